What follows belongs to an exercise in optimizing a design on an open flow for small area, a short achievable clock period and few clock cycles; a production flow would make more cautious choices. Function was checked by simulation only, so behaviour that the tests miss may differ from the original. The runs stand in the order in which they began. Some may have run side by side, so a run need not build on the results above it, and the first need not be the original design. Not every run is shown, and edits may drop behaviour that the tests do not exercise. Power figures rest on the tool's default switching activity, not on a simulated workload.

==> constraint.sdc <==
create_clock -name core_clock -period 5.0 [get_ports {clock}]
set_input_delay 1.0000 -clock core_clock [delete_from_list [all_inputs] [get_ports {clock}]]
set_output_delay 1.0000 -clock core_clock [all_outputs]
set_load 0.01 [all_outputs]
==> run.sh <==
#!/bin/bash
# synth_recipe.tcl (not shown) runs the flow's synth.tcl, then flattens the netlist and writes it again
# the make line also repeats each setting of config.mk as NAME=value (left out here)
make -C /OpenROAD-flow-scripts/flow DESIGN_CONFIG=/design/flow/config.mk WORK_HOME=/design/flow/orfs CLKGATE_MAP_FILE= SYNTH_SCRIPT=/design/flow/synth_recipe.tcl finish
==> config.mk <==
export PLATFORM = sky130hd
export DESIGN_NAME = ap_top
export DESIGN_NICKNAME = ap_top
export VERILOG_FILES = /design/flow/design.v
export SDC_FILE = /design/flow/constraint.sdc
export NUM_CORES = 4
export LEC_CHECK = 0
export CAP_MARGIN = 20
export CORE_MARGIN = 2
export CORE_UTILIZATION = 40
export SLEW_MARGIN = 20
==> design.v <==
package ap_cam_pkg;
  typedef enum logic [1:0] {
    COL_A = 2'd0,
    COL_B = 2'd1,
    COL_C = 2'd2
  } column_e;
  typedef struct packed {
    logic                     write;
    column_e                  col;
    logic [4-1:0]  row;
    logic [8-1:0] data;
  } host_req_t;
  typedef struct packed {
    logic                     en;
    logic [4-1:0]  row;
    logic [8-1:0] data;
  } host_wr_t;
  typedef struct packed {
    logic [9-1:0] key;
    logic [9-1:0] mask;
  } search_t;
  typedef struct packed {
    logic                    en;
    logic [9-1:0] data;
    logic [9-1:0] mask;
  } par_wr_t;
endpackage
package ap_op_pkg;
  typedef enum logic [2:0] {
    OP_OR  = 3'd0,
    OP_XOR = 3'd1,
    OP_AND = 3'd2,
    OP_NOT = 3'd3,
    OP_ADD = 3'd4
  } op_e;
  typedef struct packed {
    logic       key_a;
    logic       key_b;
    logic       val_c;
    logic [1:0] unused;
  } pass_logic_t;
  typedef struct packed {
    logic key_a;
    logic key_b;
    logic key_carry;
    logic val_sum;
    logic val_carry;
  } pass_arith_t;
  typedef union packed {
    pass_logic_t lgc;
    pass_arith_t arith;
  } pass_entry_u;
endpackage
`timescale 1ns/1ps
module cam_column
#(
  parameter int WIDTH = 8
) (
  input  logic                              clock,
  input  logic                              rst,
  input  ap_cam_pkg::host_wr_t              host_wr,
  input  logic [4-1:0]           read_row,
  output logic [WIDTH-1:0]                  read_data,
  input  ap_cam_pkg::search_t               search,
  output logic [16-1:0]               tags,
  input  ap_cam_pkg::par_wr_t               par_wr,
  input  logic [16-1:0]               par_rows
);
  logic [WIDTH-1:0] mem [16];
  logic [WIDTH-1:0] key;
  logic [WIDTH-1:0] mask;
  logic [WIDTH-1:0] wr_data;
  logic [WIDTH-1:0] wr_mask;
  assign key     = search.key[WIDTH-1:0];
  assign mask    = search.mask[WIDTH-1:0];
  assign wr_data = par_wr.data[WIDTH-1:0];
  assign wr_mask = par_wr.mask[WIDTH-1:0];
  always_comb begin
    for (int r = 0; r < 16; r++) begin
      tags[r] = ((mem[r] ^ key) & mask) == '0;
    end
  end
  assign read_data = mem[read_row];
  always_ff @(posedge clock) begin
    if (!rst) begin
      if (par_wr.en) begin
        for (int r = 0; r < 16; r++) begin
          if (par_rows[r]) begin
            mem[r] <= (mem[r] & ~wr_mask) | (wr_data & wr_mask);
          end
        end
      end
      if (host_wr.en) begin
        mem[host_wr.row] <= WIDTH'(host_wr.data);
      end
    end
  end
endmodule
`timescale 1ns/1ps
module pass_sequencer
(
  input  logic                              clock,
  input  logic                              rst,
  input  ap_op_pkg::op_e                    op,
  input  logic                              op_valid,
  output logic                              op_ready,
  output logic                              op_done,
  input  logic                              req_valid,
  output logic                              busy,
  output ap_cam_pkg::search_t               search_a,
  output ap_cam_pkg::search_t               search_b,
  output ap_cam_pkg::search_t               search_c,
  input  logic [16-1:0]               tags_a,
  input  logic [16-1:0]               tags_b,
  input  logic [16-1:0]               tags_c,
  output ap_cam_pkg::par_wr_t               par_wr,
  output logic [16-1:0]               par_rows
);
  typedef enum logic [2:0] {
    IDLE,
    CLEAR,
    COMPARE,
    WRITE,
    DONE
  } state_e;
  localparam logic [9-1:0] carry_sel = 9'(1) << 8;
  state_e      state;
  ap_op_pkg::op_e         op_q;
  logic [2:0]  bit_cnt;
  logic [2:0]  pass_cnt;
  logic [2:0]  pass_count;
  ap_op_pkg::pass_entry_u entry;
  logic        is_add;
  logic        last_pass;
  logic        last_bit;
  logic [9-1:0] bit_sel;
  logic key_a;
  logic key_b;
  logic key_carry;
  logic val_bit;
  logic val_carry;
  assign op_ready = (state == IDLE) && !req_valid;
  assign op_done  = (state == DONE);
  assign busy     = (state != IDLE);
  always_comb begin
    entry      = '0;
    pass_count = 3'd4;
    entry.lgc.key_a = pass_cnt[1];
    entry.lgc.key_b = pass_cnt[0];
    case (op_q)
      ap_op_pkg::OP_OR:  entry.lgc.val_c = pass_cnt[1] | pass_cnt[0];
      ap_op_pkg::OP_XOR: entry.lgc.val_c = pass_cnt[1] ^ pass_cnt[0];
      ap_op_pkg::OP_AND: entry.lgc.val_c = pass_cnt[1] & pass_cnt[0];
      ap_op_pkg::OP_NOT: entry.lgc.val_c = ~pass_cnt[1];
      ap_op_pkg::OP_ADD: begin
        pass_count = 3'd5;
        case (pass_cnt)
          3'd0:    entry.arith = {1'b1, 1'b1, 1'b1, 1'b1, 1'b1};
          3'd1:    entry.arith = {1'b0, 1'b0, 1'b1, 1'b1, 1'b0};
          3'd2:    entry.arith = {1'b1, 1'b1, 1'b0, 1'b0, 1'b1};
          3'd3:    entry.arith = {1'b0, 1'b1, 1'b0, 1'b1, 1'b0};
          default: entry.arith = {1'b1, 1'b0, 1'b0, 1'b1, 1'b0};
        endcase
      end
      default: entry = '0;
    endcase
  end
  assign is_add    = (op_q == ap_op_pkg::OP_ADD);
  assign last_pass = (pass_cnt == pass_count - 3'd1);
  assign last_bit  = (bit_cnt == 3'(8 - 1));
  assign bit_sel   = 9'(1) << bit_cnt;
  assign key_a     = entry.arith.key_a;
  assign key_b     = entry.arith.key_b;
  assign key_carry = is_add & entry.arith.key_carry;
  assign val_bit   = is_add ? entry.arith.val_sum : entry.lgc.val_c;
  assign val_carry = is_add & entry.arith.val_carry;
  always_ff @(posedge clock) begin
    if (rst) begin
      state    <= IDLE;
      op_q     <= ap_op_pkg::OP_OR;
      bit_cnt  <= '0;
      pass_cnt <= '0;
    end else begin
      case (state)
        IDLE: begin
          if (op_valid && op_ready) begin
            op_q     <= op;
            bit_cnt  <= '0;
            pass_cnt <= '0;
            state    <= CLEAR;
          end
        end
        CLEAR:   state <= COMPARE;
        COMPARE: state <= WRITE;
        WRITE: begin
          if (last_pass) begin
            pass_cnt <= '0;
            if (last_bit) begin
              state <= DONE;
            end else begin
              bit_cnt <= bit_cnt + 3'd1;
              state   <= COMPARE;
            end
          end else begin
            pass_cnt <= pass_cnt + 3'd1;
            state    <= COMPARE;
          end
        end
        default: state <= IDLE;
      endcase
    end
  end
  always_ff @(posedge clock) begin
    if (state == COMPARE) begin
      search_a.key  <= {9{key_a}} & bit_sel;
      search_a.mask <= bit_sel;
      search_b.key  <= {9{key_b}} & bit_sel;
      search_b.mask <= bit_sel;
      search_c.key  <= {9{key_carry}} & carry_sel;
      search_c.mask <= is_add ? (bit_sel | carry_sel) : bit_sel;
    end
  end
  always_comb begin
    par_wr   = '0;
    par_rows = tags_a & tags_b & tags_c;
    if (state == CLEAR) begin
      par_wr.en   = 1'b1;
      par_wr.mask = '1;
      par_rows    = '1;
    end else if (state == WRITE) begin
      par_wr.en   = 1'b1;
      par_wr.data = ({9{val_bit}} & bit_sel)
                  | ({9{val_carry}} & carry_sel);
      par_wr.mask = is_add ? (bit_sel | carry_sel) : bit_sel;
    end
  end
endmodule
`timescale 1ns/1ps
module host_port
(
  input  logic                              clock,
  input  logic                              rst,
  input  ap_cam_pkg::host_req_t             req,
  input  logic                              req_valid,
  output logic                              req_ready,
  input  logic                              busy,
  output ap_cam_pkg::host_wr_t              wr_a,
  output ap_cam_pkg::host_wr_t              wr_b,
  output ap_cam_pkg::host_wr_t              wr_c,
  output logic [4-1:0]           read_row,
  input  logic [8-1:0]          data_a,
  input  logic [8-1:0]          data_b,
  input  logic [9-1:0]           data_c,
  output logic [9-1:0]           rsp_data,
  output logic                              rsp_valid
);
  logic accept;
  logic wr_accept;
  assign req_ready = !busy;
  assign accept    = req_valid && req_ready;
  assign wr_accept = accept && req.write;
  assign read_row  = req.row;
  always_comb begin
    wr_a.en   = wr_accept && (req.col == ap_cam_pkg::COL_A);
    wr_a.row  = req.row;
    wr_a.data = req.data;
    wr_b.en   = wr_accept && (req.col == ap_cam_pkg::COL_B);
    wr_b.row  = req.row;
    wr_b.data = req.data;
    wr_c.en   = wr_accept && (req.col == ap_cam_pkg::COL_C);
    wr_c.row  = req.row;
    wr_c.data = req.data;
  end
  always_ff @(posedge clock) begin
    if (rst) begin
      rsp_valid <= 1'b0;
    end else begin
      rsp_valid <= accept && !req.write;
    end
  end
  always_ff @(posedge clock) begin
    case (req.col)
      ap_cam_pkg::COL_A:   rsp_data <= {1'b0, data_a};
      ap_cam_pkg::COL_B:   rsp_data <= {1'b0, data_b};
      default: rsp_data <= data_c;
    endcase
  end
endmodule
`timescale 1ns/1ps
module ap_top
(
  input  logic                     clock,
  input  logic                     rst,
  input  logic                     req_write,
  input  logic [1:0]               req_col,
  input  logic [4-1:0]  req_row,
  input  logic [8-1:0] req_data,
  input  logic                     req_valid,
  output logic                     req_ready,
  output logic [9-1:0]  rsp_data,
  output logic                     rsp_valid,
  input  logic [2:0]               op,
  input  logic                     op_valid,
  output logic                     op_ready,
  output logic                     op_done
);
  ap_cam_pkg::host_req_t     req;
  assign req.write = req_write;
  assign req.col   = ap_cam_pkg::column_e'(req_col);
  assign req.row   = req_row;
  assign req.data  = req_data;
  logic                     busy;
  ap_cam_pkg::host_wr_t      wr_a;
  ap_cam_pkg::host_wr_t      wr_b;
  ap_cam_pkg::host_wr_t      wr_c;
  logic [4-1:0]   read_row;
  logic [8-1:0]  data_a;
  logic [8-1:0]  data_b;
  logic [9-1:0]   data_c;
  ap_cam_pkg::search_t       search_a;
  ap_cam_pkg::search_t       search_b;
  ap_cam_pkg::search_t       search_c;
  logic [16-1:0]       tags_a;
  logic [16-1:0]       tags_b;
  logic [16-1:0]       tags_c;
  ap_cam_pkg::par_wr_t       par_wr;
  logic [16-1:0]       par_rows;
  cam_column #(.WIDTH(8)) col_a (
    .clock     (clock),
    .rst       (rst),
    .host_wr   (wr_a),
    .read_row  (read_row),
    .read_data (data_a),
    .search    (search_a),
    .tags      (tags_a),
    .par_wr    ('0),
    .par_rows  ('0)
  );
  cam_column #(.WIDTH(8)) col_b (
    .clock     (clock),
    .rst       (rst),
    .host_wr   (wr_b),
    .read_row  (read_row),
    .read_data (data_b),
    .search    (search_b),
    .tags      (tags_b),
    .par_wr    ('0),
    .par_rows  ('0)
  );
  cam_column #(.WIDTH(9)) col_c (
    .clock     (clock),
    .rst       (rst),
    .host_wr   (wr_c),
    .read_row  (read_row),
    .read_data (data_c),
    .search    (search_c),
    .tags      (tags_c),
    .par_wr    (par_wr),
    .par_rows  (par_rows)
  );
  pass_sequencer u_seq (
    .clock     (clock),
    .rst       (rst),
    .op        (ap_op_pkg::op_e'(op)),
    .op_valid  (op_valid),
    .op_ready  (op_ready),
    .op_done   (op_done),
    .req_valid (req_valid),
    .busy      (busy),
    .search_a  (search_a),
    .search_b  (search_b),
    .search_c  (search_c),
    .tags_a    (tags_a),
    .tags_b    (tags_b),
    .tags_c    (tags_c),
    .par_wr    (par_wr),
    .par_rows  (par_rows)
  );
  host_port u_host (
    .clock     (clock),
    .rst       (rst),
    .req       (req),
    .req_valid (req_valid),
    .req_ready (req_ready),
    .busy      (busy),
    .wr_a      (wr_a),
    .wr_b      (wr_b),
    .wr_c      (wr_c),
    .read_row  (read_row),
    .data_a    (data_a),
    .data_b    (data_b),
    .data_c    (data_c),
    .rsp_data  (rsp_data),
    .rsp_valid (rsp_valid)
  );
endmodule
==> out/qor.yml, run 1 <==
timing:
  fmax_ghz: 0.2741
  slew_violations: 0
  fin_crit_ps: 3648
  skew_ps: 23.77
  maxSlewHeadroom_pct: 15.32
  finalCritPeriodShare_pct: 72.96
  rsz0062_at_grt: "false"
  setup_viol: 0
  finalHoldViolCount: 0
  worst_pin_slew_ps: 1269
  tns_ps: 0
die:
  start_util_pct: 40.49
  die_h_um: 251.4
  coreArea_mm2: 0.06047
  num_rows: 90
  die_x_um: 251.4
  io_pins: 35
  die_area_mm2: 0.06320
detailed_routing:
  wire_per_inst_um: 30.80
  vias: 18610
  drc: 0
  wl_um: 88320
  dr.first_iter.drc_count: 2673
  dr.pass1.iters: 8
  vias_per_cell: 6.487
  ant_nets: 0
synthesis:
  async_flop_share_pct: 0
  synth.avg_cell_area_um2: 12.08
  syn_area_mm2: 0.02448
  synth_common_cells: "410 x edfxtp_1, 250 x xor2_1, 184 x nand2_1, 133 x o21ai_1, 127 x a21oi_1"
  yosys_most_used_dff: "edfxtp_1"
  synth_edf_count: 410
  synth.top_cell.area_share_pct: 50.29
  synthTopCellsByArea: "edfxtp_1 50%, mux4_2 10%, xor2_1 8.9%, dfxtp_1 3.1%, nand2_1 2.8%"
  synth-seq-area-share_pct: 53.39
  yosysWarnings: 4
  synth_cell_types: 61
  synth_cells: 2027
  ys_seq_elements: 448
  syn_nets: 2060
  synth.most_common_cell: "edfxtp_1"
  yosys.area.top_type: "edfxtp_1"
power:
  swShare_pct: 24.89
  pwr-share-clk_pct: 44.2
  switchingPower_mw: 2.276
  p_comb_share_pct: 9.5
  power.density_mw_per_mm2: 330.5
  p_total_mw: 9.143
  seqPwrFrac_pct: 46.4
  ir_drop_mv: 0.3196
  internal_power_mw: 6.867
  leakagePower_nw: 9.319
clocking:
  root_buffer: "clkbuf_16"
  insertion_delay_ps: 630
  cts_htree_levels: 2
  cts_setup_buffers: 0
  cts_tree: "done"
  cts_inserted_buffers: 50
  ctsHoldBuffers: 0
  cts_resized: 0
  cts.sinks: 448
  path_clk_slew_ps: 60
  max-clock-path-buffers: 3
final_layout:
  final_cells: 2868
  utilization_pct: 45.75
  diodes: 0
  finalNetCount: 2077
  layout-drive-gt1-share_pct: 16.16
  syn2layout_area_growth_pct: 13.00
placed_design:
  dp_hpwl_um: 59520
  placed_cells_incl_taps: 2774
  place_congestion: 0.9414
  port-buffer-count: 34
worst_setup_path:
  cp_slowest_cell: "or4_2"
  end_kind: "register"
  critPathRequiredTime_ps: 5250
  crit_arrival_ps: 3900
  reg2reg_depth: 6
  crit_buf_inv: 1
  cp_top_family: "simple AND/OR/NAND/NOR gates"
  worst_setup_path_start_kind: "primary input"
  crit_path_cell_trace: "clkdlybuf4s50_1 > or4_2 > nor3_4 > nor2_1 > a21oi_1"
  reg2reg_slack_ps: 1470
  timing.rr.end: "col_c.mem[11][3]"
  path_max_fanout: 10
  r2r_start: "u_seq.search_b[3]"
  path_class: "in -> reg"
  cp_slowest_stage_delay_ps: 1110
run:
  max_cap_viol_count: 0
global_routing:
  antenna_found_initial: 5
  grt.total_usage_pct: 27.77
  grt_max_degree: 64
  grt_pass1_wl_um: 127200
  grt_pass1_vias: 17880
  overflow: 0
hold_path:
  worstHoldPathCells: 2
  min_from: "u_seq.op_q[2]"
  hold_path_class: "reg -> reg"
  holdPathEnd: "u_seq.op_q[2]"
status:
  status: "finished clean"
## power by group through the flow
| stage | sequential, mW | clock [mW] | combinational, mW |
|---|---|---|---|
| 2_1_floorplan | 4.24 | 0 | 0.513 |
| 3_3_place_gp | 4.31 | 0 | 0.831 |
| 5_1_grt | 4.24 | 4.22 | 0.897 |
| 3_5_place_dp | 4.31 | 0 | 0.836 |
| 6_report | 4.24 | 4.04 | 0.865 |
| 4_1_cts | 4.23 | 4.06 | 0.839 |
## through the flow
stage                     setup WS [ps]  hold WS (ps)  instance area [um^2]
final                              1352         488.6                 27670
after global placement            812.2         464.2                 25860
after detailed placement          730.1         481.9                 25860
after global routing               1241         511.8                 27670
after CTS                          1389         489.6                 27650
after floorplan                    1643         448.4                 24480
## cell type report
| class | count | area (um^2) |
|---|---|---|
| inverters | 19 | 71.32 |
| clock buffers | 72 | 1404 |
| multi-input cells | 1397 | 10750 |
| fillers | 5322 | 32800 |
| clock inverters | 22 | 386.6 |
| flip-flops and latches | 448 | 13070 |
| well taps | 782 | 978.4 |
| repair buffers | 128 | 999.7 |
## worst max path at each step
stage               slack, ps          endpoint        from  cells after the start
floorplan                1640   col_c.mem[5][0]  req_col[1]                      8
global placement          810   col_c.mem[3][5]  req_col[0]                      6
detailed placement        730   col_c.mem[5][2]  req_col[0]                      5
CTS                      1390   col_c.mem[5][6]  req_col[0]                      5
global route             1240  col_c.mem[11][0]  req_col[0]                      5
finish                   1350  col_c.mem[11][3]  req_col[0]                      5
## layout by cell type, fill, tap and decap left out, types with 10 or more instances in the layout
cell type	instances
clkbuf_16	50
dfxtp_1	38
or4_1	15
a221oi_1	24
a21oi_1	126
nor3_1	27
o22ai_1	33
edfxtp_1	410
xor2_1	250
nand2b_1	14
o21ai_0	114
or3_1	13
buf_4	95
a22o_1	43
xnor2_1	22
clkbuf_1	15
clkdlybuf4s50_1	23
nor2_1	62
nand4_1	36
nor2b_1	10
o21ai_1	133
inv_1	14
nand3_1	16
nand2_1	184
mux4_2	110
a21o_1	20
nor3_4	14
a22oi_1	26
ha_1	11
## tightest hold or removal path, stage by stage, from the launching register on
cell	delay, ps
dfxtp_1	320
nand2_1	60
a21oi_1	60
## metal layers
metal / global-route usage [%] / vias to the layer above / routed length, um
li1: - / 7731 / -
met1: 37.91 / 9226 / 34640
met2: 42.49 / 1346 / 38720
met3: 6.678 / 294 / 10570
met4: 11.65 / 8 / 4339
met5: 0 / - / 46
## flip-flops by register name (all words and copies together) (netlist names), named ones only
register and count:
u_seq.state 3, u_seq.bit_cnt 3, u_seq.search_a 8, u_seq.op_q 3, col_c.mem 128, u_seq.search_b 16
u_host.rsp_valid 1, u_host.rsp_data 9, col_a.mem 128, u_seq.pass_cnt 3, col_b.mem 128, u_seq.search_c 2
## logic make-up (layout without fill, tap and decap cells)
family                   count (synthesis)  in the layout  synth area share [%]
AND/OR/NAND/NOR                        451            451                 9.694
adder cells (fa/ha/maj)                 11             11                0.5621
multiplexers                           110            110                 10.12
buffers and inverters                  182            241                 3.041
AO/OA/AOI/OAI                          553            553                 13.46
flip-flops                             448            448                 53.39
XOR/XNOR                               272            272                 9.730
Testbench counts, summed over its fixed seeds: cycles 15,800.
==> run 2: changes to the inputs <==
==> design.v (replaced) <==
package ap_cam_pkg;
  typedef enum logic [1:0] {
    COL_A = 2'd0,
    COL_B = 2'd1,
    COL_C = 2'd2
  } column_e;
  typedef struct packed {
    logic                     write;
    column_e                  col;
    logic [4-1:0]  row;
    logic [8-1:0] data;
  } host_req_t;
  typedef struct packed {
    logic                     en;
    logic [4-1:0]  row;
    logic [8-1:0] data;
  } host_wr_t;
  typedef struct packed {
    logic [9-1:0] key;
    logic [9-1:0] mask;
  } search_t;
  typedef struct packed {
    logic                    en;
    logic [9-1:0] data;
    logic [9-1:0] mask;
  } par_wr_t;
endpackage
package ap_op_pkg;
  typedef enum logic [2:0] {
    OP_OR  = 3'd0,
    OP_XOR = 3'd1,
    OP_AND = 3'd2,
    OP_NOT = 3'd3,
    OP_ADD = 3'd4
  } op_e;
  typedef struct packed {
    logic       key_a;
    logic       key_b;
    logic       val_c;
    logic [1:0] unused;
  } pass_logic_t;
  typedef struct packed {
    logic key_a;
    logic key_b;
    logic key_carry;
    logic val_sum;
    logic val_carry;
  } pass_arith_t;
  typedef union packed {
    pass_logic_t lgc;
    pass_arith_t arith;
  } pass_entry_u;
endpackage
`timescale 1ns/1ps
module ap_top
(
  input  logic                     clock,
  input  logic                     rst,
  input  logic                     req_write,
  input  logic [1:0]               req_col,
  input  logic [4-1:0]  req_row,
  input  logic [8-1:0] req_data,
  input  logic                     req_valid,
  output logic                     req_ready,
  output logic [9-1:0]  rsp_data,
  output logic                     rsp_valid,
  input  logic [2:0]               op,
  input  logic                     op_valid,
  output logic                     op_ready,
  output logic                     op_done
);
  localparam int ROWS = 16;
  localparam int W    = 8;
  localparam int CW   = 9;
  logic [W-1:0]  mem_a [ROWS];
  logic [W-1:0]  mem_b [ROWS];
  logic [CW-1:0] mem_c [ROWS];
  logic [ROWS-1:0] lazy;           
  logic [2:0]      op_q;
  logic in_op;
  logic                  pend;
  logic [4-1:0] pend_row;
  logic [W-1:0]  ra;
  logic [W-1:0]  rb;
  logic [CW-1:0] rc;
  logic          sel_a, sel_b, sel_c, sel_f;
  logic accept, wr, rd, wr_a, wr_b, wr_c, op_acc, mat_now, cap_en;
  logic [CW-1:0] alu;
  logic [CW-1:0] wd;
  assign req_ready = !in_op;
  assign op_ready  = !in_op && !req_valid;
  assign op_done   = in_op;
  assign accept = req_valid && !in_op && !rst;
  assign wr     = accept && req_write;
  assign rd     = accept && !req_write;
  assign wr_a   = wr && (req_col == 2'd0);
  assign wr_b   = wr && (req_col == 2'd1);
  assign wr_c   = wr && (req_col == 2'd2);
  assign op_acc = op_valid && !in_op && !req_valid && !rst;
  assign mat_now = pend && !wr_c;
  assign cap_en  = !(pend && wr_c);
  always_comb begin
    case (op_q)
      3'd0:    alu = {1'b0, ra | rb};
      3'd1:    alu = {1'b0, ra ^ rb};
      3'd2:    alu = {1'b0, ra & rb};
      3'd3:    alu = {1'b0, ~ra};
      3'd4:    alu = {1'b0, ra} + {1'b0, rb};
      default: alu = '0;
    endcase
  end
  always_ff @(posedge clock) begin
    if (rst) begin
      in_op     <= 1'b0;
      rsp_valid <= 1'b0;
    end else begin
      in_op     <= op_acc;
      rsp_valid <= rd;
    end
  end
  always_ff @(posedge clock) begin
    if (op_acc) begin
      op_q <= op;
    end
  end
  always_ff @(posedge clock) begin
    if ((wr_a || wr_b) && lazy[req_row]) begin
      pend     <= 1'b1;
      pend_row <= req_row;
    end else if (!(pend && wr_c && (req_row != pend_row))) begin
      pend     <= 1'b0;
    end
  end
  assign wd = wr_c ? CW'(req_data) : alu;
  for (genvar r = 0; r < ROWS; r++) begin : g_row
    always_ff @(posedge clock) begin
      if (wr_a && (req_row == r)) mem_a[r] <= req_data;
      if (wr_b && (req_row == r)) mem_b[r] <= req_data;
      if ((wr_c && (req_row == r)) || (mat_now && (pend_row == r))) mem_c[r] <= wd;
    end
    always_ff @(posedge clock) begin
      if (op_acc) begin
        lazy[r] <= 1'b1;
      end else if (wr && (req_row == r) && (req_col != 2'd3)) begin
        lazy[r] <= 1'b0;
      end
    end
  end
  always_ff @(posedge clock) begin
    if (cap_en) begin
      ra <= mem_a[req_row];
      rb <= mem_b[req_row];
      rc <= (pend && (pend_row == req_row)) ? alu : mem_c[req_row];
    end
  end
  always_ff @(posedge clock) begin
    sel_a <= (req_col == 2'd0);
    sel_b <= (req_col == 2'd1);
    sel_c <= req_col[1] && !lazy[req_row];
    sel_f <= req_col[1] && lazy[req_row];
  end
  assign rsp_data = ({CW{sel_a}} & CW'(ra))
                  | ({CW{sel_b}} & CW'(rb))
                  | ({CW{sel_c}} & rc)
                  | ({CW{sel_f}} & alu);
endmodule
==> out/qor.yml, run 2 <==
final_layout:
  finalNetCount: 1381
  utilization_pct: 46.62
  largest_register: "mem_c"
  largest_reg_flops: 144
  syn2layout_area_growth_pct: 15.43
  diodes: 0
  final_cells: 1986
  top_regs: "mem_c: 144 flops, mem_a: 128 flops, mem_b: 128 flops"
  layout-drive-gt1-share_pct: 15.95
  layout_common_cells: "432 x edfxtp_1, 90 x buf_4, 76 x nor2_1"
  layout_commonest_cell: "edfxtp_1"
die:
  die_h_um: 220.6
  start_util_pct: 40.39
  num_rows: 79
  die_x_um: 220.6
  io_pins: 35
  die_area_mm2: 0.04866
  coreArea_mm2: 0.04646
placed_design:
  dp_hpwl_um: 41180
  placed_cells_incl_taps: 1899
  port-buffer-count: 34
  place_congestion: 0.9031
timing:
  fmax_ghz: 0.2240
  setup_viol: 0
  skew_ps: 18.81
  fin_crit_ps: 4464
  finalCritPeriodShare_pct: 89.28
  tns_ps: 0
  worst_pin_slew_ps: 1220
  finalHoldViolCount: 0
  maxSlewHeadroom_pct: 18.49
  whs_ps: 458.1
  slew_violations: 0
  rsz0062_at_grt: "false"
clocking:
  cts_inserted_buffers: 48
  ctsHoldBuffers: 0
  cts_tree: "done"
  cts.sinks: 455
  insertion_delay_ps: 590
  root_buffer: "clkbuf_16"
  max-clock-path-buffers: 3
  cts_setup_buffers: 0
  cts_htree_levels: 2
  cts_resized: 0
  path_clk_slew_ps: 50
synthesis:
  synthTopCellsByArea: "edfxtp_1 69%, dfxtp_1 2.5%, a22oi_1 2.2%, mux2_2 1.8%, nor2_1 1.5%"
  synth-seq-area-share_pct: 71.59
  synth.top_cell.area_share_pct: 69.13
  async_flop_share_pct: 0
  synth.avg_cell_area_um2: 15.10
  syn_nets: 1282
  synth_common_cells: "432 x edfxtp_1, 76 x nor2_1, 68 x nand2_1, 56 x a22oi_1, 55 x o21ai_0"
  ys_seq_elements: 455
  yosysWarnings: 4
  yosys.area.top_type: "edfxtp_1"
  synth_cells: 1243
  yosys_most_used_dff: "edfxtp_1"
  synth_edf_count: 432
  synth_cell_types: 78
  synth.most_common_cell: "edfxtp_1"
  syn_area_mm2: 0.01876
worst_setup_path:
  path_class: "reg -> out"
  crit_arrival_ps: 3460
  worst_setup_path_start_kind: "register"
  path_max_fanout: 4
  critPathRequiredTime_ps: 4000
  end_kind: "output port"
detailed_routing:
  vias: 12390
  wire_per_inst_um: 30.84
  dr.pass1.iters: 6
  ant_nets: 0
  drc: 0
  vias_per_cell: 6.239
  dr.first_iter.drc_count: 1931
  wl_um: 61260
global_routing:
  grt_max_degree: 48
  grt.total_usage_pct: 25.63
  grt_pass1_wl_um: 87080
  grt_pass1_vias: 12000
  antenna_found_initial: 2
  overflow: 0
power:
  ir_drop_mv: 0.2512
  leakagePower_nw: 7.063
  power.density_mw_per_mm2: 386.9
status:
  status: "finished clean"
hold_path:
  hold_path_class: "reg -> reg"
run:
  max_cap_viol_count: 0
[run 2: cell count changes after synthesis, moves of 30 or more]
cell / change
o21ai_0: -59
mux4_2: -100
a22oi_1: +30
xor2_1: -245
o21ai_1: -133
nand4_1: -30
clkbuf_1: -81
mux2_2: +30
a21oi_1: -89
nand2_1: -116
[run 2: path summary, 6_finish.rpt]
check                             start           to  slack (ps)  cells after the start
worst max register to register    in_op  mem_c[5][1]        1990                      4
worst min-delay path            lazy[2]      lazy[2]         460                      2
worst min register to register  lazy[2]      lazy[2]         460                      2
worst max-delay path              ra[0]  rsp_data[6]         540                      9
[run 2: layout make-up]
cell class	instances	area, um^2
Fill cell	4036	24800
Sequential cell	455	13430
Multi-Input combinational cell	679	4840
Clock buffer	62	1296
Timing Repair Buffer	124	1026
Tap cell	607	759.5
Clock inverter	25	177.7
Inverter	34	127.6
[run 2: critical path, stage by stage, from the launching register on]
cell and delay (ps):
edfxtp_1 400, ha_1 250, inv_1 80, fa_1 420, nor2b_1 210, o2111ai_1 190, a31o_2 270, a31oi_1 380
o21ai_0 170, clkdlybuf4s50_1 500
[run 2: kinds of logic after synthesis]
group	after synthesis	share of synthesized area [%]
flops	455	71.59
compound gates	333	12.94
simple gates	263	7.168
buf+inv	109	2.801
mux	58	3.961
fa+ha+maj	17	1.174
xor+xnor	8	0.3734
[run 2: through the flow]
| step | setup WS (ps) | area [um^2] | power [mW] |
|---|---|---|---|
| global placement | 933.8 | 20170 | 5.058 |
| CTS | 569.7 | 21650 | 8.406 |
| floorplan | 2003 | 18760 | 4.726 |
| finish | 536.1 | 21660 | 8.380 |
| global route | 399.8 | 21660 | 8.624 |
| detailed placement | 875.5 | 20170 | 5.068 |
[run 2: metal layers]
layer / track usage, % / share of wire (%)
met1: 34.23 / 38
met2: 39.31 / 45
met3: 7.684 / 12
met4: 10.29 / 4.4
met5: 0 / 0.016
[run 2: report_power, final]
part | total (mW) | switching (mW) | internal (mW)
Combinational | 0.722 | 0.479 | 0.244
Sequential | 4.29 | 0.0384 | 4.25
Clock | 3.37 | 1.44 | 1.93
Total | 8.38 | 1.96 | 6.42
Testbench counts for the RTL of run 2, summed over its fixed seeds: cycles 2,696.
==> run 3: changes to the inputs <==
--- a/design.v
+++ b/design.v
@@ -80,15 +80,20 @@
   logic in_op;
-  logic                  pend;
+  logic idle;
+  logic                    pend;
   logic [4-1:0] pend_row;
-  logic [W-1:0]  ra;
-  logic [W-1:0]  rb;
-  logic [CW-1:0] rc;
-  logic          sel_a, sel_b, sel_c, sel_f;
+  logic [CW-1:0] rsp_q;
   logic accept, wr, rd, wr_a, wr_b, wr_c, op_acc, mat_now, cap_en;
+  logic [W-1:0]  a_r;
+  logic [W-1:0]  b_r;
+  logic [CW-1:0] c_r;
+  logic          lz_r;
   logic [CW-1:0] alu;
+  logic [CW-1:0] c_val;
+  logic [CW-1:0] rsp_d;
   logic [CW-1:0] wd;
-  assign req_ready = !in_op;
-  assign op_ready  = !in_op && !req_valid;
+  assign req_ready = idle;
+  assign op_ready  = idle && !req_valid;
   assign op_done   = in_op;
-  assign accept = req_valid && !in_op && !rst;
+  assign rsp_data  = rsp_q;
+  assign accept = req_valid && idle && !rst;
   assign wr     = accept && req_write;
@@ -98,14 +103,28 @@
   assign wr_c   = wr && (req_col == 2'd2);
-  assign op_acc = op_valid && !in_op && !req_valid && !rst;
+  assign op_acc = op_valid && idle && !req_valid && !rst;
   assign mat_now = pend && !wr_c;
   assign cap_en  = !(pend && wr_c);
+  assign a_r  = mem_a[req_row];
+  assign b_r  = mem_b[req_row];
+  assign c_r  = mem_c[req_row];
+  assign lz_r = lazy[req_row];
   always_comb begin
     case (op_q)
-      3'd0:    alu = {1'b0, ra | rb};
-      3'd1:    alu = {1'b0, ra ^ rb};
-      3'd2:    alu = {1'b0, ra & rb};
-      3'd3:    alu = {1'b0, ~ra};
-      3'd4:    alu = {1'b0, ra} + {1'b0, rb};
+      3'd0:    alu = {1'b0, a_r | b_r};
+      3'd1:    alu = {1'b0, a_r ^ b_r};
+      3'd2:    alu = {1'b0, a_r & b_r};
+      3'd3:    alu = {1'b0, ~a_r};
+      3'd4:    alu = {1'b0, a_r} + {1'b0, b_r};
       default: alu = '0;
     endcase
+  end
+  always_comb begin
+    if (pend && (pend_row == req_row)) c_val = rsp_q;
+    else if (lz_r)                     c_val = alu;
+    else                               c_val = c_r;
+  end
+  always_comb begin
+    if (!req_write && (req_col == 2'd0))      rsp_d = CW'(a_r);
+    else if (!req_write && (req_col == 2'd1)) rsp_d = CW'(b_r);
+    else                                      rsp_d = c_val;
   end
@@ -114,2 +133,3 @@
       in_op     <= 1'b0;
+      idle      <= 1'b1;
       rsp_valid <= 1'b0;
@@ -117,2 +137,3 @@
       in_op     <= op_acc;
+      idle      <= !op_acc;
       rsp_valid <= rd;
@@ -126,3 +147,3 @@
   always_ff @(posedge clock) begin
-    if ((wr_a || wr_b) && lazy[req_row]) begin
+    if ((wr_a || wr_b) && lz_r) begin
       pend     <= 1'b1;
@@ -133,3 +154,8 @@
   end
-  assign wd = wr_c ? CW'(req_data) : alu;
+  always_ff @(posedge clock) begin
+    if (cap_en) begin
+      rsp_q <= rsp_d;
+    end
+  end
+  assign wd = wr_c ? CW'(req_data) : rsp_q;
   for (genvar r = 0; r < ROWS; r++) begin : g_row
@@ -148,19 +174,2 @@
   end
-  always_ff @(posedge clock) begin
-    if (cap_en) begin
-      ra <= mem_a[req_row];
-      rb <= mem_b[req_row];
-      rc <= (pend && (pend_row == req_row)) ? alu : mem_c[req_row];
-    end
-  end
-  always_ff @(posedge clock) begin
-    sel_a <= (req_col == 2'd0);
-    sel_b <= (req_col == 2'd1);
-    sel_c <= req_col[1] && !lazy[req_row];
-    sel_f <= req_col[1] && lazy[req_row];
-  end
-  assign rsp_data = ({CW{sel_a}} & CW'(ra))
-                  | ({CW{sel_b}} & CW'(rb))
-                  | ({CW{sel_c}} & rc)
-                  | ({CW{sel_f}} & alu);
 endmodule
--- a/config.mk
+++ b/config.mk
@@ -10,2 +10,3 @@
 export CORE_UTILIZATION = 40
+export SETUP_SLACK_MARGIN = 2.5
 export SLEW_MARGIN = 20
==> out/qor.yml, run 3 <==
status:
  status: "finished clean"
final_layout:
  multi_input_area_mm2: 0.006107
  regArea_mm2: 0.01289
  syn2layout_area_growth_pct: 28.87
  fillers: 3747
  layout_commonest_cell: "edfxtp_1"
  largest_register: "mem_c"
  largest_reg_flops: 144
  layout_common_cells: "416 x edfxtp_1, 152 x buf_4, 74 x nand2_1"
  layout-drive-gt1-share_pct: 30.06
  final_area_mm2: 0.02408
  top_regs: "mem_c: 144 flops, mem_a: 128 flops, mem_b: 128 flops"
  finalNetCount: 1556
  diodes: 0
clocking:
  cts_tree: "done"
  root_buffer: "clkbuf_16"
  max-clock-path-buffers: 3
  insertion_delay_ps: 590
  path_clk_slew_ps: 60
  cts_inserted_buffers: 45
  cts.sinks: 436
  ctsHoldBuffers: 0
  cts_htree_levels: 2
placed_design:
  dp_hpwl_um: 45120
  placed_area_mm2: 0.02056
  place_congestion: 0.9350
  post-place-ws_ps: -49.02
  port-buffer-count: 34
detailed_routing:
  drc: 0
  vias: 13760
  dr.first_iter.drc_count: 2138
  wire_per_inst_um: 32.10
  ant_nets: 0
  dr.pass1.iters: 6
  wl_um: 69240
  vias_per_cell: 6.380
worst_setup_path:
  cpMostUsedCell: "buf_4"
  worst_setup_path_start_kind: "primary input"
  reg2reg_slack_ps: 1490
  cp_slowest_cell: "ha_1"
  crit_path_cell_trace: "buf_16 > buf_12 > buf_4 > nor2_4 > buf_4 > a22oi_1 > o32ai_1 > nor2_1 > a31oi_2 > buf_4 > ha_1 > o21ai_0 > o21ba_4 > o31ai_4 > xor2_1 > o221ai_1 > a22o_1 > o2bb2ai_2"
  critPathRequiredTime_ps: 5340
  cp_slowest_stage_delay_ps: 310
  path_max_fanout: 7
  crit_arrival_ps: 4180
  path_class: "in -> reg"
  end_kind: "register"
power:
  power.density_mw_per_mm2: 351.7
  ir_drop_mv: 0.2246
  leakagePower_nw: 8.190
  p_total_mw: 8.469
die:
  die_h_um: 220.1
  start_util_pct: 40.30
  die_x_um: 220.1
  num_rows: 79
  die_area_mm2: 0.04845
  coreArea_mm2: 0.04636
  io_pins: 35
synthesis:
  synthTopCellsByArea: "edfxtp_1 67%, mux2i_1 2.6%, dfxtp_1 2.1%, mux2_2 1.7%, nor2_1 1.7%"
  syn_nets: 1340
  yosys.area.top_type: "edfxtp_1"
  yosys_most_used_dff: "edfxtp_1"
  syn_area_mm2: 0.01868
  synth-seq-area-share_pct: 69.01
  synth.most_common_cell: "edfxtp_1"
  async_flop_share_pct: 0
  synth_cells: 1301
  yosysWarnings: 4
  synth_common_cells: "416 x edfxtp_1, 84 x nor2_1, 79 x nand2_1, 59 x o21ai_0, 49 x mux2i_1"
  synth_cell_types: 87
  synth_edf_count: 416
  synth.avg_cell_area_um2: 14.36
  synth.top_cell.area_share_pct: 66.86
  ys_seq_elements: 436
timing:
  setup_slack_ps: 1161
  tns_ps: 0
  fin_crit_ps: 3839
  setup_viol: 0
  maxSlewHeadroom_pct: 37.19
  skew_ps: 24.79
  whs_ps: 468.0
  finalCritPeriodShare_pct: 76.77
  finalHoldViolCount: 0
  fmax_ghz: 0.2605
  slew_violations: 0
  worst_pin_slew_ps: 939.2
  rsz0062_at_grt: "true"
global_routing:
  overflow: 0
  grt.total_usage_pct: 28.51
  grt_pass1_wl_um: 96650
  grt_max_degree: 34
  grt_pass1_vias: 13060
  antenna_found_initial: 1
hold_path:
  hold_path_class: "reg -> reg"
run:
  max_cap_viol_count: 0
-- run 3: cells by family (layout without fill, tap and decap cells) --
family	Yosys count	count (layout)	synth area share, %
AOI/OAI and AO/OA	349	349	13.54
xor gates and xnor gates	8	8	0.3750
adders and majority gates	17	17	1.179
muxes	84	84	4.936
buffers and inverters	116	364	3.348
and+or+nand+nor	291	292	7.614
DFF	436	436	69.01
-- run 3: area by class of cell --
| type | count | share of cell area, % |
|---|---|---|
| Clock buffer | 56 | 5.025 |
| Clock inverter | 24 | 0.9354 |
| Inverter | 29 | 0.4677 |
| Multi-Input combinational cell | 750 | 25.37 |
| Sequential cell | 436 | 53.55 |
| Tap cell | 607 | 3.154 |
| Timing Repair Buffer | 254 | 11.47 |
| Timing Repair inverter | 1 | 0.03118 |
-- run 3: report_power, final --
group | leakage, nW | switching [mW] | internal, mW
combinational | 3.56 | 0.632 | 0.400
clock | 0.695 | 1.42 | 1.92
sequential | 3.94 | 0.0185 | 4.08
total | 8.19 | 2.07 | 6.40
-- run 3: final timing paths --
check,startpoint,end,cells after the start
setup / recovery,req_row[3],rsp_q[6],18
hold / removal,lazy[6],lazy[6],2
setup reg to reg,mem_a[13][1],rsp_q[6],14
hold reg to reg,lazy[6],lazy[6],2
-- run 3: what timing repair did --
action	in CTS	in global routing
pin swaps	57	31
setup endpoints to repair	418	218
setup buffers	78	20
cloned	6	3
gates resized for setup	162	33
-- run 3: metrics by stage --
stage,std cells,util (%)
after floorplan,1301,-
after global placement,1970,44.35
after detailed placement,1970,44.35
after CTS,2134,51.24
after global routing,2157,51.94
final,2157,51.94
-- run 3: critical path: cells and delay by family --
family,cells,cell delay (ps)
and+or+nand+nor,2,340
AOI/OAI and AO/OA,9,1480
adders and majority gates,1,310
buffers and inverters,5,870
xor gates and xnor gates,1,160
-- run 3: routing by layer --
metal | wire length (um) | part of all wire (%) | global-route usage (%)
met4 | 4049 | 5.8 | 14.38
met5 | 10 | 0.014 | 0
met2 | 30690 | 44 | 43.49
met1 | 26260 | 38 | 38.66
met3 | 8226 | 12 | 6.046
Testbench counts for the RTL of run 3, summed over its fixed seeds: cycles 2,696.
==> run 4: changes to the inputs <==
--- a/config.mk
+++ b/config.mk
@@ -7,2 +7,3 @@
 export LEC_CHECK = 0
+export ABC_AREA = 1
 export CAP_MARGIN = 20
==> out/qor.yml, run 4 <==
global_routing:
  grt_pass1_vias: 12310
  grt_pass1_wl_um: 81390
  grt.total_usage_pct: 23.65
  antenna_found_initial: 0
  grt_max_degree: 34
  overflow: 0
die:
  die_x_um: 216.7
  die_h_um: 216.7
  io_pins: 35
  num_rows: 77
  die_area_mm2: 0.04697
  start_util_pct: 40.76
  coreArea_mm2: 0.04441
detailed_routing:
  vias: 13050
  drc: 0
  vias_per_cell: 5.305
  ant_nets: 0
  dr.first_iter.drc_count: 1328
  wire_per_inst_um: 22.70
  wl_um: 55850
  dr.pass1.iters: 5
run:
  max_cap_viol_count: 0
clocking:
  cts_inserted_buffers: 45
  ctsHoldBuffers: 0
  root_buffer: "clkbuf_16"
  path_clk_slew_ps: 60
  insertion_delay_ps: 560
  cts_tree: "done"
  max-clock-path-buffers: 3
  cts_htree_levels: 2
  cts.sinks: 436
worst_setup_path:
  crit_path_cell_trace: "buf_6 > buf_12 > inv_12 > nand2_8 > nor2_4 > buf_6 > buf_4 > nand2_1 > nand2_1 > nor2_1 > nand2_1 > o22ai_4 > inv_2 > ha_4 > inv_2 > o21ai_0 > nand2_1 > nand3_2 > buf_4 > nand2_1 > a21boi_2 > o211ai_1 > a21oi_1"
  crit_arrival_ps: 3650
  cpMostUsedCell: "nand2_1"
  cp_slowest_cell: "nor2_4"
  path_class: "in -> reg"
  cp_slowest_stage_delay_ps: 350
  critPathRequiredTime_ps: 5300
  path_max_fanout: 7
  end_kind: "register"
  crit_buf_inv: 8
  cp_top_family: "buffers and inverters"
  worst_setup_path_start_kind: "primary input"
final_layout:
  syn2layout_area_growth_pct: 27.11
  largest_reg_flops: 144
  top_regs: "mem_c: 144 flops, mem_a: 128 flops, mem_b: 128 flops"
  final_cells: 2460
  utilization_pct: 51.81
  largest_register: "mem_c"
  layout-drive-gt1-share_pct: 23.66
  layout_common_cells: "620 x nand2_1, 416 x edfxtp_1, 116 x buf_4"
  final_area_mm2: 0.02301
  fillers: 3806
  layout_commonest_cell: "nand2_1"
  finalNetCount: 1873
  diodes: 0
timing:
  finalCritPeriodShare_pct: 67.05
  setup_slack_ps: 1648
  finalHoldViolCount: 0
  setup_viol: 0
  skew_ps: 24.37
  maxSlewHeadroom_pct: 15.13
  worst_pin_slew_ps: 1263
  fmax_ghz: 0.2983
  slew_violations: 0
  whs_ps: 463.3
  rsz0062_at_grt: "true"
  fin_crit_ps: 3352
  tns_ps: 0
synthesis:
  yosys_most_used_dff: "edfxtp_1"
  syn_area_mm2: 0.01810
  synth_common_cells: "671 x nand2_1, 416 x edfxtp_1, 140 x nor2_1, 76 x inv_1, 49 x nand4_1"
  synth_edf_count: 416
  synth.top_cell.area_share_pct: 69.01
  ys_seq_elements: 436
  synthTopCellsByArea: "edfxtp_1 69%, nand2_1 14%, nor2_1 2.9%, dfxtp_1 2.2%, nand4_1 1.7%"
  synth_cell_types: 33
  synth.most_common_cell: "nand2_1"
  yosysWarnings: 4
  synth-seq-area-share_pct: 71.22
  async_flop_share_pct: 0
  yosys.area.top_type: "edfxtp_1"
  syn_nets: 1677
  synth_cells: 1638
  synth.avg_cell_area_um2: 11.05
placed_design:
  placed_area_mm2: 0.01986
  placed_cells_incl_taps: 2272
  place_congestion: 0.8936
  port-buffer-count: 34
  dp_hpwl_um: 35550
  post-place-ws_ps: 317.2
status:
  status: "finished clean"
power:
  ir_drop_mv: 0.3576
  p_total_mw: 8.120
  leakagePower_nw: 8.625
  power.density_mw_per_mm2: 352.9
hold_path:
  hold_path_class: "reg -> reg"
run 4: cell types whose count changed after synthesis, sizes merged, moves of 32 or more:
cell   change
mux2      -32
nor2      +64
mux2i     -49
nand4     +45
inv       +50
a22oi     -35
nand2    +592
run 4: worst paths after layout:
| path | start | endpoint | slack [ps] | cells past startpoint |
|---|---|---|---|---|
| max | req_row[2] | rsp_q[8] | 1650 | 23 |
| min | lazy[12] | lazy[12] | 460 | 2 |
| max reg2reg | mem_a[3][0] | rsp_q[2] | 2300 | 17 |
| min reg2reg | lazy[12] | lazy[12] | 460 | 2 |
run 4: worst register-to-register path: stages, from the launching register on:
cell and delay (ps):
edfxtp_1 410, nand2_4 90, nand2_2 50, a21oi_2 140, nand2_1 90, nor2_2 180, nand2_2 120, ha_4 180
fa_2 410, or2_4 240, nand3_2 70, o211ai_1 70, a21oi_1 130, nand2_1 60, nand2_1 50, nand2_1 50
nand2_1 50, nand2_1 40
run 4: cells by family (layout without fill, tap and decap cells):
family          after synthesis  after routing  share of synthesized area (%)
simple gates                955            956                          21.49
flops                       436            436                          71.22
buf+inv                     132            361                          2.979
compound gates               94             94                          2.903
fa+ha+maj                    17             17                          1.216
xor+xnor                      4              4                         0.1935
run 4: timing repair:
item,CTS,global route
setup buffers,83,18
setup endpoints to repair,578,131
pin swaps,74,57
cloned,5,1
resized for setup,179,54
run 4: where the power goes:
group	total (mW)	internal, mW	switching, mW
clock	3.17	1.82	1.35
combinational	0.841	0.303	0.538
sequential	4.11	4.09	0.0234
run 4: per-layer routing:
| layer | part of all wire (%) | wire (um) | GRT usage [%] |
|---|---|---|---|
| met5 | 0 | 0 | 0 |
| met4 | 3.1 | 1707 | 7.329 |
| met3 | 8.0 | 4447 | 2.767 |
| met2 | 48 | 26830 | 39.22 |
| met1 | 41 | 22860 | 32.76 |
run 4: layout make-up:
cell class / instances / area, um^2 / share of cell area, %
clock inverters: 21 / 146.4 / 0.6362
multi-input cells: 1071 / 5657 / 24.58
repair buffers: 198 / 2009 / 8.733
flip-flops and latches: 436 / 12890 / 56.03
well taps: 592 / 740.7 / 3.219
inverters: 82 / 340.3 / 1.479
clock buffers: 60 / 1225 / 5.323
==> run 5: changes to the inputs <==
--- a/design.v
+++ b/design.v
@@ -78,3 +78,4 @@
   logic [ROWS-1:0] lazy;           
-  logic [2:0]      op_q;
+  logic [3:0] tt_q;
+  logic       add_q;
   logic in_op;
@@ -82,5 +83,9 @@
   logic                    pend;
+  logic                    pend_held;
   logic [4-1:0] pend_row;
+  logic [CW-1:0]           hold_q;
+  logic [CW-1:0]           pend_val;
   logic [CW-1:0] rsp_q;
-  logic accept, wr, rd, wr_a, wr_b, wr_c, op_acc, mat_now, cap_en;
+  logic accept, wr, rd, wr_a, wr_b, wr_c, op_acc, mat_now, defer, fwd;
+  logic [ROWS-1:0] rsel;
   logic [W-1:0]  a_r;
@@ -89,6 +94,8 @@
   logic          lz_r;
+  logic          use_alu;
   logic [CW-1:0] alu;
-  logic [CW-1:0] c_val;
+  logic [CW-1:0] other;
   logic [CW-1:0] rsp_d;
   logic [CW-1:0] wd;
+  logic [3:0]    tt_d;
   assign req_ready = idle;
@@ -104,28 +111,59 @@
   assign op_acc = op_valid && idle && !req_valid && !rst;
-  assign mat_now = pend && !wr_c;
-  assign cap_en  = !(pend && wr_c);
-  assign a_r  = mem_a[req_row];
-  assign b_r  = mem_b[req_row];
-  assign c_r  = mem_c[req_row];
-  assign lz_r = lazy[req_row];
-  always_comb begin
-    case (op_q)
-      3'd0:    alu = {1'b0, a_r | b_r};
-      3'd1:    alu = {1'b0, a_r ^ b_r};
-      3'd2:    alu = {1'b0, a_r & b_r};
-      3'd3:    alu = {1'b0, ~a_r};
-      3'd4:    alu = {1'b0, a_r} + {1'b0, b_r};
-      default: alu = '0;
+  assign defer    = pend && wr_c;
+  assign mat_now  = pend && !wr_c;
+  assign pend_val = pend_held ? hold_q : rsp_q;
+  assign rsel = ROWS'(1) << req_row;
+  always_comb begin
+    a_r  = '0;
+    b_r  = '0;
+    c_r  = '0;
+    lz_r = 1'b0;
+    for (int r = 0; r < ROWS; r++) begin
+      a_r  = a_r  | ({W{rsel[r]}}  & mem_a[r]);
+      b_r  = b_r  | ({W{rsel[r]}}  & mem_b[r]);
+      c_r  = c_r  | ({CW{rsel[r]}} & mem_c[r]);
+      lz_r = lz_r | (rsel[r] & lazy[r]);
+    end
+  end
+  logic [W-1:0] g0, p0, g1, p1, g2, p2, g3;
+  logic [W:0]   cy;
+  always_comb begin
+    g0 = a_r & b_r;
+    p0 = a_r ^ b_r;
+    for (int i = 0; i < W; i++) begin
+      g1[i] = (i >= 1) ? (g0[i] | (p0[i] & g0[i-1])) : g0[i];
+      p1[i] = (i >= 1) ? (p0[i] & p0[i-1]) : p0[i];
+    end
+    for (int i = 0; i < W; i++) begin
+      g2[i] = (i >= 2) ? (g1[i] | (p1[i] & g1[i-2])) : g1[i];
+      p2[i] = (i >= 2) ? (p1[i] & p1[i-2]) : p1[i];
+    end
+    for (int i = 0; i < W; i++) begin
+      g3[i] = (i >= 4) ? (g2[i] | (p2[i] & g2[i-4])) : g2[i];
+    end
+    cy = {g3, 1'b0};
+    for (int i = 0; i < W; i++) begin
+      alu[i] = tt_q[{a_r[i], b_r[i]}] ^ (add_q & cy[i]);
+    end
+    alu[W] = add_q & cy[W];
+  end
+  always_comb begin
+    case (op)
+      3'd0:    tt_d = 4'b1110;
+      3'd1:    tt_d = 4'b0110;
+      3'd2:    tt_d = 4'b1000;
+      3'd3:    tt_d = 4'b0011;
+      3'd4:    tt_d = 4'b0110;
+      default: tt_d = 4'b0000;
     endcase
   end
-  always_comb begin
-    if (pend && (pend_row == req_row)) c_val = rsp_q;
-    else if (lz_r)                     c_val = alu;
-    else                               c_val = c_r;
-  end
-  always_comb begin
-    if (!req_write && (req_col == 2'd0))      rsp_d = CW'(a_r);
-    else if (!req_write && (req_col == 2'd1)) rsp_d = CW'(b_r);
-    else                                      rsp_d = c_val;
-  end
+  assign fwd     = pend && (pend_row == req_row);
+  assign use_alu = lz_r && (req_write || req_col[1]);
+  always_comb begin
+    if (!req_write && (req_col == 2'd0))      other = CW'(a_r);
+    else if (!req_write && (req_col == 2'd1)) other = CW'(b_r);
+    else if (fwd)                             other = pend_val;
+    else                                      other = c_r;
+  end
+  assign rsp_d = use_alu ? alu : other;
   always_ff @(posedge clock) begin
@@ -143,3 +181,4 @@
     if (op_acc) begin
-      op_q <= op;
+      tt_q  <= tt_d;
+      add_q <= (op == 3'd4);
     end
@@ -150,17 +189,15 @@
       pend_row <= req_row;
-    end else if (!(pend && wr_c && (req_row != pend_row))) begin
+    end else if (!(defer && (req_row != pend_row))) begin
       pend     <= 1'b0;
     end
-  end
-  always_ff @(posedge clock) begin
-    if (cap_en) begin
-      rsp_q <= rsp_d;
-    end
-  end
-  assign wd = wr_c ? CW'(req_data) : rsp_q;
+    pend_held <= defer;
+    hold_q    <= pend_val;
+    rsp_q     <= rsp_d;
+  end
+  assign wd = wr_c ? CW'(req_data) : pend_val;
   for (genvar r = 0; r < ROWS; r++) begin : g_row
     always_ff @(posedge clock) begin
-      if (wr_a && (req_row == r)) mem_a[r] <= req_data;
-      if (wr_b && (req_row == r)) mem_b[r] <= req_data;
-      if ((wr_c && (req_row == r)) || (mat_now && (pend_row == r))) mem_c[r] <= wd;
+      if (wr_a && rsel[r]) mem_a[r] <= req_data;
+      if (wr_b && rsel[r]) mem_b[r] <= req_data;
+      if ((wr_c && rsel[r]) || (mat_now && (pend_row == r))) mem_c[r] <= wd;
     end
@@ -169,3 +206,3 @@
         lazy[r] <= 1'b1;
-      end else if (wr && (req_row == r) && (req_col != 2'd3)) begin
+      end else if (wr && rsel[r] && (req_col != 2'd3)) begin
         lazy[r] <= 1'b0;
==> out/qor.yml, run 5 <==
worst_setup_path:
  path_max_fanout: 8
  reg2reg_slack_ps: 2710
  crit_arrival_ps: 3390
  reg2reg_depth: 10
  r2r_start: "idle"
  worst_setup_path_start_kind: "primary input"
  crit_buf_inv: 5
  timing.rr.end: "mem_c[5][5]"
  path_class: "in -> reg"
  crit_path_cell_trace: "buf_12 > buf_12 > nand4_1 > clkinvlp_4 > buf_6 > buf_8 > nand2_1 > o21ai_0 > a221oi_1 > nand4_1 > o21ai_0 > o21ai_0 > nand2_1 > nand2_1"
  cp_top_family: "buffers and inverters"
  end_kind: "register"
  cp_slowest_stage_delay_ps: 440
  critPathRequiredTime_ps: 5480
  cp_slowest_cell: "a221oi_1"
die:
  coreArea_mm2: 0.04636
  die_h_um: 220.4
  die_x_um: 220.4
  num_rows: 79
  io_pins: 35
  start_util_pct: 40.39
  die_area_mm2: 0.04856
detailed_routing:
  dr.pass1.iters: 5
  drc: 0
  vias_per_cell: 5.562
  vias: 13990
  wl_um: 61830
  wire_per_inst_um: 24.58
  dr.first_iter.drc_count: 1775
  ant_nets: 0
timing:
  tns_ps: 0
  setup_viol: 0
  worst_pin_slew_ps: 1143
  maxSlewHeadroom_pct: 23.31
  rsz0062_at_grt: "true"
  fin_crit_ps: 2911
  whs_ps: 448.2
  finalHoldViolCount: 0
  fmax_ghz: 0.3435
  slew_violations: 0
  skew_ps: 22.87
  finalCritPeriodShare_pct: 58.22
clocking:
  max-clock-path-buffers: 3
  insertion_delay_ps: 590
  ctsHoldBuffers: 0
  root_buffer: "clkbuf_16"
  path_clk_slew_ps: 60
  cts.sinks: 448
  cts_htree_levels: 2
  cts_tree: "done"
  cts_inserted_buffers: 47
synthesis:
  synth_edf_count: 409
  syn_nets: 1686
  yosys_most_used_dff: "edfxtp_1"
  async_flop_share_pct: 0
  ys_seq_elements: 448
  synth.top_cell.area_share_pct: 65.59
  synth.most_common_cell: "nand2_1"
  synth.avg_cell_area_um2: 11.27
  yosysWarnings: 4
  synth-seq-area-share_pct: 69.76
  synth_cells: 1661
  synth_cell_types: 42
  syn_area_mm2: 0.01873
  yosys.area.top_type: "edfxtp_1"
  synthTopCellsByArea: "edfxtp_1 66%, nand2_1 9.5%, dfxtp_1 4.2%, nand4_1 3.8%, nor2_1 3.1%"
  synth_common_cells: "474 x nand2_1, 409 x edfxtp_1, 155 x nor2_1, 113 x nand4_1, 109 x inv_1"
placed_design:
  port-buffer-count: 34
  place_congestion: 0.9354
  dp_hpwl_um: 38250
global_routing:
  grt_pass1_wl_um: 88810
  grt.total_usage_pct: 25.47
  grt_max_degree: 36
  grt_pass1_vias: 13330
  overflow: 0
  antenna_found_initial: 1
final_layout:
  layout_common_cells: "450 x nand2_1, 409 x edfxtp_1, 134 x buf_4"
  largest_reg_flops: 144
  layout_commonest_cell: "nand2_1"
  layout-drive-gt1-share_pct: 22.27
  utilization_pct: 51.78
  largest_register: "mem_c"
  diodes: 0
  finalNetCount: 1896
  fillers: 3904
  syn2layout_area_growth_pct: 28.18
  top_regs: "mem_c: 144 flops, mem_a: 128 flops, mem_b: 128 flops"
status:
  status: "finished clean"
hold_path:
  worstHoldPathCells: 2
  holdPathEnd: "hold_q[4]"
  min_from: "hold_q[4]"
  hold_path_class: "reg -> reg"
power:
  leakagePower_nw: 9.071
  power.density_mw_per_mm2: 367.9
  p_total_mw: 8.832
  ir_drop_mv: 0.2482
run:
  max_cap_viol_count: 0
## run 5: how the worst max path moves through the flow
stage                           from  slack (ps)  cells after the start       end
after floorplan           req_row[0]        2000                     20  rsp_q[7]
after global placement    req_row[0]         700                     19  rsp_q[7]
after detailed placement  req_row[0]         660                     17  rsp_q[8]
after CTS                 req_row[2]        2260                     20  rsp_q[7]
after global routing      req_row[3]        1990                     20  rsp_q[7]
final                     req_row[3]        2090                     14  rsp_q[7]
## run 5: layout make-up
type                            count  area [um^2]  area share, %
Tap cell                          607        759.5          3.164
Timing Repair inverter              1        6.256        0.02606
Clock inverter                     28        334.1          1.392
Clock buffer                       58         1249          5.202
Multi-Input combinational cell   1021         5648          23.53
Sequential cell                   448        13060          54.42
Inverter                          128        570.5          2.377
Timing Repair Buffer              224         2374          9.888
## run 5: tightest hold or removal path, stage by stage, from the launching register on
cell	delay, ps
dfxtp_1	300
nand2_1	40
nand2_1	70
## run 5: through the flow
stage,worst slack [ps],cells,cell area (um^2)
after global placement,700.3,2314,20400
after detailed placement,656.3,2314,20410
after floorplan,2002,1661,19170
final,2089,2515,24000
after global routing,1991,2515,24000
after CTS,2256,2499,23660
## run 5: cell families after synthesis
group	Yosys count	synth area share, %
compound gates	182	5.893
xor+xnor	7	0.3274
fa+ha+maj	3	0.2005
buf+inv	194	4.457
flops	448	69.76
simple gates	827	19.36
## run 5: metal layers
layer | global-route usage (%) | part of all wire (%)
met3 | 6.433 | 11
met1 | 34.91 | 40
met5 | 0 | 0.0065
met4 | 9.508 | 3.7
met2 | 39.21 | 45
## run 5: repair_timing
item                       4_1_cts  5_1_grt
setup buffers                   89       16
setup endpoints to repair      446      181
gates cloned                    10        0
gates resized for setup        174       54
hold endpoints to repair         0        0
pin swaps                       50       41
## run 5: report_power, final
part           internal, mW  leakage, nW  switching (mW)  total (mW)
Sequential             4.23         4.01          0.0288        4.26
Combinational         0.321         4.29           0.637       0.958
Clock                  2.14        0.771            1.48        3.62
Testbench counts for the RTL of run 5, summed over its fixed seeds: cycles 2,696.
==> run 6: changes to the inputs <==
--- a/config.mk
+++ b/config.mk
@@ -7,3 +7,2 @@
 export LEC_CHECK = 0
-export ABC_AREA = 1
 export CAP_MARGIN = 20
==> out/qor.yml, run 6 <==
synthesis:
  synth.most_common_cell: "edfxtp_1"
  syn_area_mm2: 0.01808
  synth_common_cells: "409 x edfxtp_1, 90 x nor2_1, 85 x a22oi_1, 58 x nand2_1, 47 x clkbuf_1"
  synth-seq-area-share_pct: 72.23
  ys_seq_elements: 448
  synth.top_cell.area_share_pct: 67.92
  yosys.area.top_type: "edfxtp_1"
  syn_nets: 1223
  yosys_most_used_dff: "edfxtp_1"
  synthTopCellsByArea: "edfxtp_1 68%, dfxtp_1 4.3%, a22oi_1 3.5%, mux2i_1 2.0%, nor2_1 1.9%"
  async_flop_share_pct: 0
  synth_cell_types: 80
  synth.avg_cell_area_um2: 15.09
  synth_cells: 1198
  synth_edf_count: 409
  yosysWarnings: 4
placed_design:
  placed_cells_incl_taps: 1800
  dp_hpwl_um: 36290
  placed_area_mm2: 0.01989
  place_congestion: 0.8943
  port-buffer-count: 34
die:
  io_pins: 35
  coreArea_mm2: 0.04441
  die_x_um: 216.6
  die_area_mm2: 0.04693
  num_rows: 77
  die_h_um: 216.6
  start_util_pct: 40.72
timing:
  worst_pin_slew_ps: 1018
  finalHoldViolCount: 0
  setup_viol: 0
  fin_crit_ps: 3120
  rsz0062_at_grt: "true"
  skew_ps: 21.06
  fmax_ghz: 0.3205
  tns_ps: 0
  slew_violations: 0
  finalCritPeriodShare_pct: 62.40
  whs_ps: 469.8
  maxSlewHeadroom_pct: 31.94
final_layout:
  largest_register: "mem_c"
  top_regs: "mem_c: 144 flops, mem_a: 128 flops, mem_b: 128 flops"
  final_area_mm2: 0.02411
  syn2layout_area_growth_pct: 33.33
  layout_commonest_cell: "edfxtp_1"
  largest_reg_flops: 144
  final_cells: 2030
  finalNetCount: 1427
  layout-drive-gt1-share_pct: 32.75
  layout_common_cells: "409 x edfxtp_1, 107 x buf_4, 78 x a22oi_1"
  diodes: 0
clocking:
  cts_htree_levels: 2
  path_clk_slew_ps: 60
  max-clock-path-buffers: 3
  cts.sinks: 448
  cts_tree: "done"
  root_buffer: "clkbuf_16"
  insertion_delay_ps: 590
  cts_inserted_buffers: 46
detailed_routing:
  drc: 0
  wl_um: 60870
  dr.first_iter.drc_count: 1644
  ant_nets: 0
  vias: 12540
  vias_per_cell: 6.178
  wire_per_inst_um: 29.98
  dr.pass1.iters: 6
global_routing:
  grt_pass1_wl_um: 85130
  grt_pass1_vias: 11940
  grt_max_degree: 34
  overflow: 0
  grt.total_usage_pct: 25.34
  antenna_found_initial: 0
worst_setup_path:
  end_kind: "register"
  cp_slowest_cell: "or4_1"
  crit_arrival_ps: 3630
  path_max_fanout: 6
  worst_setup_path_start_kind: "primary input"
  critPathRequiredTime_ps: 5510
  cpMostUsedCell: "buf_16"
  cp_slowest_stage_delay_ps: 530
  crit_path_cell_trace: "buf_16 > buf_12 > buf_16 > clkinvlp_4 > a31oi_2 > o221ai_2 > nor4b_4 > buf_4 > o22ai_4 > o211ai_2 > a221oi_4 > or4_1 > nand3_1"
  path_class: "in -> reg"
status:
  status: "finished clean"
power:
  power.density_mw_per_mm2: 356.5
  ir_drop_mv: 0.2340
  swShare_pct: 23.44
  p_total_mw: 8.596
  pwr-share-clk_pct: 39.2
  leakagePower_nw: 8.050
  p_comb_share_pct: 11.4
  switchingPower_mw: 2.014
  internal_power_mw: 6.581
  seqPwrFrac_pct: 49.4
hold_path:
  hold_path_class: "reg -> reg"
run:
  max_cap_viol_count: 0
run 6: changes by cell type after synthesis, sizes merged, moves of 22 or more:
cell    delta
mux2      +23
mux2i     +36
buf       -22
a22oi     +75
o21ai     -44
clkbuf    +35
a22o      +25
a221oi    +22
nor2      -78
nand4    -101
nand2    -416
nand3     -30
inv      -105
run 6: metal layers:
layer  up-vias  GRT usage, %  routed length [um]
met3       156         4.674                6048
met4         0         9.315                2505
met1      6373         34.18               23380
met5         -             0                   0
li1       5234             -                   -
met2       779         41.06               28940
run 6: area by class of cell:
| cell class | count | area [um^2] |
|---|---|---|
| clock buffer | 65 | 1296 |
| clock inverter | 19 | 168.9 |
| fill | 3445 | 20300 |
| inverter | 20 | 78.83 |
| multi-input combinational | 651 | 5854 |
| sequential | 448 | 13060 |
| tap | 592 | 740.7 |
| timing repair buffer | 235 | 2908 |
run 6: path summary, 6_finish.rpt:
check | cells past startpoint | start | end | slack, ps
max | 13 | req_row[3] | rsp_q[6] | 1880
min | 2 | lazy[15] | lazy[15] | 470
max reg2reg | 10 | mem_b[3][1] | rsp_q[6] | 2320
min reg2reg | 2 | lazy[15] | lazy[15] | 470
run 6: cells by family (layout without fill, tap and decap cells):
family | count (synthesis) | after routing | synth area share, %
adder cells (fa/ha/maj) | 4 | 4 | 0.2629
AND/OR/NAND/NOR | 286 | 286 | 8.732
flip-flops | 448 | 448 | 72.23
multiplexers | 61 | 61 | 3.674
buffers and inverters | 99 | 339 | 2.664
XOR/XNOR | 8 | 8 | 0.3874
AO/OA/AOI/OAI | 292 | 292 | 12.05
run 6: power groups by stage:
stage          Sequential (mW)  Clock, mW  Combinational (mW)
2_1_floorplan             4.33          0               0.416
3_3_place_gp              4.33          0               0.706
3_5_place_dp              4.33          0               0.718
4_1_cts                   4.25       3.39               0.863
5_1_grt                   4.25       3.53                1.03
6_report                  4.25       3.37               0.979
run 6: stage by stage:
step,setup slack (ps),utilization (%)
finish,1880,54.29
global route,1816,54.29
CTS,1950,52.71
detailed placement,598.8,44.79
global placement,615.1,44.79
floorplan,1553,-
run 6: timing repair:
item	4_1_cts	5_1_grt
endpoints found under the hold margin	0	0
resized for setup	164	74
gates cloned	11	5
hold buffers	0	0
setup endpoints to repair	553	172
pin swaps	75	47
setup buffers	100	30
run 6: worst max-delay path, delay by kind of cell:
kind	cells	cell delay (ps)
AOI/OAI and AO/OA	5	910
buffers and inverters	5	780
and+or+nand+nor	3	900
==> run 7: changes to the inputs <==
--- a/design.v
+++ b/design.v
@@ -131,3 +131,3 @@
     g0 = a_r & b_r;
-    p0 = a_r ^ b_r;
+    p0 = a_r | b_r;
     for (int i = 0; i < W; i++) begin
--- a/config.mk
+++ b/config.mk
@@ -7,2 +7,3 @@
 export LEC_CHECK = 0
+export ABC_AREA = 1
 export CAP_MARGIN = 20
==> out/qor.yml, run 7 <==
worst_setup_path:
  path_max_fanout: 9
  worst_setup_path_start_kind: "primary input"
  cpMostUsedCell: "buf_4"
  end_kind: "register"
  crit_buf_inv: 5
  cp_top_family: "compound AO/OA/AOI/OAI gates"
  cp_slowest_stage_delay_ps: 270
  cp_slowest_cell: "o21ai_0"
  critPathRequiredTime_ps: 5460
  crit_path_cell_trace: "buf_8 > nor2_4 > buf_4 > nand3_4 > clkinvlp_4 > buf_4 > buf_4 > a22o_1 > a211oi_2 > nand3_1 > o21ai_0 > nand3_1 > nand2_1 > nand2_1"
  path_class: "in -> reg"
  crit_arrival_ps: 3070
timing:
  fmax_ghz: 0.3831
  worst_pin_slew_ps: 1035
  rsz0062_at_grt: "true"
  skew_ps: 17.03
  finalHoldViolCount: 0
  tns_ps: 0
  maxSlewHeadroom_pct: 30.75
  slew_violations: 0
  finalCritPeriodShare_pct: 52.20
  fin_crit_ps: 2610
  setup_viol: 0
detailed_routing:
  dr.pass1.iters: 5
  wl_um: 59780
  vias_per_cell: 5.635
  drc: 0
  ant_nets: 0
  vias: 13950
  wire_per_inst_um: 24.15
  dr.first_iter.drc_count: 1536
synthesis:
  yosys_most_used_dff: "edfxtp_1"
  synth_edf_count: 409
  synth_cell_types: 37
  synth_cells: 1646
  syn_area_mm2: 0.01875
  synth-seq-area-share_pct: 69.68
  async_flop_share_pct: 0
  syn_nets: 1668
  synth.avg_cell_area_um2: 11.39
  yosys.area.top_type: "edfxtp_1"
  synth_common_cells: "457 x nand2_1, 409 x edfxtp_1, 145 x nor2_1, 144 x nand4_1, 98 x inv_1"
  yosysWarnings: 4
  synth.top_cell.area_share_pct: 65.52
  synth.most_common_cell: "nand2_1"
  ys_seq_elements: 448
  synthTopCellsByArea: "edfxtp_1 66%, nand2_1 9.2%, nand4_1 4.8%, dfxtp_1 4.2%, nor2_1 2.9%"
final_layout:
  regArea_mm2: 0.01306
  fillers: 3878
  largest_register: "mem_c"
  finalNetCount: 1858
  layout_common_cells: "420 x nand2_1, 409 x edfxtp_1, 144 x nand4_1"
  layout_commonest_cell: "nand2_1"
  layout-drive-gt1-share_pct: 24.18
  multi_input_area_mm2: 0.005807
  top_regs: "mem_c: 144 flops, mem_a: 128 flops, mem_b: 128 flops"
  largest_reg_flops: 144
  syn2layout_area_growth_pct: 28.99
  diodes: 0
  utilization_pct: 52.16
status:
  status: "finished clean"
global_routing:
  antenna_found_initial: 0
  grt.total_usage_pct: 24.74
  overflow: 0
  grt_max_degree: 54
  grt_pass1_vias: 13340
  grt_pass1_wl_um: 87810
power:
  ir_drop_mv: 0.2774
  power.density_mw_per_mm2: 355.8
  leakagePower_nw: 8.988
  p_total_mw: 8.603
die:
  io_pins: 35
  num_rows: 79
  coreArea_mm2: 0.04636
  die_h_um: 220.5
  die_x_um: 220.5
  die_area_mm2: 0.04861
  start_util_pct: 40.44
run:
  max_cap_viol_count: 0
clocking:
  max-clock-path-buffers: 3
  cts_tree: "done"
  cts_inserted_buffers: 47
  insertion_delay_ps: 580
  cts_htree_levels: 2
  cts.sinks: 448
  root_buffer: "clkbuf_16"
  path_clk_slew_ps: 60
hold_path:
  hold_path_class: "reg -> reg"
placed_design:
  dp_hpwl_um: 36270
  port-buffer-count: 34
  place_congestion: 0.8925
run 7: cell families (layout without fill, tap and decap cells):
| group | Yosys count | after routing | synth area share [%] |
|---|---|---|---|
| flops | 448 | 448 | 69.68 |
| simple gates | 848 | 850 | 20.04 |
| compound gates | 157 | 157 | 5.260 |
| buf+inv | 186 | 407 | 4.692 |
| xor+xnor | 7 | 7 | 0.3271 |
run 7: power breakdown:
group	switching [mW]	internal [mW]
clock	1.41	1.94
combinational	0.653	0.333
sequential	0.0341	4.23
total	2.10	6.51
run 7: repair_timing:
action / CTS / global route
endpoints found under the hold margin: 0 / 0
hold buffers: 0 / 0
pin swaps: 73 / 43
endpoints found under the setup margin: 506 / 284
gates cloned: 8 / 2
resized for setup: 225 / 73
setup buffers: 88 / 31
run 7: per-stage QoR:
stage | std cells | hold slack [ps] | area [um^2] | worst slack, ps
5_1_grt | 2476 | 486.5 | 24180 | 2293
6_report | 2476 | 458.8 | 24180 | 2390
3_3_place_gp | 2265 | 436.6 | 20150 | 554.7
4_1_cts | 2443 | 457.4 | 23570 | 2480
2_1_floorplan | 1646 | 422.4 | 19210 | 2378
3_5_place_dp | 2265 | 444.5 | 20150 | 549.3
run 7: path summary, 6_finish.rpt:
kind | end | startpoint | slack (ps) | cells past startpoint
worst max register to register | rsp_q[4] | pend_row[1] | 2840 | 8
worst max-delay path | rsp_q[1] | req_row[0] | 2390 | 14
worst min-delay path | lazy[0] | lazy[0] | 460 | 2
worst min register to register | lazy[0] | lazy[0] | 460 | 2
run 7: cell type report:
type                    instances  share of cell area [%]
repair buffers                217                   10.82
inverters                     107                   2.018
clock inverters                13                  0.5640
well taps                     607                   3.141
clock buffers                  69                   5.371
flip-flops and latches        448                   54.03
repair inverters                1                 0.04657
multi-input cells            1014                   24.02
run 7: tightest hold or removal path, cell delays in order (launching register included):
cell,delay [ps]
dfxtp_1,300
o21ai_0,60
nand2_1,50
run 7: routing by layer:
layer	vias to the layer above	part of all wire, %	wire length (um)	GRT usage (%)
met5	-	0	0	0
met4	0	4.4	2602	10.11
met3	148	7.5	4495	3.725
met2	662	46	27760	39.13
met1	6882	42	24930	34.28
li1	6261	-	-	-
Testbench counts for the RTL of run 7, summed over its fixed seeds: cycles 2,696.
==> run 8: changes to the inputs <==
--- a/config.mk
+++ b/config.mk
@@ -10,3 +10,3 @@
 export CORE_MARGIN = 2
-export CORE_UTILIZATION = 40
+export CORE_UTILIZATION = 65
 export SETUP_SLACK_MARGIN = 2.5
==> out/qor.yml, run 8 <==
synthesis:
  yosysWarnings: 4
  synth_cells: 1646
  syn_area_mm2: 0.01875
  synth.most_common_cell: "nand2_1"
  ys_seq_elements: 448
  synthTopCellsByArea: "edfxtp_1 66%, nand2_1 9.2%, nand4_1 4.8%, dfxtp_1 4.2%, nor2_1 2.9%"
  synth.top_cell.area_share_pct: 65.52
  synth.avg_cell_area_um2: 11.39
  async_flop_share_pct: 0
  yosys_most_used_dff: "edfxtp_1"
  synth-seq-area-share_pct: 69.68
  synth_cell_types: 37
  synth_edf_count: 409
  syn_nets: 1668
  synth_common_cells: "457 x nand2_1, 409 x edfxtp_1, 145 x nor2_1, 144 x nand4_1, 98 x inv_1"
  yosys.area.top_type: "edfxtp_1"
detailed_routing:
  vias: 14980
  vias_per_cell: 6.649
  met1_length_um: 21460
  dr.first_iter.drc_count: 2662
  dr.pass1.iters: 9
  ant_nets: 0
  top_layer_used: "met5"
  wire_per_inst_um: 27.38
  dr_wl_met2_um: 27460
  wl_um: 61700
  drc: 0
  wl_met3_um: 9228
timing:
  skew_ps: 27.70
  worst_pin_slew_ps: 915.9
  finalHoldViolCount: 0
  tns_ps: 0
  maxSlewHeadroom_pct: 38.75
  slew_violations: 0
  rsz0062_at_grt: "true"
  fmax_ghz: 0.3618
  fin_crit_ps: 2764
  finalCritPeriodShare_pct: 55.28
  setup_viol: 0
clocking:
  cts_tree: "done"
  insertion_delay_ps: 580
  max-clock-path-buffers: 3
  path_clk_slew_ps: 60
  ctsHoldBuffers: 0
  cts_inserted_buffers: 45
  cts_htree_levels: 2
  cts.sinks: 448
  root_buffer: "clkbuf_16"
worst_setup_path:
  critPathRequiredTime_ps: 5450
  reg2reg_slack_ps: 2850
  end_kind: "register"
  reg2reg_depth: 8
  crit_start: "req_row[3]"
  crit_arrival_ps: 3210
  timing.rr.end: "mem_c[12][2]"
  path_max_fanout: 8
  r2r_start: "idle"
  worst_setup_path_start_kind: "primary input"
  path_class: "in -> reg"
die:
  coreArea_mm2: 0.02855
  start_util_pct: 65.66
  io_pins: 35
  die_x_um: 173.8
  die_h_um: 173.8
  num_rows: 62
  die_area_mm2: 0.03021
hold_path:
  worstHoldPathCells: 2
  min_from: "lazy[4]"
  holdPathEnd: "lazy[4]"
  hold_path_class: "reg -> reg"
placed_design:
  port-buffer-count: 34
  dp_hpwl_um: 33650
  placed_cells_incl_taps: 2057
  placed_area_mm2: 0.01999
  place_congestion: 0.9454
power:
  pwr-share-clk_pct: 37.8
  power.density_mw_per_mm2: 357.1
  leakagePower_nw: 8.990
  switchingPower_mw: 2.114
  ir_drop_mv: 0.3412
  internal_power_mw: 6.412
  p_total_mw: 8.526
  p_comb_share_pct: 12.2
  swShare_pct: 24.79
  seqPwrFrac_pct: 50.0
final_layout:
  top_regs: "mem_c: 144 flops, mem_a: 128 flops, mem_b: 128 flops"
  final_area_mm2: 0.02387
  final_cells: 2253
  finalNetCount: 1856
  syn2layout_area_growth_pct: 27.36
  layout_common_cells: "410 x nand2_1, 409 x edfxtp_1, 144 x nand4_1"
  layout-drive-gt1-share_pct: 24.32
  largest_register: "mem_c"
  layout_commonest_cell: "nand2_1"
  largest_reg_flops: 144
global_routing:
  antenna_found_initial: 3
  grt_pass1_wl_um: 84010
  overflow: 0
  grt.total_usage_pct: 37.97
  grt_max_degree: 47
  grt_pass1_vias: 13660
status:
  status: "finished clean"
run:
  max_cap_viol_count: 0
run 8: stage by stage:
step / hold WS, ps / setup WS (ps) / utilization [%]
after floorplan: 422.4 / 2378 / -
after global placement: 441.5 / 813.6 / 70.02
after detailed placement: 439.5 / 756.1 / 70.03
after CTS: 455.8 / 2466 / 79.89
after global routing: 501.2 / 2271 / 83.61
final: 462.1 / 2236 / 83.63
run 8: cells by family (layout without fill, tap and decap cells):
family | count (synthesis) | after routing | share of synthesized area, %
AO/OA/AOI/OAI | 157 | 157 | 5.260
XOR/XNOR | 7 | 7 | 0.3271
buffers and inverters | 186 | 405 | 4.692
flip-flops | 448 | 448 | 69.68
other | 0 | 2 | 0
AND/OR/NAND/NOR | 848 | 850 | 20.04
run 8: power by group through the flow:
| stage | combinational, mW | clock [mW] | sequential [mW] |
|---|---|---|---|
| 2_1_floorplan | 0.427 | 0 | 4.34 |
| 3_3_place_gp | 0.731 | 0 | 4.34 |
| 3_5_place_dp | 0.743 | 0 | 4.34 |
| 4_1_cts | 0.874 | 3.19 | 4.26 |
| 5_1_grt | 1.08 | 3.36 | 4.26 |
| 6_report | 1.04 | 3.23 | 4.26 |
run 8: critical path: stages:
cell        delay [ps]
buf_16             130
buf_12             150
nand4_4             80
clkinvlp_4         130
buf_12             160
nand2_1             70
nand2_1             60
nor2_1             270
nand2_1            180
nor2_4             250
nor2_2              90
nand2_2             90
nand2_2             70
nand2_2            100
nand3_4             90
nand2_2             90
nand3_2             70
nand2_2             80
nand2_2             40
run 8: what timing repair did:
action / CTS / global route
gates resized for setup: 160 / 138
setup buffers: 56 / 44
pin swaps: 42 / 69
cloned: 8 / 6
setup endpoints to repair: 468 / 145
run 8: worst max-delay path by stage:
stage / end / slack, ps / cells after the start
after floorplan: rsp_q[7] / 2380 / 19
after global placement: rsp_q[5] / 810 / 19
after detailed placement: rsp_q[5] / 760 / 19
after CTS: rsp_q[5] / 2470 / 17
after global routing: rsp_q[8] / 2270 / 19
final: rsp_q[8] / 2240 / 19
run 8: routing by layer:
metal  vias to the layer above  track usage (%)
met1                      7101            53.60
li1                       6254                -
met4                         4            16.46
met3                       303            8.377
met5                         -                0
met2                      1318            57.80
run 8: cell type report:
| type | count | area (um^2) |
|---|---|---|
| Sequential cell | 448 | 13060 |
| Clock inverter | 20 | 160.2 |
| Tap cell | 384 | 480.5 |
| Timing Repair Buffer | 217 | 2620 |
| Inverter | 107 | 466.7 |
| Antenna cell | 2 | 5.005 |
| Fill cell | 1488 | 4673 |
| Multi-Input combinational cell | 1014 | 5847 |
| Clock buffer | 60 | 1224 |
| Timing Repair inverter | 1 | 8.758 |
==> run 9: changes to the inputs <==
--- a/design.v
+++ b/design.v
@@ -104,3 +104,3 @@
   assign rsp_data  = rsp_q;
-  assign accept = req_valid && idle && !rst;
+  assign accept = req_valid && idle;
   assign wr     = accept && req_write;
@@ -115,2 +115,10 @@
   assign rsel = ROWS'(1) << req_row;
+  logic [3:0]    lo_sel;
+  logic [3:0]    hi_sel;
+  logic [W-1:0]  ga [4];
+  logic [W-1:0]  gb [4];
+  logic [CW-1:0] gc [4];
+  logic [3:0]    gl;
+  assign lo_sel = 4'(1) << req_row[1:0];
+  assign hi_sel = 4'(1) << req_row[3:2];
   always_comb begin
@@ -120,7 +128,17 @@
     lz_r = 1'b0;
-    for (int r = 0; r < ROWS; r++) begin
-      a_r  = a_r  | ({W{rsel[r]}}  & mem_a[r]);
-      b_r  = b_r  | ({W{rsel[r]}}  & mem_b[r]);
-      c_r  = c_r  | ({CW{rsel[r]}} & mem_c[r]);
-      lz_r = lz_r | (rsel[r] & lazy[r]);
+    for (int g = 0; g < 4; g++) begin
+      ga[g] = '0;
+      gb[g] = '0;
+      gc[g] = '0;
+      gl[g] = 1'b0;
+      for (int j = 0; j < 4; j++) begin
+        ga[g] = ga[g] | ({W{lo_sel[j]}}  & mem_a[4*g+j]);
+        gb[g] = gb[g] | ({W{lo_sel[j]}}  & mem_b[4*g+j]);
+        gc[g] = gc[g] | ({CW{lo_sel[j]}} & mem_c[4*g+j]);
+        gl[g] = gl[g] | (lo_sel[j] & lazy[4*g+j]);
+      end
+      a_r  = a_r  | ({W{hi_sel[g]}}  & ga[g]);
+      b_r  = b_r  | ({W{hi_sel[g]}}  & gb[g]);
+      c_r  = c_r  | ({CW{hi_sel[g]}} & gc[g]);
+      lz_r = lz_r | (hi_sel[g] & gl[g]);
     end
--- a/config.mk
+++ b/config.mk
@@ -10,3 +10,3 @@
 export CORE_MARGIN = 2
-export CORE_UTILIZATION = 65
+export CORE_UTILIZATION = 40
 export SETUP_SLACK_MARGIN = 2.5
==> out/qor.yml, run 9 <==
timing:
  worst_pin_slew_ps: 922.3
  rsz0062_at_grt: "true"
  fin_crit_ps: 2580
  finalHoldViolCount: 0
  finalCritPeriodShare_pct: 51.60
  setup_viol: 0
  slew_violations: 0
  maxSlewHeadroom_pct: 38.29
  skew_ps: 19.90
  tns_ps: 0
  fmax_ghz: 0.3876
final_layout:
  layout-drive-gt1-share_pct: 23.96
  finalNetCount: 1715
  final_area_mm2: 0.02359
  syn2layout_area_growth_pct: 28.44
  top_regs: "mem_c: 144 flops, mem_a: 128 flops, mem_b: 128 flops"
  largest_register: "mem_c"
  layout_commonest_cell: "edfxtp_1"
  fillers: 3796
  largest_reg_flops: 144
  layout_common_cells: "409 x edfxtp_1, 387 x nand2_1, 132 x nand3_1"
status:
  status: "finished clean"
synthesis:
  synthTopCellsByArea: "edfxtp_1 67%, nand2_1 9.5%, dfxtp_1 4.3%, nand3_1 3.8%, a22o_1 2.9%"
  ys_seq_elements: 448
  yosysWarnings: 7
  synth_cell_types: 34
  yosys_most_used_dff: "edfxtp_1"
  syn_area_mm2: 0.01837
  synth_cells: 1564
  yosys.area.top_type: "edfxtp_1"
  synth_edf_count: 409
  synth.avg_cell_area_um2: 11.75
  async_flop_share_pct: 0
  synth-seq-area-share_pct: 71.11
  synth.top_cell.area_share_pct: 66.86
  syn_nets: 1586
  synth_common_cells: "465 x nand2_1, 409 x edfxtp_1, 141 x nand3_1, 88 x o21ai_0, 68 x nor2_1"
  synth.most_common_cell: "nand2_1"
clocking:
  cts.sinks: 448
  max-clock-path-buffers: 3
  ctsHoldBuffers: 0
  root_buffer: "clkbuf_16"
  cts_inserted_buffers: 48
  cts_htree_levels: 2
  cts_tree: "done"
  path_clk_slew_ps: 60
  insertion_delay_ps: 590
placed_design:
  dp_hpwl_um: 32810
  place_congestion: 0.8479
  port-buffer-count: 34
  placed_area_mm2: 0.02010
hold_path:
  worstHoldPathCells: 2
  min_from: "lazy[9]"
  holdPathEnd: "lazy[9]"
  hold_path_class: "reg -> reg"
power:
  power.density_mw_per_mm2: 369.1
  leakagePower_nw: 8.493
  ir_drop_mv: 0.2348
die:
  io_pins: 35
  die_x_um: 218.3
  start_util_pct: 40.48
  coreArea_mm2: 0.04538
  die_h_um: 218.3
  num_rows: 78
  die_area_mm2: 0.04765
worst_setup_path:
  critPathRequiredTime_ps: 5480
  reg2reg_depth: 8
  crit_arrival_ps: 3060
  reg2reg_slack_ps: 2880
  cpMostUsedCell: "buf_12"
  timing.rr.end: "rsp_q[3]"
  worst_setup_path_start_kind: "primary input"
  cp_slowest_cell: "bufbuf_16"
  crit_path_cell_trace: "buf_12 > buf_12 > nor2_4 > buf_4 > buf_12 > bufbuf_16 > a22o_1 > o21ai_0 > nand2_1 > a21oi_2 > a31oi_1 > o21ai_1 > nand2_1"
  path_max_fanout: 38
  cp_top_family: "compound AO/OA/AOI/OAI gates"
  end_kind: "register"
  cp_slowest_stage_delay_ps: 320
  path_class: "in -> reg"
  cp.depth: 13
  crit_buf_inv: 5
  r2r_start: "pend_row[1]"
global_routing:
  overflow: 0
  antenna_found_initial: 0
  grt_pass1_wl_um: 81460
  grt.total_usage_pct: 23.45
  grt_pass1_vias: 12580
  grt_max_degree: 44
detailed_routing:
  drc: 0
  wire_per_inst_um: 23.66
  vias: 12990
  dr.first_iter.drc_count: 1159
  vias_per_cell: 5.570
  wl_um: 55190
  dr.pass1.iters: 5
  ant_nets: 0
run:
  max_cap_viol_count: 0
## run 9: cell count changes in the layout (fill, tap and decap cells not counted), sizes merged, moves of 10 or more
cell and change:
nand3 +73, a22o +44, buf -62, a41oi +10
nand4 -122, o21ai +64, nor2 -87, a221oi -12
inv -47
## run 9: metrics by stage
step                      total power [mW]  setup WS, ps  utilization (%)  cells  hold slack, ps
final                                8.708          2420            51.99   2333           455.5
after global routing                 8.957          2316            51.99   2332           485.2
after CTS                            8.721          2464            51.63   2325           458.4
after detailed placement             5.081          1076            44.30   2154           449.5
after global placement               5.071          1045            44.30   2154           444.9
after floorplan                      4.765          2473                -   1564           436.0
## run 9: cell type report
class                   instances  area [um^2]  area share, %
repair buffers                153         2106          8.925
repair inverters                1        3.754        0.01591
flip-flops and latches        448        13060          55.37
inverters                      57        240.2          1.018
multi-input cells             984         5861          24.84
clock inverters                25        232.7         0.9864
diodes                          1        2.502        0.01061
clock buffers                  64         1334          5.653
well taps                     600        750.7          3.182
## run 9: worst max-delay path by stage
stage | from | end | slack [ps]
floorplan | req_row[1] | mem_c[9][0] | 2470
global placement | req_row[2] | rsp_q[3] | 1040
detailed placement | req_row[2] | rsp_q[4] | 1080
CTS | req_row[0] | rsp_q[6] | 2460
global route | req_row[0] | rsp_q[3] | 2320
finish | req_row[0] | rsp_q[7] | 2420
## run 9: tightest hold or removal path: stages (launching register included)
cell     delay [ps]
dfxtp_1         300
o21ai_0          60
nand2_1          50
## run 9: metal layers
metal,track usage (%),wire (um),vias up
li1,-,-,5891
met5,0,0,-
met1,32.15,23490,6546
met2,36.86,25710,453
met3,4.523,4021,104
met4,9.252,1969,0
## run 9: logic make-up (layout without fill, tap and decap cells)
logic type,after synthesis,count (layout),share of synthesized area (%)
flip-flops,448,448,71.11
AND/OR/NAND/NOR,727,728,16.53
XOR/XNOR,7,7,0.3337
other,0,1,0
multiplexers,8,8,0.4904
buffers and inverters,133,300,3.303
AO/OA/AOI/OAI,241,241,8.235
## run 9: what timing repair did
item / in CTS / in global routing
pin swaps: 76 / 30
endpoints found under the hold margin: 0 / 0
cloned: 15 / 0
setup buffers: 67 / 7
endpoints found under the setup margin: 582 / 225
gates resized for setup: 187 / 41
## run 9: report_power, final
group,internal (mW),leakage (nW),switching [mW]
clock,2.08,0.754,1.44
sequential,4.22,4.01,0.0288
combinational,0.325,3.72,0.621
total,6.62,8.49,2.09
Testbench counts for the RTL of run 9, summed over its fixed seeds: cycles 2,696.
==> run 10: changes to the inputs <==
--- a/design.v
+++ b/design.v
@@ -205,6 +205,8 @@
     if ((wr_a || wr_b) && lz_r) begin
-      pend     <= 1'b1;
+      pend <= 1'b1;
+    end else if (!(defer && (req_row != pend_row))) begin
+      pend <= 1'b0;
+    end
+    if (!defer) begin
       pend_row <= req_row;
-    end else if (!(defer && (req_row != pend_row))) begin
-      pend     <= 1'b0;
     end
==> out/qor.yml, run 10 <==
worst_setup_path:
  reg2reg_slack_ps: 2590
  worst_setup_path_start_kind: "primary input"
  end_kind: "register"
  path_class: "in -> reg"
  path_max_fanout: 29
  critPathRequiredTime_ps: 5460
  r2r_start: "pend_row[1]"
  timing.rr.end: "rsp_q[3]"
  crit_arrival_ps: 3140
  reg2reg_depth: 8
synthesis:
  syn_area_mm2: 0.01846
  yosys.area.top_type: "edfxtp_1"
  synth_edf_count: 409
  async_flop_share_pct: 0
  synth.avg_cell_area_um2: 11.47
  synthTopCellsByArea: "edfxtp_1 67%, nand2_1 10%, dfxtp_1 4.2%, a22o_1 3.3%, nor2_1 2.8%"
  synth_cells: 1609
  ys_seq_elements: 448
  synth-seq-area-share_pct: 70.77
  synth_common_cells: "493 x nand2_1, 409 x edfxtp_1, 139 x nor2_1, 95 x nand3_1, 74 x o21ai_0"
  yosysWarnings: 7
  syn_nets: 1631
  synth.most_common_cell: "nand2_1"
  synth.top_cell.area_share_pct: 66.54
  yosys_most_used_dff: "edfxtp_1"
  synth_cell_types: 36
hold_path:
  holdPathEnd: "lazy[0]"
  hold_path_class: "reg -> reg"
  min_from: "lazy[0]"
  worstHoldPathCells: 2
clocking:
  max-clock-path-buffers: 3
  cts_htree_levels: 2
  path_clk_slew_ps: 60
  insertion_delay_ps: 580
  root_buffer: "clkbuf_16"
  cts_inserted_buffers: 46
  ctsHoldBuffers: 0
  cts.sinks: 448
  cts_tree: "done"
timing:
  slew_violations: 0
  setup_slack_ps: 2321
  rsz0062_at_grt: "true"
  worst_pin_slew_ps: 1084
  skew_ps: 16.73
  finalHoldViolCount: 0
  maxSlewHeadroom_pct: 27.60
  setup_viol: 0
  fmax_ghz: 0.3733
  tns_ps: 0
  fin_crit_ps: 2679
  finalCritPeriodShare_pct: 53.58
final_layout:
  largest_reg_flops: 144
  largest_register: "mem_c"
  layout_common_cells: "451 x nand2_1, 409 x edfxtp_1, 85 x nand3_1"
  syn2layout_area_growth_pct: 28.61
  final_area_mm2: 0.02374
  top_regs: "mem_c: 144 flops, mem_a: 128 flops, mem_b: 128 flops"
  diodes: 0
  layout-drive-gt1-share_pct: 22.62
  finalNetCount: 1781
  fillers: 3828
  layout_commonest_cell: "nand2_1"
power:
  ir_drop_mv: 0.2342
  leakagePower_nw: 8.625
  power.density_mw_per_mm2: 370.5
placed_design:
  placed_area_mm2: 0.02010
  port-buffer-count: 34
  dp_hpwl_um: 35320
  post-place-ws_ps: 894.0
  place_congestion: 0.9399
global_routing:
  grt_pass1_wl_um: 83370
  antenna_found_initial: 1
  grt_pass1_vias: 12790
  overflow: 0
  grt_max_degree: 58
  grt.total_usage_pct: 23.89
detailed_routing:
  wl_um: 57890
  drc: 0
  vias_per_cell: 5.620
  dr.pass1.iters: 5
  dr.first_iter.drc_count: 1454
  vias: 13460
  ant_nets: 0
  wire_per_inst_um: 24.17
die:
  start_util_pct: 40.58
  die_x_um: 218.8
  die_area_mm2: 0.04788
  coreArea_mm2: 0.04548
  num_rows: 78
  die_h_um: 218.8
  io_pins: 35
run:
  max_cap_viol_count: 0
status:
  status: "finished clean"
run 10: cell types whose count changed in the layout (fill, tap and decap cells not counted), moves of 7 or more:
| cell | before | now |
|---|---|---|
| nand3_1 | 132 | 85 |
| nand2_1 | 387 | 451 |
| a22o_1 | 60 | 69 |
| buf_12 | 36 | 43 |
| nand2_2 | 61 | 37 |
| o21ai_0 | 57 | 48 |
| nor2_1 | 15 | 76 |
| clkinv_2 | 5 | 12 |
| nand2_4 | 15 | 6 |
| buf_4 | 53 | 66 |
| mux2_2 | 8 | 0 |
run 10: metal layers:
metal / track usage (%) / up-vias / part of all wire [%]
met2: 37.78 / 665 / 46
met4: 8.761 / 0 / 3.6
li1: - / 6049 / -
met3: 2.966 / 120 / 8.2
met5: 0 / - / 0
met1: 33.97 / 6627 / 42
run 10: logic make-up after synthesis:
group / count (synthesis) / synth area share, %
DFF: 448 / 70.77
AOI/OAI and AO/OA: 262 / 9.016
xor gates and xnor gates: 6 / 0.2847
and+or+nand+nor: 770 / 16.96
buffers and inverters: 123 / 2.963
run 10: how the worst max path moves through the flow:
stage / to / slack [ps] / startpoint / cells past startpoint
global placement: rsp_q[3] / 890 / req_row[1] / 13
finish: rsp_q[3] / 2320 / req_row[0] / 14
global route: rsp_q[3] / 2260 / req_row[1] / 14
floorplan: mem_c[13][0] / 2430 / req_row[2] / 6
detailed placement: rsp_q[3] / 890 / req_row[1] / 14
CTS: rsp_q[3] / 2460 / req_row[3] / 15
run 10: critical path: stages:
cell and delay (ps):
buf_16 140, inv_8 70, nor2_4 40, buf_12 140, buf_4 140, buf_12 120, bufbuf_16 300, a22o_1 190
o21ai_1 240, nand3_1 180, o22ai_1 270, nor2_1 80, o21ai_1 120, nand2_1 80
run 10: power breakdown:
| group | switching (mW) | internal (mW) |
|---|---|---|
| Sequential | 0.0362 | 4.21 |
| Combinational | 0.657 | 0.371 |
| Clock | 1.43 | 2.09 |
| Total | 2.12 | 6.68 |
run 10: area by class of cell:
| class | instances | area (um^2) | area share (%) |
|---|---|---|---|
| repair buffers | 170 | 2210 | 9.309 |
| repair inverters | 1 | 8.758 | 0.03690 |
| inverters | 53 | 246.5 | 1.038 |
| clock inverters | 25 | 267.8 | 1.128 |
| multi-input cells | 1039 | 5926 | 24.96 |
| clock buffers | 59 | 1264 | 5.324 |
| well taps | 600 | 750.7 | 3.163 |
| flip-flops and latches | 448 | 13060 | 55.04 |
run 10: per-stage QoR:
stage	hold slack [ps]	total power [mW]	instances	util, %
after floorplan	422.4	4.770	1609	-
after global placement	442.0	5.103	2210	44.20
after detailed placement	446.2	5.114	2210	44.20
after CTS	457.7	8.741	2360	50.71
after global routing	488.7	9.050	2395	52.19
final	461.9	8.794	2395	52.19
run 10: what timing repair did:
item                       in CTS  in global routing
setup buffers                  56                 31
resized for setup             127                102
setup endpoints to repair     520                206
pin swaps                      39                 40
cloned                         10                  4
Testbench counts for the RTL of run 10, summed over its fixed seeds: cycles 2,696.
==> run 11: changes to the inputs <==
--- a/config.mk
+++ b/config.mk
@@ -11,3 +11,3 @@
 export CORE_UTILIZATION = 40
-export SETUP_SLACK_MARGIN = 2.5
+export SETUP_SLACK_MARGIN = 2.3
 export SLEW_MARGIN = 20
==> out/qor.yml, run 11 <==
final_layout:
  utilization_pct: 49.68
  fillers: 4023
  layout_common_cells: "479 x nand2_1, 409 x edfxtp_1, 98 x nor2_1"
  layout-drive-gt1-share_pct: 16.43
  top_regs: "mem_c: 144 flops, mem_a: 128 flops, mem_b: 128 flops"
  syn2layout_area_growth_pct: 22.41
  diodes: 0
  finalNetCount: 1757
  layout_commonest_cell: "nand2_1"
  largest_reg_flops: 144
  largest_register: "mem_c"
placed_design:
  dp_hpwl_um: 34230
  port-buffer-count: 34
  place_congestion: 0.9336
worst_setup_path:
  crit_arrival_ps: 3140
  reg2reg_slack_ps: 2790
  cp_slowest_cell: "nand3_1"
  crit_path_cell_trace: "buf_16 > inv_16 > nor2_4 > buf_12 > buf_12 > clkbuf_16 > a22o_1 > o21ai_1 > nand3_1 > o21ai_2 > o21ai_1 > o21ai_1 > o21ai_1"
  path_max_fanout: 22
  end_kind: "register"
  critPathRequiredTime_ps: 5460
  timing.rr.end: "rsp_q[8]"
  cpMostUsedCell: "o21ai_1"
  worst_setup_path_start_kind: "primary input"
  r2r_start: "pend_row[0]"
  cp_slowest_stage_delay_ps: 280
  reg2reg_depth: 7
  path_class: "in -> reg"
global_routing:
  grt.total_usage_pct: 22.59
  antenna_found_initial: 0
  grt_pass1_vias: 12350
  grt_max_degree: 51
  overflow: 0
  grt_pass1_wl_um: 79690
timing:
  fmax_ghz: 0.3728
  tns_ps: 0
  finalHoldViolCount: 0
  slew_violations: 0
  finalCritPeriodShare_pct: 53.65
  worst_pin_slew_ps: 951.6
  rsz0062_at_grt: "true"
  maxSlewHeadroom_pct: 36.33
  setup_viol: 0
  skew_ps: 27.62
  fin_crit_ps: 2683
synthesis:
  yosys_most_used_dff: "edfxtp_1"
  async_flop_share_pct: 0
  syn_nets: 1631
  synthTopCellsByArea: "edfxtp_1 67%, nand2_1 10%, dfxtp_1 4.2%, a22o_1 3.3%, nor2_1 2.8%"
  syn_area_mm2: 0.01846
  yosysWarnings: 7
  synth-seq-area-share_pct: 70.77
  synth_edf_count: 409
  synth_cells: 1609
  synth_common_cells: "493 x nand2_1, 409 x edfxtp_1, 139 x nor2_1, 95 x nand3_1, 74 x o21ai_0"
  synth_cell_types: 36
  yosys.area.top_type: "edfxtp_1"
  ys_seq_elements: 448
  synth.most_common_cell: "nand2_1"
  synth.top_cell.area_share_pct: 66.54
  synth.avg_cell_area_um2: 11.47
clocking:
  cts.sinks: 448
  cts_tree: "done"
  cts_htree_levels: 2
  max-clock-path-buffers: 3
  insertion_delay_ps: 600
  root_buffer: "clkbuf_16"
  path_clk_slew_ps: 60
  cts_inserted_buffers: 47
detailed_routing:
  drc: 0
  wire_per_inst_um: 24.02
  dr.first_iter.drc_count: 1541
  wl_um: 56950
  vias: 13310
  ant_nets: 0
  dr.pass1.iters: 7
  vias_per_cell: 5.613
power:
  ir_drop_mv: 0.2803
  power.density_mw_per_mm2: 378.3
  p_total_mw: 8.547
  leakagePower_nw: 8.212
hold_path:
  worstHoldPathCells: 2
  holdPathEnd: "hold_q[0]"
  min_from: "hold_q[0]"
  hold_path_class: "reg -> reg"
die:
  io_pins: 35
  start_util_pct: 40.58
  die_x_um: 218.8
  coreArea_mm2: 0.04548
  die_area_mm2: 0.04788
  num_rows: 78
  die_h_um: 218.8
status:
  status: "finished clean"
run:
  max_cap_viol_count: 0
-- run 11: cell counts after synthesis --
No cell type changed its count.
-- run 11: where the power goes --
part | total, mW | leakage (nW) | switching [mW] | internal, mW
registers | 4.25 | 4.02 | 0.0352 | 4.21
logic | 0.895 | 3.47 | 0.606 | 0.289
clock network | 3.40 | 0.719 | 1.46 | 1.94
-- run 11: routing by layer --
metal  global-route usage [%]  share of wire [%]
met5                        0                  0
met4                    7.185                3.2
met3                    3.881                8.5
met1                    31.66                 42
met2                    35.93                 46
-- run 11: how the worst max path moves through the flow --
stage	slack, ps	start	to
after floorplan	2180	req_row[1]	mem_a[0][0]
after global placement	830	req_row[0]	rsp_q[7]
after detailed placement	850	req_row[0]	rsp_q[8]
after CTS	2240	req_row[1]	rsp_q[8]
after global routing	2210	req_write	mem_a[11][1]
final	2320	req_row[0]	rsp_q[0]
-- run 11: critical path: cells and delay by family --
kind,cells,cell delay [ps]
simple gates,2,360
compound gates,6,1020
buf+inv,5,730
-- run 11: logic make-up after synthesis --
kind of cell / after synthesis / synth area share (%)
flip-flops: 448 / 70.77
XOR/XNOR: 6 / 0.2847
AND/OR/NAND/NOR: 770 / 16.96
buffers and inverters: 123 / 2.963
AO/OA/AOI/OAI: 262 / 9.016
-- run 11: area by class of cell --
type | count | area (um^2) | share of cell area (%)
Clock buffer | 62 | 1264 | 5.593
Sequential cell | 448 | 13060 | 57.82
Multi-Input combinational cell | 1040 | 5371 | 23.77
Inverter | 53 | 246.5 | 1.091
Tap cell | 600 | 750.7 | 3.323
Timing Repair inverter | 2 | 17.52 | 0.07753
Timing Repair Buffer | 143 | 1668 | 7.382
Clock inverter | 23 | 212.7 | 0.9415
-- run 11: per-stage QoR --
| stage | hold slack [ps] | area, um^2 | worst slack [ps] | instances |
|---|---|---|---|---|
| 3_3_place_gp | 438.8 | 19810 | 830.1 | 2230 |
| 6_report | 455.0 | 22590 | 2317 | 2371 |
| 3_5_place_dp | 449.5 | 19810 | 851.1 | 2230 |
| 2_1_floorplan | 422.4 | 18600 | 2177 | 1609 |
| 5_1_grt | 477.5 | 22590 | 2215 | 2371 |
| 4_1_cts | 459.8 | 21700 | 2239 | 2330 |
-- run 11: timing repair --
action                     in CTS  in global routing
hold buffers                    0                  0
setup endpoints to repair     428                259
setup buffers                  12                 30
pin swaps                       5                 25
gates resized for setup        67                 78
gates cloned                    3                 11
==> run 12: changes to the inputs <==
--- a/config.mk
+++ b/config.mk
@@ -11,3 +11,3 @@
 export CORE_UTILIZATION = 40
-export SETUP_SLACK_MARGIN = 2.3
+export SETUP_SLACK_MARGIN = 2.0
 export SLEW_MARGIN = 20
==> out/qor.yml, run 12 <==
die:
  die_x_um: 218.8
  die_h_um: 218.8
  io_pins: 35
  num_rows: 78
  start_util_pct: 40.58
  coreArea_mm2: 0.04548
  die_area_mm2: 0.04788
global_routing:
  met2_usage_pct: 36.20
  met3_usage_pct: 3.548
  busiest_layer: "met2"
  grt_max_degree: 59
  overflow: 0
  grt.total_usage_pct: 22.10
  grt_pass1_vias: 12390
  globalRouteMet1Util_pct: 30.43
  antenna_found_initial: 1
  grt_pass1_wl_um: 78540
synthesis:
  syn_area_mm2: 0.01846
  synth.avg_cell_area_um2: 11.47
  async_flop_share_pct: 0
  synth_edf_count: 409
  synth-seq-area-share_pct: 70.77
  synth.top_cell.area_share_pct: 66.54
  synth_common_cells: "493 x nand2_1, 409 x edfxtp_1, 139 x nor2_1, 95 x nand3_1, 74 x o21ai_0"
  synth.most_common_cell: "nand2_1"
  yosysWarnings: 7
  yosys_most_used_dff: "edfxtp_1"
  ys_seq_elements: 448
  synth_cell_types: 36
  synthTopCellsByArea: "edfxtp_1 67%, nand2_1 10%, dfxtp_1 4.2%, a22o_1 3.3%, nor2_1 2.8%"
  syn_nets: 1631
  yosys.area.top_type: "edfxtp_1"
  synth_cells: 1609
clocking:
  cts_htree_levels: 2
  ctsHoldBuffers: 0
  path_clk_slew_ps: 60
  cts.sinks: 448
  insertion_delay_ps: 570
  root_buffer: "clkbuf_16"
  cts_tree: "done"
  max-clock-path-buffers: 3
  cts_inserted_buffers: 45
detailed_routing:
  dr.first_iter.drc_count: 1208
  ant_nets: 0
  wl_um: 53620
  vias_per_cell: 5.478
  dr.pass1.iters: 6
  wire_per_inst_um: 22.64
  drc: 0
  vias: 12970
status:
  status: "finished clean"
final_layout:
  top_regs: "mem_c: 144 flops, mem_a: 128 flops, mem_b: 128 flops"
  syn2layout_area_growth_pct: 17.52
  largest_register: "mem_c"
  diodes: 0
  layout_common_cells: "491 x nand2_1, 409 x edfxtp_1, 123 x nor2_1"
  layout_commonest_cell: "nand2_1"
  largest_reg_flops: 144
  finalNetCount: 1755
  utilization_pct: 47.69
  layout-drive-gt1-share_pct: 12.22
placed_design:
  post-place-ws_ps: 1115
  port-buffer-count: 34
  dp_hpwl_um: 34370
  place_congestion: 0.9149
worst_setup_path:
  path_max_fanout: 16
  worst_setup_path_start_kind: "primary input"
  critPathRequiredTime_ps: 5270
  path_class: "in -> reg"
  end_kind: "register"
  crit_arrival_ps: 3190
timing:
  setup_viol: 0
  rsz0062_at_grt: "true"
  fin_crit_ps: 2926
  setup_slack_ps: 2074
  skew_ps: 34.87
  fmax_ghz: 0.3418
  maxSlewHeadroom_pct: 33.22
  tns_ps: 0
  finalCritPeriodShare_pct: 58.52
  slew_violations: 0
  finalHoldViolCount: 0
  worst_pin_slew_ps: 1001
power:
  leakagePower_nw: 8.005
  ir_drop_mv: 0.2206
  power.density_mw_per_mm2: 379.7
run:
  max_cap_viol_count: 0
hold_path:
  hold_path_class: "reg -> reg"
==> run 12: cell types whose count changed in the layout (fill, tap and decap cells not counted), moves of 16 or more <==
cell     change
buf_12      -16
buf_4       +25
nor2_1      +25
o22ai_1     +16
o22ai_4     -16
==> run 12: power breakdown <==
part	internal (mW)	switching, mW	total (mW)
Clock	1.80	1.39	3.18
Combinational	0.253	0.546	0.799
Sequential	4.21	0.0398	4.25
Total	6.26	1.97	8.24
==> run 12: cells by family after synthesis <==
| group | Yosys count | share of synthesized area (%) |
|---|---|---|
| AOI/OAI and AO/OA | 262 | 9.016 |
| xor gates and xnor gates | 6 | 0.2847 |
| buffers and inverters | 123 | 2.963 |
| DFF | 448 | 70.77 |
| and+or+nand+nor | 770 | 16.96 |
==> run 12: worst paths after layout <==
check,from,endpoint,slack (ps),cells past startpoint
worst min-delay path,lazy[11],lazy[11],460,2
worst max-delay path,req_write,mem_a[10][7],2070,6
worst max register to register,pend_row[1],rsp_q[0],2680,9
worst min register to register,lazy[11],lazy[11],460,2
==> run 12: repair_timing <==
item | in CTS | in global routing
setup buffers | 0 | 11
resized for setup | 10 | 42
pin swaps | 1 | 2
hold endpoints to repair | 0 | 0
endpoints found under the setup margin | 38 | 152
cloned | 1 | 5
==> run 12: cell type report <==
| cell class | instances | area [um^2] |
|---|---|---|
| fillers | 4162 | 23790 |
| flip-flops and latches | 448 | 13060 |
| multi-input cells | 1039 | 4925 |
| repair buffers | 145 | 1353 |
| clock buffers | 66 | 1257 |
| well taps | 600 | 750.7 |
| inverters | 53 | 222.7 |
| clock inverters | 16 | 111.4 |
| repair inverters | 1 | 7.507 |
==> run 12: per-layer routing <==
| metal | routed length (um) | share of wire, % |
|---|---|---|
| met1 | 22930 | 43 |
| met2 | 25430 | 47 |
| met3 | 3849 | 7.2 |
| met4 | 1404 | 2.6 |
| met5 | 0 | 0 |
==> run 12: stage by stage <==
stage                     hold WS [ps]  std cells  area (um^2)  power (mW)
final                            456.1       2368        21690       8.235
after global routing             488.2       2368        21690       8.497
after CTS                        457.8       2352        21350       8.243
after detailed placement         449.5       2269        19960       5.085
after global placement           436.9       2269        19960       5.075
after floorplan                  422.4       1609        18460       4.727
==> run 12: worst max-delay path, cell delays in order <==
cell and delay, ps:
clkdlybuf4s50_1 660, inv_1 100, nor3_1 290, nand2_1 490
nor2_1 390, buf_4 240
==> run 13: changes to the inputs <==
--- a/design.v
+++ b/design.v
@@ -82,10 +82,11 @@
   logic idle;
-  logic                    pend;
-  logic                    pend_held;
-  logic [4-1:0] pend_row;
-  logic [CW-1:0]           hold_q;
-  logic [CW-1:0]           pend_val;
+  logic                    wq_v;
+  logic                    wq_mat;
+  logic [1:0]              wq_col;
+  logic [4-1:0] wq_row;
+  logic [W-1:0]            wq_data;
   logic [CW-1:0] rsp_q;
-  logic accept, wr, rd, wr_a, wr_b, wr_c, op_acc, mat_now, defer, fwd;
-  logic [ROWS-1:0] rsel;
+  logic accept, wr, rd, op_acc;
+  logic wq_a, wq_b, wq_c;
+  logic hit, mat_hit;
   logic [W-1:0]  a_r;
@@ -98,3 +99,3 @@
   logic [CW-1:0] rsp_d;
-  logic [CW-1:0] wd;
+  logic [CW-1:0] wd_c;
   logic [3:0]    tt_d;
@@ -107,10 +108,3 @@
   assign rd     = accept && !req_write;
-  assign wr_a   = wr && (req_col == 2'd0);
-  assign wr_b   = wr && (req_col == 2'd1);
-  assign wr_c   = wr && (req_col == 2'd2);
   assign op_acc = op_valid && idle && !req_valid && !rst;
-  assign defer    = pend && wr_c;
-  assign mat_now  = pend && !wr_c;
-  assign pend_val = pend_held ? hold_q : rsp_q;
-  assign rsel = ROWS'(1) << req_row;
   logic [3:0]    lo_sel;
@@ -177,9 +171,10 @@
   end
-  assign fwd     = pend && (pend_row == req_row);
-  assign use_alu = lz_r && (req_write || req_col[1]);
-  always_comb begin
-    if (!req_write && (req_col == 2'd0))      other = CW'(a_r);
-    else if (!req_write && (req_col == 2'd1)) other = CW'(b_r);
-    else if (fwd)                             other = pend_val;
-    else                                      other = c_r;
+  assign hit     = wq_v && (wq_row == req_row);
+  assign mat_hit = wq_mat && (wq_row == req_row);
+  assign use_alu = (lz_r || mat_hit) && (req_write || req_col[1]);
+  always_comb begin
+    if (req_col == 2'd0)                 other = (hit && (wq_col == 2'd0)) ? CW'(wq_data) : CW'(a_r);
+    else if (req_col == 2'd1)            other = (hit && (wq_col == 2'd1)) ? CW'(wq_data) : CW'(b_r);
+    else if (hit && (wq_col == 2'd2))    other = CW'(wq_data);
+    else                                 other = c_r;
   end
@@ -204,20 +199,18 @@
   always_ff @(posedge clock) begin
-    if ((wr_a || wr_b) && lz_r) begin
-      pend <= 1'b1;
-    end else if (!(defer && (req_row != pend_row))) begin
-      pend <= 1'b0;
-    end
-    if (!defer) begin
-      pend_row <= req_row;
-    end
-    pend_held <= defer;
-    hold_q    <= pend_val;
-    rsp_q     <= rsp_d;
-  end
-  assign wd = wr_c ? CW'(req_data) : pend_val;
+    wq_v    <= wr;
+    wq_mat  <= wr && !req_col[1] && lz_r;
+    wq_col  <= req_col;
+    wq_row  <= req_row;
+    wq_data <= req_data;
+    rsp_q   <= rsp_d;
+  end
+  assign wq_a = wq_v && (wq_col == 2'd0);
+  assign wq_b = wq_v && (wq_col == 2'd1);
+  assign wq_c = wq_v && (wq_col == 2'd2);
+  assign wd_c = wq_mat ? rsp_q : CW'(wq_data);
   for (genvar r = 0; r < ROWS; r++) begin : g_row
     always_ff @(posedge clock) begin
-      if (wr_a && rsel[r]) mem_a[r] <= req_data;
-      if (wr_b && rsel[r]) mem_b[r] <= req_data;
-      if ((wr_c && rsel[r]) || (mat_now && (pend_row == r))) mem_c[r] <= wd;
+      if (wq_a && (wq_row == r)) mem_a[r] <= wq_data;
+      if (wq_b && (wq_row == r)) mem_b[r] <= wq_data;
+      if ((wq_c || wq_mat) && (wq_row == r)) mem_c[r] <= wd_c;
     end
@@ -226,3 +219,3 @@
         lazy[r] <= 1'b1;
-      end else if (wr && rsel[r] && (req_col != 2'd3)) begin
+      end else if (wr && (req_row == r) && (req_col != 2'd3)) begin
         lazy[r] <= 1'b0;
--- a/config.mk
+++ b/config.mk
@@ -11,3 +11,3 @@
 export CORE_UTILIZATION = 40
-export SETUP_SLACK_MARGIN = 2.0
+export SETUP_SLACK_MARGIN = 2.3
 export SLEW_MARGIN = 20
==> out/qor.yml, run 13 <==
status:
  status: "finished clean"
clocking:
  cts_tree: "done"
  cts_htree_levels: 2
  root_buffer: "clkbuf_16"
  cts.sinks: 449
  path_clk_slew_ps: 60
  max-clock-path-buffers: 3
  ctsHoldBuffers: 0
  cts_inserted_buffers: 47
  insertion_delay_ps: 590
synthesis:
  synth_cell_types: 37
  yosys_most_used_dff: "edfxtp_1"
  synth.top_cell.area_share_pct: 65.26
  ys_seq_elements: 449
  synthTopCellsByArea: "edfxtp_1 65%, nand2_1 10%, dfxtp_1 4.7%, nand3_1 3.7%, o21ai_0 2.3%"
  async_flop_share_pct: 0
  synth.avg_cell_area_um2: 11.23
  syn_nets: 1682
  synth.most_common_cell: "nand2_1"
  yosysWarnings: 7
  synth-seq-area-share_pct: 69.98
  synth_cells: 1660
  yosys.area.top_type: "edfxtp_1"
  syn_area_mm2: 0.01864
  synth_edf_count: 405
  synth_common_cells: "519 x nand2_1, 405 x edfxtp_1, 139 x nand3_1, 99 x nor2_1"
power:
  leakagePower_nw: 8.055
  internal_power_mw: 6.193
  swShare_pct: 23.96
  pwr-share-clk_pct: 39.7
  p_comb_share_pct: 9.0
  ir_drop_mv: 0.2343
  power.density_mw_per_mm2: 374.0
  seqPwrFrac_pct: 51.3
  switchingPower_mw: 1.952
die:
  start_util_pct: 40.29
  die_area_mm2: 0.04833
  coreArea_mm2: 0.04626
  die_x_um: 219.9
  num_rows: 79
  die_h_um: 219.9
  io_pins: 35
final_layout:
  layout-drive-gt1-share_pct: 11.52
  syn2layout_area_growth_pct: 16.85
  layout_common_cells: "510 x nand2_1, 405 x edfxtp_1, 136 x nand3_1"
  fillers: 4176
  diodes: 0
  top_regs: "mem_c: 144 flops, mem_a: 128 flops, mem_b: 128 flops"
  finalNetCount: 1768
  largest_reg_flops: 144
  layout_commonest_cell: "nand2_1"
  largest_register: "mem_c"
global_routing:
  grt_max_degree: 44
  overflow: 0
  grt_pass1_vias: 12220
  grt_pass1_wl_um: 77980
  antenna_found_initial: 0
  grt.total_usage_pct: 22.06
timing:
  whs_ps: 461.6
  maxSlewHeadroom_pct: 31.50
  slew_violations: 0
  fin_crit_ps: 2633
  finalCritPeriodShare_pct: 52.65
  tns_ps: 0
  skew_ps: 37.74
  setup_viol: 0
  worst_pin_slew_ps: 1024
  rsz0062_at_grt: "true"
  fmax_ghz: 0.3799
  finalHoldViolCount: 0
worst_setup_path:
  critPathRequiredTime_ps: 5490
  reg2reg_depth: 3
  path_max_fanout: 41
  cpMostUsedCell: "nand2_1"
  r2r_start: "wq_col[0]"
  cp_top_family: "buffers and inverters"
  timing.rr.end: "mem_a[8][7]"
  worst_setup_path_start_kind: "primary input"
  cp_slowest_stage_delay_ps: 300
  crit_buf_inv: 5
  crit_path_cell_trace: "buf_8 > clkinv_16 > nor2_4 > buf_4 > buf_8 > a22o_1 > o21ai_1 > nand2_1 > nor3_2 > nand2_1 > o21ai_4 > inv_4 > nor2_1 > nand2_1 > nand2_1"
  end_kind: "register"
  crit_arrival_ps: 3120
  cp_slowest_cell: "buf_8"
  path_class: "in -> reg"
  reg2reg_slack_ps: 2420
hold_path:
  worstHoldPathCells: 2
  holdPathEnd: "lazy[6]"
  hold_path_class: "reg -> reg"
  min_from: "lazy[6]"
placed_design:
  dp_hpwl_um: 33030
  port-buffer-count: 34
  place_congestion: 0.8682
detailed_routing:
  wl_um: 53500
  vias: 12950
  wire_per_inst_um: 22.41
  ant_nets: 0
  drc: 0
  dr.first_iter.drc_count: 1303
  dr.pass1.iters: 5
  vias_per_cell: 5.423
run:
  max_cap_viol_count: 0
-- run 13: changes by cell type in the layout (fill, tap and decap cells not counted), sizes merged, moves of 7 or more --
cell / delta
nand2: +23
nand4: +9
inv: +44
buf: -36
nor2: -30
clkinv: +8
nand3: +44
a31oi: -9
clkbuf: -7
o22ai: -20
a22o: -32
a21oi: +13
-- run 13: area by class of cell --
type,count,area (um^2),share of cell area [%]
flip-flops and latches,449,13040,59.89
multi-input cells,1043,5015,23.03
clock buffers,60,1246,5.723
repair buffers,109,1126,5.171
well taps,607,759.5,3.488
inverters,94,420.4,1.930
clock inverters,23,147.6,0.6780
repair inverters,2,20.02,0.09193
-- run 13: worst reg2reg max path: stages (launching register included) --
cell,delay (ps)
dfxtp_1,350
inv_1,160
nand3_1,630
nor2_1,1050
-- run 13: per-layer routing --
metal,share of wire [%],vias to the layer above,track usage (%),wire [um]
met5,0,-,0,0
met4,2.3,0,6.443,1237
met3,8.0,85,4.569,4295
met2,47,508,34.76,25020
met1,43,6377,30.86,22950
li1,-,5975,-,-
-- run 13: power groups by stage --
stage | Clock, mW | Sequential [mW] | Combinational (mW)
after global routing | 3.42 | 4.18 | 0.793
after detailed placement | 0 | 4.25 | 0.643
final | 3.24 | 4.18 | 0.733
after CTS | 3.29 | 4.18 | 0.696
after floorplan | 0 | 4.27 | 0.362
after global placement | 0 | 4.25 | 0.640
-- run 13: worst max path at each step --
stage,start,endpoint,cells past startpoint
4_1_cts,req_row[1],rsp_q[6],17
3_5_place_dp,req_row[2],rsp_q[6],15
2_1_floorplan,req_row[0],rsp_q[2],14
3_3_place_gp,req_row[2],rsp_q[6],15
6_report,req_row[0],rsp_q[1],15
5_1_grt,req_row[1],rsp_q[6],17
-- run 13: repair_timing --
action                                  in CTS  in global routing
gates cloned                                 5                  3
setup buffers                               23                  8
pin swaps                                    9                 11
gates resized for setup                     56                 43
endpoints found under the setup margin      21                 23
-- run 13: cells by family after synthesis --
logic type / count (synthesis) / share of synthesized area, %
flops: 449 / 69.98
compound gates: 219 / 7.163
simple gates: 816 / 18.27
xor+xnor: 6 / 0.2820
buf+inv: 170 / 4.297
-- run 13: stage by stage --
stage | instance area [um^2] | power (mW) | setup WS [ps] | std cells | util (%)
finish | 21780 | 8.145 | 2367 | 2387 | 47.08
global route | 21780 | 8.391 | 2254 | 2387 | 47.08
CTS | 21510 | 8.157 | 2301 | 2376 | 46.49
detailed placement | 19600 | 4.898 | 885.2 | 2265 | 42.38
global placement | 19600 | 4.892 | 892.5 | 2265 | 42.38
floorplan | 18640 | 4.628 | 2422 | 1660 | -
Testbench counts for the RTL of run 13, summed over its fixed seeds: cycles 2,696.
==> run 14: changes to the inputs <==
--- a/config.mk
+++ b/config.mk
@@ -11,3 +11,3 @@
 export CORE_UTILIZATION = 40
-export SETUP_SLACK_MARGIN = 2.3
+export SETUP_SLACK_MARGIN = 2.5
 export SLEW_MARGIN = 20
==> out/qor.yml, run 14 <==
status:
  status: "finished clean"
timing:
  setup_viol: 0
  finalCritPeriodShare_pct: 54.24
  whs_ps: 457.1
  fmax_ghz: 0.3688
  slew_violations: 0
  worst_pin_slew_ps: 1068
  skew_ps: 28.80
  finalHoldViolCount: 0
  maxSlewHeadroom_pct: 28.57
  rsz0062_at_grt: "true"
  fin_crit_ps: 2712
  tns_ps: 0
synthesis:
  yosys.area.top_type: "edfxtp_1"
  synth_cell_types: 37
  synthTopCellsByArea: "edfxtp_1 65%, nand2_1 10%, dfxtp_1 4.7%, nand3_1 3.7%, o21ai_0 2.3%"
  synth_cells: 1660
  syn_nets: 1682
  synth_edf_count: 405
  synth.most_common_cell: "nand2_1"
  yosys_most_used_dff: "edfxtp_1"
  yosysWarnings: 7
  synth-seq-area-share_pct: 69.98
  async_flop_share_pct: 0
  synth_common_cells: "519 x nand2_1, 405 x edfxtp_1, 139 x nand3_1, 99 x nor2_1"
  synth.avg_cell_area_um2: 11.23
  synth.top_cell.area_share_pct: 65.26
  ys_seq_elements: 449
  syn_area_mm2: 0.01864
global_routing:
  antenna_found_initial: 1
  grt_pass1_wl_um: 81820
  grt_pass1_vias: 12440
  grt.total_usage_pct: 23.37
  overflow: 0
  grt_max_degree: 39
hold_path:
  worstHoldPathCells: 2
  holdPathEnd: "lazy[13]"
  min_from: "lazy[13]"
  hold_path_class: "reg -> reg"
worst_setup_path:
  r2r_start: "wq_col[0]"
  crit_arrival_ps: 2910
  worst_setup_path_start_kind: "register"
  reg2reg_depth: 3
  timing.rr.end: "mem_a[1][2]"
  critPathRequiredTime_ps: 5200
  path_class: "reg -> reg"
  path_max_fanout: 17
  end_kind: "register"
  reg2reg_slack_ps: 2290
clocking:
  root_buffer: "clkbuf_16"
  max-clock-path-buffers: 3
  cts.sinks: 449
  path_clk_slew_ps: 60
  cts_tree: "done"
  ctsHoldBuffers: 0
  cts_htree_levels: 2
  insertion_delay_ps: 590
  cts_inserted_buffers: 49
die:
  num_rows: 79
  die_x_um: 219.9
  die_h_um: 219.9
  io_pins: 35
  die_area_mm2: 0.04833
  coreArea_mm2: 0.04626
  start_util_pct: 40.29
detailed_routing:
  dr.pass1.iters: 6
  dr.first_iter.drc_count: 1609
  drc: 0
  wl_um: 57190
  ant_nets: 0
  vias: 13510
  vias_per_cell: 5.544
  wire_per_inst_um: 23.47
final_layout:
  layout_common_cells: "465 x nand2_1, 405 x edfxtp_1, 129 x nand3_1"
  largest_register: "mem_c"
  layout-drive-gt1-share_pct: 19.08
  top_regs: "mem_c: 144 flops, mem_a: 128 flops, mem_b: 128 flops"
  layout_commonest_cell: "nand2_1"
  finalNetCount: 1812
  largest_reg_flops: 144
  syn2layout_area_growth_pct: 23.48
placed_design:
  place_congestion: 0.9205
  dp_hpwl_um: 32990
  port-buffer-count: 34
power:
  ir_drop_mv: 0.2258
  leakagePower_nw: 8.560
  power.density_mw_per_mm2: 369.5
run:
  max_cap_viol_count: 0
-- run 14: cell counts after synthesis --
No cell type changed its count.
-- run 14: repair_timing --
action | CTS | global route
pin swaps | 28 | 52
setup endpoints to repair | 160 | 195
setup buffers | 51 | 19
cloned | 13 | 3
resized for setup | 135 | 153
-- run 14: area by class of cell --
cell class | count | area (um^2)
repair inverters | 4 | 33.78
diodes | 1 | 2.502
inverters | 94 | 397.9
fillers | 4067 | 23250
clock inverters | 24 | 161.4
flip-flops and latches | 449 | 13040
multi-input cells | 1042 | 5492
well taps | 607 | 759.5
repair buffers | 150 | 1770
clock buffers | 66 | 1353
-- run 14: metrics by stage --
stage               setup slack, ps  power [mW]  std cells  instance area (um^2)  utilization, %
global placement               1026       4.901       2260                 19630           42.44
finish                         2288       8.503       2437                 23010           49.75
CTS                            2331       8.442       2414                 22340           48.29
detailed placement            992.5       4.907       2260                 19630           42.44
global route                   2261       8.744       2436                 23010           49.74
floorplan                      2478       4.635       1660                 18710               -
-- run 14: cell families (layout without fill, tap and decap cells) --
group | after synthesis | in the layout | synth area share, %
AND/OR/NAND/NOR | 816 | 817 | 18.27
buffers and inverters | 170 | 338 | 4.297
flip-flops | 449 | 449 | 69.98
AO/OA/AOI/OAI | 219 | 219 | 7.163
other | 0 | 1 | 0
XOR/XNOR | 6 | 6 | 0.2820
-- run 14: power breakdown --
part	switching, mW	internal [mW]
sequential	0.0377	4.14
clock	1.46	1.99
combinational	0.557	0.313
-- run 14: worst max-delay path, stage by stage, from the launching register on --
cell	delay [ps]
dfxtp_1	340
inv_1	170
nand3_1	680
nor2_1	1090
-- run 14: worst max path at each step --
stage	start	cells past startpoint	to
after global placement	req_row[2]	16	rsp_q[7]
after global routing	wq_col[0]	3	mem_a[8][1]
final	wq_col[0]	3	mem_a[1][2]
after floorplan	req_row[0]	19	rsp_q[8]
after detailed placement	req_row[2]	16	rsp_q[7]
after CTS	wq_col[0]	3	mem_a[1][2]
-- run 14: routing by layer --
| layer | global-route usage (%) | part of all wire [%] | up-vias |
|---|---|---|---|
| met2 | 37.26 | 47 | 642 |
| met1 | 32.74 | 42 | 6684 |
| li1 | - | - | 6085 |
| met5 | 0 | 0 | - |
| met4 | 6.711 | 2.8 | 0 |
| met3 | 4.251 | 8.5 | 99 |
==> run 15: changes to the inputs <==
==> flow/run.sh (new file) <==
#!/bin/bash
# The standard layout (standard.sh) with two resizer settings changed:
# - ports are buffered with buf_4 rather than the delay-cell buffer that
#   buffer_ports picks by default (every port still gets its buffer);
# - gate sizing may change a cell's footprint (the platform holds it to the
#   same footprint by default), so timing repair can upsize weak drivers.
# All of make's output goes to standard.log; ORFS's own logs stay in orfs/logs.
set -o pipefail
bash standard.sh MATCH_CELL_FOOTPRINT=0 "BUFFER_PORTS_ARGS=-buffer_cell sky130_fd_sc_hd__buf_4" finish > standard.log 2>&1
==> standard.sh (new file) <==
#!/bin/bash
# synth_recipe.tcl (not shown) runs the flow's synth.tcl, then flattens the netlist and writes it again
# the make line also repeats each setting of config.mk as NAME=value (left out here)
make -C /OpenROAD-flow-scripts/flow DESIGN_CONFIG=/design/flow/config.mk WORK_HOME=/design/flow/orfs CLKGATE_MAP_FILE= SYNTH_SCRIPT=/design/flow/synth_recipe.tcl "${@:-finish}"
--- a/config.mk
+++ b/config.mk
@@ -11,3 +11,3 @@
 export CORE_UTILIZATION = 40
-export SETUP_SLACK_MARGIN = 2.5
+export SETUP_SLACK_MARGIN = 2.3
 export SLEW_MARGIN = 20
removed: run.sh
==> out/qor.yml, run 15 <==
synthesis:
  yosys.area.top_type: "edfxtp_1"
  syn_area_mm2: 0.01864
  synth_cell_types: 37
  synth.avg_cell_area_um2: 11.23
  ys_seq_elements: 449
  synth_cells: 1660
  synth.top_cell.area_share_pct: 65.26
  synth_common_cells: "519 x nand2_1, 405 x edfxtp_1, 139 x nand3_1, 99 x nor2_1"
  synthTopCellsByArea: "edfxtp_1 65%, nand2_1 10%, dfxtp_1 4.7%, nand3_1 3.7%, o21ai_0 2.3%"
  synth_edf_count: 405
  synth-seq-area-share_pct: 69.98
  yosys_most_used_dff: "edfxtp_1"
  yosysWarnings: 7
  async_flop_share_pct: 0
  syn_nets: 1682
  synth.most_common_cell: "nand2_1"
clocking:
  cts_inserted_buffers: 48
  cts.sinks: 449
  max-clock-path-buffers: 3
  cts_htree_levels: 2
  insertion_delay_ps: 600
  cts_tree: "done"
  ctsHoldBuffers: 0
  path_clk_slew_ps: 60
  root_buffer: "clkbuf_16"
die:
  io_pins: 35
  start_util_pct: 40.29
  num_rows: 79
  coreArea_mm2: 0.04626
  die_h_um: 219.9
  die_x_um: 219.9
  die_area_mm2: 0.04833
run:
  max_cap_viol_count: 0
worst_setup_path:
  path_max_fanout: 10
  path_class: "in -> reg"
  cp_top_family: "simple AND/OR/NAND/NOR gates"
  cp_slowest_cell: "a21oi_1"
  crit_path_cell_trace: "buf_4 > inv_1 > nor2_2 > buf_4 > clkinvlp_4 > a21oi_1 > nor2_1 > nand2_1 > nand2_1 > nand3_1 > nand2_1 > nand3_1 > nand2_1 > nand2_1 > nand2_1"
  cpMostUsedCell: "nand2_1"
  cp_slowest_stage_delay_ps: 360
  crit_arrival_ps: 3110
  crit_buf_inv: 4
  end_kind: "register"
  critPathRequiredTime_ps: 5470
  worst_setup_path_start_kind: "primary input"
placed_design:
  post-place-ws_ps: 1150
  placed_area_mm2: 0.01951
  place_congestion: 0.8297
  dp_hpwl_um: 32670
  port-buffer-count: 34
final_layout:
  layout-drive-gt1-share_pct: 13.19
  utilization_pct: 46.91
  finalNetCount: 1763
  top_regs: "mem_c: 144 flops, mem_a: 128 flops, mem_b: 128 flops"
  largest_register: "mem_c"
  final_area_mm2: 0.02170
  layout_common_cells: "509 x nand2_1, 405 x edfxtp_1, 139 x nand3_1"
  diodes: 0
  layout_commonest_cell: "nand2_1"
  largest_reg_flops: 144
  syn2layout_area_growth_pct: 16.44
power:
  pwr-share-clk_pct: 41.8
  seqPwrFrac_pct: 49.9
  ir_drop_mv: 0.2797
  swShare_pct: 23.53
  power.density_mw_per_mm2: 386.3
  switchingPower_mw: 1.972
  internal_power_mw: 6.411
  p_comb_share_pct: 8.3
  leakagePower_nw: 8.077
timing:
  finalCritPeriodShare_pct: 52.80
  setup_slack_ps: 2360
  fmax_ghz: 0.3788
  fin_crit_ps: 2640
  skew_ps: 25.87
  tns_ps: 0
  setup_viol: 0
  maxSlewHeadroom_pct: 28.13
  worst_pin_slew_ps: 1074
  rsz0062_at_grt: "true"
  slew_violations: 0
  whs_ps: 460.6
  finalHoldViolCount: 0
detailed_routing:
  vias_per_cell: 5.426
  wl_um: 52520
  drc: 0
  ant_nets: 0
  dr.pass1.iters: 6
  vias: 12960
  dr.first_iter.drc_count: 1514
  wire_per_inst_um: 21.99
status:
  status: "finished clean"
global_routing:
  grt.total_usage_pct: 21.77
  grt_pass1_vias: 12540
  grt_pass1_wl_um: 78040
  antenna_found_initial: 1
  grt_max_degree: 48
  overflow: 0
hold_path:
  hold_path_class: "reg -> reg"
==> run 15: cell counts after synthesis <==
No cell type changed its count.
==> run 15: per-layer routing <==
| metal | track usage [%] | share of wire, % |
|---|---|---|
| met4 | 7.293 | 2.8 |
| met1 | 30.82 | 44 |
| met2 | 34.01 | 46 |
| met3 | 3.768 | 7.8 |
| met5 | 0 | 0 |
==> run 15: per-stage QoR <==
| step | total power, mW | instances |
|---|---|---|
| after floorplan | 4.628 | 1660 |
| after global placement | 4.880 | 2261 |
| after detailed placement | 4.884 | 2261 |
| after CTS | 8.395 | 2372 |
| after global routing | 8.639 | 2388 |
| final | 8.383 | 2388 |
==> run 15: power by group through the flow <==
stage                     clock (mW)  combinational, mW  sequential, mW
after floorplan                    0              0.362            4.27
after global placement             0              0.623            4.26
after detailed placement           0              0.626            4.26
after CTS                       3.55              0.661            4.18
after global routing            3.69              0.761            4.18
final                           3.51              0.695            4.18
==> run 15: cell type report <==
type                    instances  area (um^2)
clock buffers                  72         1358
clock inverters                18        195.2
fillers                      4166        24560
inverters                      94        374.1
multi-input cells            1043         4984
flip-flops and latches        449        13040
well taps                     607        759.5
repair buffers                105        988.4
==> run 15: cell families after synthesis <==
kind of cell | count (synthesis) | synth area share (%)
AOI/OAI and AO/OA | 219 | 7.163
xor gates and xnor gates | 6 | 0.2820
buffers and inverters | 170 | 4.297
DFF | 449 | 69.98
and+or+nand+nor | 816 | 18.27
==> run 15: repair_timing <==
| action | in CTS | in global routing |
|---|---|---|
| setup buffers | 19 | 13 |
| cloned | 2 | 3 |
| pin swaps | 6 | 11 |
| endpoints found under the setup margin | 10 | 30 |
| gates resized for setup | 33 | 45 |
==> run 15: final timing paths <==
kind / start / end / slack (ps) / cells past startpoint
min reg2reg: lazy[12] / lazy[12] / 460 / 2
min: lazy[12] / lazy[12] / 460 / 2
max reg2reg: wq_col[0] / mem_a[4][4] / 2390 / 3
max: req_row[2] / rsp_q[7] / 2360 / 15
==> run 15: tightest hold or removal path, cell delays in order, from the launching register on <==
cell and delay, ps:
dfxtp_1 310, o21ai_0 60, nand2_1 50
==> run 16: changes to the inputs <==
==> flow/run.sh (replaced) <==
#!/bin/bash
# The standard layout (standard.sh) with three settings changed:
# - ports are buffered with buf_4 rather than the delay-cell buffer that
#   buffer_ports picks by default (every port still gets its buffer);
# - gate sizing may change a cell's footprint (the platform holds it to the
#   same footprint by default), so timing repair can upsize weak drivers;
# - clock tree synthesis adds no dummy loads (the clock tree is otherwise
#   built with ORFS's default arguments).
# All of make's output goes to standard.log; ORFS's own logs stay in orfs/logs.
set -o pipefail
bash standard.sh MATCH_CELL_FOOTPRINT=0 \
  "BUFFER_PORTS_ARGS=-buffer_cell sky130_fd_sc_hd__buf_4" \
  "CTS_ARGS=-sink_clustering_enable -repair_clock_nets -dont_use_dummy_load" \
  finish > standard.log 2>&1
==> out/qor.yml, run 16 <==
status:
  status: "finished clean"
hold_path:
  holdPathEnd: "lazy[12]"
  hold_path_class: "reg -> reg"
  worstHoldPathCells: 2
  min_from: "lazy[12]"
placed_design:
  place_congestion: 0.8297
  port-buffer-count: 34
  post-place-ws_ps: 1150
  dp_hpwl_um: 32670
  placed_cells_incl_taps: 2261
  placed_area_mm2: 0.01951
worst_setup_path:
  end_kind: "register"
  r2r_start: "wq_col[0]"
  timing.rr.end: "mem_a[15][7]"
  path_max_fanout: 17
  critPathRequiredTime_ps: 5170
  reg2reg_slack_ps: 2370
  crit_arrival_ps: 2800
  worst_setup_path_start_kind: "register"
  path_class: "reg -> reg"
  reg2reg_depth: 3
run:
  max_cap_viol_count: 0
final_layout:
  final_area_mm2: 0.02142
  layout-drive-gt1-share_pct: 12.58
  final_cells: 2348
  layout_common_cells: "507 x nand2_1, 405 x edfxtp_1, 139 x nand3_1"
  syn2layout_area_growth_pct: 14.94
  utilization_pct: 46.31
  largest_reg_flops: 144
  diodes: 0
  layout_commonest_cell: "nand2_1"
  largest_register: "mem_c"
  top_regs: "mem_c: 144 flops, mem_a: 128 flops, mem_b: 128 flops"
  finalNetCount: 1765
die:
  num_rows: 79
  die_x_um: 219.9
  die_area_mm2: 0.04833
  die_h_um: 219.9
  io_pins: 35
  start_util_pct: 40.29
  coreArea_mm2: 0.04626
power:
  switchingPower_mw: 1.814
  leakagePower_nw: 7.933
  internal_power_mw: 6.048
  power.density_mw_per_mm2: 367.0
  p_total_mw: 7.862
  pwr-share-clk_pct: 37.9
  seqPwrFrac_pct: 53.2
  ir_drop_mv: 0.2625
  p_comb_share_pct: 8.9
  swShare_pct: 23.07
global_routing:
  overflow: 0
  grt_pass1_wl_um: 77830
  grt_max_degree: 48
  grt_pass1_vias: 12440
  grt.total_usage_pct: 21.76
  antenna_found_initial: 1
synthesis:
  synth.top_cell.area_share_pct: 65.26
  synthTopCellsByArea: "edfxtp_1 65%, nand2_1 10%, dfxtp_1 4.7%, nand3_1 3.7%, o21ai_0 2.3%"
  async_flop_share_pct: 0
  synth_comb_area_leader: "simple AND/OR/NAND/NOR gates"
  synth.avg_cell_area_um2: 11.23
  synth.most_common_cell: "nand2_1"
  synth_simple_gate_area_share_pct: 18.27
  syn_nets: 1682
  synth_common_cells: "519 x nand2_1, 405 x edfxtp_1, 139 x nand3_1, 99 x nor2_1"
  synth_fa_ha_area_share_pct: 0
  yosys-mux-area-fraction_pct: 0
  synth_edf_count: 405
  yosys_most_used_dff: "edfxtp_1"
  synth_cell_types: 37
  synth_cells: 1660
  synth-seq-area-share_pct: 69.98
  synth_xor_area_share_pct: 0.2820
  synth-compound-area-share_pct: 7.163
  ys_seq_elements: 449
  syn_area_mm2: 0.01864
  yosysWarnings: 7
  yosys.area.top_type: "edfxtp_1"
timing:
  finalHoldViolCount: 0
  maxSlewHeadroom_pct: 29.94
  fin_crit_ps: 2629
  finalCritPeriodShare_pct: 52.58
  whs_ps: 459.1
  setup_viol: 0
  skew_ps: 65.40
  tns_ps: 0
  worst_pin_slew_ps: 1047
  rsz0062_at_grt: "true"
  fmax_ghz: 0.3804
  setup_slack_ps: 2371
  slew_violations: 0
detailed_routing:
  ant_nets: 0
  wl_um: 52280
  drc: 0
  vias: 12910
  dr.first_iter.drc_count: 1453
  dr.pass1.iters: 6
  wire_per_inst_um: 22.27
  vias_per_cell: 5.499
clocking:
  cts_tree: "done"
  path_clk_slew_ps: 60
  ctsHoldBuffers: 0
  cts.sinks: 449
  cts_inserted_buffers: 48
  insertion_delay_ps: 590
  max-clock-path-buffers: 3
  cts_htree_levels: 2
  root_buffer: "clkbuf_16"
==> run 16: cell counts after synthesis <==
Identical to the previous run, type by type.
==> run 16: cell type report <==
type / count / area [um^2]
multi-input combinational: 1043 / 5002
fill: 4188 / 24840
clock buffer: 48 / 1201
timing repair buffer: 107 / 1041
tap: 607 / 759.5
inverter: 94 / 374.1
sequential: 449 / 13040
==> run 16: layer usage <==
layer | global-route usage, % | up-vias | wire (um)
met4 | 6.756 | 0 | 1348
li1 | - | 5940 | -
met1 | 30.77 | 6355 | 22930
met2 | 34.15 | 530 | 23950
met3 | 3.920 | 86 | 4052
met5 | 0 | - | 0
==> run 16: worst max-delay path by stage <==
| stage | from | endpoint | slack (ps) | depth (start not counted) |
|---|---|---|---|---|
| floorplan | req_row[0] | rsp_q[2] | 2420 | 14 |
| global placement | req_row[0] | rsp_q[6] | 1190 | 17 |
| detailed placement | req_row[0] | rsp_q[6] | 1150 | 17 |
| CTS | req_row[3] | rsp_q[8] | 2300 | 17 |
| global route | wq_col[0] | mem_a[2][6] | 2250 | 3 |
| finish | wq_col[0] | mem_a[15][7] | 2370 | 3 |
==> run 16: logic make-up (layout without fill, tap and decap cells) <==
family	after synthesis	after routing
xor gates and xnor gates	6	6
and+or+nand+nor	816	818
AOI/OAI and AO/OA	219	219
DFF	449	449
buffers and inverters	170	249
==> run 16: timing repair <==
action | CTS | global route
setup buffers | 19 | 15
hold endpoints to repair | 0 | 0
pin swaps | 6 | 15
endpoints found under the setup margin | 11 | 32
gates resized for setup | 33 | 55
gates cloned | 2 | 3
==> run 16: power groups by stage <==
stage,combinational [mW],sequential (mW),clock [mW]
floorplan,0.362,4.27,0
global placement,0.623,4.26,0
detailed placement,0.626,4.26,0
CTS,0.661,4.18,3.02
global route,0.769,4.19,3.16
finish,0.702,4.18,2.98
==> run 16: critical path: stages (launching register included) <==
cell and delay, ps:
dfxtp_1 350, inv_1 170, nand3_1 670, nor2_1 1040
==> run 17: changes to the inputs <==
--- a/config.mk
+++ b/config.mk
@@ -11,3 +11,3 @@
 export CORE_UTILIZATION = 40
-export SETUP_SLACK_MARGIN = 2.3
-export SLEW_MARGIN = 20
+export SETUP_SLACK_MARGIN = 2.7
+export SLEW_MARGIN = 60
==> out/qor.yml, run 17 <==
die:
  die_area_mm2: 0.04833
  die_x_um: 219.9
  num_rows: 79
  start_util_pct: 40.29
  io_pins: 35
  coreArea_mm2: 0.04626
  die_h_um: 219.9
detailed_routing:
  drc: 0
  ant_nets: 0
  vias: 13330
  dr.first_iter.drc_count: 1438
  wl_um: 56190
  wire_per_inst_um: 23.39
  dr.pass1.iters: 5
  vias_per_cell: 5.548
placed_design:
  dp_hpwl_um: 32610
  place_congestion: 0.8853
  port-buffer-count: 34
synthesis:
  ys_seq_elements: 449
  yosysWarnings: 7
  synth.avg_cell_area_um2: 11.23
  synth-seq-area-share_pct: 69.98
  synth.most_common_cell: "nand2_1"
  syn_area_mm2: 0.01864
  synth.top_cell.area_share_pct: 65.26
  synth_common_cells: "519 x nand2_1, 405 x edfxtp_1, 139 x nand3_1, 99 x nor2_1"
  synth_edf_count: 405
  syn_nets: 1682
  yosys_most_used_dff: "edfxtp_1"
  synth_cell_types: 37
  synth_cells: 1660
  yosys.area.top_type: "edfxtp_1"
  synthTopCellsByArea: "edfxtp_1 65%, nand2_1 10%, dfxtp_1 4.7%, nand3_1 3.7%, o21ai_0 2.3%"
  async_flop_share_pct: 0
worst_setup_path:
  cp.depth: 17
  cp_slowest_cell: "nor2_4"
  endpoint: "rsp_q[2]"
  path_max_fanout: 6
  crit_buf_inv: 4
  cpMostUsedCell: "nand2_1"
  crit_start: "req_row[0]"
  cp_top_family: "simple AND/OR/NAND/NOR gates"
  crit_path_cell_trace: "buf_16 > nor2_4 > buf_6 > buf_6 > clkbuf_16 > nand2_1 > nand4_1 > nand2_1 > nand2_4 > nor2_4 > nor2_4 > nand2_4 > nand2_4 > nand2_1 > xnor2_2 > nand2_1 > nand2_1"
  reg2reg_slack_ps: 2850
  cp_slowest_stage_delay_ps: 260
  critPathRequiredTime_ps: 5510
  path_class: "in -> reg"
  crit_arrival_ps: 3010
  end_kind: "register"
  worst_setup_path_start_kind: "primary input"
  reg2reg_depth: 5
  r2r_start: "wq_col[0]"
  timing.rr.end: "mem_c[0][5]"
final_layout:
  diodes: 0
  fillers: 3997
  top_regs: "mem_c: 144 flops, mem_a: 128 flops, mem_b: 128 flops"
  regArea_mm2: 0.01305
  largest_reg_flops: 144
  layout_common_cells: "451 x nand2_1, 405 x edfxtp_1, 129 x nand3_1"
  syn2layout_area_growth_pct: 22.98
  layout-drive-gt1-share_pct: 22.95
  multi_input_area_mm2: 0.005629
  finalNetCount: 1819
  largest_register: "mem_c"
  layout_commonest_cell: "nand2_1"
timing:
  worst_pin_slew_ps: 569.2
  tns_ps: 0
  finalCritPeriodShare_pct: 49.90
  finalHoldViolCount: 0
  slew_violations: 0
  rsz0062_at_grt: "true"
  maxSlewHeadroom_pct: 62.01
  setup_viol: 0
  fin_crit_ps: 2495
  skew_ps: 84.93
  fmax_ghz: 0.4008
global_routing:
  grt_pass1_wl_um: 80380
  grt.total_usage_pct: 22.91
  grt_max_degree: 44
  antenna_found_initial: 0
  overflow: 0
  grt_pass1_vias: 12270
power:
  leakagePower_nw: 8.469
  p_total_mw: 8.020
  power.density_mw_per_mm2: 349.9
  ir_drop_mv: 0.2424
run:
  max_cap_viol_count: 0
clocking:
  path_clk_slew_ps: 60
  ctsHoldBuffers: 0
  cts_tree: "done"
  max-clock-path-buffers: 3
  cts_inserted_buffers: 47
  cts.sinks: 449
  root_buffer: "clkbuf_16"
  cts_htree_levels: 2
  insertion_delay_ps: 600
status:
  status: "finished clean"
hold_path:
  hold_path_class: "reg -> reg"
## run 17: worst min path at each step
stage                     slack (ps)         from  cells past startpoint         end
after detailed placement         450      lazy[2]                      2     lazy[2]
after global placement           440      lazy[3]                      2     lazy[3]
final                            460      lazy[0]                      2     lazy[0]
after global routing             480  req_data[0]                      1  wq_data[0]
after CTS                        460      lazy[2]                      2     lazy[2]
after floorplan                  440      lazy[1]                      2     lazy[1]
## run 17: layer usage
layer  track usage [%]  wire length [um]  vias up
met5                 0                 0        -
met4             6.667              1365        0
met3             5.190              5513       84
met2             36.45             26340      633
met1             31.46             22970     6549
li1                  -                 -     6060
## run 17: cell families after synthesis
group,count (synthesis),synth area share (%)
buf+inv,170,4.297
simple gates,816,18.27
compound gates,219,7.163
xor+xnor,6,0.2820
flops,449,69.98
## run 17: cell type report
type / instances / share of cell area, %
clock buffer: 47 / 5.132
timing repair inverter: 2 / 0.09826
inverter: 94 / 1.758
timing repair buffer: 162 / 8.216
tap: 607 / 3.314
sequential: 449 / 56.92
multi-input combinational: 1041 / 24.56
## run 17: through the flow
step	cell area [um^2]	util [%]	worst slack, ps	hold WS, ps	cells
2_1_floorplan	18740	-	2486	436.0	1660
3_3_place_gp	19570	42.30	1234	444.9	2260
3_5_place_dp	19810	42.82	1179	452.9	2263
4_1_cts	22280	48.16	2641	460.6	2377
5_1_grt	22920	49.55	2421	475.8	2402
6_report	22920	49.55	2505	459.7	2402
## run 17: what timing repair did
action	in CTS	in global routing
resized for setup	129	113
pin swaps	36	86
setup buffers	49	21
setup endpoints to repair	19	10
cloned	18	4
## run 17: report_power, final
part	total [mW]	internal, mW	switching [mW]
Sequential	4.18	4.14	0.0354
Clock	2.96	1.64	1.32
Combinational	0.876	0.319	0.557
Total	8.02	6.10	1.92
## run 17: worst register-to-register path, cell delays in order, from the launching register on
cell and delay (ps):
dfxtp_1 370, inv_1 210, nand3_1 110, nand2_1 400, inv_1 280, nor2_4 390
==> run 18: changes to the inputs <==
--- a/config.mk
+++ b/config.mk
@@ -11,3 +11,3 @@
 export CORE_UTILIZATION = 40
-export SETUP_SLACK_MARGIN = 2.7
+export SETUP_SLACK_MARGIN = 2.6
 export SLEW_MARGIN = 60
==> out/qor.yml, run 18 <==
die:
  die_h_um: 219.9
  die_area_mm2: 0.04833
  start_util_pct: 40.29
  die_x_um: 219.9
  coreArea_mm2: 0.04626
  io_pins: 35
  num_rows: 79
timing:
  skew_ps: 78.81
  setup_viol: 0
  finalCritPeriodShare_pct: 49.12
  slew_violations: 0
  fmax_ghz: 0.4072
  fin_crit_ps: 2456
  whs_ps: 461.0
  tns_ps: 0
  rsz0062_at_grt: "true"
  maxSlewHeadroom_pct: 62.21
  finalHoldViolCount: 0
  worst_pin_slew_ps: 566.2
clocking:
  cts_htree_levels: 2
  root_buffer: "clkbuf_16"
  insertion_delay_ps: 600
  max-clock-path-buffers: 3
  cts_tree: "done"
  ctsHoldBuffers: 0
  cts.sinks: 449
  cts_inserted_buffers: 47
  path_clk_slew_ps: 60
power:
  power.density_mw_per_mm2: 352.5
  ir_drop_mv: 0.2452
  leakagePower_nw: 8.381
  p_total_mw: 8.000
synthesis:
  yosysWarnings: 7
  ys_seq_elements: 449
  synth_cell_types: 37
  async_flop_share_pct: 0
  synth.avg_cell_area_um2: 11.23
  syn_nets: 1682
  syn_area_mm2: 0.01864
  synth_cells: 1660
  synth.most_common_cell: "nand2_1"
  yosys_most_used_dff: "edfxtp_1"
  synthTopCellsByArea: "edfxtp_1 65%, nand2_1 10%, dfxtp_1 4.7%, nand3_1 3.7%, o21ai_0 2.3%"
  synth.top_cell.area_share_pct: 65.26
  synth_edf_count: 405
  synth-seq-area-share_pct: 69.98
  yosys.area.top_type: "edfxtp_1"
  synth_common_cells: "519 x nand2_1, 405 x edfxtp_1, 139 x nand3_1, 99 x nor2_1"
final_layout:
  regArea_mm2: 0.01305
  layout_commonest_cell: "nand2_1"
  largest_register: "mem_c"
  syn2layout_area_growth_pct: 21.79
  multi_input_area_mm2: 0.005548
  final_area_mm2: 0.02270
  largest_reg_flops: 144
  finalNetCount: 1811
  layout-drive-gt1-share_pct: 21.49
  final_cells: 2394
  top_regs: "mem_c: 144 flops, mem_a: 128 flops, mem_b: 128 flops"
  diodes: 0
  fillers: 4038
  layout_common_cells: "466 x nand2_1, 405 x edfxtp_1, 131 x nand3_1"
worst_setup_path:
  end_kind: "register"
  reg2reg_depth: 5
  timing.rr.end: "mem_c[0][5]"
  worst_setup_path_start_kind: "primary input"
  reg2reg_slack_ps: 2850
  crit_arrival_ps: 2920
  path_class: "in -> reg"
  path_max_fanout: 8
  crit_start: "req_row[0]"
  critPathRequiredTime_ps: 5460
  r2r_start: "wq_col[0]"
detailed_routing:
  dr.pass1.iters: 5
  vias_per_cell: 5.547
  drc: 0
  dr.first_iter.drc_count: 1449
  wl_um: 55590
  wire_per_inst_um: 23.22
  vias: 13280
  ant_nets: 0
global_routing:
  met2_usage_pct: 35.72
  grt_pass1_wl_um: 79840
  overflow: 0
  grt_max_degree: 44
  globalRouteMet1Util_pct: 31.61
  grt.total_usage_pct: 22.66
  met3_usage_pct: 4.803
  grt_pass1_vias: 12160
  antenna_found_initial: 0
  busiest_layer: "met2"
hold_path:
  holdPathEnd: "lazy[7]"
  worstHoldPathCells: 2
  hold_path_class: "reg -> reg"
  min_from: "lazy[7]"
placed_design:
  place_congestion: 0.8853
  port-buffer-count: 34
  placed_area_mm2: 0.01981
  dp_hpwl_um: 32610
  placed_cells_incl_taps: 2263
status:
  status: "finished clean"
run:
  max_cap_viol_count: 0
==> run 18: changes by cell type in the layout (fill, tap and decap cells not counted), sizes merged <==
cell    delta
buf        -9
clkbuf     +1
==> run 18: worst max-delay path by stage <==
| stage | depth (start not counted) | to |
|---|---|---|
| floorplan | 19 | rsp_q[8] |
| CTS | 19 | rsp_q[4] |
| global route | 19 | rsp_q[8] |
| global placement | 16 | rsp_q[2] |
| detailed placement | 16 | rsp_q[2] |
| finish | 19 | rsp_q[8] |
==> run 18: cell families (layout without fill, tap and decap cells) <==
group / Yosys count / after routing / share of synthesized area (%)
AND/OR/NAND/NOR: 816 / 816 / 18.27
flip-flops: 449 / 449 / 69.98
AO/OA/AOI/OAI: 219 / 219 / 7.163
buffers and inverters: 170 / 297 / 4.297
XOR/XNOR: 6 / 6 / 0.2820
==> run 18: per-layer routing <==
layer	vias to the layer above	wire length, um
met5	-	0
met1	6525	23450
met3	83	4895
met2	624	25840
li1	6047	-
met4	0	1395
==> run 18: worst max-delay path, cell delays in order <==
cell and delay (ps):
buf_16 140, nor2_4 60, buf_12 150, buf_6 120
clkbuf_16 160, nand2_2 50, nand2_1 60, o21ai_2 170
nand2_2 120, nor2_4 180, nand2_1 80, nand2_2 120
nand2_4 80, nand2_2 60, nand3_2 100, nand2_1 80
nand3_1 60, nand2_1 60, nand2_1 40
==> run 18: power breakdown <==
| part | total (mW) | internal, mW | leakage, nW | switching, mW |
|---|---|---|---|---|
| Sequential | 4.18 | 4.14 | 4.00 | 0.0351 |
| Clock | 2.96 | 1.64 | 0.579 | 1.32 |
| Combinational | 0.857 | 0.309 | 3.80 | 0.547 |
| Total | 8.00 | 6.09 | 8.38 | 1.91 |
==> run 18: area by class of cell <==
cell class | count | area share [%]
Inverter | 94 | 1.775
Multi-Input combinational cell | 1041 | 24.44
Timing Repair Buffer | 154 | 7.679
Tap cell | 607 | 3.346
Sequential cell | 449 | 57.48
Clock buffer | 47 | 5.182
Timing Repair inverter | 2 | 0.09922
==> run 18: timing repair <==
item                                    CTS  global route
endpoints found under the setup margin   12            10
pin swaps                                19            63
gates resized for setup                  99           109
cloned                                   14             7
setup buffers                            42            20
==> run 18: metrics by stage <==
| stage | setup slack [ps] | util (%) |
|---|---|---|
| after global routing | 2470 | 49.07 |
| after floorplan | 2486 | - |
| after global placement | 1234 | 42.30 |
| after CTS | 2587 | 47.57 |
| final | 2544 | 49.07 |
| after detailed placement | 1179 | 42.82 |
==> run 19: changes to the inputs <==
==> flow/run.sh (replaced) <==
#!/bin/bash
# The standard layout (standard.sh) with these settings changed:
# - ports are buffered with buf_4 rather than the delay-cell buffer that
#   buffer_ports picks by default (every port still gets its buffer);
# - gate sizing may change a cell's footprint (the platform holds it to the
#   same footprint by default), so timing repair can upsize weak drivers;
# - clock tree synthesis adds no dummy loads and clusters up to 30 sinks
#   within 100 um under each leaf buffer (ORFS's defaults otherwise).
# All of make's output goes to standard.log; ORFS's own logs stay in orfs/logs.
set -o pipefail
bash standard.sh MATCH_CELL_FOOTPRINT=0 \
  "BUFFER_PORTS_ARGS=-buffer_cell sky130_fd_sc_hd__buf_4" \
  "CTS_ARGS=-sink_clustering_enable -repair_clock_nets -dont_use_dummy_load -sink_clustering_size 30 -sink_clustering_max_diameter 100" \
  finish > standard.log 2>&1
==> out/qor.yml, run 19 <==
status:
  status: "finished clean"
final_layout:
  finalNetCount: 1788
  layout_common_cells: "465 x nand2_1, 405 x edfxtp_1, 129 x nand3_1"
  layout-drive-gt1-share_pct: 20.29
  diodes: 0
  layout_commonest_cell: "nand2_1"
  final_cells: 2371
  fillers: 4107
  top_regs: "mem_c: 144 flops, mem_a: 128 flops, mem_b: 128 flops"
  syn2layout_area_growth_pct: 18.25
  largest_register: "mem_c"
  largest_reg_flops: 144
synthesis:
  yosysWarnings: 7
  yosys.area.top_type: "edfxtp_1"
  synth_cells: 1660
  synth_common_cells: "519 x nand2_1, 405 x edfxtp_1, 139 x nand3_1, 99 x nor2_1"
  synth.avg_cell_area_um2: 11.23
  synthTopCellsByArea: "edfxtp_1 65%, nand2_1 10%, dfxtp_1 4.7%, nand3_1 3.7%, o21ai_0 2.3%"
  synth.top_cell.area_share_pct: 65.26
  async_flop_share_pct: 0
  syn_nets: 1682
  synth_cell_types: 37
  synth_edf_count: 405
  yosys_most_used_dff: "edfxtp_1"
  ys_seq_elements: 449
  syn_area_mm2: 0.01864
  synth-seq-area-share_pct: 69.98
  synth.most_common_cell: "nand2_1"
worst_setup_path:
  crit_arrival_ps: 2900
  path_class: "in -> reg"
  end_kind: "register"
  timing.rr.end: "mem_c[0][5]"
  r2r_start: "wq_col[0]"
  path_max_fanout: 33
  reg2reg_slack_ps: 2770
  crit_path_cell_trace: "buf_16 > clkinv_16 > nor2_4 > buf_4 > buf_4 > clkbuf_16 > a22o_1 > o21ai_1 > nand2_1 > a221oi_4 > nor2_1 > nand2_1 > nand2_1"
  reg2reg_depth: 5
  cpMostUsedCell: "nand2_1"
  cp_top_family: "buffers and inverters"
  cp_slowest_stage_delay_ps: 290
  cp_slowest_cell: "a221oi_4"
  crit_buf_inv: 5
  crit_start: "req_row[0]"
  critPathRequiredTime_ps: 5440
  worst_setup_path_start_kind: "primary input"
timing:
  tns_ps: 0
  worst_pin_slew_ps: 560.6
  fmax_ghz: 0.4078
  rsz0062_at_grt: "true"
  setup_viol: 0
  finalHoldViolCount: 0
  slew_violations: 0
  maxSlewHeadroom_pct: 62.59
  finalCritPeriodShare_pct: 49.04
  skew_ps: 85.82
  fin_crit_ps: 2452
power:
  ir_drop_mv: 0.2145
  leakagePower_nw: 8.063
  power.density_mw_per_mm2: 311.4
clocking:
  max-clock-path-buffers: 3
  cts.sinks: 449
  cts_inserted_buffers: 20
  insertion_delay_ps: 560
  root_buffer: "clkbuf_16"
  cts_tree: "done"
  path_clk_slew_ps: 120
  cts_htree_levels: 1
global_routing:
  antenna_found_initial: 0
  overflow: 0
  grt_max_degree: 44
  grt.total_usage_pct: 22.40
  grt_pass1_vias: 12000
  grt_pass1_wl_um: 79290
die:
  coreArea_mm2: 0.04626
  die_area_mm2: 0.04833
  die_h_um: 219.9
  num_rows: 79
  start_util_pct: 40.29
  io_pins: 35
  die_x_um: 219.9
detailed_routing:
  vias_per_cell: 5.565
  wl_um: 55530
  dr.first_iter.drc_count: 1426
  wire_per_inst_um: 23.42
  dr.pass1.iters: 5
  ant_nets: 0
  drc: 0
  vias: 13200
run:
  max_cap_viol_count: 0
placed_design:
  dp_hpwl_um: 32610
  placed_cells_incl_taps: 2263
  port-buffer-count: 34
  place_congestion: 0.8853
hold_path:
  worstHoldPathCells: 2
  holdPathEnd: "lazy[2]"
  hold_path_class: "reg -> reg"
  min_from: "lazy[2]"
[run 19: cell counts after synthesis]
Identical to the previous run, type by type.
[run 19: power breakdown]
group / internal, mW / switching, mW
logic: 0.309 / 0.546
clock network: 0.723 / 1.11
registers: 4.14 / 0.0360
[run 19: metrics by stage]
step	utilization (%)	area [um^2]	hold WS, ps	worst slack [ps]	total power [mW]
finish	47.64	22040	470.2	2548	6.863
global placement	42.30	19570	444.9	1234	4.884
floorplan	-	18740	436.0	2486	4.638
global route	47.64	22040	493.1	2473	7.069
CTS	46.38	21450	468.8	2595	6.806
detailed placement	42.82	19810	452.9	1179	4.900
[run 19: area by class of cell]
cell class / count / area (um^2) / share of cell area [%]
multi-input combinational: 1041 / 5515 / 25.03
inverter: 94 / 405.4 / 1.839
timing repair buffer: 158 / 1789 / 8.119
clock buffer: 20 / 500.5 / 2.271
timing repair inverter: 2 / 22.52 / 0.1022
sequential: 449 / 13050 / 59.20
tap: 607 / 759.5 / 3.446
[run 19: what timing repair did]
item | in CTS | in global routing
endpoints found under the setup margin | 13 | 10
hold buffers | 0 | 0
resized for setup | 115 | 103
setup buffers | 47 | 21
pin swaps | 26 | 59
gates cloned | 15 | 5
[run 19: how the worst max path moves through the flow]
| stage | endpoint | slack [ps] | cells past startpoint |
|---|---|---|---|
| after floorplan | rsp_q[8] | 2490 | 19 |
| after global placement | rsp_q[2] | 1230 | 16 |
| after detailed placement | rsp_q[2] | 1180 | 16 |
| after CTS | rsp_q[3] | 2590 | 16 |
| after global routing | rsp_q[4] | 2470 | 19 |
| final | rsp_q[8] | 2550 | 13 |
[run 19: logic make-up after synthesis]
group           after synthesis  share of synthesized area [%]
buf+inv                     170                          4.297
compound gates              219                          7.163
xor+xnor                      6                         0.2820
simple gates                816                          18.27
flops                       449                          69.98
[run 19: metal layers]
metal  track usage, %  part of all wire, %
met5                0                    0
met4            5.414                  2.2
met3            3.147                  8.7
met2            36.10                   47
met1            32.10                   42
[run 19: tightest hold or removal path, cell delays in order (launching register included)]
cell and delay, ps:
dfxtp_1 330, o21ai_0 70, nand2_1 40
==> run 20: changes to the inputs <==
--- a/config.mk
+++ b/config.mk
@@ -10,3 +10,3 @@
 export CORE_MARGIN = 2
-export CORE_UTILIZATION = 40
+export CORE_UTILIZATION = 55
 export SETUP_SLACK_MARGIN = 2.6
==> out/qor.yml, run 20 <==
clocking:
  cts_inserted_buffers: 19
  root_buffer: "clkbuf_16"
  cts.sinks: 449
  max-clock-path-buffers: 3
  cts_tree: "done"
  cts_htree_levels: 1
  insertion_delay_ps: 570
  ctsHoldBuffers: 0
  path_clk_slew_ps: 120
synthesis:
  syn_nets: 1682
  synth_edf_count: 405
  synth_cell_types: 37
  synth.top_cell.area_share_pct: 65.26
  syn_area_mm2: 0.01864
  yosysWarnings: 7
  yosys_most_used_dff: "edfxtp_1"
  synth_common_cells: "519 x nand2_1, 405 x edfxtp_1, 139 x nand3_1, 99 x nor2_1"
  synth.avg_cell_area_um2: 11.23
  ys_seq_elements: 449
  yosys.area.top_type: "edfxtp_1"
  async_flop_share_pct: 0
  synth.most_common_cell: "nand2_1"
  synth-seq-area-share_pct: 69.98
  synth_cells: 1660
  synthTopCellsByArea: "edfxtp_1 65%, nand2_1 10%, dfxtp_1 4.7%, nand3_1 3.7%, o21ai_0 2.3%"
timing:
  fmax_ghz: 0.4046
  setup_viol: 0
  maxSlewHeadroom_pct: 57.92
  skew_ps: 39.31
  setup_slack_ps: 2528
  tns_ps: 0
  worst_pin_slew_ps: 630.5
  rsz0062_at_grt: "true"
  fin_crit_ps: 2472
  whs_ps: 465.8
  slew_violations: 0
  finalCritPeriodShare_pct: 49.44
  finalHoldViolCount: 0
detailed_routing:
  vias: 13090
  ant_nets: 0
  vias_per_cell: 5.940
  dr.pass1.iters: 6
  wl_um: 55630
  drc: 0
  wire_per_inst_um: 25.25
  dr.first_iter.drc_count: 1475
worst_setup_path:
  critPathRequiredTime_ps: 5500
  crit_path_cell_trace: "buf_16 > clkinvlp_4 > nor2_4 > buf_12 > buf_6 > buf_12 > nand2_4 > nand2_4 > o21ai_4 > nand2_2 > nor2_4 > inv_2 > o21ai_0 > o21ai_0 > nand2_1 > nand3_2 > nand2_1"
  cp_slowest_cell: "o21ai_0"
  worst_setup_path_start_kind: "primary input"
  crit_arrival_ps: 2970
  path_class: "in -> reg"
  path_max_fanout: 8
  end_kind: "register"
  cp_slowest_stage_delay_ps: 250
final_layout:
  regArea_mm2: 0.01305
  layout_common_cells: "477 x nand2_1, 405 x edfxtp_1, 132 x nand3_1"
  finalNetCount: 1778
  layout_commonest_cell: "nand2_1"
  fillers: 2589
  largest_reg_flops: 144
  layout-drive-gt1-share_pct: 18.81
  largest_register: "mem_c"
  multi_input_area_mm2: 0.005503
  top_regs: "mem_c: 144 flops, mem_a: 128 flops, mem_b: 128 flops"
  syn2layout_area_growth_pct: 15.77
  final_area_mm2: 0.02158
placed_design:
  place_congestion: 0.9198
  dp_hpwl_um: 33110
  post-place-ws_ps: 903.4
  port-buffer-count: 34
  placed_area_mm2: 0.01962
global_routing:
  globalRouteMet1Util_pct: 44.81
  grt_pass1_vias: 12340
  grt.total_usage_pct: 31.60
  overflow: 0
  grt_pass1_wl_um: 81760
  met3_usage_pct: 4.155
  antenna_found_initial: 0
  busiest_layer: "met2"
  met2_usage_pct: 50.82
  grt_max_degree: 37
die:
  coreArea_mm2: 0.03345
  die_h_um: 188.1
  io_pins: 35
  num_rows: 67
  die_x_um: 188.1
  start_util_pct: 55.72
  die_area_mm2: 0.03537
run:
  max_cap_viol_count: 0
status:
  status: "finished clean"
power:
  leakagePower_nw: 7.919
  power.density_mw_per_mm2: 314.4
  ir_drop_mv: 0.3231
  p_total_mw: 6.784
hold_path:
  hold_path_class: "reg -> reg"
[run 20: final timing paths]
kind | cells past startpoint | endpoint | slack [ps] | start
worst max-delay path | 17 | rsp_q[1] | 2530 | req_row[1]
worst min-delay path | 2 | lazy[13] | 470 | lazy[13]
worst max register to register | 13 | rsp_q[7] | 2820 | wq_row[1]
worst min register to register | 2 | lazy[13] | 470 | lazy[13]
[run 20: critical path: cells and delay by family]
kind            cells  cell delay (ps)
buf+inv             6              700
simple gates        8              690
compound gates      3              550
[run 20: power breakdown]
part / leakage, nW / internal, mW / total, mW / switching, mW
logic: 3.69 / 0.286 / 0.824 / 0.538
registers: 4.00 / 4.14 / 4.17 / 0.0378
clock network: 0.234 / 0.690 / 1.79 / 1.10
[run 20: through the flow]
stage	util, %	instances
after floorplan	-	1660
after global placement	58.01	2105
after detailed placement	58.67	2107
after CTS	63.79	2194
after global routing	64.50	2202
final	64.50	2203
[run 20: final cells by class]
type	count	area share (%)
multi-input cells	1042	25.50
repair buffers	148	7.272
clock buffers	19	2.204
flip-flops and latches	449	60.46
repair inverters	2	0.1044
diodes	1	0.01160
well taps	448	2.598
inverters	94	1.844
[run 20: logic make-up after synthesis]
| logic type | count (synthesis) | synth area share [%] |
|---|---|---|
| buffers and inverters | 170 | 4.297 |
| xor gates and xnor gates | 6 | 0.2820 |
| AOI/OAI and AO/OA | 219 | 7.163 |
| and+or+nand+nor | 816 | 18.27 |
| DFF | 449 | 69.98 |
[run 20: layer usage]
metal / part of all wire [%] / wire length [um]
met4: 3.9 / 2155
met5: 0 / 0
met1: 41 / 23070
met2: 47 / 26210
met3: 7.5 / 4196
[run 20: repair_timing]
| item | in CTS | in global routing |
|---|---|---|
| resized for setup | 126 | 45 |
| endpoints found under the setup margin | 14 | 10 |
| setup buffers | 53 | 8 |
| cloned | 15 | 0 |
| pin swaps | 33 | 29 |
==> run 21: changes to the inputs <==
==> flow/run.sh (replaced) <==
#!/bin/bash
# The standard layout (standard.sh) with these settings changed:
# - ports are buffered with buf_4 rather than the delay-cell buffer that
#   buffer_ports picks by default (every port still gets its buffer);
# - gate sizing may change a cell's footprint (the platform holds it to the
#   same footprint by default), so timing repair can upsize weak drivers;
# - clock tree synthesis adds no dummy loads and clusters up to 24 sinks
#   within 80 um under each leaf buffer (ORFS's defaults otherwise).
# All of make's output goes to standard.log; ORFS's own logs stay in orfs/logs.
set -o pipefail
bash standard.sh MATCH_CELL_FOOTPRINT=0 \
  "BUFFER_PORTS_ARGS=-buffer_cell sky130_fd_sc_hd__buf_4" \
  "CTS_ARGS=-sink_clustering_enable -repair_clock_nets -dont_use_dummy_load -sink_clustering_size 24 -sink_clustering_max_diameter 80" \
  finish > standard.log 2>&1
--- a/config.mk
+++ b/config.mk
@@ -10,3 +10,3 @@
 export CORE_MARGIN = 2
-export CORE_UTILIZATION = 55
+export CORE_UTILIZATION = 40
 export SETUP_SLACK_MARGIN = 2.6
==> out/qor.yml, run 21 <==
status:
  status: "finished clean"
die:
  die_area_mm2: 0.04833
  die_h_um: 219.9
  io_pins: 35
  start_util_pct: 40.29
  coreArea_mm2: 0.04626
  num_rows: 79
  die_x_um: 219.9
final_layout:
  syn2layout_area_growth_pct: 17.73
  largest_register: "mem_c"
  utilization_pct: 47.43
  top_regs: "mem_c: 144 flops, mem_a: 128 flops, mem_b: 128 flops"
  layout_common_cells: "476 x nand2_1, 405 x edfxtp_1, 131 x nand3_1"
  diodes: 0
  largest_reg_flops: 144
  finalNetCount: 1784
  layout-drive-gt1-share_pct: 19.20
  fillers: 4081
  final_area_mm2: 0.02194
  layout_commonest_cell: "nand2_1"
detailed_routing:
  dr.first_iter.drc_count: 1418
  wire_per_inst_um: 22.78
  vias: 12940
  drc: 0
  vias_per_cell: 5.466
  dr.pass1.iters: 5
  wl_um: 53920
  ant_nets: 0
worst_setup_path:
  reg2reg_slack_ps: 2880
  timing.rr.end: "mem_c[0][5]"
  crit_arrival_ps: 2920
  crit_path_cell_trace: "buf_16 > nor2_4 > buf_12 > buf_4 > nand2_1 > nand2_1 > o21ai_2 > nand2_2 > nor2_4 > buf_4 > a21oi_1 > o21ai_0 > o21ai_0 > nand2_1 > nand3_2 > nand2_1"
  cp_slowest_stage_delay_ps: 220
  r2r_start: "wq_col[0]"
  path_max_fanout: 10
  reg2reg_depth: 5
  cpMostUsedCell: "nand2_1"
  critPathRequiredTime_ps: 5440
  end_kind: "register"
  cp_slowest_cell: "nor2_4"
  path_class: "in -> reg"
  worst_setup_path_start_kind: "primary input"
timing:
  rsz0062_at_grt: "true"
  finalHoldViolCount: 0
  setup_slack_ps: 2515
  fmax_ghz: 0.4023
  maxSlewHeadroom_pct: 61.94
  tns_ps: 0
  setup_viol: 0
  slew_violations: 0
  whs_ps: 463.5
  worst_pin_slew_ps: 570.3
  skew_ps: 68.62
  finalCritPeriodShare_pct: 49.71
  fin_crit_ps: 2485
placed_design:
  dp_hpwl_um: 32610
  post-place-ws_ps: 1179
  placed_area_mm2: 0.01981
  port-buffer-count: 34
  place_congestion: 0.8853
clocking:
  root_buffer: "clkbuf_16"
  max-clock-path-buffers: 3
  path_clk_slew_ps: 70
  insertion_delay_ps: 600
  cts_htree_levels: 1
  cts_inserted_buffers: 27
  cts_tree: "done"
  cts.sinks: 449
hold_path:
  worstHoldPathCells: 2
  min_from: "lazy[2]"
  hold_path_class: "reg -> reg"
  holdPathEnd: "lazy[2]"
synthesis:
  synth_cell_types: 37
  synth_xor_area_share_pct: 0.2820
  ys_seq_elements: 449
  syn_nets: 1682
  yosys-mux-area-fraction_pct: 0
  synth.top_cell.area_share_pct: 65.26
  synth_common_cells: "519 x nand2_1, 405 x edfxtp_1, 139 x nand3_1, 99 x nor2_1"
  synth_cells: 1660
  async_flop_share_pct: 0
  synth-seq-area-share_pct: 69.98
  synth.avg_cell_area_um2: 11.23
  synth_comb_area_leader: "simple AND/OR/NAND/NOR gates"
  yosys_most_used_dff: "edfxtp_1"
  synth_fa_ha_area_share_pct: 0
  synthTopCellsByArea: "edfxtp_1 65%, nand2_1 10%, dfxtp_1 4.7%, nand3_1 3.7%, o21ai_0 2.3%"
  yosys.area.top_type: "edfxtp_1"
  yosysWarnings: 7
  synth-compound-area-share_pct: 7.163
  synth_edf_count: 405
  syn_area_mm2: 0.01864
  synth.most_common_cell: "nand2_1"
  synth_simple_gate_area_share_pct: 18.27
global_routing:
  grt.total_usage_pct: 22.06
  globalRouteMet1Util_pct: 31.14
  overflow: 0
  grt_max_degree: 44
  antenna_found_initial: 0
  met3_usage_pct: 3.561
  busiest_layer: "met2"
  grt_pass1_vias: 11940
  met2_usage_pct: 35.72
  grt_pass1_wl_um: 78200
run:
  max_cap_viol_count: 0
power:
  leakagePower_nw: 8.043
  ir_drop_mv: 0.2169
  power.density_mw_per_mm2: 324.0
run 21: cell counts after synthesis:
No cell type changed its count.
run 21: layout make-up:
cell class                 count  area, um^2  share of cell area, %
sequential                   449       13050                  59.46
multi-input combinational   1041        5444                  24.81
timing repair buffer         147        1590                  7.248
tap                          607       759.5                  3.461
clock buffer                  27       675.6                  3.079
inverter                      94       402.9                  1.836
timing repair inverter         2       22.52                 0.1026
run 21: what timing repair did:
action                     CTS  global route
resized for setup          107            72
cloned                      14             1
hold buffers                 0             0
setup endpoints to repair   11            10
setup buffers               44            18
pin swaps                   22            40
run 21: critical path, delay by kind of cell:
kind                   cells  cell delay, ps
and+or+nand+nor            8             800
AOI/OAI and AO/OA          4             440
buffers and inverters      4             660
run 21: cells by family (layout without fill, tap and decap cells):
kind of cell | after synthesis | after routing
AO/OA/AOI/OAI | 219 | 219
XOR/XNOR | 6 | 6
buffers and inverters | 170 | 270
flip-flops | 449 | 449
AND/OR/NAND/NOR | 816 | 816
run 21: layer usage:
metal | share of wire, % | vias to the layer above
met2 | 47 | 535
met5 | 0 | -
li1 | - | 5973
met4 | 2.3 | 0
met3 | 8.3 | 77
met1 | 43 | 6352
run 21: worst max-delay path by stage:
stage | startpoint | endpoint | slack [ps]
2_1_floorplan | req_row[0] | rsp_q[8] | 2490
3_3_place_gp | req_row[1] | rsp_q[2] | 1230
3_5_place_dp | req_row[1] | rsp_q[2] | 1180
4_1_cts | req_row[0] | rsp_q[3] | 2600
5_1_grt | req_row[0] | rsp_q[4] | 2470
6_report | req_row[0] | rsp_q[1] | 2510
run 21: per-stage QoR:
stage	instances	total power, mW
floorplan	1660	4.638
detailed placement	2263	4.900
finish	2367	7.110
global route	2367	7.314
global placement	2260	4.884
CTS	2348	7.068
run 21: power breakdown:
group | internal [mW] | switching, mW | leakage [nW]
clock network | 0.956 | 1.17 | 0.333
logic | 0.288 | 0.529 | 3.71
registers | 4.14 | 0.0351 | 4.00
total | 5.38 | 1.73 | 8.04
==> run 22: changes to the inputs <==
--- a/config.mk
+++ b/config.mk
@@ -11,3 +11,3 @@
 export CORE_UTILIZATION = 40
-export SETUP_SLACK_MARGIN = 2.6
+export SETUP_SLACK_MARGIN = 2.7
 export SLEW_MARGIN = 60
==> out/qor.yml, run 22 <==
worst_setup_path:
  crit_buf_inv: 4
  cp_top_family: "simple AND/OR/NAND/NOR gates"
  path_class: "in -> reg"
  cpMostUsedCell: "nand2_1"
  cp_slowest_stage_delay_ps: 300
  cp.depth: 17
  end_kind: "register"
  crit_arrival_ps: 2980
  crit_path_cell_trace: "buf_16 > nor2_4 > buf_12 > buf_6 > buf_4 > nand2_1 > nand2_1 > o21ai_2 > nand2_2 > nor2_4 > nor2_4 > nand2_4 > nand2_4 > nand2_1 > xnor2_2 > nand2_1 > nand2_1"
  critPathRequiredTime_ps: 5490
  worst_setup_path_start_kind: "primary input"
  reg2reg_depth: 5
  cp_slowest_cell: "nor2_4"
  path_max_fanout: 8
clocking:
  cts.sinks: 449
  max-clock-path-buffers: 3
  ctsHoldBuffers: 0
  cts_inserted_buffers: 27
  cts_htree_levels: 1
  path_clk_slew_ps: 70
  insertion_delay_ps: 600
  root_buffer: "clkbuf_16"
  cts_tree: "done"
timing:
  finalHoldViolCount: 0
  slew_violations: 0
  fmax_ghz: 0.4017
  finalCritPeriodShare_pct: 49.79
  worst_pin_slew_ps: 563.2
  maxSlewHeadroom_pct: 62.41
  rsz0062_at_grt: "true"
  setup_viol: 0
  fin_crit_ps: 2490
  skew_ps: 66.50
  whs_ps: 463.8
  tns_ps: 0
die:
  start_util_pct: 40.29
  die_x_um: 219.9
  num_rows: 79
  coreArea_mm2: 0.04626
  die_h_um: 219.9
  io_pins: 35
  die_area_mm2: 0.04833
placed_design:
  port-buffer-count: 34
  dp_hpwl_um: 32610
  placed_area_mm2: 0.01981
  place_congestion: 0.8853
detailed_routing:
  wire_per_inst_um: 22.99
  vias_per_cell: 5.542
  vias: 13140
  dr.pass1.iters: 5
  drc: 0
  ant_nets: 0
  dr.first_iter.drc_count: 1482
  wl_um: 54500
synthesis:
  synth_comb_area_leader: "simple AND/OR/NAND/NOR gates"
  syn_nets: 1682
  async_flop_share_pct: 0
  synth_cells: 1660
  synth_fa_ha_area_share_pct: 0
  yosys-mux-area-fraction_pct: 0
  synth.most_common_cell: "nand2_1"
  synth.top_cell.area_share_pct: 65.26
  yosys_most_used_dff: "edfxtp_1"
  yosys.area.top_type: "edfxtp_1"
  yosysWarnings: 7
  synth_cell_types: 37
  synth.avg_cell_area_um2: 11.23
  synth_xor_area_share_pct: 0.2820
  synth-seq-area-share_pct: 69.98
  synth_edf_count: 405
  syn_area_mm2: 0.01864
  synthTopCellsByArea: "edfxtp_1 65%, nand2_1 10%, dfxtp_1 4.7%, nand3_1 3.7%, o21ai_0 2.3%"
  synth_simple_gate_area_share_pct: 18.27
  ys_seq_elements: 449
  synth-compound-area-share_pct: 7.163
  synth_common_cells: "519 x nand2_1, 405 x edfxtp_1, 139 x nand3_1, 99 x nor2_1"
final_layout:
  finalNetCount: 1788
  largest_register: "mem_c"
  layout_common_cells: "478 x nand2_1, 405 x edfxtp_1, 131 x nand3_1"
  syn2layout_area_growth_pct: 18.50
  layout_commonest_cell: "nand2_1"
  final_area_mm2: 0.02208
  diodes: 0
  fillers: 4090
  layout-drive-gt1-share_pct: 19.50
  top_regs: "mem_c: 144 flops, mem_a: 128 flops, mem_b: 128 flops"
  largest_reg_flops: 144
global_routing:
  overflow: 0
  grt_pass1_vias: 11980
  antenna_found_initial: 0
  grt.total_usage_pct: 22.15
  grt_max_degree: 44
  grt_pass1_wl_um: 78560
hold_path:
  worstHoldPathCells: 2
  hold_path_class: "reg -> reg"
power:
  ir_drop_mv: 0.2214
  power.density_mw_per_mm2: 322.6
  leakagePower_nw: 8.106
status:
  status: "finished clean"
run:
  max_cap_viol_count: 0
## run 22: cell counts after synthesis
No cell type changed its count.
## run 22: cell type report
class | count | area, um^2 | share of cell area, %
repair buffers | 151 | 1705 | 7.722
well taps | 607 | 759.5 | 3.439
multi-input cells | 1041 | 5472 | 24.78
clock buffers | 27 | 675.6 | 3.059
repair inverters | 2 | 22.52 | 0.1020
inverters | 94 | 402.9 | 1.824
flip-flops and latches | 449 | 13050 | 59.08
## run 22: through the flow
stage	instances	total power [mW]	setup WS [ps]	utilization, %
final	2371	7.123	2510	47.74
after global routing	2371	7.332	2434	47.74
after CTS	2354	7.087	2616	46.95
after detailed placement	2263	4.900	1179	42.82
after global placement	2260	4.884	1234	42.30
after floorplan	1660	4.638	2486	-
## run 22: cell families (layout without fill, tap and decap cells)
logic type / Yosys count / in the layout
and+or+nand+nor: 816 / 816
DFF: 449 / 449
xor gates and xnor gates: 6 / 6
buffers and inverters: 170 / 274
AOI/OAI and AO/OA: 219 / 219
## run 22: report_power, final
| part | internal, mW | total [mW] | switching, mW |
|---|---|---|---|
| registers | 4.14 | 4.17 | 0.0355 |
| clock network | 0.956 | 2.12 | 1.16 |
| logic | 0.299 | 0.833 | 0.534 |
## run 22: what timing repair did
action,4_1_cts,5_1_grt
setup buffers,50,13
gates resized for setup,144,42
pin swaps,37,26
endpoints found under the setup margin,19,10
cloned,14,4
## run 22: worst reg2reg max path, stage by stage, from the launching register on
cell and delay [ps]:
dfxtp_1 370, inv_1 210, nand3_1 110, nand2_1 410, inv_1 280, nor2_4 380
## run 22: final timing paths
kind / startpoint / to / slack, ps
worst max-delay path: req_row[0] / rsp_q[2] / 2510
worst min-delay path: lazy[11] / lazy[11] / 460
worst max register to register: wq_col[0] / mem_c[0][5] / 2910
worst min register to register: lazy[11] / lazy[11] / 460
## run 22: routing by layer
layer | global-route usage, % | wire, um | vias up
li1 | - | - | 5985
met1 | 31.60 | 23160 | 6495
met2 | 35.36 | 25640 | 598
met3 | 3.520 | 4673 | 62
met4 | 5.727 | 1024 | 0
met5 | 0 | 0 | -
==> run 23: changes to the inputs <==
--- a/design.v
+++ b/design.v
@@ -106,3 +106,3 @@
   assign accept = req_valid && idle;
-  assign wr     = accept && req_write;
+  assign wr     = accept && req_write && !rst;
   assign rd     = accept && !req_write;
--- a/config.mk
+++ b/config.mk
@@ -11,3 +11,3 @@
 export CORE_UTILIZATION = 40
-export SETUP_SLACK_MARGIN = 2.7
+export SETUP_SLACK_MARGIN = 2.6
 export SLEW_MARGIN = 60
==> out/qor.yml, run 23 <==
worst_setup_path:
  critPathRequiredTime_ps: 5490
  crit_arrival_ps: 2950
  path_max_fanout: 18
  worst_setup_path_start_kind: "primary input"
  end_kind: "register"
  path_class: "in -> reg"
die:
  start_util_pct: 40.60
  io_pins: 35
  die_area_mm2: 0.04790
  die_h_um: 218.9
  die_x_um: 218.9
  num_rows: 78
  coreArea_mm2: 0.04548
power:
  leakagePower_nw: 7.768
  seqPwrFrac_pct: 60.1
  pwr-share-clk_pct: 29.2
  p_comb_share_pct: 10.7
  internal_power_mw: 5.263
  switchingPower_mw: 1.646
  power.density_mw_per_mm2: 322.3
  ir_drop_mv: 0.2246
  swShare_pct: 23.83
synthesis:
  async_flop_share_pct: 0
  synth.most_common_cell: "nand2_1"
  yosys_most_used_dff: "edfxtp_1"
  synth_cell_types: 33
  syn_area_mm2: 0.01846
  yosysWarnings: 7
  synth_edf_count: 405
  synth-seq-area-share_pct: 70.64
  synth_cells: 1658
  ys_seq_elements: 449
  synthTopCellsByArea: "edfxtp_1 66%, nand2_1 10%, dfxtp_1 4.8%, nand3_1 4.1%, o21ai_0 2.8%"
  syn_nets: 1680
  synth.top_cell.area_share_pct: 65.87
  yosys.area.top_type: "edfxtp_1"
  synth_common_cells: "516 x nand2_1, 405 x edfxtp_1, 153 x nand3_1, 105 x o21ai_0, 97 x nor2_1"
  synth.avg_cell_area_um2: 11.14
global_routing:
  antenna_found_initial: 0
  grt_max_degree: 51
  grt_pass1_wl_um: 78400
  grt_pass1_vias: 12260
  overflow: 0
  grt.total_usage_pct: 21.88
detailed_routing:
  ant_nets: 0
  wl_um: 52510
  dr.pass1.iters: 8
  wire_per_inst_um: 22.58
  vias_per_cell: 5.537
  vias: 12880
  dr.first_iter.drc_count: 1485
  drc: 0
final_layout:
  layout_commonest_cell: "nand2_1"
  largest_reg_flops: 144
  fillers: 4159
  syn2layout_area_growth_pct: 16.09
  final_area_mm2: 0.02144
  finalNetCount: 1749
  layout_common_cells: "498 x nand2_1, 405 x edfxtp_1, 149 x nand3_1"
  layout-drive-gt1-share_pct: 15.65
  largest_register: "mem_c"
  top_regs: "mem_c: 144 flops, mem_a: 128 flops, mem_b: 128 flops"
timing:
  setup_viol: 0
  finalCritPeriodShare_pct: 49.22
  whs_ps: 459.2
  finalHoldViolCount: 0
  tns_ps: 0
  rsz0062_at_grt: "true"
  maxSlewHeadroom_pct: 61.43
  fmax_ghz: 0.4064
  skew_ps: 85.94
  worst_pin_slew_ps: 577.9
  slew_violations: 0
  fin_crit_ps: 2461
clocking:
  cts_inserted_buffers: 25
  root_buffer: "clkbuf_16"
  max-clock-path-buffers: 3
  cts_htree_levels: 1
  path_clk_slew_ps: 100
  insertion_delay_ps: 590
  cts.sinks: 449
  cts_tree: "done"
placed_design:
  placed_area_mm2: 0.01975
  port-buffer-count: 34
  place_congestion: 0.8806
  dp_hpwl_um: 32640
status:
  status: "finished clean"
hold_path:
  hold_path_class: "reg -> reg"
run:
  max_cap_viol_count: 0
==> run 23: stage by stage <==
step / util, % / setup slack, ps / total power, mW / instances
finish: 47.13 / 2539 / 6.909 / 2326
global route: 47.13 / 2442 / 7.123 / 2325
CTS: 46.46 / 2589 / 6.909 / 2311
detailed placement: 43.42 / 796.1 / 4.853 / 2250
global placement: 42.75 / 968.4 / 4.833 / 2246
floorplan: - / 2563 / 4.597 / 1658
==> run 23: critical path, cell delays in order <==
cell and delay [ps]:
buf_16 140, clkinv_16 70, nor2_4 40, buf_12 140
buf_8 140, buf_4 210, a22o_1 190, o21ai_0 350
nand2_1 120, a221oi_2 290, nor2_1 90, nand3_1 80
nand2_1 50
==> run 23: cells by family after synthesis <==
kind of cell / Yosys count / synth area share, %
xor+xnor: 4 / 0.1897
compound gates: 215 / 6.912
simple gates: 821 / 18.43
buf+inv: 169 / 3.829
flops: 449 / 70.64
==> run 23: metal layers <==
layer | vias to the layer above | GRT usage, % | wire (um)
met5 | - | 0 | 0
met2 | 489 | 35.46 | 24510
li1 | 5925 | - | -
met1 | 6401 | 31.92 | 22870
met4 | 0 | 4.392 | 1058
met3 | 63 | 2.550 | 4074
==> run 23: repair_timing <==
action	4_1_cts	5_1_grt
endpoints found under the setup margin	16	9
setup buffers	29	9
cloned	7	3
gates resized for setup	97	44
hold buffers	0	0
pin swaps	20	17
==> run 23: power groups by stage <==
stage / combinational [mW] / sequential [mW] / clock (mW)
finish: 0.740 / 4.15 / 2.02
CTS: 0.703 / 4.15 / 2.05
floorplan: 0.349 / 4.25 / 0
global placement: 0.596 / 4.24 / 0
detailed placement: 0.614 / 4.24 / 0
global route: 0.801 / 4.16 / 2.16
==> run 23: layout make-up <==
cell class              count  area (um^2)  share of cell area (%)
well taps                 600        750.7                   3.502
repair buffers            118         1271                   5.930
flip-flops and latches    449        13050                   60.87
inverters                  92        421.7                   1.967
clock buffers              25        625.6                   2.919
diodes                      1        2.502                 0.01167
multi-input cells        1041         5315                   24.80
==> run 23: final timing paths <==
| check | cells after the start | from | slack (ps) | to |
|---|---|---|---|---|
| setup / recovery | 13 | req_row[0] | 2540 | rsp_q[8] |
| hold / removal | 2 | lazy[5] | 460 | lazy[5] |
| setup reg to reg | 4 | wq_mat | 2740 | mem_c[15][3] |
| hold reg to reg | 2 | lazy[5] | 460 | lazy[5] |
Testbench counts for the RTL of run 23, summed over its fixed seeds: cycles 2,696.
==> run 24: changes to the inputs <==
--- a/config.mk
+++ b/config.mk
@@ -10,3 +10,3 @@
 export CORE_MARGIN = 2
-export CORE_UTILIZATION = 40
+export CORE_UTILIZATION = 50
 export SETUP_SLACK_MARGIN = 2.6
==> out/qor.yml, run 24 <==
status:
  status: "finished clean"
synthesis:
  yosysWarnings: 7
  synth.most_common_cell: "nand2_1"
  synth_cells: 1658
  ys_seq_elements: 449
  yosys_most_used_dff: "edfxtp_1"
  yosys.area.top_type: "edfxtp_1"
  synth_edf_count: 405
  synth-seq-area-share_pct: 70.64
  async_flop_share_pct: 0
  synth_common_cells: "516 x nand2_1, 405 x edfxtp_1, 153 x nand3_1, 105 x o21ai_0, 97 x nor2_1"
  synth.avg_cell_area_um2: 11.14
  syn_nets: 1680
  synthTopCellsByArea: "edfxtp_1 66%, nand2_1 10%, dfxtp_1 4.8%, nand3_1 4.1%, o21ai_0 2.8%"
  syn_area_mm2: 0.01846
  synth.top_cell.area_share_pct: 65.87
  synth_cell_types: 33
die:
  die_x_um: 196.2
  die_area_mm2: 0.03848
  coreArea_mm2: 0.03652
  die_h_um: 196.2
  num_rows: 70
  start_util_pct: 50.55
  io_pins: 35
worst_setup_path:
  critPathRequiredTime_ps: 5460
  path_max_fanout: 9
  path_class: "in -> reg"
  crit_buf_inv: 6
  cpMostUsedCell: "buf_12"
  reg2reg_slack_ps: 2870
  cp_top_family: "buffers and inverters"
  cp_slowest_stage_delay_ps: 250
  crit_arrival_ps: 2910
  cp_slowest_cell: "o21ai_2"
  crit_path_cell_trace: "buf_16 > buf_12 > nor2_4 > buf_12 > buf_6 > buf_12 > buf_8 > a22o_1 > o21ai_2 > nand3_2 > o221ai_4 > nand3_2 > nand2_1 > nand2_1"
  end_kind: "register"
  worst_setup_path_start_kind: "primary input"
global_routing:
  antenna_found_initial: 0
  grt.total_usage_pct: 27.12
  grt_pass1_vias: 12190
  grt_max_degree: 56
  overflow: 0
  grt_pass1_wl_um: 76910
detailed_routing:
  ant_nets: 0
  drc: 0
  dr.pass1.iters: 8
  dr.first_iter.drc_count: 1177
  wire_per_inst_um: 23.86
  wl_um: 52740
  vias_per_cell: 5.856
  vias: 12940
clocking:
  ctsHoldBuffers: 0
  cts_htree_levels: 1
  insertion_delay_ps: 550
  cts.sinks: 449
  max-clock-path-buffers: 3
  cts_tree: "done"
  root_buffer: "clkbuf_16"
  path_clk_slew_ps: 100
  cts_inserted_buffers: 23
timing:
  tns_ps: 0
  fmax_ghz: 0.4074
  finalCritPeriodShare_pct: 49.09
  finalHoldViolCount: 0
  maxSlewHeadroom_pct: 61.29
  slew_violations: 0
  rsz0062_at_grt: "true"
  worst_pin_slew_ps: 580.0
  fin_crit_ps: 2455
  setup_viol: 0
  whs_ps: 451.8
  skew_ps: 25.67
final_layout:
  multi_input_area_mm2: 0.005373
  diodes: 0
  utilization_pct: 58.93
  regArea_mm2: 0.01304
  syn2layout_area_growth_pct: 16.58
  largest_register: "mem_c"
  fillers: 2967
  largest_reg_flops: 144
  finalNetCount: 1766
  top_regs: "mem_c: 144 flops, mem_a: 128 flops, mem_b: 128 flops"
  final_cells: 2210
  layout_common_cells: "486 x nand2_1, 405 x edfxtp_1, 145 x nand3_1"
  layout-drive-gt1-share_pct: 17.97
  layout_commonest_cell: "nand2_1"
power:
  ir_drop_mv: 0.2764
  leakagePower_nw: 7.897
  power.density_mw_per_mm2: 318.9
run:
  max_cap_viol_count: 0
hold_path:
  hold_path_class: "reg -> reg"
placed_design:
  placed_cells_incl_taps: 2127
  port-buffer-count: 34
  dp_hpwl_um: 31920
  place_congestion: 0.9481
-- run 24: cell counts after synthesis --
No cell type changed its count.
-- run 24: path summary, 6_finish.rpt --
kind                            startpoint           to  cells after the start
worst max-delay path            req_row[0]     rsp_q[6]                     14
worst min register to register     lazy[7]      lazy[7]                      2
worst min-delay path               lazy[7]      lazy[7]                      2
worst max register to register        wq_v  mem_c[2][8]                      6
-- run 24: cells by family after synthesis --
logic type                Yosys count  share of synthesized area (%)
and+or+nand+nor                   821                          18.43
DFF                               449                          70.64
AOI/OAI and AO/OA                 215                          6.912
buffers and inverters             169                          3.829
xor gates and xnor gates            4                         0.1897
-- run 24: layout make-up --
type                    count  share of cell area (%)
clock buffers              23                   2.674
well taps                 468                   2.720
repair inverters            2                 0.06976
multi-input cells        1042                   24.96
flip-flops and latches    449                   60.60
inverters                  92                   1.808
repair buffers            134                   7.167
-- run 24: power breakdown --
group          switching (mW)  internal [mW]  leakage (nW)
Combinational           0.509          0.277          3.63
Clock                    1.11          0.822         0.283
Sequential             0.0287           4.12          3.99
-- run 24: metal layers --
layer | vias up | routed length, um | global-route usage (%)
li1 | 5956 | - | -
met3 | 79 | 3397 | 3.696
met2 | 485 | 25910 | 45.97
met4 | 2 | 1907 | 10.38
met1 | 6419 | 21450 | 35.66
met5 | - | 70 | 1.405
-- run 24: worst register-to-register path: stages (launching register included) --
cell and delay, ps:
dfxtp_1 440, inv_1 60, nor3_1 240, nor2_1 180
inv_1 300, nand2_1 100, inv_1 440
-- run 24: per-stage QoR --
step / area [um^2] / power, mW / setup WS, ps
3_3_place_gp: 19340 / 4.834 / 1204
2_1_floorplan: 18640 / 4.597 / 2563
3_5_place_dp: 19570 / 4.850 / 1112
5_1_grt: 21520 / 7.070 / 2511
6_report: 21520 / 6.865 / 2545
4_1_cts: 20770 / 6.794 / 2586
-- run 24: repair_timing --
action,in CTS,in global routing
setup endpoints to repair,13,9
setup buffers,15,28
pin swaps,10,40
gates cloned,11,6
gates resized for setup,89,103
endpoints found under the hold margin,0,0
==> run 25: changes to the inputs <==
--- a/design.v
+++ b/design.v
@@ -96,3 +96,5 @@
   logic          use_alu;
-  logic [CW-1:0] alu;
+  logic [W:0]    cy;
+  logic [CW-1:0] pre;
+  logic          add_now;
   logic [CW-1:0] other;
@@ -140,3 +142,2 @@
   logic [W-1:0] g0, p0, g1, p1, g2, p2, g3;
-  logic [W:0]   cy;
   always_comb begin
@@ -156,6 +157,2 @@
     cy = {g3, 1'b0};
-    for (int i = 0; i < W; i++) begin
-      alu[i] = tt_q[{a_r[i], b_r[i]}] ^ (add_q & cy[i]);
-    end
-    alu[W] = add_q & cy[W];
   end
@@ -180,3 +177,10 @@
   end
-  assign rsp_d = use_alu ? alu : other;
+  always_comb begin
+    for (int i = 0; i < W; i++) begin
+      pre[i] = use_alu ? tt_q[{a_r[i], b_r[i]}] : other[i];
+    end
+    pre[W] = use_alu ? 1'b0 : other[W];
+  end
+  assign add_now = use_alu && add_q;
+  assign rsp_d   = pre ^ ({CW{add_now}} & cy);
   always_ff @(posedge clock) begin
--- a/config.mk
+++ b/config.mk
@@ -10,3 +10,3 @@
 export CORE_MARGIN = 2
-export CORE_UTILIZATION = 50
+export CORE_UTILIZATION = 40
 export SETUP_SLACK_MARGIN = 2.6
==> out/qor.yml, run 25 <==
clocking:
  cts.sinks: 449
  max-clock-path-buffers: 3
  cts_htree_levels: 1
  cts_inserted_buffers: 25
  cts_tree: "done"
  path_clk_slew_ps: 90
  insertion_delay_ps: 580
  root_buffer: "clkbuf_16"
  ctsHoldBuffers: 0
worst_setup_path:
  critPathRequiredTime_ps: 5460
  worst_setup_path_start_kind: "primary input"
  cp_top_family: "simple AND/OR/NAND/NOR gates"
  path_max_fanout: 6
  cpMostUsedCell: "nand2_2"
  crit_arrival_ps: 2890
  crit_path_cell_trace: "buf_16 > buf_12 > nor2_8 > buf_4 > clkbuf_16 > nand2_1 > nand2_1 > o21ai_1 > nand2_2 > nor2_4 > nand2_2 > nand2_4 > nand2_4 > nand2_2 > nand4_1 > nand2_2 > nand2_1"
  path_class: "in -> reg"
  cp_slowest_cell: "nor2_4"
  timing.rr.end: "mem_b[13][4]"
  end_kind: "register"
  reg2reg_slack_ps: 2880
  cp_slowest_stage_delay_ps: 250
  r2r_start: "wq_v"
  reg2reg_depth: 4
  crit_buf_inv: 4
final_layout:
  layout-drive-gt1-share_pct: 18.76
  largest_reg_flops: 144
  largest_register: "mem_c"
  top_regs: "mem_c: 144 flops, mem_a: 128 flops, mem_b: 128 flops"
  layout_commonest_cell: "nand2_1"
  diodes: 0
  syn2layout_area_growth_pct: 16.80
  finalNetCount: 1895
  fillers: 4185
  layout_common_cells: "602 x nand2_1, 405 x edfxtp_1, 129 x nand3_1"
detailed_routing:
  dr.first_iter.drc_count: 1384
  drc: 0
  wl_um: 55560
  vias_per_cell: 5.432
  wire_per_inst_um: 22.42
  dr.pass1.iters: 19
  ant_nets: 0
  vias: 13460
synthesis:
  synth_edf_count: 405
  yosys.area.top_type: "edfxtp_1"
  synth_cells: 1777
  synth.top_cell.area_share_pct: 64.08
  synth_common_cells: "656 x nand2_1, 405 x edfxtp_1, 146 x nand3_1, 110 x nor2_1, 92 x inv_1"
  synth-seq-area-share_pct: 68.72
  synth_cell_types: 33
  syn_nets: 1799
  yosys_most_used_dff: "edfxtp_1"
  yosysWarnings: 7
  synthTopCellsByArea: "edfxtp_1 64%, nand2_1 13%, dfxtp_1 4.6%, nand3_1 3.8%, nor2_1 2.2%"
  synth.avg_cell_area_um2: 10.68
  synth.most_common_cell: "nand2_1"
  async_flop_share_pct: 0
  ys_seq_elements: 449
  syn_area_mm2: 0.01898
hold_path:
  min_from: "idle"
  holdPathEnd: "rsp_valid"
  hold_path_class: "reg -> reg"
  worstHoldPathCells: 2
timing:
  finalHoldViolCount: 0
  fmax_ghz: 0.4120
  slew_violations: 0
  worst_pin_slew_ps: 561.2
  rsz0062_at_grt: "true"
  fin_crit_ps: 2427
  maxSlewHeadroom_pct: 62.35
  setup_viol: 0
  tns_ps: 0
  skew_ps: 50.59
  finalCritPeriodShare_pct: 48.55
placed_design:
  place_congestion: 0.8774
  dp_hpwl_um: 33410
  port-buffer-count: 34
global_routing:
  grt_pass1_vias: 12820
  globalRouteMet1Util_pct: 28.25
  grt_max_degree: 79
  grt_pass1_wl_um: 79250
  overflow: 0
  busiest_layer: "met2"
  grt.total_usage_pct: 21.30
  antenna_found_initial: 0
  met3_usage_pct: 2.770
  met2_usage_pct: 36.06
die:
  coreArea_mm2: 0.04665
  io_pins: 35
  die_h_um: 221.8
  die_x_um: 221.8
  start_util_pct: 40.68
  num_rows: 79
  die_area_mm2: 0.04921
power:
  leakagePower_nw: 8.379
  ir_drop_mv: 0.2200
  p_total_mw: 7.036
  power.density_mw_per_mm2: 317.4
status:
  status: "finished clean"
run:
  max_cap_viol_count: 0
[run 25: cell types whose count changed in the layout (fill, tap and decap cells not counted), moves of 10 or more]
cell,change
a22o_1,-17
inv_1,+12
nand2_1,+116
nand2_2,+27
nand3_1,-16
nand3_2,+12
nor2_1,+16
nor2_4,+12
o21ai_0,-26
o21ai_1,+10
[run 25: cell type report]
| type | instances | area (um^2) | area share [%] |
|---|---|---|---|
| sequential | 449 | 13040 | 58.84 |
| multi-input combinational | 1147 | 5689 | 25.66 |
| timing repair buffer | 137 | 1526 | 6.886 |
| tap | 607 | 759.5 | 3.426 |
| clock buffer | 25 | 625.6 | 2.822 |
| inverter | 110 | 490.5 | 2.212 |
| timing repair inverter | 3 | 33.78 | 0.1524 |
[run 25: routing by layer]
layer | share of wire, % | routed length [um]
met5 | 0 | 0
met3 | 7.4 | 4097
met4 | 3.6 | 2013
met2 | 48 | 26820
met1 | 41 | 22630
[run 25: worst reg2reg max path, stage by stage, from the launching register on]
cell and delay (ps):
dfxtp_1 370, inv_1 70, nor3_1 430, inv_2 350, nor2_2 560
[run 25: kinds of logic (layout without fill, tap and decap cells)]
| family | after synthesis | after routing | share of synthesized area, % |
|---|---|---|---|
| flops | 449 | 449 | 68.72 |
| compound gates | 153 | 153 | 4.490 |
| buf+inv | 182 | 275 | 4.753 |
| xor+xnor | 1 | 1 | 0.04616 |
| simple gates | 992 | 993 | 21.99 |
[run 25: through the flow]
| step | worst slack, ps | util (%) | hold slack [ps] | cell area, um^2 | cells |
|---|---|---|---|---|---|
| 4_1_cts | 2596 | 45.42 | 429.5 | 21190 | 2428 |
| 2_1_floorplan | 2558 | - | 424.9 | 19130 | 1777 |
| 6_report | 2573 | 47.52 | 426.1 | 22170 | 2478 |
| 3_3_place_gp | 1308 | 42.54 | 432.0 | 19850 | 2377 |
| 5_1_grt | 2490 | 47.52 | 448.2 | 22170 | 2478 |
| 3_5_place_dp | 1456 | 43.16 | 439.9 | 20140 | 2381 |
[run 25: timing repair]
action	in CTS	in global routing
gates cloned	4	12
gates resized for setup	50	107
setup buffers	18	38
pin swaps	8	64
setup endpoints to repair	10	9
[run 25: power by group]
group | switching [mW] | internal (mW)
combinational | 0.555 | 0.295
sequential | 0.0281 | 4.12
clock | 1.15 | 0.889
[run 25: how the worst max path moves through the flow]
stage                    end  slack [ps]  cells past startpoint       start
floorplan           rsp_q[6]        2560                     15  req_row[0]
global placement    rsp_q[5]        1310                     15  req_row[0]
detailed placement  rsp_q[8]        1460                     13  req_row[2]
CTS                 rsp_q[7]        2600                     18  req_row[1]
global route        rsp_q[3]        2490                     14  req_row[1]
finish              rsp_q[8]        2570                     17  req_row[1]
Testbench counts for the RTL of run 25, summed over its fixed seeds: cycles 2,696.
==> run 26: changes to the inputs <==
--- a/design.v
+++ b/design.v
@@ -96,5 +96,3 @@
   logic          use_alu;
-  logic [W:0]    cy;
-  logic [CW-1:0] pre;
-  logic          add_now;
+  logic [CW-1:0] alu;
   logic [CW-1:0] other;
@@ -142,2 +140,3 @@
   logic [W-1:0] g0, p0, g1, p1, g2, p2, g3;
+  logic [W:0]   cy;
   always_comb begin
@@ -157,2 +156,6 @@
     cy = {g3, 1'b0};
+    for (int i = 0; i < W; i++) begin
+      alu[i] = tt_q[{a_r[i], b_r[i]}] ^ (add_q & cy[i]);
+    end
+    alu[W] = add_q & cy[W];
   end
@@ -177,10 +180,3 @@
   end
-  always_comb begin
-    for (int i = 0; i < W; i++) begin
-      pre[i] = use_alu ? tt_q[{a_r[i], b_r[i]}] : other[i];
-    end
-    pre[W] = use_alu ? 1'b0 : other[W];
-  end
-  assign add_now = use_alu && add_q;
-  assign rsp_d   = pre ^ ({CW{add_now}} & cy);
+  assign rsp_d = use_alu ? alu : other;
   always_ff @(posedge clock) begin
--- a/config.mk
+++ b/config.mk
@@ -11,3 +11,3 @@
 export CORE_UTILIZATION = 40
-export SETUP_SLACK_MARGIN = 2.6
+export SETUP_SLACK_MARGIN = 2.5
 export SLEW_MARGIN = 60
==> out/qor.yml, run 26 <==
status:
  status: "finished clean"
placed_design:
  port-buffer-count: 34
  post-place-ws_ps: 1099
  dp_hpwl_um: 34110
  placed_area_mm2: 0.01967
  place_congestion: 0.8978
  placed_cells_incl_taps: 2258
synthesis:
  synth-seq-area-share_pct: 70.64
  synth.avg_cell_area_um2: 11.14
  synth.most_common_cell: "nand2_1"
  synthTopCellsByArea: "edfxtp_1 66%, nand2_1 10%, dfxtp_1 4.8%, nand3_1 4.1%, o21ai_0 2.8%"
  synth_cell_types: 33
  synth_edf_count: 405
  syn_area_mm2: 0.01846
  ys_seq_elements: 449
  yosys_most_used_dff: "edfxtp_1"
  syn_nets: 1680
  yosysWarnings: 7
  synth_cells: 1658
  async_flop_share_pct: 0
  synth_common_cells: "516 x nand2_1, 405 x edfxtp_1, 153 x nand3_1, 105 x o21ai_0, 97 x nor2_1"
  yosys.area.top_type: "edfxtp_1"
  synth.top_cell.area_share_pct: 65.87
clocking:
  max-clock-path-buffers: 3
  insertion_delay_ps: 590
  cts.sinks: 449
  root_buffer: "clkbuf_16"
  ctsHoldBuffers: 0
  path_clk_slew_ps: 90
  cts_inserted_buffers: 24
  cts_tree: "done"
  cts_htree_levels: 1
timing:
  skew_ps: 58.18
  finalCritPeriodShare_pct: 49.43
  setup_viol: 0
  whs_ps: 456.6
  finalHoldViolCount: 0
  worst_pin_slew_ps: 584.3
  tns_ps: 0
  fin_crit_ps: 2472
  fmax_ghz: 0.4046
  maxSlewHeadroom_pct: 61.01
  setup_slack_ps: 2528
  slew_violations: 0
  rsz0062_at_grt: "true"
die:
  coreArea_mm2: 0.04548
  num_rows: 78
  start_util_pct: 40.60
  die_h_um: 218.9
  die_x_um: 218.9
  io_pins: 35
  die_area_mm2: 0.04790
detailed_routing:
  dr.pass1.iters: 5
  drc: 0
  wire_per_inst_um: 22.85
  ant_nets: 0
  wl_um: 53930
  vias_per_cell: 5.560
  dr.first_iter.drc_count: 1344
  vias: 13120
hold_path:
  holdPathEnd: "lazy[6]"
  hold_path_class: "reg -> reg"
  min_from: "lazy[6]"
  worstHoldPathCells: 2
worst_setup_path:
  reg2reg_slack_ps: 2820
  critPathRequiredTime_ps: 5520
  worst_setup_path_start_kind: "primary input"
  cp_slowest_stage_delay_ps: 300
  cp_top_family: "simple AND/OR/NAND/NOR gates"
  crit_buf_inv: 4
  path_max_fanout: 7
  cpMostUsedCell: "nand2_1"
  path_class: "in -> reg"
  crit_path_cell_trace: "buf_16 > nor2_4 > buf_8 > buf_4 > nand2_1 > nand2_1 > o21ai_1 > nand2_1 > nor2_4 > buf_4 > nand2_1 > nand3_2 > o21ai_2 > nand3b_1 > nand2_1 > nand2_1 > nand2_1"
  crit_arrival_ps: 2990
  cp_slowest_cell: "o21ai_1"
  end_kind: "register"
  timing.rr.end: "mem_c[13][8]"
  reg2reg_depth: 6
  r2r_start: "wq_v"
global_routing:
  grt_max_degree: 57
  overflow: 0
  grt_pass1_wl_um: 77430
  grt_pass1_vias: 12160
  antenna_found_initial: 1
  grt.total_usage_pct: 21.81
power:
  ir_drop_mv: 0.1971
  leakagePower_nw: 8.021
  p_total_mw: 6.963
  power.density_mw_per_mm2: 317.9
final_layout:
  utilization_pct: 48.17
  layout-drive-gt1-share_pct: 20.63
  largest_reg_flops: 144
  largest_register: "mem_c"
  layout_commonest_cell: "nand2_1"
  final_cells: 2360
  multi_input_area_mm2: 0.005426
  final_area_mm2: 0.02190
  diodes: 0
  finalNetCount: 1784
  syn2layout_area_growth_pct: 18.64
  fillers: 4108
  layout_common_cells: "456 x nand2_1, 405 x edfxtp_1, 146 x nand3_1"
  regArea_mm2: 0.01305
  top_regs: "mem_c: 144 flops, mem_a: 128 flops, mem_b: 128 flops"
run:
  max_cap_viol_count: 0
==> run 26: cell types whose count changed in the layout (fill, tap and decap cells not counted), moves of 16 or more <==
cell	previous run	this run
nor2_1	60	40
nand3_1	129	146
a22o_1	13	30
o21ai_0	41	64
nor2_4	44	28
nand2_1	602	456
==> run 26: what timing repair did <==
| item | in CTS | in global routing |
|---|---|---|
| setup buffers | 18 | 40 |
| cloned | 6 | 13 |
| setup endpoints to repair | 13 | 9 |
| pin swaps | 18 | 74 |
| resized for setup | 94 | 138 |
==> run 26: how the worst max path moves through the flow <==
stage	from	endpoint	slack [ps]	depth (start not counted)
2_1_floorplan	req_row[1]	rsp_q[8]	2500	16
3_3_place_gp	req_row[1]	rsp_q[7]	1030	18
3_5_place_dp	req_row[1]	rsp_q[8]	1100	19
4_1_cts	req_row[0]	rsp_q[8]	2470	16
5_1_grt	req_row[0]	rsp_q[7]	2420	20
6_report	req_row[0]	rsp_q[4]	2530	17
==> run 26: kinds of logic (layout without fill, tap and decap cells) <==
logic type	Yosys count	count (layout)	synth area share (%)
simple gates	821	821	18.43
buf+inv	169	270	3.829
flops	449	449	70.64
xor+xnor	4	4	0.1897
compound gates	215	216	6.912
==> run 26: worst register-to-register path: stages (launching register included) <==
cell and delay, ps:
dfxtp_1 480, inv_1 70, nor3_1 270, nor2_2 160, inv_1 300, nand2_1 140, inv_1 360
==> run 26: power by group <==
part	switching, mW	total (mW)	leakage (nW)	internal [mW]
Sequential	0.0445	4.17	3.99	4.12
Clock	1.15	2.00	0.296	0.855
Combinational	0.505	0.794	3.74	0.289
==> run 26: routing by layer <==
layer	track usage, %	wire length, um
met5	0	0
met4	5.631	1302
met3	3.687	4445
met2	34.51	25050
met1	31.30	23140
==> run 26: area by class of cell <==
type | instances | area share, %
sequential | 449 | 59.59
multi-input combinational | 1041 | 24.77
timing repair buffer | 152 | 7.614
tap | 600 | 3.427
clock buffer | 24 | 2.742
inverter | 92 | 1.771
timing repair inverter | 2 | 0.08568
Testbench counts for the RTL of run 26, summed over its fixed seeds: cycles 2,696.
==> run 27: changes to the inputs <==
--- a/config.mk
+++ b/config.mk
@@ -11,3 +11,3 @@
 export CORE_UTILIZATION = 40
-export SETUP_SLACK_MARGIN = 2.5
-export SLEW_MARGIN = 60
+export SETUP_SLACK_MARGIN = 2.6
+export SLEW_MARGIN = 40
==> out/qor.yml, run 27 <==
status:
  status: "finished clean"
clocking:
  ctsHoldBuffers: 0
  cts_inserted_buffers: 25
  path_clk_slew_ps: 100
  cts_tree: "done"
  insertion_delay_ps: 590
  cts_htree_levels: 1
  max-clock-path-buffers: 3
  cts.sinks: 449
  root_buffer: "clkbuf_16"
worst_setup_path:
  cp_top_family: "simple AND/OR/NAND/NOR gates"
  cp_slowest_stage_delay_ps: 240
  path_class: "in -> reg"
  reg2reg_depth: 6
  crit_path_cell_trace: "buf_16 > clkinv_16 > nor2_4 > buf_12 > clkbuf_16 > nand2_1 > nand2_1 > o21ai_0 > nand2_2 > nor2_4 > nand2_1 > nand2_1 > inv_1 > nand3_1 > nand2_1 > clkinv_1 > nand3_1 > nand3_1 > nand2_1"
  cpMostUsedCell: "nand2_1"
  crit_arrival_ps: 2940
  path_max_fanout: 8
  reg2reg_slack_ps: 2800
  end_kind: "register"
  r2r_start: "wq_row[2]"
  crit_buf_inv: 6
  cp_slowest_cell: "o21ai_0"
  worst_setup_path_start_kind: "primary input"
  timing.rr.end: "mem_a[4][3]"
  critPathRequiredTime_ps: 5460
timing:
  skew_ps: 94.35
  rsz0062_at_grt: "true"
  maxSlewHeadroom_pct: 44.10
  setup_viol: 0
  fmax_ghz: 0.4036
  finalCritPeriodShare_pct: 49.56
  slew_violations: 0
  fin_crit_ps: 2478
  finalHoldViolCount: 0
  tns_ps: 0
  worst_pin_slew_ps: 835.4
hold_path:
  hold_path_class: "reg -> reg"
  worstHoldPathCells: 2
  min_from: "lazy[6]"
  holdPathEnd: "lazy[6]"
synthesis:
  yosysWarnings: 7
  synth-seq-area-share_pct: 70.64
  synth_comb_area_leader: "simple AND/OR/NAND/NOR gates"
  synth.top_cell.area_share_pct: 65.87
  synth_xor_area_share_pct: 0.1897
  synth.avg_cell_area_um2: 11.14
  synth_edf_count: 405
  synthTopCellsByArea: "edfxtp_1 66%, nand2_1 10%, dfxtp_1 4.8%, nand3_1 4.1%, o21ai_0 2.8%"
  synth_simple_gate_area_share_pct: 18.43
  syn_nets: 1680
  synth_cell_types: 33
  synth_cells: 1658
  synth.most_common_cell: "nand2_1"
  syn_area_mm2: 0.01846
  async_flop_share_pct: 0
  ys_seq_elements: 449
  yosys-mux-area-fraction_pct: 0
  synth_common_cells: "516 x nand2_1, 405 x edfxtp_1, 153 x nand3_1, 105 x o21ai_0, 97 x nor2_1"
  synth_fa_ha_area_share_pct: 0
  yosys_most_used_dff: "edfxtp_1"
  yosys.area.top_type: "edfxtp_1"
  synth-compound-area-share_pct: 6.912
detailed_routing:
  vias: 12980
  wl_um: 53210
  dr.pass1.iters: 5
  ant_nets: 0
  wire_per_inst_um: 22.75
  vias_per_cell: 5.550
  dr.first_iter.drc_count: 1335
  drc: 0
power:
  ir_drop_mv: 0.2138
  power.density_mw_per_mm2: 321.5
  p_total_mw: 6.928
  leakagePower_nw: 7.869
final_layout:
  largest_reg_flops: 144
  diodes: 0
  utilization_pct: 47.38
  largest_register: "mem_c"
  finalNetCount: 1763
  layout_commonest_cell: "nand2_1"
  layout_common_cells: "488 x nand2_1, 405 x edfxtp_1, 149 x nand3_1"
  layout-drive-gt1-share_pct: 16.73
  top_regs: "mem_c: 144 flops, mem_a: 128 flops, mem_b: 128 flops"
  syn2layout_area_growth_pct: 16.70
die:
  coreArea_mm2: 0.04548
  die_h_um: 218.9
  start_util_pct: 40.60
  die_x_um: 218.9
  num_rows: 78
  io_pins: 35
  die_area_mm2: 0.04790
global_routing:
  grt_pass1_wl_um: 77760
  antenna_found_initial: 1
  overflow: 0
  grt_pass1_vias: 12330
  grt.total_usage_pct: 21.81
  grt_max_degree: 51
placed_design:
  dp_hpwl_um: 32450
  place_congestion: 0.8806
  port-buffer-count: 34
run:
  max_cap_viol_count: 0
## run 27: final cells by class
type / instances / area [um^2]
Inverter: 92 / 410.4
Fill cell: 4132 / 23930
Clock buffer: 25 / 625.6
Timing Repair Buffer: 132 / 1476
Tap cell: 600 / 750.7
Multi-Input combinational cell: 1041 / 5240
Sequential cell: 449 / 13050
## run 27: tightest hold or removal path, stage by stage, from the launching register on
cell     delay, ps
dfxtp_1        330
o41ai_1         50
nand2_1         40
## run 27: worst max-delay path by stage
| stage | startpoint | endpoint | slack (ps) | cells past startpoint |
|---|---|---|---|---|
| 2_1_floorplan | req_row[1] | rsp_q[8] | 2560 | 16 |
| 3_3_place_gp | req_row[0] | rsp_q[7] | 970 | 17 |
| 3_5_place_dp | req_row[1] | rsp_q[7] | 1010 | 13 |
| 4_1_cts | req_row[1] | rsp_q[7] | 2570 | 18 |
| 5_1_grt | req_row[0] | rsp_q[7] | 2420 | 20 |
| 6_report | req_row[0] | rsp_q[7] | 2520 | 19 |
## run 27: through the flow
stage	hold WS, ps	setup WS [ps]	std cells	instance area (um^2)
after global placement	432.0	968.4	2246	19440
after floorplan	424.6	2563	1658	18640
after CTS	454.8	2573	2321	21110
after global routing	466.3	2423	2339	21550
after detailed placement	441.0	1010	2248	19550
final	453.6	2522	2339	21550
## run 27: metal layers
metal / GRT usage (%) / vias up / share of wire, %
li1: - / 5933 / -
met1: 31.70 / 6411 / 44
met2: 35.16 / 563 / 47
met3: 2.509 / 74 / 7.3
met4: 5.135 / 0 / 2.2
met5: 0 / - / 0
## run 27: where the power goes
| group | internal, mW | switching [mW] |
|---|---|---|
| logic | 0.266 | 0.496 |
| registers | 4.12 | 0.0320 |
| clock network | 0.889 | 1.12 |
## run 27: cells by family after synthesis
kind of cell	count (synthesis)
AO/OA/AOI/OAI	215
XOR/XNOR	4
buffers and inverters	169
AND/OR/NAND/NOR	821
flip-flops	449
## run 27: timing repair
action | in CTS | in global routing
setup endpoints to repair | 16 | 126
setup buffers | 40 | 14
cloned | 8 | 4
pin swaps | 20 | 24
gates resized for setup | 111 | 63
==> run 28: changes to the inputs <==
==> flow/run.sh (replaced) <==
#!/bin/bash
# The standard layout (standard.sh) with these settings changed:
# - ports are buffered with buf_4 rather than the delay-cell buffer that
#   buffer_ports picks by default (every port still gets its buffer);
# - gate sizing may change a cell's footprint (the platform holds it to the
#   same footprint by default), so timing repair can upsize weak drivers;
# - clock tree synthesis adds no dummy loads and clusters up to 27 sinks
#   within 90 um under each leaf buffer (ORFS's defaults otherwise).
# All of make's output goes to standard.log; ORFS's own logs stay in orfs/logs.
set -o pipefail
bash standard.sh MATCH_CELL_FOOTPRINT=0 \
  "BUFFER_PORTS_ARGS=-buffer_cell sky130_fd_sc_hd__buf_4" \
  "CTS_ARGS=-sink_clustering_enable -repair_clock_nets -dont_use_dummy_load -sink_clustering_size 27 -sink_clustering_max_diameter 90" \
  finish > standard.log 2>&1
--- a/config.mk
+++ b/config.mk
@@ -12,2 +12,2 @@
 export SETUP_SLACK_MARGIN = 2.6
-export SLEW_MARGIN = 40
+export SLEW_MARGIN = 60
==> out/qor.yml, run 28 <==
worst_setup_path:
  crit_arrival_ps: 2880
  path_class: "in -> reg"
  end_kind: "register"
  worst_setup_path_start_kind: "primary input"
  critPathRequiredTime_ps: 5460
  path_max_fanout: 6
die:
  die_x_um: 218.9
  num_rows: 78
  start_util_pct: 40.60
  die_h_um: 218.9
  io_pins: 35
  die_area_mm2: 0.04790
  coreArea_mm2: 0.04548
final_layout:
  final_area_mm2: 0.02191
  top_regs: "mem_c: 144 flops, mem_a: 128 flops, mem_b: 128 flops"
  layout_commonest_cell: "nand2_1"
  fillers: 4117
  layout-drive-gt1-share_pct: 19.25
  largest_register: "mem_c"
  syn2layout_area_growth_pct: 18.66
  finalNetCount: 1780
  largest_reg_flops: 144
  layout_common_cells: "479 x nand2_1, 405 x edfxtp_1, 147 x nand3_1"
  diodes: 0
clocking:
  root_buffer: "clkbuf_16"
  cts.sinks: 449
  cts_tree: "done"
  path_clk_slew_ps: 90
  insertion_delay_ps: 580
  max-clock-path-buffers: 3
  cts_inserted_buffers: 21
  ctsHoldBuffers: 0
  cts_htree_levels: 1
timing:
  finalHoldViolCount: 0
  maxSlewHeadroom_pct: 60.95
  rsz0062_at_grt: "true"
  worst_pin_slew_ps: 585.0
  setup_viol: 0
  fmax_ghz: 0.4116
  fin_crit_ps: 2430
  skew_ps: 66.24
  finalCritPeriodShare_pct: 48.59
  slew_violations: 0
  tns_ps: 0
synthesis:
  synth_edf_count: 405
  yosys_most_used_dff: "edfxtp_1"
  synth_cells: 1658
  synth-seq-area-share_pct: 70.64
  synth.most_common_cell: "nand2_1"
  synth.top_cell.area_share_pct: 65.87
  ys_seq_elements: 449
  yosysWarnings: 7
  yosys.area.top_type: "edfxtp_1"
  async_flop_share_pct: 0
  synthTopCellsByArea: "edfxtp_1 66%, nand2_1 10%, dfxtp_1 4.8%, nand3_1 4.1%, o21ai_0 2.8%"
  synth_cell_types: 33
  syn_nets: 1680
  synth.avg_cell_area_um2: 11.14
  syn_area_mm2: 0.01846
  synth_common_cells: "516 x nand2_1, 405 x edfxtp_1, 153 x nand3_1, 105 x o21ai_0, 97 x nor2_1"
placed_design:
  dp_hpwl_um: 32640
  place_congestion: 0.8806
  port-buffer-count: 34
  placed_area_mm2: 0.01975
power:
  leakagePower_nw: 7.963
  power.density_mw_per_mm2: 312.3
  ir_drop_mv: 0.2265
detailed_routing:
  dr.pass1.iters: 5
  vias: 12970
  vias_per_cell: 5.506
  dr.first_iter.drc_count: 1644
  wl_um: 54080
  drc: 0
  ant_nets: 0
  wire_per_inst_um: 22.95
status:
  status: "finished clean"
global_routing:
  grt.total_usage_pct: 21.97
  overflow: 0
  grt_pass1_vias: 12300
  grt_max_degree: 51
  grt_pass1_wl_um: 78080
  antenna_found_initial: 0
hold_path:
  hold_path_class: "reg -> reg"
run:
  max_cap_viol_count: 0
[run 28: cell counts after synthesis]
No cell type changed its count.
[run 28: cell families after synthesis]
kind of cell    after synthesis  synth area share (%)
simple gates                821                 18.43
flops                       449                 70.64
compound gates              215                 6.912
buf+inv                     169                 3.829
xor+xnor                      4                0.1897
[run 28: power breakdown]
| part | internal [mW] | switching, mW |
|---|---|---|
| logic | 0.296 | 0.513 |
| registers | 4.12 | 0.0329 |
| clock network | 0.757 | 1.12 |
[run 28: path summary, 6_finish.rpt]
path,startpoint,slack (ps),depth (start not counted),to
min,lazy[6],450,2,lazy[6]
max reg2reg,wq_mat,2790,4,mem_c[15][3]
min reg2reg,lazy[6],450,2,lazy[6]
max,req_row[0],2570,16,rsp_q[3]
[run 28: stage by stage]
stage | utilization [%] | power [mW] | hold WS [ps] | setup WS [ps] | cells
3_3_place_gp | 42.75 | 4.833 | 432.0 | 968.4 | 2246
3_5_place_dp | 43.42 | 4.853 | 444.2 | 796.1 | 2250
4_1_cts | 46.38 | 6.768 | 456.1 | 2602 | 2309
5_1_grt | 48.18 | 7.040 | 473.2 | 2447 | 2356
6_report | 48.18 | 6.841 | 451.9 | 2570 | 2356
2_1_floorplan | - | 4.597 | 424.6 | 2563 | 1658
[run 28: cell type report]
class / count / area, um^2 / area share (%)
multi-input combinational: 1041 / 5438 / 24.82
tap: 600 / 750.7 / 3.426
timing repair inverter: 1 / 11.26 / 0.05140
timing repair buffer: 152 / 1720 / 7.852
sequential: 449 / 13050 / 59.56
clock buffer: 21 / 525.5 / 2.398
inverter: 92 / 415.4 / 1.896
[run 28: critical path: stages]
cell     delay [ps]
buf_16          130
nor2_4          240
buf_12          170
buf_6           130
nand2_1          50
nand2_1          50
o21ai_0          80
nand2_1         170
nor2_4           50
buf_12          140
buf_4           140
a21oi_4         160
nand2_1          90
xor2_1          160
nand2_1          60
nand2_1          50
[run 28: routing by layer]
metal | up-vias | share of wire (%) | track usage, %
met1 | 6406 | 43 | 31.07
li1 | 5977 | - | -
met5 | - | 0 | 0
met2 | 528 | 47 | 35.30
met3 | 60 | 8.3 | 4.116
met4 | 0 | 1.9 | 4.977
[run 28: timing repair]
item,in CTS,in global routing
cloned,9,7
pin swaps,21,39
resized for setup,101,95
endpoints found under the setup margin,16,9
setup buffers,29,38
==> run 29: changes to the inputs <==
==> flow/run.sh (replaced) <==
#!/bin/bash
# The standard layout (standard.sh) with these settings changed:
# - ports are buffered with buf_2 rather than the delay-cell buffer that
#   buffer_ports picks by default (every port still gets its buffer);
# - gate sizing may change a cell's footprint (the platform holds it to the
#   same footprint by default), so timing repair can upsize weak drivers;
# - clock tree synthesis adds no dummy loads and clusters up to 24 sinks
#   within 80 um under each leaf buffer (ORFS's defaults otherwise).
# All of make's output goes to standard.log; ORFS's own logs stay in orfs/logs.
set -o pipefail
bash standard.sh MATCH_CELL_FOOTPRINT=0 \
  "BUFFER_PORTS_ARGS=-buffer_cell sky130_fd_sc_hd__buf_2" \
  "CTS_ARGS=-sink_clustering_enable -repair_clock_nets -dont_use_dummy_load -sink_clustering_size 24 -sink_clustering_max_diameter 80" \
  finish > standard.log 2>&1
==> out/qor.yml, run 29 <==
worst_setup_path:
  cp_slowest_cell: "a22o_1"
  end_kind: "register"
  cp_slowest_stage_delay_ps: 250
  path_class: "in -> reg"
  crit_buf_inv: 4
  reg2reg_slack_ps: 2850
  cp_top_family: "compound AO/OA/AOI/OAI gates"
  path_max_fanout: 7
  cpMostUsedCell: "nand2_2"
  reg2reg_depth: 6
  worst_setup_path_start_kind: "primary input"
  timing.rr.end: "mem_c[10][6]"
  crit_arrival_ps: 2850
  critPathRequiredTime_ps: 5470
  crit_path_cell_trace: "buf_16 > nor2_4 > buf_12 > clkbuf_16 > a22o_1 > o21ai_2 > nand2_2 > nor3_4 > nand2_2 > o21ai_4 > buf_4 > nand2_1 > o21ai_1"
  r2r_start: "wq_v"
detailed_routing:
  ant_nets: 0
  wl_um: 54520
  dr.first_iter.drc_count: 1637
  dr.pass1.iters: 7
  wire_per_inst_um: 23.23
  drc: 0
  vias: 13150
  vias_per_cell: 5.605
synthesis:
  synth-seq-area-share_pct: 70.64
  synthTopCellsByArea: "edfxtp_1 66%, nand2_1 10%, dfxtp_1 4.8%, nand3_1 4.1%, o21ai_0 2.8%"
  synth_edf_count: 405
  synth_cell_types: 33
  synth.avg_cell_area_um2: 11.14
  yosys_most_used_dff: "edfxtp_1"
  syn_area_mm2: 0.01846
  yosysWarnings: 7
  synth.most_common_cell: "nand2_1"
  async_flop_share_pct: 0
  synth_common_cells: "516 x nand2_1, 405 x edfxtp_1, 153 x nand3_1, 105 x o21ai_0, 97 x nor2_1"
  ys_seq_elements: 449
  yosys.area.top_type: "edfxtp_1"
  syn_nets: 1680
  synth.top_cell.area_share_pct: 65.87
  synth_cells: 1658
timing:
  fmax_ghz: 0.4206
  maxSlewHeadroom_pct: 59.86
  fin_crit_ps: 2377
  slew_violations: 0
  skew_ps: 43.61
  finalHoldViolCount: 0
  setup_viol: 0
  rsz0062_at_grt: "true"
  worst_pin_slew_ps: 601.3
  finalCritPeriodShare_pct: 47.55
  tns_ps: 0
global_routing:
  grt_pass1_wl_um: 78150
  busiest_layer: "met2"
  met2_usage_pct: 33.70
  met3_usage_pct: 4.394
  overflow: 0
  antenna_found_initial: 0
  grt_max_degree: 47
  grt_pass1_vias: 12140
  globalRouteMet1Util_pct: 32.29
  grt.total_usage_pct: 22.10
final_layout:
  largest_register: "mem_c"
  layout_common_cells: "490 x nand2_1, 405 x edfxtp_1, 147 x nand3_1"
  finalNetCount: 1771
  layout-drive-gt1-share_pct: 17.34
  diodes: 0
  final_cells: 2347
  layout_commonest_cell: "nand2_1"
  top_regs: "mem_c: 144 flops, mem_a: 128 flops, mem_b: 128 flops"
  largest_reg_flops: 144
  final_area_mm2: 0.02173
  syn2layout_area_growth_pct: 17.67
  utilization_pct: 47.77
clocking:
  cts_htree_levels: 1
  cts_tree: "done"
  root_buffer: "clkbuf_16"
  cts_inserted_buffers: 27
  ctsHoldBuffers: 0
  max-clock-path-buffers: 3
  cts.sinks: 449
  insertion_delay_ps: 590
  path_clk_slew_ps: 80
die:
  start_util_pct: 40.60
  coreArea_mm2: 0.04548
  num_rows: 78
  die_h_um: 218.9
  die_area_mm2: 0.04790
  io_pins: 35
  die_x_um: 218.9
hold_path:
  worstHoldPathCells: 2
  holdPathEnd: "lazy[4]"
  min_from: "lazy[4]"
  hold_path_class: "reg -> reg"
power:
  leakagePower_nw: 7.941
  power.density_mw_per_mm2: 323.9
  p_total_mw: 7.038
  ir_drop_mv: 0.2268
placed_design:
  port-buffer-count: 34
  placed_cells_incl_taps: 2250
  placed_area_mm2: 0.01968
  dp_hpwl_um: 32970
  place_congestion: 0.9133
run:
  max_cap_viol_count: 0
status:
  status: "finished clean"
-- run 29: cell type report --
type,count,area [um^2]
fill,4114,23750
sequential,449,13050
multi-input combinational,1041,5399
timing repair buffer,138,1485
tap,600,750.7
clock buffer,27,675.6
inverter,92,367.9
-- run 29: worst register-to-register path, delay by kind of cell (launching register included) --
kind,cells,cell delay (ps)
buffers and inverters,3,780
AND/OR/NAND/NOR,3,570
flip-flops,1,460
-- run 29: kinds of logic after synthesis --
kind of cell / count (synthesis) / share of synthesized area [%]
buffers and inverters: 169 / 3.829
flip-flops: 449 / 70.64
AO/OA/AOI/OAI: 215 / 6.912
AND/OR/NAND/NOR: 821 / 18.43
XOR/XNOR: 4 / 0.1897
-- run 29: timing repair --
| item | in CTS | in global routing |
|---|---|---|
| cloned | 8 | 7 |
| setup endpoints to repair | 10 | 9 |
| gates resized for setup | 64 | 86 |
| setup buffers | 24 | 31 |
| pin swaps | 10 | 37 |
-- run 29: power breakdown --
| part | total [mW] | leakage [nW] | internal, mW | switching, mW |
|---|---|---|---|---|
| sequential | 4.16 | 3.99 | 4.12 | 0.0406 |
| combinational | 0.758 | 3.62 | 0.263 | 0.495 |
| clock | 2.12 | 0.333 | 0.955 | 1.16 |
| total | 7.04 | 7.94 | 5.34 | 1.70 |
-- run 29: worst max-delay path by stage --
stage	startpoint	to	slack, ps	cells after the start
2_1_floorplan	req_row[1]	rsp_q[8]	2560	16
3_3_place_gp	req_row[1]	rsp_q[1]	950	14
3_5_place_dp	req_row[1]	rsp_q[1]	1110	13
4_1_cts	req_row[1]	rsp_q[5]	2580	17
5_1_grt	req_row[1]	rsp_q[8]	2520	16
6_report	req_row[0]	rsp_q[0]	2620	13
-- run 29: through the flow --
step                      worst slack [ps]  hold WS, ps
after CTS                             2582        453.6
after global placement               950.1        440.1
after global routing                  2518        480.0
after floorplan                       2563        424.6
final                                 2623        458.1
after detailed placement              1107        444.5
-- run 29: layer usage --
metal	share of wire (%)	wire, um
met5	0	0
met4	2.8	1503
met3	8.8	4774
met2	45	24280
met1	44	23970
==> run 30: changes to the inputs <==
--- a/config.mk
+++ b/config.mk
@@ -10,3 +10,3 @@
 export CORE_MARGIN = 2
-export CORE_UTILIZATION = 40
+export CORE_UTILIZATION = 45
 export SETUP_SLACK_MARGIN = 2.6
==> out/qor.yml, run 30 <==
final_layout:
  fillers: 3485
  finalNetCount: 1764
  syn2layout_area_growth_pct: 17.44
  layout-drive-gt1-share_pct: 19.66
  largest_reg_flops: 144
  diodes: 0
  top_regs: "mem_c: 144 flops, mem_a: 128 flops, mem_b: 128 flops"
  layout_common_cells: "466 x nand2_1, 405 x edfxtp_1, 147 x nand3_1"
  largest_register: "mem_c"
  final_cells: 2272
  layout_commonest_cell: "nand2_1"
power:
  power.density_mw_per_mm2: 321.0
  p_total_mw: 6.960
  leakagePower_nw: 7.886
  ir_drop_mv: 0.2197
placed_design:
  dp_hpwl_um: 33280
  placed_cells_incl_taps: 2191
  place_congestion: 0.9088
  post-place-ws_ps: 855.4
  port-buffer-count: 34
global_routing:
  grt_pass1_wl_um: 80370
  overflow: 0
  grt_max_degree: 36
  antenna_found_initial: 0
  grt_pass1_vias: 12240
  grt.total_usage_pct: 25.83
synthesis:
  synth-seq-area-share_pct: 70.64
  synth_cells: 1658
  ys_seq_elements: 449
  async_flop_share_pct: 0
  yosys_most_used_dff: "edfxtp_1"
  synth.top_cell.area_share_pct: 65.87
  synth.avg_cell_area_um2: 11.14
  yosysWarnings: 7
  synth.most_common_cell: "nand2_1"
  yosys.area.top_type: "edfxtp_1"
  synth_edf_count: 405
  syn_area_mm2: 0.01846
  synth_cell_types: 33
  synth_common_cells: "516 x nand2_1, 405 x edfxtp_1, 153 x nand3_1, 105 x o21ai_0, 97 x nor2_1"
  syn_nets: 1680
  synthTopCellsByArea: "edfxtp_1 66%, nand2_1 10%, dfxtp_1 4.8%, nand3_1 4.1%, o21ai_0 2.8%"
detailed_routing:
  drc: 0
  wl_um: 54710
  vias: 13020
  wire_per_inst_um: 24.08
  ant_nets: 0
  dr.first_iter.drc_count: 1420
  dr.pass1.iters: 7
  vias_per_cell: 5.730
die:
  start_util_pct: 45.43
  die_h_um: 206.6
  num_rows: 74
  die_x_um: 206.6
  io_pins: 35
  coreArea_mm2: 0.04065
  die_area_mm2: 0.04267
worst_setup_path:
  critPathRequiredTime_ps: 5450
  crit_arrival_ps: 3000
  reg2reg_slack_ps: 2830
  timing.rr.end: "mem_c[2][0]"
  reg2reg_depth: 6
  path_class: "in -> reg"
  end_kind: "register"
  path_max_fanout: 29
  endpoint: "rsp_q[8]"
  worst_setup_path_start_kind: "primary input"
  r2r_start: "wq_v"
  crit_start: "req_row[1]"
timing:
  skew_ps: 30.28
  finalHoldViolCount: 0
  tns_ps: 0
  fmax_ghz: 0.3921
  maxSlewHeadroom_pct: 60.01
  setup_viol: 0
  worst_pin_slew_ps: 599.3
  finalCritPeriodShare_pct: 51.01
  slew_violations: 0
  fin_crit_ps: 2551
  setup_slack_ps: 2450
  rsz0062_at_grt: "true"
hold_path:
  worstHoldPathCells: 2
  hold_path_class: "reg -> reg"
clocking:
  path_clk_slew_ps: 100
  cts.sinks: 449
  cts_htree_levels: 1
  insertion_delay_ps: 570
  cts_tree: "done"
  max-clock-path-buffers: 3
  root_buffer: "clkbuf_16"
  cts_inserted_buffers: 24
run:
  max_cap_viol_count: 0
status:
  status: "finished clean"
## run 30: cell families after synthesis
family | count (synthesis) | synth area share [%]
and+or+nand+nor | 821 | 18.43
AOI/OAI and AO/OA | 215 | 6.912
xor gates and xnor gates | 4 | 0.1897
DFF | 449 | 70.64
buffers and inverters | 169 | 3.829
## run 30: worst min-delay path by stage
stage,startpoint,end,slack (ps)
3_5_place_dp,lazy[4],lazy[4],440
4_1_cts,lazy[4],lazy[4],460
6_report,lazy[5],lazy[5],460
3_3_place_gp,lazy[5],lazy[5],440
2_1_floorplan,lazy[5],lazy[5],420
5_1_grt,lazy[15],lazy[15],480
## run 30: final cells by class
cell class / count / area (um^2) / area share [%]
clock buffers: 24 / 600.6 / 2.770
inverters: 92 / 374.1 / 1.725
multi-input cells: 1040 / 5484 / 25.29
flip-flops and latches: 449 / 13050 / 60.17
well taps: 532 / 665.6 / 3.070
repair buffers: 135 / 1511 / 6.971
## run 30: metrics by stage
step | hold slack (ps) | cell area, um^2 | util, %
2_1_floorplan | 424.6 | 18640 | -
3_3_place_gp | 439.7 | 19360 | 47.62
3_5_place_dp | 444.9 | 19670 | 48.40
4_1_cts | 458.3 | 21300 | 52.40
5_1_grt | 475.7 | 21680 | 53.35
6_report | 464.5 | 21680 | 53.35
## run 30: timing repair
| action | in CTS | in global routing |
|---|---|---|
| hold buffers | 0 | 0 |
| pin swaps | 40 | 59 |
| setup buffers | 32 | 9 |
| gates resized for setup | 129 | 75 |
| cloned | 13 | 2 |
| endpoints found under the setup margin | 10 | 10 |
## run 30: power breakdown
part	switching [mW]	internal [mW]	total (mW)
sequential	0.0367	4.12	4.16
clock	1.16	0.857	2.01
combinational	0.517	0.273	0.790
total	1.71	5.25	6.96
## run 30: worst max-delay path: stages
cell     delay (ps)
buf_16          130
buf_16          120
inv_2            50
buf_8           180
nand3_1          90
nand2_1          70
o21ai_2         220
nand2_2          90
nor2_4          320
inv_2           110
nand2_4          90
nand2_1          50
nand2_1          70
nand3_2         100
nand2_1          70
nand3_1          60
nand2_1          80
nand2_1          40
## run 30: layer usage
metal,GRT usage (%),vias to the layer above,wire (um)
li1,-,5958,-
met1,36.69,6428,23280
met2,41.69,530,25570
met3,3.155,103,3987
met4,8.240,0,1870
met5,0,-,0
==> run 31: changes to the inputs <==
--- a/config.mk
+++ b/config.mk
@@ -10,4 +10,4 @@
 export CORE_MARGIN = 2
-export CORE_UTILIZATION = 45
-export SETUP_SLACK_MARGIN = 2.6
+export CORE_UTILIZATION = 40
+export SETUP_SLACK_MARGIN = 2.55
 export SLEW_MARGIN = 60
==> out/qor.yml, run 31 <==
placed_design:
  dp_hpwl_um: 32590
  place_congestion: 0.8609
  post-place-ws_ps: 973.8
  port-buffer-count: 34
worst_setup_path:
  end_kind: "register"
  crit_start: "req_row[0]"
  timing.rr.end: "mem_c[9][7]"
  path_max_fanout: 8
  crit_arrival_ps: 2920
  critPathRequiredTime_ps: 5450
  endpoint: "rsp_q[7]"
  reg2reg_slack_ps: 2800
  worst_setup_path_start_kind: "primary input"
  path_class: "in -> reg"
  reg2reg_depth: 4
  r2r_start: "wq_mat"
final_layout:
  largest_register: "mem_c"
  layout_commonest_cell: "nand2_1"
  largest_reg_flops: 144
  diodes: 0
  top_regs: "mem_c: 144 flops, mem_a: 128 flops, mem_b: 128 flops"
  syn2layout_area_growth_pct: 15.63
  multi_input_area_mm2: 0.005325
  utilization_pct: 46.95
  regArea_mm2: 0.01305
  layout_common_cells: "487 x nand2_1, 405 x edfxtp_1, 149 x nand3_1"
  finalNetCount: 1754
  layout-drive-gt1-share_pct: 16.65
  fillers: 4097
run:
  max_cap_viol_count: 0
die:
  die_area_mm2: 0.04790
  num_rows: 78
  coreArea_mm2: 0.04548
  die_h_um: 218.9
  die_x_um: 218.9
  start_util_pct: 40.60
  io_pins: 35
timing:
  finalCritPeriodShare_pct: 49.45
  fmax_ghz: 0.4045
  setup_slack_ps: 2528
  slew_violations: 0
  finalHoldViolCount: 0
  skew_ps: 42.21
  setup_viol: 0
  tns_ps: 0
  worst_pin_slew_ps: 561.5
  maxSlewHeadroom_pct: 62.34
  fin_crit_ps: 2472
  rsz0062_at_grt: "true"
global_routing:
  antenna_found_initial: 1
  grt.total_usage_pct: 21.47
  overflow: 0
  grt_max_degree: 61
  grt_pass1_vias: 12020
  grt_pass1_wl_um: 75690
synthesis:
  synth.avg_cell_area_um2: 11.14
  synthTopCellsByArea: "edfxtp_1 66%, nand2_1 10%, dfxtp_1 4.8%, nand3_1 4.1%, o21ai_0 2.8%"
  synth_cell_types: 33
  yosys.area.top_type: "edfxtp_1"
  ys_seq_elements: 449
  synth-seq-area-share_pct: 70.64
  synth_edf_count: 405
  synth_common_cells: "516 x nand2_1, 405 x edfxtp_1, 153 x nand3_1, 105 x o21ai_0, 97 x nor2_1"
  yosysWarnings: 7
  synth.top_cell.area_share_pct: 65.87
  synth_cells: 1658
  synth.most_common_cell: "nand2_1"
  async_flop_share_pct: 0
  syn_nets: 1680
  yosys_most_used_dff: "edfxtp_1"
  syn_area_mm2: 0.01846
clocking:
  insertion_delay_ps: 580
  cts_htree_levels: 1
  root_buffer: "clkbuf_16"
  max-clock-path-buffers: 3
  path_clk_slew_ps: 80
  cts_tree: "done"
  cts_inserted_buffers: 26
  cts.sinks: 449
detailed_routing:
  vias_per_cell: 5.508
  wire_per_inst_um: 22.46
  dr.pass1.iters: 5
  vias: 12830
  drc: 0
  ant_nets: 0
  dr.first_iter.drc_count: 1407
  wl_um: 52330
power:
  power.density_mw_per_mm2: 325.0
  leakagePower_nw: 7.757
  ir_drop_mv: 0.2087
status:
  status: "finished clean"
hold_path:
  hold_path_class: "reg -> reg"
==> run 31: changes by cell type in the layout (fill, tap and decap cells not counted), moves of 7 or more <==
cell     before  now
nand2_1     466  487
nor2_4       45   35
nor2_2       20   29
nand2_2      46   25
o21ai_0      67   74
o21ai_2      19   12
==> run 31: cell type report <==
class	count	area share, %
Tap cell	600	3.516
Clock buffer	26	3.047
Sequential cell	449	61.10
Multi-Input combinational cell	1040	24.94
Timing Repair inverter	1	0.05274
Timing Repair Buffer	122	5.532
Inverter	92	1.811
==> run 31: routing by layer <==
metal / up-vias / track usage (%) / routed length (um)
met2: 504 / 33.79 / 23910
li1: 5924 / - / -
met5: - / 0 / 0
met3: 71 / 3.562 / 3880
met4: 0 / 6.532 / 1371
met1: 6334 / 30.59 / 23170
==> run 31: metrics by stage <==
| stage | total power [mW] | hold slack (ps) | cell area, um^2 | instances |
|---|---|---|---|---|
| after floorplan | 4.582 | 424.6 | 18510 | 1658 |
| after global placement | 4.809 | 435.6 | 19330 | 2245 |
| after detailed placement | 4.829 | 441.4 | 19640 | 2251 |
| after CTS | 6.893 | 451.4 | 20790 | 2298 |
| after global routing | 7.154 | 474.6 | 21350 | 2330 |
| final | 6.940 | 451.5 | 21350 | 2330 |
==> run 31: worst min path at each step <==
stage,startpoint,end,slack (ps),depth (start not counted)
2_1_floorplan,lazy[5],lazy[5],420,2
3_3_place_gp,lazy[5],lazy[5],440,2
3_5_place_dp,lazy[4],lazy[4],440,2
4_1_cts,lazy[5],lazy[5],450,2
5_1_grt,lazy[4],lazy[4],470,2
6_report,lazy[4],lazy[4],450,2
==> run 31: timing repair <==
item,4_1_cts,5_1_grt
endpoints found under the hold margin,0,0
cloned,4,4
gates resized for setup,79,77
pin swaps,12,35
setup buffers,17,28
setup endpoints to repair,10,9
hold buffers,0,0
==> run 31: critical path, stage by stage <==
cell and delay, ps:
buf_16 130, clkinv_16 70, nor2_4 40, buf_12 130
buf_12 120, clkbuf_16 160, nand2_1 70, nand2_1 50
o21ai_1 130, nand2_1 110, nor2_4 250, inv_1 130
nand2_2 90, nand2_1 50, nand2_1 50, nand2_1 60
clkinv_1 50, nand3_1 60, nand3_1 80, nand2_1 50
==> run 31: logic make-up after synthesis <==
group	Yosys count	synth area share [%]
buffers and inverters	169	3.829
AO/OA/AOI/OAI	215	6.912
XOR/XNOR	4	0.1897
AND/OR/NAND/NOR	821	18.43
flip-flops	449	70.64
==> run 31: where the power goes <==
part,total [mW],internal [mW],switching [mW]
combinational,0.725,0.240,0.486
clock,2.06,0.922,1.14
sequential,4.15,4.12,0.0290
==> run 32: changes to the inputs <==
--- a/config.mk
+++ b/config.mk
@@ -11,3 +11,3 @@
 export CORE_UTILIZATION = 40
-export SETUP_SLACK_MARGIN = 2.55
+export SETUP_SLACK_MARGIN = 2.65
 export SLEW_MARGIN = 60
==> out/qor.yml, run 32 <==
timing:
  slew_violations: 0
  fmax_ghz: 0.4035
  finalCritPeriodShare_pct: 49.57
  finalHoldViolCount: 0
  skew_ps: 52.07
  maxSlewHeadroom_pct: 61.40
  fin_crit_ps: 2478
  rsz0062_at_grt: "true"
  worst_pin_slew_ps: 575.5
  setup_slack_ps: 2522
  whs_ps: 457.6
  setup_viol: 0
  tns_ps: 0
synthesis:
  synth.top_cell.area_share_pct: 65.87
  yosys_most_used_dff: "edfxtp_1"
  synthTopCellsByArea: "edfxtp_1 66%, nand2_1 10%, dfxtp_1 4.8%, nand3_1 4.1%, o21ai_0 2.8%"
  ys_seq_elements: 449
  synth-seq-area-share_pct: 70.64
  yosysWarnings: 7
  synth_cells: 1658
  synth_common_cells: "516 x nand2_1, 405 x edfxtp_1, 153 x nand3_1, 105 x o21ai_0, 97 x nor2_1"
  async_flop_share_pct: 0
  synth.avg_cell_area_um2: 11.14
  synth_cell_types: 33
  syn_nets: 1680
  syn_area_mm2: 0.01846
  synth.most_common_cell: "nand2_1"
  synth_edf_count: 405
  yosys.area.top_type: "edfxtp_1"
power:
  seqPwrFrac_pct: 59.1
  internal_power_mw: 5.326
  ir_drop_mv: 0.2494
  pwr-share-clk_pct: 30.1
  leakagePower_nw: 7.768
  power.density_mw_per_mm2: 325.9
  p_comb_share_pct: 10.7
  switchingPower_mw: 1.696
  swShare_pct: 24.16
die:
  die_area_mm2: 0.04790
  start_util_pct: 40.60
  io_pins: 35
  num_rows: 78
  die_x_um: 218.9
  die_h_um: 218.9
  coreArea_mm2: 0.04548
final_layout:
  diodes: 0
  layout-drive-gt1-share_pct: 18.39
  finalNetCount: 1753
  largest_register: "mem_c"
  utilization_pct: 47.37
  layout_common_cells: "472 x nand2_1, 405 x edfxtp_1, 148 x nand3_1"
  syn2layout_area_growth_pct: 16.68
  multi_input_area_mm2: 0.005431
  top_regs: "mem_c: 144 flops, mem_a: 128 flops, mem_b: 128 flops"
  layout_commonest_cell: "nand2_1"
  fillers: 4130
  largest_reg_flops: 144
  regArea_mm2: 0.01305
hold_path:
  hold_path_class: "reg -> reg"
  worstHoldPathCells: 2
  holdPathEnd: "lazy[4]"
  min_from: "lazy[4]"
global_routing:
  overflow: 0
  grt_pass1_wl_um: 78540
  grt.total_usage_pct: 22.09
  grt_max_degree: 54
  grt_pass1_vias: 12190
  antenna_found_initial: 2
clocking:
  cts.sinks: 449
  path_clk_slew_ps: 90
  cts_inserted_buffers: 27
  insertion_delay_ps: 570
  cts_tree: "done"
  max-clock-path-buffers: 3
  root_buffer: "clkbuf_16"
  cts_htree_levels: 1
worst_setup_path:
  path_class: "in -> reg"
  crit_arrival_ps: 2930
  cp_top_family: "buffers and inverters"
  cp_slowest_cell: "a22o_1"
  critPathRequiredTime_ps: 5450
  reg2reg_slack_ps: 2770
  end_kind: "register"
  cp.depth: 14
  crit_path_cell_trace: "buf_16 > clkinv_16 > nor2_4 > buf_12 > buf_6 > buf_6 > buf_12 > a22o_1 > o21ai_2 > nand2_1 > a221oi_2 > nor2_1 > nand3_1 > nand2_1"
  r2r_start: "wq_col[0]"
  worst_setup_path_start_kind: "primary input"
  crit_buf_inv: 6
  timing.rr.end: "mem_c[6][7]"
  cp_slowest_stage_delay_ps: 260
  path_max_fanout: 18
  reg2reg_depth: 5
status:
  status: "finished clean"
placed_design:
  post-place-ws_ps: 1126
  dp_hpwl_um: 34540
  port-buffer-count: 34
  place_congestion: 0.9022
detailed_routing:
  wl_met3_um: 4969
  met1_length_um: 23150
  dr.pass1.iters: 5
  drc: 0
  wl_um: 54050
  dr_wl_met2_um: 25080
  wire_per_inst_um: 23.21
  dr.first_iter.drc_count: 1624
  vias: 13090
  top_layer_used: "met5"
  ant_nets: 0
  vias_per_cell: 5.618
run:
  max_cap_viol_count: 0
==> run 32: area by class of cell <==
| cell class | instances | share of cell area, % |
|---|---|---|
| clock buffer | 27 | 3.136 |
| tap | 600 | 3.485 |
| timing repair buffer | 120 | 5.773 |
| inverter | 92 | 1.829 |
| sequential | 449 | 60.56 |
| multi-input combinational | 1041 | 25.21 |
==> run 32: through the flow <==
stage | cell area [um^2] | std cells | power (mW)
6_report | 21540 | 2329 | 7.022
5_1_grt | 21540 | 2329 | 7.229
4_1_cts | 20960 | 2301 | 6.981
3_5_place_dp | 19690 | 2250 | 4.849
3_3_place_gp | 19390 | 2245 | 4.828
2_1_floorplan | 18780 | 1658 | 4.612
==> run 32: cells by family (layout without fill, tap and decap cells) <==
kind of cell	Yosys count	count (layout)	synth area share, %
xor+xnor	4	4	0.1897
compound gates	215	216	6.912
buf+inv	169	239	3.829
flops	449	449	70.64
simple gates	821	821	18.43
==> run 32: worst min-delay path: stages, from the launching register on <==
cell and delay (ps):
dfxtp_1 320, o41ai_1 50, nand2_1 40
==> run 32: timing repair <==
action                                  4_1_cts  5_1_grt
endpoints found under the setup margin       11       13
gates cloned                                  2        7
pin swaps                                    30       33
setup buffers                                22       21
hold buffers                                  0        0
gates resized for setup                     109       79
==> run 32: routing by layer <==
metal,up-vias,global-route usage (%)
met4,2,4.437
li1,5928,-
met3,55,3.645
met5,-,0
met2,622,34.80
met1,6478,32.43
==> run 32: how the worst max path moves through the flow <==
stage	from	endpoint	slack, ps
after floorplan	req_row[1]	rsp_q[8]	2580
after global placement	req_row[0]	rsp_q[4]	1170
after detailed placement	req_row[0]	rsp_q[7]	1130
after CTS	req_row[2]	rsp_q[7]	2640
after global routing	req_row[0]	rsp_q[7]	2450
final	req_row[0]	rsp_q[8]	2520
==> run 32: power groups by stage <==
stage	clock, mW	combinational, mW	sequential [mW]
final	2.12	0.752	4.15
after global routing	2.26	0.810	4.16
after CTS	2.15	0.677	4.15
after detailed placement	0	0.611	4.24
after global placement	0	0.591	4.24
after floorplan	0	0.364	4.25

[afterwards: timing with drivers on the ports]
How much do the figures lean on ideal ports? The routed layouts below were timed once more, with nothing changed but the port constraints.
Step 1, drivers: a clkbuf_16 drives clock and a buf_2 each remaining input, both assumed.
Step 2 also shifts input and output timing later by t, the mid clock arrival at the registers, as if the neighbouring blocks saw the same clock.
Three values: ideal, step 1, step 2; two values: the first two.
| run | t (ns) | slack for setup (ns) | worst setup path after step 2 | worst data-port slew with drivers (ns) |
|---|---|---|---|---|
| run 1 | 0.676 | 1.352 / 1.389 / 0.712 | input to register | 0.11 |
| run 2 | 0.636 | 0.536 / 0.480 / 0.865 | input to register | 0.05 |
| run 3 | 0.635 | 1.161 / 1.022 / 0.387 | input to register | 0.24 |
| run 4 | 0.605 | 1.648 / 1.671 / 1.065 | input to register | 0.05 |
| run 5 | 0.635 | 2.089 / 2.097 / 1.462 | input to register | 0.09 |
| run 6 | 0.631 | 1.880 / 1.772 / 1.141 | input to register | 0.28 |
| run 7 | 0.625 | 2.390 / 2.329 / 1.704 | input to register | 0.14 |
| run 8 | 0.619 | 2.236 / 2.230 / 1.611 | input to register | 0.24 |
| run 9 | 0.635 | 2.420 / 2.402 / 1.767 | input to register | 0.16 |
| run 10 | 0.628 | 2.321 / 2.238 / 1.610 | input to register | 0.16 |
| run 11 | 0.642 | 2.317 / 2.262 / 1.620 | input to register | 0.17 |
| run 12 | 0.615 | 2.074 / 2.099 / 1.493 | input to register | 0.05 |
| run 13 | 0.633 | 2.367 / 2.351 / 1.721 | input to register | 0.08 |
| run 14 | 0.635 | 2.288 / 2.288 / 1.848 | input to register | 0.08 |
| run 15 | 0.645 | 2.360 / 2.343 / 1.698 | input to register | 0.21 |
| run 16 | 0.618 | 2.371 / 2.313 / 1.695 | input to register | 0.21 |
| run 17 | 0.617 | 2.505 / 2.351 / 1.733 | input to register | 0.25 |
| run 18 | 0.617 | 2.544 / 2.375 / 1.759 | input to register | 0.25 |
| run 19 | 0.583 | 2.548 / 2.400 / 1.817 | input to register | 0.25 |
| run 20 | 0.602 | 2.528 / 2.368 / 1.766 | input to register | 0.27 |
| run 21 | 0.621 | 2.515 / 2.417 / 1.796 | input to register | 0.25 |
| run 22 | 0.623 | 2.510 / 2.398 / 1.774 | input to register | 0.24 |
| run 23 | 0.605 | 2.539 / 2.428 / 1.823 | input to register | 0.23 |
| run 24 | 0.595 | 2.545 / 2.414 / 1.819 | input to register | 0.29 |
| run 25 | 0.614 | 2.573 / 2.478 / 1.864 | input to register | 0.16 |
| run 26 | 0.621 | 2.528 / 2.368 / 1.747 | input to register | 0.24 |
| run 27 | 0.606 | 2.522 / 2.351 / 1.745 | input to register | 0.26 |
| run 28 | 0.600 | 2.570 / 2.410 / 1.810 | input to register | 0.23 |
| run 29 | 0.629 | 2.623 / 2.426 / 1.797 | input to register | 0.28 |
| run 30 | 0.610 | 2.449 / 2.320 / 1.710 | input to register | 0.19 |
| run 31 | 0.620 | 2.528 / 2.460 / 1.840 | input to register | 0.17 |
| run 32 | 0.613 | 2.522 / 2.426 / 1.813 | input to register | 0.19 |
After both steps setup and hold are still met in every run listed. For run 29, which loses most, drivers alone change the setup slack by -0.197 ns; drivers and shift together by -0.826 ns.
